Context: an optimization exercise on an open-source flow, tuned for small area and a short achievable clock period. The choices shown serve that exercise and are no tape-out recipe.
At most, simulation tests tie the RTL to the original design; equivalence was not proved.
Order is by start time. A run may have started before the one above it ended, and the first run may already hold edits.
Not every run is shown, and edits may drop behaviour that the tests do not exercise.
The RTL of runs 4 and 9 was laid out without a check of its function.
The flow treats the clock pin as an ideal source, which a real chip does not have.
Power and IR drop assume default switching activity.

File: design/flow/constraint.sdc
create_clock -name core_clock -period 5.5 [get_ports {clk}]
set_input_delay 1.1000 -clock core_clock [delete_from_list [all_inputs] [get_ports {clk}]]
set_output_delay 1.1000 -clock core_clock [all_outputs]
set_load 0.01 [all_outputs]
File: design/flow/config.mk
export PLATFORM = sky130hd
export DESIGN_NAME = ets_sweep_controller
export DESIGN_NICKNAME = ets_sweep_controller
export VERILOG_FILES = /design/flow/design.v
export SDC_FILE = /design/flow/constraint.sdc
export NUM_CORES = 4
export LEC_CHECK = 0
export CAP_MARGIN = 20
export CORE_MARGIN = 2
export CORE_UTILIZATION = 40
export SLEW_MARGIN = 20
File: design/flow/design.v
module ets_sweep_controller #(
  parameter int RESULT_WIDTH  = 32,
  parameter int DEPTH         = 64,
  parameter int STEP_WIDTH    = 16,
  parameter int SETTLE_CYCLES = 16
) (
  input  logic                    clk,
  input  logic                    reset_n,
  input  logic                    start,
  input  logic                    abort,
  input  logic [STEP_WIDTH-1:0]   step_count,
  output logic                    sampler_request_run,
  input  logic                    sampler_running,
  input  logic                    sampler_result_ready,
  input  logic [RESULT_WIDTH-1:0] sampler_result,
  output logic                    phase_step,
  input  logic                    phase_step_ack,
  output logic                    busy,
  output logic                    done,
  output logic [STEP_WIDTH-1:0]   position,
  input  logic                    rd_en,
  output logic                    rd_valid,
  output logic [RESULT_WIDTH-1:0] rd_data,
  output logic [$clog2(DEPTH):0]  level
);
  localparam int AW = $clog2(DEPTH);
  localparam int CW = $clog2(SETTLE_CYCLES + 1);
  localparam logic [AW:0]         PTR_ONE    = 1;
  localparam logic [STEP_WIDTH-1:0] STEP_ONE = 1;
  localparam logic [CW-1:0]       SET_ONE    = 1;
  localparam logic [CW-1:0]       SET_LOAD   = CW'(SETTLE_CYCLES);
  typedef enum logic [2:0] {
    IDLE, CHECK, REQUEST, WAIT_RESULT, STEP, WAIT_ACK, SETTLE, DRAIN
  } state_t;
  state_t                  state, state_n;
  logic [STEP_WIDTH-1:0]   count_q, count_n, pos_n;
  logic [CW-1:0]           settle_q, settle_n;
  logic                    done_n, push, pop, flush, full;
  logic [AW:0]             wr_ptr, rd_ptr;
  logic [RESULT_WIDTH-1:0] mem [DEPTH];
  assign level    = wr_ptr - rd_ptr;
  assign full     = level[AW];
  assign rd_valid = (level != '0);
  assign rd_data  = mem[rd_ptr[AW-1:0]];
  assign pop      = rd_en && rd_valid;
  always_comb begin
    state_n  = state;
    count_n  = count_q;
    pos_n    = position;
    settle_n = settle_q;
    done_n   = 1'b0;
    push     = 1'b0;
    flush    = 1'b0;
    if (abort && state != IDLE && state != DRAIN) begin
      if ((state == REQUEST && sampler_running) ||
          (state == WAIT_RESULT && !sampler_result_ready)) begin
        state_n = DRAIN;
      end else begin
        state_n = IDLE;
        done_n  = 1'b1;
      end
    end else begin
      case (state)
        IDLE: if (start) begin
          count_n = step_count;
          pos_n   = '0;
          flush   = 1'b1;
          if (step_count == '0) done_n = 1'b1;
          else                  state_n = CHECK;
        end
        CHECK:   if (!full) state_n = REQUEST;
        REQUEST: if (sampler_running) state_n = WAIT_RESULT;
        WAIT_RESULT: if (sampler_result_ready) begin
          push = 1'b1;
          if (position == count_q - STEP_ONE) begin
            state_n = IDLE;
            done_n  = 1'b1;
          end else begin
            state_n = STEP;
            pos_n   = position + STEP_ONE;
          end
        end
        STEP: state_n = WAIT_ACK;
        WAIT_ACK: if (phase_step_ack) begin
          state_n  = SETTLE;
          settle_n = SET_LOAD;
        end
        SETTLE: begin
          settle_n = settle_q - SET_ONE;
          if (settle_q == SET_ONE) state_n = CHECK;
        end
        DRAIN: if (sampler_result_ready) begin
          state_n = IDLE;
          done_n  = 1'b1;
        end
        default: state_n = IDLE;
      endcase
    end
  end
  always_ff @(posedge clk or negedge reset_n) begin
    if (!reset_n) begin
      state               <= IDLE;
      count_q             <= '0;
      position            <= '0;
      settle_q            <= '0;
      sampler_request_run <= 1'b0;
      phase_step          <= 1'b0;
      busy                <= 1'b0;
      done                <= 1'b0;
    end else begin
      state               <= state_n;
      count_q             <= count_n;
      position            <= pos_n;
      settle_q            <= settle_n;
      sampler_request_run <= (state_n == REQUEST);
      phase_step          <= (state_n == STEP);
      busy                <= (state_n != IDLE);
      done                <= done_n;
    end
  end
  always_ff @(posedge clk or negedge reset_n) begin
    if (!reset_n) begin
      wr_ptr <= '0;
      rd_ptr <= '0;
    end else if (flush) begin
      wr_ptr <= '0;
      rd_ptr <= '0;
    end else begin
      if (push) wr_ptr <= wr_ptr + PTR_ONE;
      if (pop)  rd_ptr <= rd_ptr + PTR_ONE;
    end
  end
  always_ff @(posedge clk) begin
    if (push) mem[wr_ptr[AW-1:0]] <= sampler_result;
  end
endmodule
File: design/flow/run.sh
#!/bin/bash
# synth_recipe.tcl (not shown) runs the flow's synth.tcl, then flattens the netlist and writes it again
# the make line also repeats each setting of config.mk as NAME=value (left out here)
make -C /OpenROAD-flow-scripts/flow DESIGN_CONFIG=/design/flow/config.mk WORK_HOME=/design/flow/orfs CLKGATE_MAP_FILE= SYNTH_SCRIPT=/design/flow/synth_recipe.tcl finish
==> Flow_metrics.wiki, run 1 <==
{| class="wikitable"
! Metric !! Value
|-
| Switching power || 10.7 mW
|-
| Total number of yosys warnings || 1
|-
| Most frequent cells in the layout || 2,048 x edfxtp_1, 672 x mux4_2, 208 x clkbuf_16
|-
| Total of flip-flops plus latches after synthesis || 2,106
|-
| Hold_buf cts || 0
|-
| # setup viols final || 0
|-
| Setup tns final || 0 ps
|-
| Max-cap violations || 0
|-
| Remaining Overflow, GRT || 0
|-
| Type of the setup path with the least slack || reg2out
|-
| Worst Tran Pin Value || 1070 ps
|-
| Post-synth top flop || edfxtp_1
|-
| Filler Cells Inserted || 16.5k
|-
| Startpoint of the most critical setup path || rd_ptr[1]$_DFFE_PN0P_
|-
| Post-route minimum period || 5440 ps
|-
| Most common library cell in the layout ignoring fill and taps || edfxtp_1
|-
| Placer congestion estimate || 0.813
|-
| Setup slack on the worst flop-to-flop path || 2110 ps
|-
| Die area || 208,000 um^2
|-
| Share of the synthesized netlist area taken by xor and xnor gates || 0.00258
|-
| CTS H-tree depth || 4
|-
| Insertion delay to the later sink of the worst-skew pair || 850 ps
|-
| Run status || no timing/DRC/antenna violations
|-
| Root Buffer Master || clkbuf_16
|-
| Startpoint of the most critical register-to-register path || wr_ptr[0]$_DFFE_PN0P_
|-
| Horiz. Die Dim || 456 um
|-
| Unique cell type count in the Yosys netlist || 62
|-
| Detailed Place HPWL || 123 mm
|-
| EDFF count, synth || 2,048
|-
| Wire length per cell after detailed routing || 33.8 um
|-
| Detailed-route via count || 39.1k
|-
| Max VDD drop || 0.253 mV
|-
| Share of final-layout standard cells stronger than drive strength 1 || 0.320
|-
| Internal power of the cells || 30.3 mW
|-
| Gate Count Post-Synth || 3,439
|-
| Achievable clock frequency || 0.184 GHz
|-
| Antenna violations before repair || 11
|-
| Portion of the clock cycle consumed by the worst path in the final layout || 0.989
|-
| Buffers from clock root to sink, at most || 3
|-
| Routed Antenna Nets || 0
|-
| Post-synthesis average cell area || 23.7 um^2
|-
| Post-route DRC violation count || 0
|-
| Crit path DAT || 4340 ps
|-
| Sequential group share of total power || 0.438
|-
| Clock Power Share || 0.330
|-
| Cell Area, Synth || 81,600 um^2
|-
| Post-Place Setup Slack || 734 ps
|-
| Global router's overall resource usage || 0.214
|-
| Initial DRC count || 4,769
|-
| Wire length of the first global-routing pass || 311 mm
|-
| Hold crit path type || in2async
|-
| Setup repair after global routing missed its margin || false
|-
| Clock slew seen by the registers of the worst setup and hold paths || 70 ps
|-
| Maximum net fanout on the critical path || 64
|-
| Ratio of routed vias to standard cells || 5.91
|-
| Final WS setup || 59.8 ps
|-
| Async set-reset flop share out of synthesis || 0.0275
|-
| Sequential-to-total area share from yosys stat || 0.772
|-
| Initial DRT Pass Iterations || 8
|-
| Area occupied by registers || 63,000 um^2
|-
| Starting density of the core || 0.403
|-
| Sort of element at the end of the critical path || output port
|-
| Worst clock skew on the final layout || 31.3 ps
|-
| PwrDens || 435 nW/um^2
|-
| Count of port buffers added during placement || 115
|-
| Final worst hold slack || 459 ps
|-
| Post-synthesis compound-gate area fraction || 0.00724
|-
| Boundary Pins || 116
|-
| CP Capture Point || rd_data[18]
|-
| Footprint of the multi-input gates || 18,300 um^2
|-
| Syn_nets || 3,508
|-
| Layout Area Growth over Synthesis || 15.7%
|-
| Nets || 3,841
|-
| Number of hold-slack violations in the final timing report || 0
|-
| Number of global-route vias before repair || 38.7k
|-
| Critical R2R Capture || rd_ptr[0]$_DFFE_PN0P_
|-
| Floorplan die height || 456 um
|-
| Slew Limit Fails || 0
|-
| Crit start category || register
|-
| Mux cell area share after synthesis || 0.187
|-
| FP Rows || 165
|-
| Post-synthesis simple-gate area fraction || 0.0193
|-
| Number of sinks handled by clock tree synthesis || 2,106
|-
| Detailed Route WL || 224 mm
|-
| Leakage power total || 29.0 nW
|-
| Instance area at placement || 87,800 um^2
|-
| Headroom to the max-slew limit || 0.284
|-
| Sw frac || 0.261
|-
| Largest net degree at the start of global routing || 68
|-
| Number of buffers added by the clock tree synthesis step || 205
|-
| Final instance area || 94,400 um^2
|-
| CTS tree || done
|-
| Depth of the worst register-to-register path || 10
|-
| Largest family of logic cells by synthesized area || multiplexers
|-
| Core area || 202,000 um^2
|-
| Data required time of the critical path || 4400 ps
|-
| Relative contribution of combinational cells to total power || 0.232
|-
| Adder-Cell Fraction of Synth Area || 0.00209
|}
-- registers in the layout (all words and copies together), names as in the netlist --
| name | count |
|---|---|
| phase_step | 1 |
| wr_ptr | 7 |
| state | 3 |
| mem | 2048 |
| count_q | 16 |
| busy | 1 |
| position | 16 |
| rd_ptr | 7 |
| done | 1 |
| sampler_request_run | 1 |
| settle_q | 5 |
-- cell type report --
type	instances	share of cell area
Antenna cell	3	0.0000796
Clock buffer	272	0.0582
Clock inverter	109	0.0101
Inverter	23	0.00101
Multi-Input combinational cell	1125	0.194
Sequential cell	2106	0.667
Tap cell	2672	0.0354
Timing Repair Buffer	311	0.0342
-- metal layers --
layer / vias up / share of wire / global-route usage
li1: 15500 / - / -
met1: 21700 / 0.40 / 0.291
met2: 1670 / 0.50 / 0.355
met3: 320 / 0.074 / 0.0384
met4: 0 / 0.030 / 0.0643
met5: - / 0 / 0
-- timing repair --
action,in CTS,in global routing
setup endpoints to repair,21,0
setup buffers,6,0
resized for setup,2,0
-- cell families after synthesis --
logic type	count (synthesis)
DFF	2106
muxes	683
and+or+nand+nor	314
buffers and inverters	208
AOI/OAI and AO/OA	91
xor gates and xnor gates	24
adders and majority gates	13
-- critical path, cell delays in order, from the launching register on --
cell             delay [ps]
dfrtp_4                 860
buf_12                  400
mux4_2                  380
mux4_2                  510
mux4_2                  650
clkdlybuf4s50_1         550
-- worst min-delay path by stage --
stage	start	endpoint	slack (ps)	cells past startpoint
finish	reset_n	count_q[12]$_DFFE_PN0P_	460	2
global route	reset_n	count_q[2]$_DFFE_PN0P_	500	2
CTS	reset_n	count_q[12]$_DFFE_PN0P_	430	2
detailed placement	count_q[15]$_DFFE_PN0P_	count_q[15]$_DFFE_PN0P_	490	2
global placement	count_q[15]$_DFFE_PN0P_	count_q[15]$_DFFE_PN0P_	490	2
floorplan	count_q[15]$_DFFE_PN0P_	count_q[15]$_DFFE_PN0P_	470	2
-- metrics by stage --
step           utilization  instances  power, mW
2_1_floorplan            -       3439       24.6
3_3_place_gp         0.434       6230       27.8
3_5_place_dp         0.434       6230       27.9
4_1_cts              0.466       6617       41.4
5_1_grt              0.466       6618       42.4
6_report             0.466       6621       41.0
-- synth_stat cells, drive strengths merged, types with 3 or more instances --
cell type | instances | area, um^2
or2 | 8 | 50.1
o31ai | 6 | 45.0
nand3 | 25 | 125
or4 | 6 | 56.3
xnor2 | 10 | 87.6
and3 | 11 | 68.8
buf | 64 | 275
o21a | 6 | 45.0
dfrtp | 58 | 1450
nand2 | 86 | 323
inv | 23 | 86.3
nand2b | 6 | 37.5
o22ai | 3 | 18.8
nor4 | 14 | 115
nor2b | 9 | 56.3
or3 | 15 | 93.8
o21ai | 25 | 125
nand4 | 8 | 50.1
a21oi | 21 | 105
a211oi | 4 | 30.0
nor2 | 84 | 315
nand3b | 10 | 75.1
edfxtp | 2048 | 61500
nor4b | 4 | 35.0
clkbuf | 121 | 454
xor2 | 14 | 123
nor3 | 19 | 100
or3b | 4 | 35.0
mux2i | 11 | 110
o211ai | 4 | 30.0
ha | 12 | 150
mux4 | 672 | 15100
-- power by group through the flow --
stage | sequential (mW) | clock, mW | combinational (mW)
6_report | 18.0 | 13.6 | 9.51
3_3_place_gp | 18.3 | 0 | 9.52
3_5_place_dp | 18.3 | 0 | 9.54
5_1_grt | 18.0 | 14.4 | 10.0
2_1_floorplan | 18.1 | 0 | 6.44
4_1_cts | 17.9 | 13.8 | 9.67
==> run 2, diff against run 1 <==
==> design/flow/design.v (replaced) <==
module ets_sweep_controller #(
  parameter int RESULT_WIDTH  = 32,
  parameter int DEPTH         = 64,
  parameter int STEP_WIDTH    = 16,
  parameter int SETTLE_CYCLES = 16
) (
  input  logic                    clk,
  input  logic                    reset_n,
  input  logic                    start,
  input  logic                    abort,
  input  logic [STEP_WIDTH-1:0]   step_count,
  output logic                    sampler_request_run,
  input  logic                    sampler_running,
  input  logic                    sampler_result_ready,
  input  logic [RESULT_WIDTH-1:0] sampler_result,
  output logic                    phase_step,
  input  logic                    phase_step_ack,
  output logic                    busy,
  output logic                    done,
  output logic [STEP_WIDTH-1:0]   position,
  input  logic                    rd_en,
  output logic                    rd_valid,
  output logic [RESULT_WIDTH-1:0] rd_data,
  output logic [$clog2(DEPTH):0]  level
);
  localparam int LW   = $clog2(DEPTH) + 1;
  localparam int ROWS = 63;                        
  localparam logic [LW-1:0]         LVL_ONE  = 1;
  localparam logic [STEP_WIDTH-1:0] STEP_ONE = 1;
  localparam logic [3:0]            SET_LOAD = 4'(SETTLE_CYCLES - 1);
  logic s_check, s_wr, s_wack, s_settle, s_drain;   
  logic idle;                                       
  logic [STEP_WIDTH-1:0] count_q;
  logic [3:0]            settle_q;
  logic                  last_q;
  assign idle = ~busy;
  logic abort_eff, to_drain, cnt_nz, full, push, pop, set_last, start_i;
  logic n_check, n_req, n_wr, n_step, n_wack, n_settle, n_drain, n_done, n_busy;
  assign full      = level[LW-1];
  assign cnt_nz    = |step_count;
  assign start_i   = idle & start;
  assign set_last  = (settle_q == 4'd0);
  assign abort_eff = abort & busy & ~s_drain;
  assign to_drain  = abort_eff & ((sampler_request_run & sampler_running) |
                                  (s_wr & ~sampler_result_ready));
  assign push      = s_wr & sampler_result_ready & ~abort;
  assign pop       = rd_en & rd_valid;
  assign n_check  = ~abort_eff & ((start_i & cnt_nz) | (s_check & full) | (s_settle & set_last));
  assign n_req    = ~abort_eff & ((s_check & ~full) | (sampler_request_run & ~sampler_running));
  assign n_wr     = ~abort_eff & ((sampler_request_run & sampler_running) |
                                  (s_wr & ~sampler_result_ready));
  assign n_step   = push & ~last_q;
  assign n_wack   = ~abort_eff & (phase_step | (s_wack & ~phase_step_ack));
  assign n_settle = ~abort_eff & ((s_wack & phase_step_ack) | (s_settle & ~set_last));
  assign n_drain  = to_drain | (s_drain & ~sampler_result_ready);
  assign n_done   = (abort_eff & ~to_drain) | (start_i & ~cnt_nz) | (push & last_q) |
                    (s_drain & sampler_result_ready);
  assign n_busy   = busy ? ~n_done : (start & cnt_nz);
  always_ff @(posedge clk or negedge reset_n) begin
    if (!reset_n) begin
      busy                <= 1'b0;
      done                <= 1'b0;
      s_check             <= 1'b0;
      sampler_request_run <= 1'b0;
      s_wr                <= 1'b0;
      phase_step          <= 1'b0;
      s_wack              <= 1'b0;
      s_settle            <= 1'b0;
      s_drain             <= 1'b0;
      position            <= '0;
    end else begin
      busy                <= n_busy;
      done                <= n_done;
      s_check             <= n_check;
      sampler_request_run <= n_req;
      s_wr                <= n_wr;
      phase_step          <= n_step;
      s_wack              <= n_wack;
      s_settle            <= n_settle;
      s_drain             <= n_drain;
      if (start_i)            position <= '0;
      else if (n_step)        position <= position + STEP_ONE;
    end
  end
  always_ff @(posedge clk) begin
    if (start_i) count_q <= step_count;
    settle_q <= s_wack ? SET_LOAD : settle_q - 4'd1;
    last_q   <= (position + STEP_ONE == count_q);
  end
  logic [LW-1:0] lvl_n;
  logic          ge2, vld_n;
  logic          h_mem, h_din, wp_adv, rp_adv;
  logic [5:0]    wp, rp;
  logic [RESULT_WIDTH-1:0] rd_mem;
  assign ge2 = |level[LW-1:1];
  always_comb begin
    lvl_n = level;
    if (push & ~pop)      lvl_n = level + LVL_ONE;
    else if (pop & ~push) lvl_n = level - LVL_ONE;
  end
  assign vld_n = push | ge2 | (rd_valid & ~rd_en);
  assign h_mem  = ge2 & rd_en;
  assign h_din  = ~ge2 & (~rd_valid | rd_en);
  assign rp_adv = h_mem;
  assign wp_adv = push & ~h_din;
  function automatic logic [5:0] lfsr_next(input logic [5:0] p);
    lfsr_next = {p[4:0], p[5] ^ p[4]};
  endfunction
  always_ff @(posedge clk or negedge reset_n) begin
    if (!reset_n) begin
      level    <= '0;
      rd_valid <= 1'b0;
      wp       <= 6'd1;
      rp       <= 6'd1;
    end else if (start_i) begin
      level    <= '0;
      rd_valid <= 1'b0;
      wp       <= 6'd1;
      rp       <= 6'd1;
    end else begin
      level    <= lvl_n;
      rd_valid <= vld_n;
      if (wp_adv) wp <= lfsr_next(wp);
      if (rp_adv) rp <= lfsr_next(rp);
    end
  end
  logic [RESULT_WIDTH-1:0] rows [1:ROWS];
  logic [ROWS:1]           wsel, rsel;
  always_comb begin
    rd_mem = '0;
    for (int k = 1; k <= ROWS; k++) begin
      wsel[k] = push & (wp == 6'(k));
      rsel[k] = (rp == 6'(k));
      rd_mem  = rd_mem | (rows[k] & {RESULT_WIDTH{rsel[k]}});
    end
  end
  always_ff @(posedge clk) begin
    for (int k = 1; k <= ROWS; k++)
      if (wsel[k]) rows[k] <= sampler_result;
    if (h_mem)      rd_data <= rd_mem;
    else if (h_din) rd_data <= sampler_result;
  end
endmodule
==> run 2 against run 1 <==
  * Synthesized cell count rose by 29%
  * Utilization grew 0.35 points
  * Global-route usage grew 11 points
  * Final cell count up 13%
  * Worst hold slack worse by 97 ps
  * Largest power group unchanged
==> Flow_metrics.wiki, run 2 <==
{| class="wikitable"
! Metric !! Value
|-
| Crit-path max cell delay || 1020 ps (+160 ps)
|-
| Layout Area Growth over Synthesis || 16.5%
|-
| Crit path DAT || 5140 ps (+800 ps)
|-
| Die area || 198,000 um^2 (-4.6%)
|-
| Slew Limit Fails || 0 (unchanged)
|-
| Floorplan die height || 445 um (-2.3%)
|-
| Portion of the clock cycle consumed by the worst path in the final layout || 0.829 (-0.160)
|-
| Post-synthesis average cell area || 17.5 um^2 (-26%)
|-
| Sw frac || 0.261 (about the same)
|-
| Hold_buf cts || 0 (unchanged)
|-
| Horiz. Die Dim || 445 um (-2.3%)
|-
| FP Rows || 161 (-2.4%)
|-
| Met2 Use GR || 0.479 (+0.124)
|-
| Most instantiated cells after synthesis || 2,064 x edfxtp_1, 871 x a22oi_1, 181 x nor2_1
|-
| Post-CTS Resized || 0 (-2)
|-
| Detailed Route WL || 329 mm (+47%)
|-
| Post-synth top flop || edfxtp_1
|-
| Leakage power total || 28.9 nW (-0.46%)
|-
| Wire length per cell after detailed routing || 44.1 um (+31%)
|-
| Async set-reset flop share out of synthesis || 0.0213 (-0.00625)
|-
| Wire length of the first global-routing pass || 430 mm (+38%)
|-
| Total number of yosys warnings || 2 (+1)
|-
| Placed insts || 7,066 (+13%)
|-
| Critical R2R Capture || rd_data[20]$_DFFE_PP_
|-
| Setup repair after global routing missed its margin || false
|-
| Critical path's slowest cell || nor4_1
|-
| Final worst hold slack || 361 ps (-97.4 ps)
|-
| Routed Antenna Nets || 0 (unchanged)
|-
| Clock Power Share || 0.382 (+0.052)
|-
| Gate Count Post-Synth || 4,438 (+29%)
|-
| PwrDens || 398 nW/um^2 (-8.3%)
|-
| Number of global-route vias before repair || 47.2k (+22%)
|-
| Setup tns final || 0 ps (unchanged)
|-
| Setup slack on the worst flop-to-flop path || 940 ps (-1170 ps)
|-
| Count of port buffers added during placement || 115 (unchanged)
|-
| Share of final-layout standard cells stronger than drive strength 1 || 0.143 (-0.177)
|-
| Max-cap violations || 0 (unchanged)
|-
| Sequential group share of total power || 0.508 (+0.070)
|-
| Internal power of the cells || 26.7 mW (-12%)
|-
| Cell-by-cell trace of the critical path || and3b_1 > and2_4 > buf_4 > a22oi_1 > nand3_1 > nor4_1 > a31oi_1
|-
| Non-filler cells in the finished layout || 7,449 (+13%)
|-
| Headroom to the max-slew limit || 0.115 (-0.169)
|-
| Crit start category || register
|-
| Global routing usage on met3 || 0.0990 (+0.0607)
|-
| Most common cell in the netlist || edfxtp_1
|-
| Data required time of the critical path || 6080 ps (+1680 ps)
|-
| Buf+Inv Stages, Crit Path || 1 (-1)
|-
| Fin util || 0.470 (+0.00345)
|-
| Initial DRC count || 11.0k (+130%)
|-
| Startpoint of the most critical register-to-register path || rp[3]$_DFFE_PN0P_
|-
| Worst clock skew on the final layout || 79.1 ps (+47.8 ps)
|-
| Antenna violations before repair || 20 (+9)
|-
| # setup viols final || 0 (unchanged)
|-
| Top post-synthesis cells by area || edfxtp_1 80%, a22oi_1 8.4%, dfrtp_1 1.4%
|-
| Starting density of the core || 0.403 (about the same)
|-
| Run status || no timing/DRC/antenna violations
|-
| Unique cell type count in the Yosys netlist || 59 (-4.8%)
|-
| Top-area cell type share of the netlist area || 0.797 (+0.0430)
|-
| Filler Cells Inserted || 16.0k (-3.2%)
|-
| Total power after layout || 36.1 mW (-12%)
|-
| Global router's overall resource usage || 0.325 (+0.111)
|-
| Insertion delay to the later sink of the worst-skew pair || 900 ps (+50 ps)
|-
| Detailed Place HPWL || 184 mm (+50%)
|-
| Peak-usage layer in the global routing report || met2
|-
| Max VDD drop || 0.385 mV (+52%)
|-
| Number of sinks handled by clock tree synthesis || 2,114 (+0.38%)
|-
| Max reg flops || 2,016 (-1.6%)
|-
| Detailed-route via count || 51.6k (+32%)
|-
| Maximum net fanout on the critical path || 31 (-52%)
|-
| Type of the setup path with the least slack || reg2reg
|-
| Largest net degree at the start of global routing || 65 (-4.4%)
|-
| Initial DRT Pass Iterations || 9 (+1)
|-
| Achievable clock frequency || 0.219 GHz (+19%)
|-
| Syn_nets || 4,510 (+29%)
|-
| Worst Tran Pin Value || 1320 ps (+251 ps)
|-
| Met1 Track Usage GR || 0.420 (+0.128)
|-
| Hold crit path type || in2async
|-
| Switching power || 9.42 mW (-12%)
|-
| Root Buffer Master || clkbuf_16
|-
| CTS H-tree depth || 4 (unchanged)
|-
| Nets || 4,820 (+25%)
|-
| Clock slew seen by the registers of the worst setup and hold paths || 60 ps (about the same)
|-
| Sequential-to-total area share from yosys stat || 0.813 (+0.0410)
|-
| Cell Area, Synth || 77,800 um^2 (-4.7%)
|-
| Number of buffers inserted to repair setup after CTS || 0 (-6)
|-
| Family with the most delay on the worst path || simple AND/OR/NAND/NOR gates
|-
| Depth of the worst register-to-register path || 7 (-3)
|-
| Number of buffers added by the clock tree synthesis step || 205 (unchanged)
|-
| Relative contribution of combinational cells to total power || 0.110 (-0.122)
|-
| Sort of element at the end of the critical path || register
|-
| Buffers from clock root to sink, at most || 3 (unchanged)
|-
| Boundary Pins || 116 (unchanged)
|-
| Number of hold-slack violations in the final timing report || 0 (unchanged)
|-
| Total of flip-flops plus latches after synthesis || 2,114 (+0.38%)
|-
| Core area || 193,000 um^2 (-4.7%)
|-
| Most frequent cells in the layout || 2,064 x edfxtp_1, 871 x a22oi_1, 206 x buf_4
|-
| Footprint of the multi-input gates || 14,100 um^2 (-23%)
|-
| Post-route minimum period || 4560 ps (-883 ps)
|-
| Cell type with the largest total area after synthesis || edfxtp_1
|-
| Placer congestion estimate || 0.936 (+15%)
|-
| Area occupied by registers || 63,200 um^2 (+0.39%)
|-
| Post-route DRC violation count || 0 (unchanged)
|-
| Remaining Overflow, GRT || 0 (unchanged)
|-
| CTS tree || done
|-
| Most common library cell in the layout ignoring fill and taps || edfxtp_1
|-
| Ratio of routed vias to standard cells || 6.93 (+17%)
|-
| EDFF count, synth || 2,064 (+0.78%)
|}
run 2: changes by cell type after synthesis, sizes merged, moves of 39 or more:
cell / delta
a22oi: +871
a2111oi: +39
nand2: +89
and3: +123
nand3: +49
buf: +53
nor2: +97
mux4: -672
nand4: +141
run 2: through the flow:
| step | cell area [um^2] | setup WS [ps] |
|---|---|---|
| final | 90600 | 942 |
| after global routing | 90600 | 1080 |
| after CTS | 90500 | 1200 |
| after detailed placement | 84100 | 1250 |
| after global placement | 83900 | 970 |
| after floorplan | 77800 | 1730 |
run 2: how the worst max path moves through the flow:
stage | startpoint | to | cells after the start | slack [ps]
2_1_floorplan | abort | rows[10][0]$_DFFE_PP_ | 5 | 1730
3_3_place_gp | rp[3]$_DFFE_PN0P_ | rd_data[16]$_DFFE_PP_ | 7 | 970
3_5_place_dp | rd_en | rd_data[26]$_DFFE_PP_ | 8 | 1250
4_1_cts | rp[0]$_DFFE_PN1P_ | rd_data[18]$_DFFE_PP_ | 6 | 1200
5_1_grt | rp[3]$_DFFE_PN0P_ | rd_data[20]$_DFFE_PP_ | 7 | 1080
6_report | rp[3]$_DFFE_PN0P_ | rd_data[20]$_DFFE_PP_ | 7 | 940
run 2: area by class of cell:
class | instances | area share
inverters | 19 | 0.000787
clock inverters | 125 | 0.0130
diodes | 6 | 0.000166
multi-input cells | 2045 | 0.156
clock buffers | 251 | 0.0585
well taps | 2526 | 0.0349
repair buffers | 363 | 0.0390
flip-flops and latches | 2114 | 0.698
run 2: worst register-to-register path, delay by kind of cell (launching register included):
family / cells / cell delay, ps
compound gates: 2 / 680
buf+inv: 1 / 380
flops: 1 / 1000
simple gates: 4 / 2210
run 2: routing by layer:
metal	routed length, um	part of all wire
met4	25200	0.077
met3	52900	0.16
met1	110000	0.33
met5	150	0.00046
met2	141000	0.43
run 2: cells by family after synthesis:
kind of cell / after synthesis / share of synthesized area
mux: 17 / 0.00224
buf+inv: 279 / 0.0154
xor+xnor: 37 / 0.00417
simple gates: 905 / 0.0602
flops: 2114 / 0.813
compound gates: 1070 / 0.102
fa+ha+maj: 16 / 0.00267
run 2: power groups by stage:
stage	Combinational, mW	Clock, mW	Sequential, mW
floorplan	1.76	0	18.5
detailed placement	3.79	0	18.7
finish	3.97	13.8	18.3
global route	4.03	14.4	18.4
CTS	3.80	13.7	18.3
global placement	3.74	0	18.7
==> run 3, diff against run 2 <==
--- a/design/flow/config.mk
+++ b/design/flow/config.mk
@@ -7,2 +7,3 @@
 export LEC_CHECK = 0
+export ABC_CLOCK_PERIOD_IN_PS = 2500
 export CAP_MARGIN = 20
@@ -10,2 +11,3 @@
 export CORE_UTILIZATION = 40
+export SETUP_SLACK_MARGIN = 3.0
 export SLEW_MARGIN = 20
==> run 3 against run 2 <==
  * Die area stayed put
  * Final cell count is 6.1% higher
  * First-iteration DRC count is 21% higher
  * Register-to-register slack better by 1400 ps
  * Flip-flop and latch count stayed put
  * Non-clock buffer count is 443 higher
  * Global-route usage is 3.1 points higher
  * Largest power group unchanged
==> Flow_metrics.wiki, run 3 <==
{| class="wikitable"
! Metric !! Value
|-
| Initial DRT Pass Iterations || 11 (+2)
|-
| CTS tree || done
|-
| Type of the setup path with the least slack || reg2reg
|-
| Number of global-route vias before repair || 50.3k (+6.6%)
|-
| Most instantiated cells after synthesis || 2,064 x edfxtp_1, 871 x a22oi_1, 181 x nor2_1
|-
| Run status || no timing/DRC/antenna violations
|-
| Clock slew seen by the registers of the worst setup and hold paths || 70 ps (about the same)
|-
| CTS H-tree depth || 4 (unchanged)
|-
| Post-route DRC violation count || 0 (unchanged)
|-
| Achievable clock frequency || 0.321 GHz (+46%)
|-
| Post-route minimum period || 3120 ps (-1440 ps)
|-
| Startpoint of the most critical setup path || rp[4]$_DFFE_PN0P_
|-
| Family with the most delay on the worst path || simple AND/OR/NAND/NOR gates
|-
| Sequential-to-total area share from yosys stat || 0.813 (unchanged)
|-
| FP Rows || 161 (unchanged)
|-
| Relative contribution of combinational cells to total power || 0.155 (+0.045)
|-
| Top post-synthesis cells by area || edfxtp_1 80%, a22oi_1 8.4%, dfrtp_1 1.4%
|-
| Cell-by-cell trace of the critical path || buf_6 > inv_4 > ha_4 > nor2b_4 > buf_12 > and2_4 > buf_4 > a22oi_1 > nand4_1 > nor4_4 > a31oi_2
|-
| Nets || 5,272 (+9.4%)
|-
| Portion of the clock cycle consumed by the worst path in the final layout || 0.567 (-0.262)
|-
| Hold crit path type || in2async
|-
| Setup tns final || 0 ps (unchanged)
|-
| Initial DRC count || 13.3k (+21%)
|-
| Post-synth top flop || edfxtp_1
|-
| Routed Antenna Nets || 0 (unchanged)
|-
| EDFF count, synth || 2,064 (unchanged)
|-
| Critical R2R Capture || rd_data[8]$_DFFE_PP_
|-
| Number of sinks handled by clock tree synthesis || 2,114 (unchanged)
|-
| Async set-reset flop share out of synthesis || 0.0213 (unchanged)
|-
| Antenna violations before repair || 18 (-10%)
|-
| Core area || 193,000 um^2 (unchanged)
|-
| Starting density of the core || 0.403 (unchanged)
|-
| Sort of element at the end of the critical path || register
|-
| Slew Limit Fails || 0 (unchanged)
|-
| Largest net degree at the start of global routing || 65 (unchanged)
|-
| Stages on the worst setup path || 11 (+4)
|-
| Buf+Inv Stages, Crit Path || 4 (+3)
|-
| PwrDens || 385 nW/um^2 (-3.3%)
|-
| Top-area cell type share of the netlist area || 0.797 (unchanged)
|-
| Data required time of the critical path || 6080 ps (about the same)
|-
| Number of hold-slack violations in the final timing report || 0 (unchanged)
|-
| Switching power || 10.3 mW (+9.7%)
|-
| Boundary Pins || 116 (unchanged)
|-
| Max-cap violations || 0 (unchanged)
|-
| Worst clock skew on the final layout || 79.7 ps (+0.579 ps)
|-
| Crit-path max cell delay || 460 ps (-560 ps)
|-
| Most common cell in the netlist || edfxtp_1
|-
| Final worst hold slack || 356 ps (-5.27 ps)
|-
| Setup repair after global routing missed its margin || true
|-
| Layout Area Growth over Synthesis || 26.4%
|-
| Floorplan die height || 445 um (unchanged)
|-
| Detailed Place HPWL || 189 mm (+2.5%)
|-
| Sw frac || 0.273 (+0.0121)
|-
| Detailed-route via count || 56.1k (+8.5%)
|-
| CP Capture Point || rd_data[8]$_DFFE_PP_
|-
| Depth of the worst register-to-register path || 11 (+4)
|-
| Unique cell type count in the Yosys netlist || 59 (unchanged)
|-
| Wire length per cell after detailed routing || 46.2 um (+4.8%)
|-
| Sequential group share of total power || 0.482 (-0.026)
|-
| Wire length of the first global-routing pass || 467 mm (+8.5%)
|-
| Syn_nets || 4,510 (unchanged)
|-
| Max VDD drop || 0.286 mV (-26%)
|-
| Placer congestion estimate || 0.933 (-0.24%)
|-
| Number of buffers added by the clock tree synthesis step || 205 (unchanged)
|-
| Insertion delay to the later sink of the worst-skew pair || 930 ps (+30 ps)
|-
| Crit path DAT || 3700 ps (-1440 ps)
|-
| Gate Count Post-Synth || 4,438 (unchanged)
|-
| Remaining Overflow, GRT || 0 (unchanged)
|-
| Instance area at placement || 84,200 um^2 (+0.15%)
|-
| Maximum net fanout on the critical path || 9 (-71%)
|-
| Detailed Route WL || 365 mm (+11%)
|-
| # setup viols final || 0 (unchanged)
|-
| Count of port buffers added during placement || 115 (unchanged)
|-
| Global router's overall resource usage || 0.356 (+0.0312)
|-
| Cell Area, Synth || 77,800 um^2 (unchanged)
|-
| Most frequent cells in the layout || 2,064 x edfxtp_1, 740 x a22oi_1, 431 x buf_4
|-
| Internal power of the cells || 27.5 mW (+3.2%)
|-
| Crit start category || register
|-
| Clock Power Share || 0.363 (-0.019)
|-
| Max reg flops || 2,016 (unchanged)
|-
| Critical path's slowest cell || nor4_4
|-
| Total number of yosys warnings || 2 (unchanged)
|-
| Setup slack on the worst flop-to-flop path || 2380 ps (+1440 ps)
|-
| Horiz. Die Dim || 445 um (unchanged)
|-
| Headroom to the max-slew limit || 0.342 (+0.227)
|-
| Die area || 198,000 um^2 (unchanged)
|-
| Leakage power total || 32.4 nW (+12%)
|-
| Cell type with the largest total area after synthesis || edfxtp_1
|-
| Share of final-layout standard cells stronger than drive strength 1 || 0.292 (+0.149)
|-
| Buffers from clock root to sink, at most || 3 (unchanged)
|-
| Total of flip-flops plus latches after synthesis || 2,114 (unchanged)
|-
| Most common library cell in the layout ignoring fill and taps || edfxtp_1
|-
| Startpoint of the most critical register-to-register path || rp[4]$_DFFE_PN0P_
|-
| Worst Tran Pin Value || 988 ps (-337 ps)
|-
| Post-synthesis average cell area || 17.5 um^2 (unchanged)
|-
| Root Buffer Master || clkbuf_16
|-
| Ratio of routed vias to standard cells || 7.09 (+2.3%)
|-
| Final instance area || 98,300 um^2 (+8.5%)
|}
==> run 3: worst min path at each step <==
stage | start | end | cells after the start
2_1_floorplan | settle_q[0]$_SDFF_PP1_ | settle_q[0]$_SDFF_PP1_ | 1
3_5_place_dp | settle_q[0]$_SDFF_PP1_ | settle_q[0]$_SDFF_PP1_ | 1
4_1_cts | reset_n | s_drain$_DFF_PN0_ | 2
6_report | reset_n | rp[1]$_DFFE_PN0P_ | 2
3_3_place_gp | settle_q[0]$_SDFF_PP1_ | settle_q[0]$_SDFF_PP1_ | 1
5_1_grt | reset_n | position[3]$_DFFE_PN0P_ | 2
==> run 3: final cells by class <==
cell class	instances	area [um^2]
well taps	2526	3160
diodes	16	40.0
repair buffers	806	8740
clock buffers	253	5330
inverters	19	76.3
multi-input cells	2054	16600
flip-flops and latches	2114	63300
clock inverters	115	1070
fillers	15000	94500
==> run 3: kinds of logic after synthesis <==
| group | share of synthesized area |
|---|---|
| flip-flops | 0.813 |
| buffers and inverters | 0.0154 |
| AO/OA/AOI/OAI | 0.102 |
| adder cells (fa/ha/maj) | 0.00267 |
| XOR/XNOR | 0.00417 |
| multiplexers | 0.00224 |
| AND/OR/NAND/NOR | 0.0602 |
==> run 3: worst reg2reg max path, cell delays in order (launching register included) <==
cell and delay, ps:
dfrtp_2 440, buf_6 130, inv_4 50, ha_4 180, nor2b_4 160, buf_12 130, and2_4 150, buf_4 270
a22oi_1 230, nand4_1 430, nor4_4 470, a31oi_2 170
==> run 3: repair_timing <==
item,4_1_cts,5_1_grt
setup endpoints to repair,2147,155
hold buffers,0,0
gates resized for setup,895,130
setup buffers,347,80
pin swaps,241,131
endpoints found under the hold margin,0,0
gates cloned,20,3
==> run 3: routing by layer <==
layer | track usage | share of wire | vias to the layer above
met5 | 0 | 0.0028 | -
met4 | 0.245 | 0.091 | 40
met3 | 0.166 | 0.19 | 1741
met2 | 0.501 | 0.41 | 6651
met1 | 0.434 | 0.31 | 27800
li1 | - | - | 19800
==> run 3: stage by stage <==
stage	total power, mW	utilization	setup slack [ps]	instances
after floorplan	20.3	-	2670	4438
after global placement	22.5	0.436	1070	7066
after detailed placement	22.5	0.437	1050	7069
after CTS	37.0	0.502	2520	7804
after global routing	38.3	0.510	2450	7890
final	37.8	0.510	2380	7903
==> run 3: power by group through the flow <==
stage,clock network (mW),logic [mW],registers (mW)
global route,14.3,5.83,18.2
global placement,0,3.87,18.6
detailed placement,0,3.90,18.6
finish,13.7,5.86,18.2
floorplan,0,1.82,18.5
CTS,13.6,5.15,18.2
==> run 4, diff against run 3 <==
--- a/design/flow/design.v
+++ b/design/flow/design.v
@@ -90,20 +90,29 @@
   logic [LW-1:0] lvl_n;
-  logic          ge2, vld_n;
-  logic          h_mem, h_din, wp_adv, rp_adv;
-  logic [5:0]    wp, rp;
+  logic          ge2_q, ge3, vld_n, ge2_n, h_load, wp_adv, rp_adv;
+  logic [7:0]    wh, wl, rh, rl, wh_n, wl_n, rh_n, rl_n;
   logic [RESULT_WIDTH-1:0] rd_mem;
-  assign ge2 = |level[LW-1:1];
+  assign ge3 = |level[LW-1:2] | (level[1] & level[0]);
   always_comb begin
     lvl_n = level;
-    if (push & ~pop)      lvl_n = level + LVL_ONE;
-    else if (pop & ~push) lvl_n = level - LVL_ONE;
+    ge2_n = ge2_q;
+    if (push & ~pop) begin
+      lvl_n = level + LVL_ONE;
+      ge2_n = rd_valid;
+    end else if (pop & ~push) begin
+      lvl_n = level - LVL_ONE;
+      ge2_n = ge3;
+    end
   end
-  assign vld_n = push | ge2 | (rd_valid & ~rd_en);
-  assign h_mem  = ge2 & rd_en;
-  assign h_din  = ~ge2 & (~rd_valid | rd_en);
-  assign rp_adv = h_mem;
-  assign wp_adv = push & ~h_din;
-  function automatic logic [5:0] lfsr_next(input logic [5:0] p);
-    lfsr_next = {p[4:0], p[5] ^ p[4]};
+  assign vld_n = push | ge2_q | (rd_valid & ~rd_en);
+  assign h_load = rd_en | ~rd_valid;
+  assign rp_adv = ge2_q & rd_en;
+  assign wp_adv = push & (ge2_q | (rd_valid & ~rd_en));
+  function automatic logic [15:0] ring_next(input logic [7:0] h, input logic [7:0] l);
+    logic wrap;
+    wrap = l[7] | (h[7] & l[6]);
+    ring_next[15:8] = wrap ? {h[6:0], h[7]} : h;
+    ring_next[7:0]  = wrap ? 8'd1 : {l[6:0], 1'b0};
   endfunction
+  assign {wh_n, wl_n} = ring_next(wh, wl);
+  assign {rh_n, rl_n} = ring_next(rh, rl);
   always_ff @(posedge clk or negedge reset_n) begin
@@ -112,4 +121,7 @@
       rd_valid <= 1'b0;
-      wp       <= 6'd1;
-      rp       <= 6'd1;
+      ge2_q    <= 1'b0;
+      wh       <= 8'd1;
+      wl       <= 8'd1;
+      rh       <= 8'd1;
+      rl       <= 8'd1;
     end else if (start_i) begin
@@ -117,4 +129,7 @@
       rd_valid <= 1'b0;
-      wp       <= 6'd1;
-      rp       <= 6'd1;
+      ge2_q    <= 1'b0;
+      wh       <= 8'd1;
+      wl       <= 8'd1;
+      rh       <= 8'd1;
+      rl       <= 8'd1;
     end else begin
@@ -122,13 +137,16 @@
       rd_valid <= vld_n;
-      if (wp_adv) wp <= lfsr_next(wp);
-      if (rp_adv) rp <= lfsr_next(rp);
+      ge2_q    <= ge2_n;
+      if (wp_adv) begin wh <= wh_n; wl <= wl_n; end
+      if (rp_adv) begin rh <= rh_n; rl <= rl_n; end
     end
   end
-  logic [RESULT_WIDTH-1:0] rows [1:ROWS];
-  logic [ROWS:1]           wsel, rsel;
+  logic [RESULT_WIDTH-1:0] rows [ROWS];
+  logic [7:0]              wgh;
+  logic [ROWS-1:0]         wsel, rsel;
+  assign wgh = wh & {8{push}};
   always_comb begin
     rd_mem = '0;
-    for (int k = 1; k <= ROWS; k++) begin
-      wsel[k] = push & (wp == 6'(k));
-      rsel[k] = (rp == 6'(k));
+    for (int k = 0; k < ROWS; k++) begin
+      wsel[k] = wgh[k / 8] & wl[k % 8];
+      rsel[k] = rh[k / 8] & rl[k % 8];
       rd_mem  = rd_mem | (rows[k] & {RESULT_WIDTH{rsel[k]}});
@@ -137,6 +155,5 @@
   always_ff @(posedge clk) begin
-    for (int k = 1; k <= ROWS; k++)
+    for (int k = 0; k < ROWS; k++)
       if (wsel[k]) rows[k] <= sampler_result;
-    if (h_mem)      rd_data <= rd_mem;
-    else if (h_din) rd_data <= sampler_result;
+    if (h_load) rd_data <= ge2_q ? rd_mem : sampler_result;
   end
--- a/design/flow/config.mk
+++ b/design/flow/config.mk
@@ -7,4 +7,3 @@
 export LEC_CHECK = 0
-export ABC_CLOCK_PERIOD_IN_PS = 2500
-export CAP_MARGIN = 20
+export CAP_MARGIN = 30
 export CORE_MARGIN = 2
@@ -12,2 +11,2 @@
 export SETUP_SLACK_MARGIN = 3.0
-export SLEW_MARGIN = 20
+export SLEW_MARGIN = 30
==> run 4 against run 3 <==
  * Die area grew 1.6%
  * Still clean on timing, DRC and antenna
  * Synthesized area grew 1.6%
  * Worst hold slack lost 110 ps
  * Fmax grew 1.5%
  * Critical path depth shrank 4
  * Largest power group unchanged
  * Sequential power grew 3%
==> Flow_metrics.wiki, run 4 <==
{| class="wikitable"
! Metric !! Value
|-
| Worst clock skew on the final layout || 62.6 ps (-17.0 ps)
|-
| Max reg flops || 2,016 (unchanged)
|-
| Syn_nets || 4,540 (+0.67%)
|-
| Buffers from clock root to sink, at most || 3 (unchanged)
|-
| Global router's overall resource usage || 0.345 (-0.0108)
|-
| Met2 WL post-DR || 147 mm (-1.4%)
|-
| Initial DRT Pass Iterations || 14 (+3)
|-
| Final worst hold slack || 242 ps (-114 ps)
|-
| Detailed Place HPWL || 167 mm (-12%)
|-
| Horiz. Die Dim || 448 um (+0.78%)
|-
| CTS H-tree depth || 4 (unchanged)
|-
| Post-synth top flop || edfxtp_1
|-
| Non-filler cells in the finished layout || 7,914 (+0.14%)
|-
| Ratio of routed vias to standard cells || 7.26 (+2.4%)
|-
| Critical R2R Capture || rd_data[25]$_DFFE_PN_
|-
| Post-route DRC violation count || 0 (unchanged)
|-
| Number of sinks handled by clock tree synthesis || 2,135 (+0.99%)
|-
| Run status || no timing/DRC/antenna violations
|-
| Maximum net fanout on the critical path || 3 (-6)
|-
| Antenna violations before repair || 33 (+15)
|-
| Core area || 197,000 um^2 (+2.1%)
|-
| Most frequent cells in the layout || 2,064 x edfxtp_1, 548 x a22oi_1, 270 x buf_4
|-
| Portion of the clock cycle consumed by the worst path in the final layout || 0.558 (-0.00864)
|-
| Highest routed layer || met5
|-
| Die area || 201,000 um^2 (+1.6%)
|-
| Setup tns final || 0 ps (unchanged)
|-
| Cell Area, Synth || 79,000 um^2 (+1.6%)
|-
| Placed insts || 7,072 (+0.042%)
|-
| Most common library cell in the layout ignoring fill and taps || edfxtp_1
|-
| Unique cell type count in the Yosys netlist || 68 (+15%)
|-
| Total number of yosys warnings || 2 (unchanged)
|-
| PwrDens || 425 nW/um^2 (+10%)
|-
| Nets || 5,139 (-2.5%)
|-
| Share of final-layout standard cells stronger than drive strength 1 || 0.263 (-0.0299)
|-
| Number of buffers added by the clock tree synthesis step || 205 (unchanged)
|-
| Sort of element at the end of the critical path || register
|-
| Type of the setup path with the least slack || reg2reg
|-
| Total of flip-flops plus latches after synthesis || 2,135 (+0.99%)
|-
| Wire length per cell after detailed routing || 46.6 um (+0.74%)
|-
| Remaining Overflow, GRT || 0 (unchanged)
|-
| Max VDD drop || 0.390 mV (+36%)
|-
| Crit start category || register
|-
| FP Rows || 163 (+1.2%)
|-
| Post-synthesis average cell area || 17.6 um^2 (+0.72%)
|-
| Number of global-route vias before repair || 50.8k (+1.0%)
|-
| Most instantiated cells after synthesis || 2,064 x edfxtp_1, 607 x a22oi_1, 173 x clkbuf_1
|-
| Number of hold-slack violations in the final timing report || 0 (unchanged)
|-
| Achievable clock frequency || 0.326 GHz (+1.5%)
|-
| Max-cap violations || 0 (unchanged)
|-
| Wire length of the first global-routing pass || 463 mm (-0.67%)
|-
| Placer congestion estimate || 0.887 (-5.0%)
|-
| Layout Area Growth over Synthesis || 25.6%
|-
| Met1 WL || 116 mm (+2.3%)
|-
| Total power after layout || 42.2 mW (+12%)
|-
| Count of port buffers added during placement || 115 (unchanged)
|-
| Top post-synthesis cells by area || edfxtp_1 78%, a22oi_1 5.8%, dfrtp_1 2.0%
|-
| Setup repair after global routing missed its margin || true
|-
| Top-area cell type share of the netlist area || 0.785 (-0.0124)
|-
| Root Buffer Master || clkbuf_16
|-
| Worst Tran Pin Value || 1250 ps (+267 ps)
|-
| Boundary Pins || 116 (unchanged)
|-
| CTS tree || done
|-
| Wire length on met3 || 69.4 mm (+2.1%)
|-
| Hold crit path type || in2async
|-
| Depth of the worst register-to-register path || 7 (-4)
|-
| Fin util || 0.504 (-0.00555)
|-
| Routed Antenna Nets || 0 (unchanged)
|-
| Post-route minimum period || 3070 ps (-47.5 ps)
|-
| EDFF count, synth || 2,064 (unchanged)
|-
| Insertion delay to the later sink of the worst-skew pair || 900 ps (-30 ps)
|-
| Initial DRC count || 14.0k (+5.6%)
|-
| Slew Limit Fails || 0 (unchanged)
|-
| Largest net degree at the start of global routing || 65 (unchanged)
|-
| Headroom to the max-slew limit || 0.164 (-0.178)
|-
| Leakage power total || 30.9 nW (-4.5%)
|-
| Sequential-to-total area share from yosys stat || 0.807 (-0.00600)
|-
| Most common cell in the netlist || edfxtp_1
|-
| Data required time of the critical path || 6050 ps (-30 ps)
|-
| Setup slack on the worst flop-to-flop path || 2430 ps (+50 ps)
|-
| Gate Count Post-Synth || 4,476 (+0.86%)
|-
| Clock slew seen by the registers of the worst setup and hold paths || 70 ps (about the same)
|-
| Async set-reset flop share out of synthesis || 0.0309 (+0.00963)
|-
| Starting density of the core || 0.401 (-0.00199)
|-
| # setup viols final || 0 (unchanged)
|-
| Detailed Route WL || 369 mm (+0.88%)
|-
| Startpoint of the most critical register-to-register path || rl[3]$_DFFE_PN0P_
|-
| Crit path DAT || 3620 ps (-80 ps)
|-
| Startpoint of the most critical setup path || rl[3]$_DFFE_PN0P_
|-
| Detailed-route via count || 57.5k (+2.5%)
|-
| Floorplan die height || 448 um (+0.78%)
|-
| Cell type with the largest total area after synthesis || edfxtp_1
|}
==> run 4: cell types whose count changed after synthesis, sizes merged, moves of 77 or more <==
| cell | before | now |
|---|---|---|
| o22ai | 0 | 137 |
| a21oi | 55 | 150 |
| a222oi | 10 | 117 |
| a22o | 13 | 90 |
| a22oi | 871 | 607 |
| nand2 | 175 | 71 |
| nand4 | 149 | 38 |
==> run 4: metrics by stage <==
| stage | worst slack [ps] | instance area [um^2] |
|---|---|---|
| floorplan | 2720 | 79400 |
| global placement | 1480 | 83900 |
| detailed placement | 1410 | 84000 |
| CTS | 2620 | 96800 |
| global route | 2470 | 99200 |
| finish | 2430 | 99200 |
==> run 4: cell type report <==
| class | instances | area (um^2) |
|---|---|---|
| clock buffers | 253 | 5410 |
| inverters | 40 | 283 |
| well taps | 2640 | 3300 |
| fillers | 15700 | 97600 |
| repair buffers | 671 | 8680 |
| clock inverters | 130 | 1120 |
| multi-input cells | 2021 | 16500 |
| flip-flops and latches | 2135 | 63800 |
| diodes | 23 | 57.6 |
| repair inverters | 1 | 11.3 |
==> run 4: logic make-up (layout without fill, tap and decap cells) <==
family                     Yosys count  in the layout  synth area share
xor gates and xnor gates            36             36           0.00399
other                                0             23                 0
and+or+nand+nor                    519            565            0.0346
DFF                               2135           2135             0.807
AOI/OAI and AO/OA                 1407           1407             0.134
muxes                                5              5          0.000634
adders and majority gates            8              8           0.00136
buffers and inverters              366           1095            0.0185
==> run 4: worst max path at each step <==
stage                                        end  depth (start not counted)
after floorplan             level[6]$_DFFE_PN0P_                         11
after global placement    rows[12][18]$_DFFE_PP_                          4
after detailed placement   rows[35][9]$_DFFE_PP_                          4
after CTS                  rd_data[21]$_DFFE_PN_                          8
after global routing                 rd_data[29]                          1
final                      rd_data[25]$_DFFE_PN_                          7
==> run 4: repair_timing <==
action | CTS | global route
cloned | 59 | 28
hold buffers | 0 | 0
endpoints found under the setup margin | 1944 | 675
setup buffers | 267 | 78
resized for setup | 745 | 233
pin swaps | 144 | 124
==> run 4: report_power, final <==
group          internal, mW  switching, mW  total (mW)
combinational          3.16           6.15        9.31
clock                  7.74           6.32        14.1
sequential             18.2          0.645        18.8
==> run 4: per-layer routing <==
metal  track usage  up-vias
li1              -    20300
met1         0.439    28700
met2         0.480     6690
met3         0.142     1699
met4         0.236       39
met5       0.00697        -
==> run 4: worst max-delay path, cell delays in order (launching register included) <==
cell,delay [ps]
dfrtp_4,520
buf_8,160
buf_12,150
and2_4,170
a222oi_1,870
or4b_4,570
nor3_4,130
a31oi_2,170
==> run 5, diff against run 4 <==
--- a/design/flow/design.v
+++ b/design/flow/design.v
@@ -91,3 +91,4 @@
   logic          ge2_q, ge3, vld_n, ge2_n, h_load, wp_adv, rp_adv;
-  logic [7:0]    wh, wl, rh, rl, wh_n, wl_n, rh_n, rl_n;
+  logic [7:0]    wh, wl, wh_n, wl_n;
+  logic [ROWS-1:0] rring;
   logic [RESULT_WIDTH-1:0] rd_mem;
@@ -116,3 +117,2 @@
   assign {wh_n, wl_n} = ring_next(wh, wl);
-  assign {rh_n, rl_n} = ring_next(rh, rl);
   always_ff @(posedge clk or negedge reset_n) begin
@@ -122,6 +122,2 @@
       ge2_q    <= 1'b0;
-      wh       <= 8'd1;
-      wl       <= 8'd1;
-      rh       <= 8'd1;
-      rl       <= 8'd1;
     end else if (start_i) begin
@@ -130,6 +126,2 @@
       ge2_q    <= 1'b0;
-      wh       <= 8'd1;
-      wl       <= 8'd1;
-      rh       <= 8'd1;
-      rl       <= 8'd1;
     end else begin
@@ -138,4 +130,12 @@
       ge2_q    <= ge2_n;
+    end
+  end
+  always_ff @(posedge clk) begin
+    if (start_i) begin
+      wh    <= 8'd1;
+      wl    <= 8'd1;
+      rring <= ROWS'(1);
+    end else begin
       if (wp_adv) begin wh <= wh_n; wl <= wl_n; end
-      if (rp_adv) begin rh <= rh_n; rl <= rl_n; end
+      if (rp_adv) rring <= {rring[ROWS-2:0], rring[ROWS-1]};
     end
@@ -144,3 +144,3 @@
   logic [7:0]              wgh;
-  logic [ROWS-1:0]         wsel, rsel;
+  logic [ROWS-1:0]         wsel;
   assign wgh = wh & {8{push}};
@@ -150,4 +150,3 @@
       wsel[k] = wgh[k / 8] & wl[k % 8];
-      rsel[k] = rh[k / 8] & rl[k % 8];
-      rd_mem  = rd_mem | (rows[k] & {RESULT_WIDTH{rsel[k]}});
+      rd_mem  = rd_mem | (rows[k] & {RESULT_WIDTH{rring[k]}});
     end
==> design/flow/flow/run.sh (new file) <==
#!/bin/bash
# Own layout flow: the standard ORFS flow, with one hook after clock-tree synthesis
# (flow/post_cts.tcl) that puts a buffer next to each flip-flop driving an output port, so the
# long wire to the port's output buffer is not driven by the flip-flop itself.
set -euo pipefail
export POST_CTS_TCL="$PWD/flow/post_cts.tcl"
bash standard.sh > standard_flow.log 2>&1
==> design/flow/flow/post_cts.tcl (new file) <==
# Runs inside ORFS's CTS step, after its timing repair and legalisation.
set block [ord::get_db_block]
set bmaster [[ord::get_db] findMaster sky130_fd_sc_hd__buf_4]
proc drv_iterm {net} {
  foreach it [$net getITerms] { if {[$it isOutputSignal]} { return $it } }
  return ""
}
set nb 0
foreach bt [$block getBTerms] {
  if {[$bt getIoType] ne "OUTPUT"} { continue }
  set n1 [$bt getNet]
  if {$n1 eq "NULL"} { continue }
  set it [drv_iterm $n1]
  if {$it eq ""} { continue }
  set obuf [$it getInst]
  set obin ""
  foreach i2 [$obuf getITerms] { if {[$i2 isInputSignal]} { set obin $i2 } }
  if {$obin eq ""} { continue }
  set n2 [$obin getNet]
  set it2 [drv_iterm $n2]
  if {$it2 eq ""} { continue }
  set src [$it2 getInst]
  if {![[$src getMaster] isSequential]} { continue }
  incr nb
  set binst [odb::dbInst_create $block $bmaster "obuf_pre_$nb"]
  set nnet [odb::dbNet_create $block "obuf_pre_net_$nb"]
  $obin disconnect
  $obin connect $nnet
  foreach i3 [$binst getITerms] {
    if {[$i3 isInputSignal]} { $i3 connect $n2 }
    if {[$i3 isOutputSignal]} { $i3 connect $nnet }
  }
  set loc [$src getLocation]
  $binst setLocation [lindex $loc 0] [lindex $loc 1]
  $binst setPlacementStatus PLACED
}
puts "post_cts: inserted $nb buffers after output flip-flops"
detailed_placement
estimate_parasitics -placement
repair_timing_helper
detailed_placement
check_placement -verbose
report_worst_slack -max
==> design/flow/standard.sh (new file) <==
#!/bin/bash
# synth_recipe.tcl (not shown) runs the flow's synth.tcl, then flattens the netlist and writes it again
# the make line also repeats each setting of config.mk as NAME=value (left out here)
make -C /OpenROAD-flow-scripts/flow DESIGN_CONFIG=/design/flow/config.mk WORK_HOME=/design/flow/orfs CLKGATE_MAP_FILE= SYNTH_SCRIPT=/design/flow/synth_recipe.tcl "${@:-finish}"
--- a/design/flow/config.mk
+++ b/design/flow/config.mk
@@ -9,3 +9,5 @@
 export CORE_MARGIN = 2
-export CORE_UTILIZATION = 40
+export CORE_UTILIZATION = 48
+export CTS_CLUSTER_DIAMETER = 60
+export CTS_CLUSTER_SIZE = 30
 export SETUP_SLACK_MARGIN = 3.0
removed: design/flow/run.sh
==> run 5 against run 4 <==
  * Via count fell by 7.4%
  * Die area decreased by 17%
  * Synthesized cell count is 1.6% lower
  * Critical path type unchanged
  * Clock power fell by 16%
  * Power is 19% lower
  * Flip-flop and latch count up 47
  * Synthesized area fell by 0.55%
  * Still clean on timing, DRC and antenna
  * Sequential share of layout area grew 6.6 points
==> Flow_metrics.wiki, run 5 <==
{| class="wikitable"
! Metric !! Value
|-
| Total power after layout || 34.0 mW (-19%)
|-
| # setup viols final || 0 (unchanged)
|-
| Detailed-route via count || 53.2k (-7.4%)
|-
| Instance area at placement || 83,000 um^2 (-1.2%)
|-
| Worst clock skew on the final layout || 47.7 ps (-15.0 ps)
|-
| Initial DRC count || 11.9k (-15%)
|-
| Headroom to the max-slew limit || 0.203 (+0.0390)
|-
| Top-area cell type share of the netlist area || 0.789 (+0.00437)
|-
| Run status || no timing/DRC/antenna violations
|-
| Number of sinks handled by clock tree synthesis || 2,182 (+2.2%)
|-
| Sort of element at the end of the critical path || register
|-
| Crit-path max cell delay || 680 ps (-190 ps)
|-
| Most common cell in the netlist || edfxtp_1
|-
| Total number of yosys warnings || 2 (unchanged)
|-
| Data required time of the critical path || 6030 ps (-20 ps)
|-
| FP Rows || 148 (-9.2%)
|-
| EDFF count, synth || 2,064 (unchanged)
|-
| Family with the most delay on the worst path || simple AND/OR/NAND/NOR gates
|-
| Max reg flops || 2,016 (unchanged)
|-
| Count of port buffers added during placement || 115 (unchanged)
|-
| Clock slew seen by the registers of the worst setup and hold paths || 90 ps (+20 ps)
|-
| Unique cell type count in the Yosys netlist || 66 (-2.9%)
|-
| Met1 Track Usage GR || 0.523 (+0.0845)
|-
| Stages on the worst setup path || 4 (-3)
|-
| Crit start category || register
|-
| Post-synth top flop || edfxtp_1
|-
| Horiz. Die Dim || 409 um (-8.9%)
|-
| Post-synthesis average cell area || 17.8 um^2 (+1.0%)
|-
| Most instantiated cells after synthesis || 2,064 x edfxtp_1, 866 x a22oi_1, 287 x clkbuf_1
|-
| Floorplan die height || 409 um (-8.9%)
|-
| Global routing usage on met3 || 0.170 (+0.0286)
|-
| Wire length of the first global-routing pass || 448 mm (-3.2%)
|-
| Max VDD drop || 0.375 mV (-3.8%)
|-
| Cell-by-cell trace of the critical path || a22oi_1 > nand4_1 > nor4_4 > a21oi_1
|-
| Detailed Place HPWL || 177 mm (+6.1%)
|-
| Max-cap violations || 0 (unchanged)
|-
| Core area || 163,000 um^2 (-17%)
|-
| Sequential-to-total area share from yosys stat || 0.821 (+0.0144)
|-
| Share of final-layout standard cells stronger than drive strength 1 || 0.193 (-0.0693)
|-
| Depth of the worst register-to-register path || 4 (-3)
|-
| Mux cell area share after synthesis || 0.00284 (+0.00220)
|-
| Largest net degree at the start of global routing || 69 (+6.2%)
|-
| Insertion delay to the later sink of the worst-skew pair || 840 ps (-60 ps)
|-
| Most frequent cells in the layout || 2,064 x edfxtp_1, 860 x a22oi_1, 229 x nand4_1
|-
| Detailed Route WL || 346 mm (-6.0%)
|-
| Remaining Overflow, GRT || 0 (unchanged)
|-
| Ratio of routed vias to standard cells || 7.55 (+4.0%)
|-
| Global router's overall resource usage || 0.408 (+0.0627)
|-
| Cell Area, Synth || 78,600 um^2 (-0.55%)
|-
| Slew Limit Fails || 0 (unchanged)
|-
| Starting density of the core || 0.483 (+0.0818)
|-
| Met2 Use GR || 0.574 (+0.0932)
|-
| Worst Tran Pin Value || 1190 ps (-60.2 ps)
|-
| Peak-usage layer in the global routing report || met2
|-
| Setup repair after global routing missed its margin || true
|-
| Leakage power total || 28.4 nW (-8.1%)
|-
| Achievable clock frequency || 0.362 GHz (+11%)
|-
| Type of the setup path with the least slack || reg2reg
|-
| Most common library cell in the layout ignoring fill and taps || edfxtp_1
|-
| Critical path's slowest cell || a22oi_1
|-
| Maximum net fanout on the critical path || 25 (+22)
|-
| Boundary Pins || 116 (unchanged)
|-
| Final instance area || 91,200 um^2 (-8.1%)
|-
| Cell type with the largest total area after synthesis || edfxtp_1
|-
| Antenna violations before repair || 25 (-24%)
|-
| Async set-reset flop share out of synthesis || 0.0156 (-0.0153)
|-
| Adder-Cell Fraction of Synth Area || 0.00137 (+0.00000759)
|-
| Routed Antenna Nets || 0 (unchanged)
|-
| Portion of the clock cycle consumed by the worst path in the final layout || 0.503 (-0.0556)
|-
| Top post-synthesis cells by area || edfxtp_1 79%, a22oi_1 8.3%, dfxtp_1 2.1%
|-
| Syn_nets || 4,470 (-1.5%)
|-
| Initial DRT Pass Iterations || 8 (-6)
|-
| Post-route DRC violation count || 0 (unchanged)
|-
| Nets || 4,803 (-6.5%)
|-
| Total of flip-flops plus latches after synthesis || 2,182 (+2.2%)
|-
| Placer congestion estimate || 0.893 (+0.72%)
|-
| Number of global-route vias before repair || 47.8k (-6.0%)
|-
| PwrDens || 373 nW/um^2 (-12%)
|-
| Die area || 167,000 um^2 (-17%)
|-
| Crit path DAT || 3290 ps (-330 ps)
|-
| Layout Area Growth over Synthesis || 16.1%
|-
| Hold crit path type || in2async
|-
| Post-synthesis compound-gate area fraction || 0.107 (-0.0268)
|-
| CTS tree || done
|-
| Number of hold-slack violations in the final timing report || 0 (unchanged)
|-
| Post-route minimum period || 2770 ps (-306 ps)
|-
| Largest family of logic cells by synthesized area || compound AO/OA/AOI/OAI gates
|-
| Wire length per cell after detailed routing || 49.2 um (+5.6%)
|-
| Setup tns final || 0 ps (unchanged)
|-
| Gate Count Post-Synth || 4,406 (-1.6%)
|-
| Buf+Inv Stages, Crit Path || 0 (-2)
|-
| Post-synthesis simple-gate area fraction || 0.0478 (+0.0132)
|-
| Share of the synthesized netlist area taken by xor and xnor gates || 0.00413 (+0.000134)
|}
[run 5: cell types whose count changed in the layout (fill, tap and decap cells not counted), sizes merged, moves of 114 or more]
cell,change
nand4,+192
a22oi,+259
buf,-199
a222oi,-116
nand2,+114
o22ai,-135
[run 5: worst reg2reg max path, delay by kind of cell, from the launching register on]
| kind | cells | cell delay, ps |
|---|---|---|
| and+or+nand+nor | 2 | 930 |
| DFF | 1 | 590 |
| AOI/OAI and AO/OA | 2 | 940 |
[run 5: path summary, 6_finish.rpt]
check	end	slack, ps	from
max in group asynchronous	ge2_q$_DFFE_PN0P_	4470	reset_n
worst max register to register	rd_data[25]$_DFFE_PN_	2730	rring[46]$_SDFFE_PP0P_
worst min-delay path	position[15]$_DFFE_PN0P_	370	reset_n
worst max-delay path	rd_data[25]$_DFFE_PN_	2730	rring[46]$_SDFFE_PP0P_
worst min register to register	settle_q[0]$_SDFF_PP1_	420	settle_q[0]$_SDFF_PP1_
min in group core_clock	settle_q[0]$_SDFF_PP1_	420	settle_q[0]$_SDFF_PP1_
[run 5: area by class of cell, without the clock buffers]
class / instances / area, um^2
Tap cell: 2175 / 2720
Clock inverter: 98 / 1300
Timing Repair Buffer: 386 / 3890
Sequential cell: 2182 / 64700
Antenna cell: 18 / 45.0
Fill cell: 12600 / 71400
Buffer: 60 / 668
Multi-Input combinational cell: 1960 / 14200
Inverter: 13 / 51.3
[run 5: per-stage QoR]
stage          std cells  hold slack (ps)  setup WS [ps]   util
2_1_floorplan       4406              382           2880      -
3_3_place_gp        6550              397           1150  0.510
3_5_place_dp        6556              401           1090  0.511
5_1_grt             7029              423           2840  0.561
6_report            7045              369           2730  0.561
[run 5: metal layers]
| metal | routed length, um | share of wire | up-vias |
|---|---|---|---|
| met2 | 144000 | 0.42 | 5854 |
| met1 | 113000 | 0.33 | 27000 |
| met3 | 60800 | 0.18 | 1315 |
| li1 | - | - | 19000 |
| met4 | 28300 | 0.082 | 18 |
| met5 | 173 | 0.00050 | - |
[run 5: report_power, final]
part / internal (mW) / leakage [nW] / switching [mW] / total [mW]
logic: 1.28 / 6.29 / 2.20 / 3.48
registers: 18.4 / 19.7 / 0.260 / 18.7
clock network: 5.67 / 2.38 / 6.16 / 11.8
total: 25.4 / 28.4 / 8.63 / 34.0
[run 5: cells by family (layout without fill, tap and decap cells)]
logic type      after synthesis  count (layout)
compound gates             1137            1137
xor+xnor                     37              37
fa+ha+maj                     8               8
buf+inv                     315             710
flops                      2182            2182
mux                          22              22
other cells                   0              18
simple gates                705             756
==> run 6, diff against run 5 <==
--- a/design/flow/flow/run.sh
+++ b/design/flow/flow/run.sh
@@ -4,4 +4,6 @@
 # long wire to the port's output buffer is not driven by the flip-flop itself.
+# Ports are buffered with buf_4 (instead of a delay cell) and sizing may change footprints.
 set -euo pipefail
 export POST_CTS_TCL="$PWD/flow/post_cts.tcl"
-bash standard.sh > standard_flow.log 2>&1
+export BUFFER_PORTS_ARGS="-buffer_cell sky130_fd_sc_hd__buf_4"
+bash standard.sh MATCH_CELL_FOOTPRINT=0 finish > standard_flow.log 2>&1
==> run 6 against run 5 <==
  * Largest power group unchanged
  * Clock skew grew 4.5 ps
  * Combinational power down 6.0%
  * Power fell by 1.7%
  * First-iteration DRC count down 7.2%
  * Final cell count decreased by 1.3%
  * Fmax rose by 2.8%
  * Clock power down 3%
  * Die area unchanged
  * Sequential share of layout area grew 0.94 points
  * Synthesized area did not move
==> Flow_metrics.wiki, run 6 <==
{| class="wikitable"
! Metric !! Value
|-
| Setup tns final || 0 ps (unchanged)
|-
| Clock slew seen by the registers of the worst setup and hold paths || 90 ps (about the same)
|-
| Routed Antenna Nets || 0 (unchanged)
|-
| Boundary Pins || 116 (unchanged)
|-
| Sequential-to-total area share from yosys stat || 0.821 (unchanged)
|-
| Initial DRC count || 11.1k (-7.2%)
|-
| Detailed Route WL || 332 mm (-4.0%)
|-
| Horiz. Die Dim || 409 um (unchanged)
|-
| Nets || 4,725 (-1.6%)
|-
| Starting density of the core || 0.483 (unchanged)
|-
| Max VDD drop || 0.345 mV (-8.0%)
|-
| Maximum net fanout on the critical path || 15 (-40%)
|-
| Setup slack on the worst flop-to-flop path || 2810 ps (+70 ps)
|-
| Type of the setup path with the least slack || reg2reg
|-
| Layout Area Growth over Synthesis || 14.5%
|-
| Footprint of the multi-input gates || 13,900 um^2 (-2.3%)
|-
| Placed insts || 6,537 (-0.29%)
|-
| Sort of element at the end of the critical path || register
|-
| Relative contribution of combinational cells to total power || 0.098 (-0.004)
|-
| Switching power || 8.39 mW (-2.7%)
|-
| Post-synthesis average cell area || 17.8 um^2 (unchanged)
|-
| Most common cell in the netlist || edfxtp_1
|-
| Instance area at placement || 82,700 um^2 (-0.46%)
|-
| Initial DRT Pass Iterations || 6 (-2)
|-
| # setup viols final || 0 (unchanged)
|-
| Unique cell type count in the Yosys netlist || 66 (unchanged)
|-
| Clock Power Share || 0.342 (-0.006)
|-
| Number of sinks handled by clock tree synthesis || 2,182 (unchanged)
|-
| Total of flip-flops plus latches after synthesis || 2,182 (unchanged)
|-
| Area occupied by registers || 64,700 um^2 (about the same)
|-
| Async set-reset flop share out of synthesis || 0.0156 (unchanged)
|-
| Final instance area || 89,900 um^2 (-1.3%)
|-
| Die area || 167,000 um^2 (unchanged)
|-
| Number of hold-slack violations in the final timing report || 0 (unchanged)
|-
| Antenna violations before repair || 19 (-24%)
|-
| Sequential group share of total power || 0.560 (+0.010)
|-
| Most frequent cells in the layout || 2,064 x edfxtp_1, 863 x a22oi_1, 229 x nand4_1
|-
| Worst Tran Pin Value || 1180 ps (-14.8 ps)
|-
| Achievable clock frequency || 0.372 GHz (+2.8%)
|-
| Top post-synthesis cells by area || edfxtp_1 79%, a22oi_1 8.3%, dfxtp_1 2.1%
|-
| Largest net degree at the start of global routing || 65 (-5.8%)
|-
| Run status || no timing/DRC/antenna violations
|-
| Post-route minimum period || 2690 ps (-74.2 ps)
|-
| Cell type with the largest total area after synthesis || edfxtp_1
|-
| Data required time of the critical path || 6040 ps (about the same)
|-
| Core area || 163,000 um^2 (unchanged)
|-
| Insertion delay to the later sink of the worst-skew pair || 860 ps (+20 ps)
|-
| Post-synth top flop || edfxtp_1
|-
| Filler Cells Inserted || 12.6k (+0.072%)
|-
| Number of global-route vias before repair || 46.9k (-1.7%)
|-
| Detailed Place HPWL || 175 mm (-1.1%)
|-
| Portion of the clock cycle consumed by the worst path in the final layout || 0.489 (-0.0135)
|-
| Count of port buffers added during placement || 115 (unchanged)
|-
| Post-route DRC violation count || 0 (unchanged)
|-
| EDFF count, synth || 2,064 (unchanged)
|-
| Sw frac || 0.251 (-0.00260)
|-
| Most instantiated cells after synthesis || 2,064 x edfxtp_1, 866 x a22oi_1, 287 x clkbuf_1
|-
| Most common library cell in the layout ignoring fill and taps || edfxtp_1
|-
| Internal power of the cells || 25.0 mW (-1.4%)
|-
| Total number of yosys warnings || 2 (unchanged)
|-
| Slew Limit Fails || 0 (unchanged)
|-
| Headroom to the max-slew limit || 0.214 (+0.0110)
|-
| Crit path DAT || 3230 ps (-60 ps)
|-
| Worst clock skew on the final layout || 52.2 ps (+4.50 ps)
|-
| Non-filler cells in the finished layout || 6,954 (-1.3%)
|-
| Max-cap violations || 0 (unchanged)
|-
| Placer congestion estimate || 0.902 (+1.0%)
|-
| Share of final-layout standard cells stronger than drive strength 1 || 0.179 (-0.0139)
|-
| Leakage power total || 27.9 nW (-1.7%)
|-
| Top-area cell type share of the netlist area || 0.789 (unchanged)
|-
| Global router's overall resource usage || 0.392 (-0.0162)
|-
| CTS tree || done
|-
| Crit start category || register
|-
| Ratio of routed vias to standard cells || 7.49 (-0.85%)
|-
| Remaining Overflow, GRT || 0 (unchanged)
|-
| PwrDens || 372 nW/um^2 (-0.35%)
|-
| Wire length of the first global-routing pass || 433 mm (-3.4%)
|-
| Setup repair after global routing missed its margin || true
|-
| Max reg flops || 2,016 (unchanged)
|-
| Gate Count Post-Synth || 4,406 (unchanged)
|-
| Wire length per cell after detailed routing || 47.8 um (-2.8%)
|-
| Cell Area, Synth || 78,600 um^2 (unchanged)
|-
| Floorplan die height || 409 um (unchanged)
|-
| Detailed-route via count || 52.1k (-2.1%)
|-
| FP Rows || 148 (unchanged)
|-
| Syn_nets || 4,470 (unchanged)
|-
| Hold crit path type || in2async
|}
-- run 6: worst max-delay path, stage by stage, from the launching register on --
cell and delay [ps]:
dfxtp_1 1030, and3_2 960, buf_4 370
-- run 6: per-stage QoR --
stage               hold slack [ps]  utilization  total power [mW]  setup slack (ps)
global placement                394        0.507              21.5              1780
detailed placement              396        0.508              21.5              1780
global route                    254        0.553              34.0              2830
finish                          239        0.553              33.4              2810
floorplan                       382            -              20.0              2890
-- run 6: area by class of cell, without the clock buffers --
type / instances / area share
Buffer: 60 / 0.00743
Antenna cell: 8 / 0.000223
Multi-Input combinational cell: 1938 / 0.154
Inverter: 13 / 0.000556
Timing Repair Buffer: 333 / 0.0360
Tap cell: 2175 / 0.0303
Clock inverter: 93 / 0.0133
Sequential cell: 2182 / 0.719
-- run 6: final timing paths --
path | startpoint | endpoint | cells after the start
setup / recovery | wl[5]$_SDFFE_PP0P_ | rows[53][9]$_DFFE_PP_ | 2
hold / removal | reset_n | level[1]$_DFFE_PN0P_ | 1
setup reg to reg | wl[5]$_SDFFE_PP0P_ | rows[53][9]$_DFFE_PP_ | 2
hold reg to reg | settle_q[0]$_SDFF_PP1_ | settle_q[0]$_SDFF_PP1_ | 1
max in group asynchronous | reset_n | ge2_q$_DFFE_PN0P_ | 1
min in group core_clock | settle_q[0]$_SDFF_PP1_ | settle_q[0]$_SDFF_PP1_ | 1
-- run 6: logic make-up after synthesis --
kind of cell / Yosys count / share of synthesized area
and+or+nand+nor: 705 / 0.0478
DFF: 2182 / 0.821
xor gates and xnor gates: 37 / 0.00413
buffers and inverters: 315 / 0.0154
muxes: 22 / 0.00284
adders and majority gates: 8 / 0.00137
AOI/OAI and AO/OA: 1137 / 0.107
-- run 6: per-layer routing --
metal,vias up,share of wire,GRT usage,routed length (um)
li1,18800,-,-,-
met1,26500,0.33,0.516,110000
met2,5596,0.43,0.567,141000
met3,1166,0.17,0.142,56700
met4,18,0.071,0.215,23600
met5,-,0.00040,0,134
-- run 6: power by group through the flow --
stage,combinational (mW),clock [mW],sequential (mW)
global route,3.36,12.0,18.7
detailed placement,2.37,0,19.2
floorplan,1.03,0,19.0
global placement,2.35,0,19.2
finish,3.27,11.4,18.7
==> run 7, diff against run 6 <==
==> design/flow/run.sh (new file) <==
#!/bin/bash
# synth_recipe.tcl (not shown) runs the flow's synth.tcl, then flattens the netlist and writes it again
# the make line also repeats each setting of config.mk as NAME=value (left out here)
make -C /OpenROAD-flow-scripts/flow DESIGN_CONFIG=/design/flow/config.mk WORK_HOME=/design/flow/orfs CLKGATE_MAP_FILE= SYNTH_SCRIPT=/design/flow/synth_recipe.tcl finish
removed: design/flow/flow/run.sh
removed: design/flow/flow/post_cts.tcl
removed: design/flow/standard.sh
==> run 7 against run 6 <==
  * Flip-flop and latch count unchanged
  * Clock power increased by 4%
  * Synthesized cell count is the same
  * Register-to-register slack improved by 30 ps
  * Highest routed layer unchanged
==> Flow_metrics.wiki, run 7 <==
{| class="wikitable"
! Metric !! Value
|-
| Run status || no timing/DRC/antenna violations
|-
| Insertion delay to the later sink of the worst-skew pair || 850 ps (about the same)
|-
| Most common cell in the netlist || edfxtp_1
|-
| Share of final-layout standard cells stronger than drive strength 1 || 0.182 (+0.00250)
|-
| Largest net degree at the start of global routing || 69 (+6.2%)
|-
| Post-synthesis average cell area || 17.8 um^2 (unchanged)
|-
| Sequential group share of total power || 0.559 (about the same)
|-
| Wire length of the first global-routing pass || 446 mm (+3.0%)
|-
| Initial DRT Pass Iterations || 8 (+2)
|-
| Share of the synthesized netlist area taken by xor and xnor gates || 0.00413 (unchanged)
|-
| Hold crit path type || in2async
|-
| Root Buffer Master || clkbuf_16
|-
| Horiz. Die Dim || 409 um (unchanged)
|-
| Boundary Pins || 116 (unchanged)
|-
| Detailed Place HPWL || 177 mm (+1.1%)
|-
| Setup tns final || 0 ps (unchanged)
|-
| Portion of the clock cycle consumed by the worst path in the final layout || 0.485 (-0.00459)
|-
| Crit-path max cell delay || 1160 ps (+130 ps)
|-
| Gate Count Post-Synth || 4,406 (unchanged)
|-
| FP Rows || 148 (unchanged)
|-
| Cell type with the largest total area after synthesis || edfxtp_1
|-
| Buffers from clock root to sink, at most || 3
|-
| Total number of yosys warnings || 2 (unchanged)
|-
| Top-area cell type share of the netlist area || 0.789 (unchanged)
|-
| CTS tree || done
|-
| Initial DRC count || 11.8k (+6.6%)
|-
| Fin util || 0.555 (+0.00138)
|-
| Post-synth top flop || edfxtp_1
|-
| Sw frac || 0.254 (+0.00240)
|-
| Cell-by-cell trace of the critical path || and3_2
|-
| Ratio of routed vias to standard cells || 7.58 (+1.2%)
|-
| Critical path's slowest cell || and3_2
|-
| # setup viols final || 0 (unchanged)
|-
| Routed Antenna Nets || 0 (unchanged)
|-
| Buf+Inv Stages, Crit Path || 0 (-1)
|-
| Type of the setup path with the least slack || reg2reg
|-
| Switching power || 8.48 mW (+0.99%)
|-
| Starting density of the core || 0.483 (unchanged)
|-
| Most frequent cells in the layout || 2,064 x edfxtp_1, 857 x a22oi_1, 229 x nand4_1
|-
| Syn_nets || 4,470 (unchanged)
|-
| Number of global-route vias before repair || 47.4k (+0.93%)
|-
| Total power after layout || 33.4 mW (about the same)
|-
| Number of buffers added by the clock tree synthesis step || 136
|-
| Cell Area, Synth || 78,600 um^2 (unchanged)
|-
| Nets || 4,728 (+0.063%)
|-
| Hold_buf cts || 0
|-
| Max VDD drop || 0.384 mV (+11%)
|-
| Remaining Overflow, GRT || 0 (unchanged)
|-
| Post-synthesis simple-gate area fraction || 0.0478 (unchanged)
|-
| Most common library cell in the layout ignoring fill and taps || edfxtp_1
|-
| Layout Area Growth over Synthesis || 14.8%
|-
| Final worst hold slack || 356 ps (+117 ps)
|-
| Die area || 167,000 um^2 (unchanged)
|-
| Mux cell area share after synthesis || 0.00284 (unchanged)
|-
| Leakage power total || 27.9 nW (-0.11%)
|-
| Largest family of logic cells by synthesized area || compound AO/OA/AOI/OAI gates
|-
| Number of hold-slack violations in the final timing report || 0 (unchanged)
|-
| Adder-Cell Fraction of Synth Area || 0.00137 (unchanged)
|-
| Count of port buffers added during placement || 115 (unchanged)
|-
| Async set-reset flop share out of synthesis || 0.0156 (unchanged)
|-
| Detailed-route via count || 52.8k (+1.4%)
|-
| Placer congestion estimate || 0.893 (-1.0%)
|-
| Relative contribution of combinational cells to total power || 0.087 (-0.011)
|-
| Post-route minimum period || 2670 ps (-25.2 ps)
|-
| Clock slew seen by the registers of the worst setup and hold paths || 90 ps (about the same)
|-
| Maximum net fanout on the critical path || 18 (+3)
|-
| Worst clock skew on the final layout || 43.6 ps (-8.59 ps)
|-
| Sequential-to-total area share from yosys stat || 0.821 (unchanged)
|-
| Max reg flops || 2,016 (unchanged)
|-
| Setup repair after global routing missed its margin || true
|-
| Post-synthesis compound-gate area fraction || 0.107 (unchanged)
|-
| CTS H-tree depth || 4
|-
| Antenna violations before repair || 21 (+2)
|-
| Global router's overall resource usage || 0.407 (+0.0147)
|-
| Number of sinks handled by clock tree synthesis || 2,182 (unchanged)
|-
| Sort of element at the end of the critical path || register
|-
| Family with the most delay on the worst path || simple AND/OR/NAND/NOR gates
|-
| Most instantiated cells after synthesis || 2,064 x edfxtp_1, 866 x a22oi_1, 287 x clkbuf_1
|-
| Data required time of the critical path || 5950 ps (-90 ps)
|-
| Headroom to the max-slew limit || 0.214 (about the same)
|-
| Unique cell type count in the Yosys netlist || 66 (unchanged)
|-
| Wire length per cell after detailed routing || 49.4 um (+3.3%)
|-
| PwrDens || 371 nW/um^2 (-0.22%)
|-
| Crit start category || register
|-
| Post-route DRC violation count || 0 (unchanged)
|-
| Total of flip-flops plus latches after synthesis || 2,182 (unchanged)
|-
| Internal power of the cells || 25.0 mW (-0.29%)
|-
| Crit path DAT || 3120 ps (-110 ps)
|-
| Clock Power Share || 0.354 (+0.012)
|-
| Core area || 163,000 um^2 (unchanged)
|-
| EDFF count, synth || 2,064 (unchanged)
|-
| Max-cap violations || 0 (unchanged)
|-
| Worst Tran Pin Value || 1180 ps (+0.0624 ps)
|-
| Detailed Route WL || 344 mm (+3.5%)
|-
| Floorplan die height || 409 um (unchanged)
|-
| Filler Cells Inserted || 12.6k (+0.59%)
|-
| Achievable clock frequency || 0.375 GHz (+0.95%)
|-
| Top post-synthesis cells by area || edfxtp_1 79%, a22oi_1 8.3%, dfxtp_1 2.1%
|-
| Slew Limit Fails || 0 (unchanged)
|}
==> run 7: cell types whose count changed in the layout (fill, tap and decap cells not counted), moves of 6 or more <==
| cell | before | now |
|---|---|---|
| buf_6 | 129 | 29 |
| buf_2 | 0 | 69 |
| buf_4 | 228 | 190 |
| buf_12 | 33 | 59 |
| clkdlybuf4s50_1 | 0 | 19 |
| and3_4 | 86 | 104 |
| nor4_1 | 46 | 34 |
| nor4_2 | 11 | 21 |
| dfxtp_4 | 16 | 24 |
| diode_2 | 8 | 16 |
| a22oi_1 | 863 | 857 |
| a22oi_2 | 3 | 9 |
==> run 7: cell type report <==
class	instances	area (um^2)	share of cell area
Antenna cell	16	40.0	0.000444
Tap cell	2175	2720	0.0302
Multi-Input combinational cell	1960	14200	0.158
Timing Repair Buffer	371	3530	0.0392
Inverter	13	51.3	0.000569
Clock buffer	153	3630	0.0402
Clock inverter	98	1300	0.0144
Sequential cell	2182	64700	0.717
==> run 7: timing repair <==
item | CTS | global route
resized for setup | 404 | 39
pin swaps | 6 | 8
gates cloned | 51 | 0
endpoints found under the setup margin | 2160 | 241
setup buffers | 90 | 3
==> run 7: power by group through the flow <==
| stage | registers [mW] | logic [mW] | clock network, mW |
|---|---|---|---|
| finish | 18.7 | 2.91 | 11.8 |
| global route | 18.7 | 2.98 | 12.3 |
| global placement | 19.1 | 2.51 | 0 |
| floorplan | 19.0 | 1.03 | 0 |
| CTS | 18.7 | 2.77 | 11.8 |
| detailed placement | 19.1 | 2.52 | 0 |
==> run 7: stage by stage <==
| step | instances | area [um^2] | setup WS, ps |
|---|---|---|---|
| final | 6968 | 90200 | 2830 |
| after global routing | 6954 | 90100 | 2850 |
| after CTS | 6948 | 89900 | 2860 |
| after detailed placement | 6556 | 83000 | 1090 |
| after global placement | 6550 | 82900 | 1150 |
| after floorplan | 4406 | 78900 | 2880 |
==> run 7: worst paths after layout <==
kind	startpoint	to	slack, ps	depth (start not counted)
worst max-delay path	wl[3]$_SDFFE_PP0P_	rows[51][4]$_DFFE_PP_	2830	1
worst min-delay path	reset_n	position[11]$_DFFE_PN0P_	360	1
worst max register to register	wl[3]$_SDFFE_PP0P_	rows[51][4]$_DFFE_PP_	2830	1
worst min register to register	settle_q[0]$_SDFF_PP1_	settle_q[0]$_SDFF_PP1_	420	1
max in group asynchronous	reset_n	ge2_q$_DFFE_PN0P_	4480	1
min in group core_clock	settle_q[0]$_SDFF_PP1_	settle_q[0]$_SDFF_PP1_	420	1
==> run 7: logic make-up (layout without fill, tap and decap cells) <==
| group | Yosys count | count (layout) |
|---|---|---|
| adders and majority gates | 8 | 8 |
| muxes | 22 | 22 |
| xor gates and xnor gates | 37 | 37 |
| DFF | 2182 | 2182 |
| and+or+nand+nor | 705 | 756 |
| other | 0 | 16 |
| buffers and inverters | 315 | 635 |
| AOI/OAI and AO/OA | 1137 | 1137 |
==> run 7: routing by layer <==
layer	wire length, um	part of all wire	track usage	vias up
li1	-	-	-	18900
met1	112000	0.33	0.522	26700
met2	141000	0.41	0.569	5860
met3	61200	0.18	0.171	1396
met4	29200	0.085	0.256	22
met5	224	0.00065	0.00460	-
==> run 8, diff against run 7 <==
==> design/flow/flow/run.sh (new file) <==
#!/bin/bash
# Own layout flow: the standard ORFS flow, with one hook after clock-tree synthesis
# (flow/post_cts.tcl) that buffers flip-flop outputs with many loads next to the flip-flop,
# then repairs timing again.
# Ports are buffered with buf_4 (instead of a delay cell) and sizing may change footprints.
set -euo pipefail
export POST_CTS_TCL="$PWD/flow/post_cts.tcl"
export BUFFER_PORTS_ARGS="-buffer_cell sky130_fd_sc_hd__buf_4"
bash standard.sh MATCH_CELL_FOOTPRINT=0 finish > standard_flow.log 2>&1
==> design/flow/flow/post_cts.tcl (new file) <==
# Runs inside ORFS's CTS step, after its timing repair and legalisation. The resizer leaves
# flip-flops that drive many loads slow, so each flip-flop output with several loads gets a
# buffer placed next to the flip-flop that takes over those loads; then timing is repaired
# again.
set block [ord::get_db_block]
set bmaster [[ord::get_db] findMaster sky130_fd_sc_hd__buf_6]
set nb 0
foreach inst [$block getInsts] {
  set m [$inst getMaster]
  if {![$m isSequential]} { continue }
  foreach it [$inst getITerms] {
    if {![$it isOutputSignal]} { continue }
    set net [$it getNet]
    if {$net eq "NULL"} { continue }
    if {[$net getSigType] eq "CLOCK"} { continue }
    set loads [expr {[llength [$net getITerms]] - 1 + [llength [$net getBTerms]]}]
    if {$loads < 4} { continue }
    incr nb
    set binst [odb::dbInst_create $block $bmaster "ffbuf_$nb"]
    set nnet [odb::dbNet_create $block "ffbuf_net_$nb"]
    $it disconnect
    $it connect $nnet
    foreach bi [$binst getITerms] {
      if {[$bi isInputSignal]} { $bi connect $nnet }
      if {[$bi isOutputSignal]} { $bi connect $net }
    }
    set loc [$inst getLocation]
    $binst setLocation [lindex $loc 0] [lindex $loc 1]
    $binst setPlacementStatus PLACED
  }
}
puts "post_cts: buffered $nb flip-flop outputs"
detailed_placement
estimate_parasitics -placement
repair_timing_helper
detailed_placement
check_placement -verbose
report_worst_slack -max
==> design/flow/standard.sh (new file) <==
#!/bin/bash
# synth_recipe.tcl (not shown) runs the flow's synth.tcl, then flattens the netlist and writes it again
# the make line also repeats each setting of config.mk as NAME=value (left out here)
make -C /OpenROAD-flow-scripts/flow DESIGN_CONFIG=/design/flow/config.mk WORK_HOME=/design/flow/orfs CLKGATE_MAP_FILE= SYNTH_SCRIPT=/design/flow/synth_recipe.tcl "${@:-finish}"
removed: design/flow/run.sh
==> run 8 against run 7 <==
  * Global-route usage down 1.5 points
  * Setup slack worse by 37 ps
  * First-iteration DRC count down 5.4%
  * Critical path depth unchanged
  * Sequential power about the same
==> Flow_metrics.wiki, run 8 <==
{| class="wikitable"
! Metric !! Value
|-
| FP Rows || 148 (unchanged)
|-
| Sort of element at the end of the critical path || output port
|-
| Post-synthesis compound-gate area fraction || 0.107 (unchanged)
|-
| Setup tns final || 0 ps (unchanged)
|-
| Most common library cell in the layout ignoring fill and taps || edfxtp_1
|-
| Post-synthesis simple-gate area fraction || 0.0478 (unchanged)
|-
| Total number of yosys warnings || 2 (unchanged)
|-
| Largest net degree at the start of global routing || 65 (-5.8%)
|-
| Share of the synthesized netlist area taken by xor and xnor gates || 0.00413 (unchanged)
|-
| Remaining Overflow, GRT || 0 (unchanged)
|-
| Boundary Pins || 116 (unchanged)
|-
| Relative contribution of combinational cells to total power || 0.091 (+0.004)
|-
| Horiz. Die Dim || 409 um (unchanged)
|-
| Max VDD drop || 0.353 mV (-8.1%)
|-
| Type of the setup path with the least slack || reg2out
|-
| Crit start category || register
|-
| Floorplan die height || 409 um (unchanged)
|-
| Top-area cell type share of the netlist area || 0.789 (unchanged)
|-
| Crit path DAT || 1600 ps (-1520 ps)
|-
| Post-synth top flop || edfxtp_1
|-
| Most instantiated cells after synthesis || 2,064 x edfxtp_1, 866 x a22oi_1, 287 x clkbuf_1
|-
| Nets || 4,717 (-0.23%)
|-
| Buf+Inv Stages, Crit Path || 1 (+1)
|-
| Ratio of routed vias to standard cells || 7.48 (-1.3%)
|-
| Number of global-route vias before repair || 46.9k (-0.95%)
|-
| Post-synthesis average cell area || 17.8 um^2 (unchanged)
|-
| Max reg flops || 2,016 (unchanged)
|-
| Routed Antenna Nets || 0 (unchanged)
|-
| Top post-synthesis cells by area || edfxtp_1 79%, a22oi_1 8.3%, dfxtp_1 2.1%
|-
| Final worst hold slack || 243 ps (-114 ps)
|-
| EDFF count, synth || 2,064 (unchanged)
|-
| Hold crit path type || in2async
|-
| Critical R2R Capture || rd_data[8]$_DFFE_PN_
|-
| Most frequent cells in the layout || 2,064 x edfxtp_1, 863 x a22oi_1, 229 x nand4_1
|-
| Unique cell type count in the Yosys netlist || 66 (unchanged)
|-
| Worst clock skew on the final layout || 48.1 ps (+4.54 ps)
|-
| Global router's overall resource usage || 0.392 (-0.0148)
|-
| Count of port buffers added during placement || 115 (unchanged)
|-
| Total of flip-flops plus latches after synthesis || 2,182 (unchanged)
|-
| Non-filler cells in the finished layout || 6,947 (-0.30%)
|-
| Number of hold-slack violations in the final timing report || 0 (unchanged)
|-
| Portion of the clock cycle consumed by the worst path in the final layout || 0.491 (+0.00666)
|-
| Async set-reset flop share out of synthesis || 0.0156 (unchanged)
|-
| Startpoint of the most critical setup path || rd_data[24]$_DFFE_PN_
|-
| Initial DRC count || 11.2k (-5.4%)
|-
| Leakage power total || 27.9 nW (about the same)
|-
| Wire length per cell after detailed routing || 47.9 um (-3.1%)
|-
| Gate Count Post-Synth || 4,406 (unchanged)
|-
| Antenna violations before repair || 18 (-14%)
|-
| Clock Power Share || 0.346 (-0.008)
|-
| Critical path's slowest cell || edfxtp_1
|-
| Starting density of the core || 0.483 (unchanged)
|-
| Most common cell in the netlist || edfxtp_1
|-
| Maximum net fanout on the critical path || 1 (-17)
|-
| Final WS setup || 2800 ps (-36.6 ps)
|-
| Initial DRT Pass Iterations || 6 (-2)
|-
| Crit-path max cell delay || 570 ps (-590 ps)
|-
| Largest family of logic cells by synthesized area || compound AO/OA/AOI/OAI gates
|-
| Internal power of the cells || 24.7 mW (-0.85%)
|-
| Cell type with the largest total area after synthesis || edfxtp_1
|-
| Family with the most delay on the worst path || flip-flops
|-
| Run status || no timing/DRC/antenna violations
|-
| # setup viols final || 0 (unchanged)
|-
| Sequential group share of total power || 0.563 (+0.004)
|-
| Detailed Place HPWL || 175 mm (-1.1%)
|-
| CTS tree || done
|-
| Setup repair after global routing missed its margin || true
|-
| Placed insts || 6,537 (-0.29%)
|-
| Number of sinks handled by clock tree synthesis || 2,182 (unchanged)
|-
| Clock slew seen by the registers of the worst setup and hold paths || 80 ps (about the same)
|-
| PwrDens || 368 nW/um^2 (-0.74%)
|-
| Post-route DRC violation count || 0 (unchanged)
|-
| Fin util || 0.552 (-0.00225)
|-
| Placer congestion estimate || 0.902 (+1.0%)
|-
| Slew Limit Fails || 0 (unchanged)
|-
| Headroom to the max-slew limit || 0.224 (+0.0106)
|-
| Achievable clock frequency || 0.370 GHz (-1.4%)
|-
| Depth of the worst register-to-register path || 6 (+5)
|-
| Sw frac || 0.251 (-0.00220)
|-
| Sequential-to-total area share from yosys stat || 0.821 (unchanged)
|-
| Syn_nets || 4,470 (unchanged)
|-
| Post-route minimum period || 2700 ps (+36.6 ps)
|-
| Wire length of the first global-routing pass || 434 mm (-2.8%)
|-
| Cell Area, Synth || 78,600 um^2 (unchanged)
|-
| Detailed-route via count || 52.0k (-1.6%)
|-
| Die area || 167,000 um^2 (unchanged)
|-
| Data required time of the critical path || 4400 ps (-1550 ps)
|-
| Layout Area Growth over Synthesis || 14.3%
|-
| Cell-by-cell trace of the critical path || buf_6
|-
| Adder-Cell Fraction of Synth Area || 0.00137 (unchanged)
|-
| Detailed Route WL || 332 mm (-3.4%)
|-
| Max-cap violations || 0 (unchanged)
|-
| Setup slack on the worst flop-to-flop path || 2910 ps (+80 ps)
|-
| Share of final-layout standard cells stronger than drive strength 1 || 0.177 (-0.00450)
|-
| Mux cell area share after synthesis || 0.00284 (unchanged)
|-
| Startpoint of the most critical register-to-register path || rring[51]$_SDFFE_PP0P_
|-
| Core area || 163,000 um^2 (unchanged)
|-
| Insertion delay to the later sink of the worst-skew pair || 850 ps (about the same)
|-
| Switching power || 8.31 mW (-2.0%)
|-
| Post-Place Setup Slack || 1780 ps (+694 ps)
|-
| Worst Tran Pin Value || 1160 ps (-15.9 ps)
|}
==> run 8: cell counts after synthesis <==
No cell type changed its count.
==> run 8: power by group through the flow <==
stage	clock network, mW	registers, mW	logic, mW
final	11.4	18.6	3.00
after global routing	12.0	18.6	3.06
after detailed placement	0	19.2	2.37
after global placement	0	19.2	2.35
after floorplan	0	19.0	1.03
==> run 8: logic make-up (layout without fill, tap and decap cells) <==
family / count (synthesis) / count (layout)
flops: 2182 / 2182
compound gates: 1137 / 1137
simple gates: 705 / 734
buf+inv: 315 / 643
xor+xnor: 37 / 37
mux: 22 / 22
fa+ha+maj: 8 / 8
other cells: 0 / 9
==> run 8: layer usage <==
metal,wire length (um),share of wire,up-vias,GRT usage
li1,-,-,18800,-
met1,111000,0.33,26600,0.516
met2,141000,0.42,5391,0.566
met3,55900,0.17,1164,0.141
met4,24400,0.073,18,0.217
met5,345,0.0010,-,0.00431
==> run 8: worst max path at each step <==
stage | endpoint | slack, ps | depth (start not counted)
2_1_floorplan | level[6]$_DFFE_PN0P_ | 2890 | 10
3_3_place_gp | rows[51][22]$_DFFE_PP_ | 1780 | 5
3_5_place_dp | rows[45][27]$_DFFE_PP_ | 1780 | 5
5_1_grt | rd_data[24] | 2790 | 1
6_report | rd_data[24] | 2800 | 1
==> run 8: area by class of cell, without the clock buffers <==
cell class | count | area [um^2]
sequential | 2182 | 64600
multi-input combinational | 1938 | 13800
antenna | 9 | 22.5
inverter | 13 | 50.0
fill | 12600 | 72800
clock inverter | 93 | 1190
tap | 2175 | 2720
buffer | 68 | 766
timing repair buffer | 317 | 3050
==> run 8: per-stage QoR <==
| stage | area [um^2] | power (mW) |
|---|---|---|
| 5_1_grt | 89800 | 33.6 |
| 3_3_place_gp | 82500 | 21.5 |
| 2_1_floorplan | 78900 | 20.0 |
| 3_5_place_dp | 82700 | 21.5 |
| 6_report | 89800 | 33.1 |
==> run 9, diff against run 8 <==
--- a/design/flow/design.v
+++ b/design/flow/design.v
@@ -91,4 +91,3 @@
   logic          ge2_q, ge3, vld_n, ge2_n, h_load, wp_adv, rp_adv;
-  logic [7:0]    wh, wl, wh_n, wl_n;
-  logic [ROWS-1:0] rring;
+  logic [ROWS-1:0] wring, rring;
   logic [RESULT_WIDTH-1:0] rd_mem;
@@ -110,9 +109,2 @@
   assign wp_adv = push & (ge2_q | (rd_valid & ~rd_en));
-  function automatic logic [15:0] ring_next(input logic [7:0] h, input logic [7:0] l);
-    logic wrap;
-    wrap = l[7] | (h[7] & l[6]);
-    ring_next[15:8] = wrap ? {h[6:0], h[7]} : h;
-    ring_next[7:0]  = wrap ? 8'd1 : {l[6:0], 1'b0};
-  endfunction
-  assign {wh_n, wl_n} = ring_next(wh, wl);
   always_ff @(posedge clk or negedge reset_n) begin
@@ -134,7 +126,6 @@
     if (start_i) begin
-      wh    <= 8'd1;
-      wl    <= 8'd1;
+      wring <= ROWS'(1);
       rring <= ROWS'(1);
     end else begin
-      if (wp_adv) begin wh <= wh_n; wl <= wl_n; end
+      if (wp_adv) wring <= {wring[ROWS-2:0], wring[ROWS-1]};
       if (rp_adv) rring <= {rring[ROWS-2:0], rring[ROWS-1]};
@@ -143,5 +134,3 @@
   logic [RESULT_WIDTH-1:0] rows [ROWS];
-  logic [7:0]              wgh;
   logic [ROWS-1:0]         wsel;
-  assign wgh = wh & {8{push}};
   always_comb begin
@@ -149,3 +138,3 @@
     for (int k = 0; k < ROWS; k++) begin
-      wsel[k] = wgh[k / 8] & wl[k % 8];
+      wsel[k] = push & wring[k];
       rd_mem  = rd_mem | (rows[k] & {RESULT_WIDTH{rring[k]}});
==> design/flow/run.sh (new file) <==
#!/bin/bash
# synth_recipe.tcl (not shown) runs the flow's synth.tcl, then flattens the netlist and writes it again
# the make line also repeats each setting of config.mk as NAME=value (left out here)
make -C /OpenROAD-flow-scripts/flow DESIGN_CONFIG=/design/flow/config.mk WORK_HOME=/design/flow/orfs CLKGATE_MAP_FILE= SYNTH_SCRIPT=/design/flow/synth_recipe.tcl finish
removed: design/flow/flow/run.sh
removed: design/flow/flow/post_cts.tcl
removed: design/flow/standard.sh
==> run 9 against run 8 <==
  * Worst hold slack better by 140 ps
  * Clock power about the same
  * Synthesized area up 2.0%
  * Largest power group unchanged
==> Flow_metrics.wiki, run 9 <==
{| class="wikitable"
! Metric !! Value
|-
| Count of port buffers added during placement || 115 (unchanged)
|-
| Antenna violations before repair || 24 (+6)
|-
| Post-synth top flop || edfxtp_1
|-
| Total of flip-flops plus latches after synthesis || 2,229 (+2.2%)
|-
| Max VDD drop || 0.371 mV (+5.2%)
|-
| Placer congestion estimate || 0.890 (-1.4%)
|-
| # setup viols final || 0 (unchanged)
|-
| Most common library cell in the layout ignoring fill and taps || edfxtp_1
|-
| Run status || no timing/DRC/antenna violations
|-
| Most common cell in the netlist || edfxtp_1
|-
| Startpoint of the most critical register-to-register path || rring[11]$_SDFFE_PP0P_
|-
| Critical R2R Capture || rd_data[2]$_DFFE_PN_
|-
| Family with the most delay on the worst path || flip-flops
|-
| Achievable clock frequency || 0.374 GHz (+1.1%)
|-
| Worst Tran Pin Value || 1130 ps (-33.8 ps)
|-
| Initial DRT Pass Iterations || 11 (+5)
|-
| Mux cell area share after synthesis || 0.00101 (-0.00182)
|-
| Post-synthesis compound-gate area fraction || 0.109 (+0.00130)
|-
| Type of the setup path with the least slack || reg2reg
|-
| Internal power of the cells || 25.1 mW (+1.6%)
|-
| Syn_nets || 4,703 (+5.2%)
|-
| Sw frac || 0.250 (-0.00131)
|-
| Total power after layout || 33.5 mW (+1.4%)
|-
| Largest family of logic cells by synthesized area || compound AO/OA/AOI/OAI gates
|-
| Data required time of the critical path || 6100 ps (+1700 ps)
|-
| Most instantiated cells after synthesis || 2,064 x edfxtp_1, 867 x a22oi_1, 315 x nand2_1
|-
| Number of buffers added by the clock tree synthesis step || 134
|-
| Initial DRC count || 12.3k (+10%)
|-
| Top post-synthesis cells by area || edfxtp_1 77%, a22oi_1 8.1%, dfxtp_1 3.3%
|-
| EDFF count, synth || 2,064 (unchanged)
|-
| Cell-by-cell trace of the critical path || buf_4 > a22oi_1 > nand4_1 > nor4_2 > a21oi_1
|-
| Buf+Inv Stages, Crit Path || 1 (unchanged)
|-
| Final worst hold slack || 380 ps (+137 ps)
|-
| Leakage power total || 28.8 nW (+3.2%)
|-
| Detailed Route WL || 343 mm (+3.1%)
|-
| Share of final-layout standard cells stronger than drive strength 1 || 0.181 (+0.00349)
|-
| Portion of the clock cycle consumed by the worst path in the final layout || 0.486 (-0.00517)
|-
| Starting density of the core || 0.485 (+0.00144)
|-
| CTS tree || done
|-
| Max-cap violations || 0 (unchanged)
|-
| Post-synthesis simple-gate area fraction || 0.0524 (+0.00465)
|-
| Horiz. Die Dim || 413 um (+0.99%)
|-
| Maximum net fanout on the critical path || 23 (+22)
|-
| Clock slew seen by the registers of the worst setup and hold paths || 100 ps (+20 ps)
|-
| Floorplan die height || 413 um (+0.99%)
|-
| Wire length per cell after detailed routing || 47.3 um (-1.2%)
|-
| Core area || 165,000 um^2 (+1.7%)
|-
| Crit start category || register
|-
| Async set-reset flop share out of synthesis || 0.0153 (-0.000329)
|-
| Post-synthesis average cell area || 17.3 um^2 (-3.1%)
|-
| Depth of the worst register-to-register path || 5 (-1)
|-
| Setup tns final || 0 ps (unchanged)
|-
| Number of hold-slack violations in the final timing report || 0 (unchanged)
|-
| Post-route minimum period || 2670 ps (-28.4 ps)
|-
| Largest net degree at the start of global routing || 97 (+49%)
|-
| Number of global-route vias before repair || 48.5k (+3.4%)
|-
| Boundary Pins || 116 (unchanged)
|-
| Buffers from clock root to sink, at most || 3
|-
| Sequential group share of total power || 0.567 (+0.004)
|-
| Most frequent cells in the layout || 2,064 x edfxtp_1, 860 x a22oi_1, 311 x nand2_1
|-
| Clock Power Share || 0.349 (+0.003)
|-
| Post-Place Setup Slack || 1670 ps (-112 ps)
|-
| Max reg flops || 2,016 (unchanged)
|-
| Headroom to the max-slew limit || 0.247 (+0.0226)
|-
| Insertion delay to the later sink of the worst-skew pair || 840 ps (about the same)
|-
| FP Rows || 149 (+0.68%)
|-
| Switching power || 8.38 mW (+0.88%)
|-
| Hold crit path type || in2async
|-
| Nets || 5,004 (+6.1%)
|-
| Instance area at placement || 84,200 um^2 (+1.9%)
|-
| Unique cell type count in the Yosys netlist || 57 (-14%)
|-
| CTS H-tree depth || 4
|-
| PwrDens || 362 nW/um^2 (-1.6%)
|-
| Remaining Overflow, GRT || 0 (unchanged)
|-
| Cell Area, Synth || 80,100 um^2 (+2.0%)
|-
| Sort of element at the end of the critical path || register
|-
| Ratio of routed vias to standard cells || 7.43 (-0.64%)
|-
| Share of the synthesized netlist area taken by xor and xnor gates || 0.00393 (-0.000191)
|-
| Hold_buf cts || 0
|-
| Crit path DAT || 3280 ps (+1680 ps)
|-
| Global router's overall resource usage || 0.398 (+0.00644)
|-
| Setup slack on the worst flop-to-flop path || 2830 ps (-80 ps)
|-
| Root Buffer Master || clkbuf_16
|-
| Sequential-to-total area share from yosys stat || 0.817 (-0.00445)
|-
| Detailed Place HPWL || 172 mm (-2.0%)
|-
| Die area || 170,000 um^2 (+2.0%)
|-
| Layout Area Growth over Synthesis || 15.4%
|-
| Relative contribution of combinational cells to total power || 0.085 (-0.006)
|-
| Gate Count Post-Synth || 4,639 (+5.3%)
|-
| Detailed-route via count || 53.9k (+3.7%)
|-
| Cell type with the largest total area after synthesis || edfxtp_1
|-
| Number of sinks handled by clock tree synthesis || 2,229 (+2.2%)
|-
| Crit-path max cell delay || 780 ps (+210 ps)
|-
| Adder-Cell Fraction of Synth Area || 0.00134 (-0.0000270)
|-
| Routed Antenna Nets || 0 (unchanged)
|-
| Filler Cells Inserted || 12.5k (-0.83%)
|-
| Total number of yosys warnings || 2 (unchanged)
|-
| Critical path's slowest cell || dfxtp_2
|-
| Final WS setup || 2830 ps (+28.4 ps)
|-
| Wire length of the first global-routing pass || 445 mm (+2.6%)
|-
| Post-route DRC violation count || 0 (unchanged)
|-
| Setup repair after global routing missed its margin || true
|-
| Final instance area || 92,500 um^2 (+3.0%)
|-
| Top-area cell type share of the netlist area || 0.773 (-0.0156)
|-
| Slew Limit Fails || 0 (unchanged)
|-
| Worst clock skew on the final layout || 37.7 ps (-10.4 ps)
|}
==> run 9: timing repair <==
action | 4_1_cts | 5_1_grt
hold endpoints to repair | 0 | 0
gates resized for setup | 385 | 37
setup endpoints to repair | 2126 | 172
pin swaps | 24 | 7
setup buffers | 169 | 1
gates cloned | 47 | 0
==> run 9: worst register-to-register path: cells and delay by family (launching register included) <==
kind,cells,cell delay [ps]
buf+inv,1,600
compound gates,2,610
simple gates,2,470
flops,1,780
==> run 9: layout make-up <==
class,count,area (um^2),area share
Clock buffer,152,3640,0.0394
Inverter,15,60.1,0.000649
Antenna cell,16,40.0,0.000433
Sequential cell,2229,65600,0.709
Timing Repair Buffer,437,4770,0.0515
Tap cell,2189,2740,0.0296
Clock inverter,91,1160,0.0125
Multi-Input combinational cell,2123,14500,0.157
==> run 9: worst max-delay path by stage <==
stage	start	end	slack [ps]	cells after the start
floorplan	sampler_result_ready	level[6]$_DFFE_PN0P_	2880	10
global placement	sampler_result_ready	rows[27][2]$_DFFE_PP_	1690	6
finish	rring[11]$_SDFFE_PP0P_	rd_data[2]$_DFFE_PN_	2830	5
global route	position[6]$_DFFE_PN0P_	position[6]	2970	1
CTS	position[6]$_DFFE_PN0P_	position[6]	2640	1
detailed placement	sampler_result_ready	rows[27][4]$_DFFE_PP_	1670	6
==> run 9: cell families after synthesis <==
family | after synthesis
compound gates | 1198
xor+xnor | 36
fa+ha+maj | 8
buf+inv | 333
flops | 2229
mux | 8
simple gates | 827
==> run 9: stage by stage <==
| step | std cells | utilization |
|---|---|---|
| final | 7252 | 0.559 |
| after global routing | 7238 | 0.559 |
| after CTS | 7235 | 0.558 |
| after detailed placement | 6776 | 0.509 |
| after global placement | 6775 | 0.509 |
| after floorplan | 4639 | - |
==> run 9: power groups by stage <==
| stage | combinational [mW] | sequential [mW] | clock, mW |
|---|---|---|---|
| after floorplan | 1.07 | 19.3 | 0 |
| after global placement | 2.45 | 19.4 | 0 |
| after detailed placement | 2.46 | 19.4 | 0 |
| after CTS | 2.66 | 19.0 | 11.6 |
| after global routing | 2.91 | 19.0 | 12.2 |
| final | 2.84 | 19.0 | 11.7 |
==> run 9: metal layers <==
metal  GRT usage  part of all wire  wire (um)
met4       0.252             0.082      28000
met2       0.559              0.42     142000
met3       0.160              0.18      60700
met1       0.515              0.33     111000
met5     0.00113           0.00034        115
==> run 10, diff against run 9 <==
--- a/design/flow/design.v
+++ b/design/flow/design.v
@@ -91,3 +91,4 @@
   logic          ge2_q, ge3, vld_n, ge2_n, h_load, wp_adv, rp_adv;
-  logic [ROWS-1:0] wring, rring;
+  logic [7:0]    wh, wl, wh_n, wl_n;
+  logic [ROWS-1:0] rring;
   logic [RESULT_WIDTH-1:0] rd_mem;
@@ -109,2 +110,9 @@
   assign wp_adv = push & (ge2_q | (rd_valid & ~rd_en));
+  function automatic logic [15:0] ring_next(input logic [7:0] h, input logic [7:0] l);
+    logic wrap;
+    wrap = l[7] | (h[7] & l[6]);
+    ring_next[15:8] = wrap ? {h[6:0], h[7]} : h;
+    ring_next[7:0]  = wrap ? 8'd1 : {l[6:0], 1'b0};
+  endfunction
+  assign {wh_n, wl_n} = ring_next(wh, wl);
   always_ff @(posedge clk or negedge reset_n) begin
@@ -126,6 +134,7 @@
     if (start_i) begin
-      wring <= ROWS'(1);
+      wh    <= 8'd1;
+      wl    <= 8'd1;
       rring <= ROWS'(1);
     end else begin
-      if (wp_adv) wring <= {wring[ROWS-2:0], wring[ROWS-1]};
+      if (wp_adv) begin wh <= wh_n; wl <= wl_n; end
       if (rp_adv) rring <= {rring[ROWS-2:0], rring[ROWS-1]};
@@ -134,3 +143,5 @@
   logic [RESULT_WIDTH-1:0] rows [ROWS];
+  logic [7:0]              wgh;
   logic [ROWS-1:0]         wsel;
+  assign wgh = wh & {8{push}};
   always_comb begin
@@ -138,3 +149,3 @@
     for (int k = 0; k < ROWS; k++) begin
-      wsel[k] = push & wring[k];
+      wsel[k] = wgh[k / 8] & wl[k % 8];
       rd_mem  = rd_mem | (rows[k] & {RESULT_WIDTH{rring[k]}});
--- a/design/flow/config.mk
+++ b/design/flow/config.mk
@@ -10,4 +10,4 @@
 export CORE_UTILIZATION = 48
-export CTS_CLUSTER_DIAMETER = 60
-export CTS_CLUSTER_SIZE = 30
+export CTS_CLUSTER_DIAMETER = 100
+export CTS_CLUSTER_SIZE = 25
 export SETUP_SLACK_MARGIN = 3.0
==> run 10 against run 9 <==
  * Still clean
  * Sequential power about the same
  * Clock power decreased by 27%
  * Final cell count decreased by 5.4%
  * Flip-flop and latch count decreased by 47
  * Critical path depth decreased by 1
  * Power decreased by 9.9%
  * Final area decreased by 5.0%
  * Setup slack got worse by 10 ps
  * Synthesized area decreased by 2.0%
  * Clock skew decreased by 1.0 ps
  * Register-to-register slack about the same
  * Via count decreased by 2.5%
==> Flow_metrics.wiki, run 10 <==
{| class="wikitable"
! Metric !! Value
|-
| Instance area at placement || 83,000 um^2 (-1.4%)
|-
| Largest net degree at the start of global routing || 69 (-29%)
|-
| Root Buffer Master || clkbuf_16
|-
| Boundary Pins || 116 (unchanged)
|-
| Placed insts || 6,556 (-3.2%)
|-
| Wire length per cell after detailed routing || 49.8 um (+5.3%)
|-
| Initial DRC count || 11.5k (-6.4%)
|-
| Fin util || 0.541 (-0.0186)
|-
| Crit start category || register
|-
| Type of the setup path with the least slack || reg2reg
|-
| Most instantiated cells after synthesis || 2,064 x edfxtp_1, 866 x a22oi_1, 287 x clkbuf_1
|-
| Number of sinks handled by clock tree synthesis || 2,182 (-2.1%)
|-
| Startpoint of the most critical register-to-register path || rring[46]$_SDFFE_PP0P_
|-
| Nets || 4,693 (-6.2%)
|-
| Final WS setup || 2810 ps (-10.4 ps)
|-
| Async set-reset flop share out of synthesis || 0.0156 (+0.000329)
|-
| Portion of the clock cycle consumed by the worst path in the final layout || 0.488 (+0.00189)
|-
| Clock slew seen by the registers of the worst setup and hold paths || 100 ps (about the same)
|-
| Insertion delay to the later sink of the worst-skew pair || 780 ps (-60 ps)
|-
| Starting density of the core || 0.483 (-0.00144)
|-
| Top-area cell type share of the netlist area || 0.789 (+0.0156)
|-
| Count of port buffers added during placement || 115 (unchanged)
|-
| Initial DRT Pass Iterations || 10 (-1)
|-
| Number of hold-slack violations in the final timing report || 0 (unchanged)
|-
| Most common cell in the netlist || edfxtp_1
|-
| CTS tree || done
|-
| Detailed-route via count || 52.6k (-2.5%)
|-
| FP Rows || 148 (-0.67%)
|-
| Depth of the worst register-to-register path || 4 (-1)
|-
| Post-route minimum period || 2690 ps (+10.4 ps)
|-
| Routed Antenna Nets || 0 (unchanged)
|-
| Number of global-route vias before repair || 47.1k (-3.0%)
|-
| Floorplan die height || 409 um (-0.98%)
|-
| Hold_buf cts || 0 (unchanged)
|-
| Setup tns final || 0 ps (unchanged)
|-
| Max-cap violations || 0 (unchanged)
|-
| EDFF count, synth || 2,064 (unchanged)
|-
| Top post-synthesis cells by area || edfxtp_1 79%, a22oi_1 8.3%, dfxtp_1 2.1%
|-
| Die area || 167,000 um^2 (-2.0%)
|-
| Detailed Place HPWL || 177 mm (+3.2%)
|-
| Slew Limit Fails || 0 (unchanged)
|-
| Leakage power total || 26.8 nW (-6.7%)
|-
| Antenna violations before repair || 26 (+8.3%)
|-
| Buffers from clock root to sink, at most || 3 (unchanged)
|-
| Wire length of the first global-routing pass || 442 mm (-0.60%)
|-
| Total number of yosys warnings || 2 (unchanged)
|-
| Maximum net fanout on the critical path || 25 (+8.7%)
|-
| Non-filler cells in the finished layout || 6,860 (-5.4%)
|-
| Filler Cells Inserted || 12.9k (+2.9%)
|-
| Share of final-layout standard cells stronger than drive strength 1 || 0.159 (-0.0219)
|-
| Post-synth top flop || edfxtp_1
|-
| Critical R2R Capture || rd_data[25]$_DFFE_PN_
|-
| Total power after layout || 30.2 mW (-9.9%)
|-
| PwrDens || 344 nW/um^2 (-5.2%)
|-
| Core area || 163,000 um^2 (-1.7%)
|-
| Ratio of routed vias to standard cells || 7.66 (+3.1%)
|-
| Crit path DAT || 3180 ps (-100 ps)
|-
| CTS H-tree depth || 3 (-1)
|-
| Unique cell type count in the Yosys netlist || 66 (+16%)
|-
| Worst clock skew on the final layout || 36.7 ps (-1.01 ps)
|-
| Total of flip-flops plus latches after synthesis || 2,182 (-2.1%)
|-
| Headroom to the max-slew limit || 0.212 (-0.0351)
|-
| Cell type with the largest total area after synthesis || edfxtp_1
|-
| Detailed Route WL || 341 mm (-0.37%)
|-
| Layout Area Growth over Synthesis || 11.9%
|-
| Cell Area, Synth || 78,600 um^2 (-2.0%)
|-
| Run status || no timing/DRC/antenna violations
|-
| Worst Tran Pin Value || 1180 ps (+51.0 ps)
|-
| Hold crit path type || in2async
|-
| Number of buffers added by the clock tree synthesis step || 99 (-26%)
|-
| Final instance area || 87,900 um^2 (-5.0%)
|-
| Most common library cell in the layout ignoring fill and taps || edfxtp_1
|-
| Remaining Overflow, GRT || 0 (unchanged)
|-
| Post-Place Setup Slack || 1090 ps (-582 ps)
|-
| Placer congestion estimate || 0.893 (+0.37%)
|-
| Setup slack on the worst flop-to-flop path || 2810 ps (about the same)
|-
| Max reg flops || 2,016 (unchanged)
|-
| Achievable clock frequency || 0.372 GHz (-0.39%)
|-
| Post-route DRC violation count || 0 (unchanged)
|-
| Horiz. Die Dim || 409 um (-0.98%)
|-
| Gate Count Post-Synth || 4,406 (-5.0%)
|-
| Final worst hold slack || 412 ps (+32.1 ps)
|-
| # setup viols final || 0 (unchanged)
|-
| Sequential-to-total area share from yosys stat || 0.821 (+0.00445)
|-
| Sort of element at the end of the critical path || register
|-
| Syn_nets || 4,470 (-5.0%)
|-
| Max VDD drop || 0.255 mV (-31%)
|-
| Post-synthesis average cell area || 17.8 um^2 (+3.2%)
|-
| Data required time of the critical path || 6000 ps (-100 ps)
|-
| Global router's overall resource usage || 0.402 (+0.00393)
|-
| Most frequent cells in the layout || 2,064 x edfxtp_1, 860 x a22oi_1, 229 x nand4_1
|-
| Setup repair after global routing missed its margin || true
|}
run 10: cell type report:
| type | instances | area [um^2] | area share |
|---|---|---|---|
| clock inverters | 11 | 145 | 0.00165 |
| clock buffers | 133 | 2610 | 0.0296 |
| well taps | 2175 | 2720 | 0.0309 |
| inverters | 13 | 51.3 | 0.000583 |
| diodes | 13 | 32.5 | 0.000370 |
| repair buffers | 374 | 3500 | 0.0398 |
| multi-input cells | 1959 | 14200 | 0.161 |
| flip-flops and latches | 2182 | 64700 | 0.736 |
run 10: per-layer routing:
metal	track usage	share of wire	vias to the layer above
met5	0.00259	0.00060	-
met1	0.523	0.33	26500
li1	-	-	18700
met3	0.161	0.18	1356
met2	0.566	0.41	5982
met4	0.245	0.082	22
run 10: timing repair:
action | 4_1_cts | 5_1_grt
gates cloned | 50 | 0
pin swaps | 7 | 8
resized for setup | 377 | 38
setup endpoints to repair | 2161 | 830
setup buffers | 93 | 3
run 10: power breakdown:
part / leakage (nW) / switching, mW / internal [mW] / total [mW]
Sequential: 19.7 / 0.249 / 18.4 / 18.7
Combinational: 5.78 / 2.09 / 0.871 / 2.96
Clock: 1.33 / 5.20 / 3.38 / 8.58
run 10: cell families (layout without fill, tap and decap cells):
kind of cell	after synthesis	after routing	synth area share
flops	2182	2182	0.821
compound gates	1137	1137	0.107
simple gates	705	755	0.0478
buf+inv	315	531	0.0154
xor+xnor	37	37	0.00413
mux	22	22	0.00284
fa+ha+maj	8	8	0.00137
other cells	0	13	0
run 10: how the worst max path moves through the flow:
stage / startpoint / endpoint / cells after the start
CTS: rd_data[19]$_DFFE_PN_ / rd_data[19] / 1
global placement: sampler_result_ready / rows[50][24]$_DFFE_PP_ / 6
finish: rring[46]$_SDFFE_PP0P_ / rd_data[25]$_DFFE_PN_ / 4
detailed placement: sampler_result_ready / rows[50][23]$_DFFE_PP_ / 6
floorplan: sampler_result_ready / level[6]$_DFFE_PN0P_ / 10
global route: rd_data[31]$_DFFE_PN_ / rd_data[31] / 1
run 10: critical path, stage by stage (launching register included):
cell     delay [ps]
dfxtp_4         570
a22oi_1         610
nand4_1         340
nor4_4          680
a21oi_2         160
==> run 11, diff against run 10 <==
==> design/flow/flow/run.sh (new file) <==
#!/bin/bash
# Own layout flow: the standard ORFS flow, with one hook after clock-tree synthesis
# (flow/post_cts.tcl) that moves output-port buffers next to the flip-flops that feed them and
# buffers flip-flop outputs with many loads next to the flip-flop, then repairs timing again.
# Ports are buffered with buf_4 (instead of a delay cell) and sizing may change footprints.
set -euo pipefail
export POST_CTS_TCL="$PWD/flow/post_cts.tcl"
export BUFFER_PORTS_ARGS="-buffer_cell sky130_fd_sc_hd__buf_4"
bash standard.sh MATCH_CELL_FOOTPRINT=0 finish > standard_flow.log 2>&1
==> design/flow/flow/post_cts.tcl (new file) <==
# Runs inside ORFS's CTS step, after its timing repair and legalisation. The resizer leaves
# flip-flops slow when they drive long wires or many loads, so for each flip-flop output:
# 1. every output-port buffer it feeds is moved next to the flip-flop, so the buffer, not the
#    flip-flop, drives the wire to the pin;
# 2. if it has several other loads, a buffer placed next to the flip-flop takes them over.
# Then cells are legalised and timing is repaired again.
set block [ord::get_db_block]
set bmaster [[ord::get_db] findMaster sky130_fd_sc_hd__buf_6]
proc is_port_buffer {inst} {
  foreach it [$inst getITerms] {
    if {[$it isOutputSignal]} {
      set n [$it getNet]
      if {$n ne "NULL" && [llength [$n getBTerms]] > 0} { return 1 }
    }
  }
  return 0
}
set nm 0
set nb 0
foreach inst [$block getInsts] {
  if {![[$inst getMaster] isSequential]} { continue }
  set loc [$inst getLocation]
  foreach it [$inst getITerms] {
    if {![$it isOutputSignal]} { continue }
    set net [$it getNet]
    if {$net eq "NULL" || [$net getSigType] eq "CLOCK"} { continue }
    set others {}
    foreach ld [$net getITerms] {
      if {$ld eq $it} { continue }
      set li [$ld getInst]
      if {[is_port_buffer $li]} {
        $li setLocation [lindex $loc 0] [lindex $loc 1]
        incr nm
      } else {
        lappend others $ld
      }
    }
    if {[llength $others] + [llength [$net getBTerms]] < 4 || [llength [$net getBTerms]] > 0} { continue }
    incr nb
    set binst [odb::dbInst_create $block $bmaster "ffbuf_$nb"]
    set nnet [odb::dbNet_create $block "ffbuf_net_$nb"]
    foreach ld $others {
      $ld disconnect
      $ld connect $nnet
    }
    foreach bi [$binst getITerms] {
      if {[$bi isInputSignal]} { $bi connect $net }
      if {[$bi isOutputSignal]} { $bi connect $nnet }
    }
    $binst setLocation [lindex $loc 0] [lindex $loc 1]
    $binst setPlacementStatus PLACED
  }
}
puts "post_cts: moved $nm output buffers, buffered $nb flip-flop outputs"
detailed_placement
estimate_parasitics -placement
repair_timing_helper
detailed_placement
check_placement -verbose
report_worst_slack -max
==> design/flow/standard.sh (new file) <==
#!/bin/bash
# synth_recipe.tcl (not shown) runs the flow's synth.tcl, then flattens the netlist and writes it again
# the make line also repeats each setting of config.mk as NAME=value (left out here)
make -C /OpenROAD-flow-scripts/flow DESIGN_CONFIG=/design/flow/config.mk WORK_HOME=/design/flow/orfs CLKGATE_MAP_FILE= SYNTH_SCRIPT=/design/flow/synth_recipe.tcl "${@:-finish}"
removed: design/flow/run.sh
==> run 11 against run 10 <==
  * Highest routed layer unchanged
  * Worst hold slack worse by 140 ps
  * Critical path depth is 2 higher
  * Synthesized area stayed put
  * Critical path type unchanged
  * Final cell count is 0.66% higher
  * Still clean
  * Power hardly changed
==> Flow_metrics.wiki, run 11 <==
{| class="wikitable"
! Metric !! Value
|-
| Setup tns final || 0 ps (unchanged)
|-
| Max VDD drop || 0.263 mV (+3.0%)
|-
| Depth of the worst register-to-register path || 6 (+2)
|-
| Portion of the clock cycle consumed by the worst path in the final layout || 0.469 (-0.0191)
|-
| Total number of yosys warnings || 2 (unchanged)
|-
| Peak-usage layer in the global routing report || met2
|-
| Number of hold-slack violations in the final timing report || 0 (unchanged)
|-
| Sort of element at the end of the critical path || register
|-
| Number of global-route vias before repair || 46.7k (-0.87%)
|-
| Max-cap violations || 0 (unchanged)
|-
| Crit start category || register
|-
| Non-filler cells in the finished layout || 6,905 (+0.66%)
|-
| Cell Area, Synth || 78,600 um^2 (unchanged)
|-
| Floorplan die height || 409 um (unchanged)
|-
| Max reg flops || 2,016 (unchanged)
|-
| Post-route minimum period || 2580 ps (-105 ps)
|-
| Most common library cell in the layout ignoring fill and taps || edfxtp_1
|-
| Slew Limit Fails || 0 (unchanged)
|-
| Antenna violations before repair || 21 (-19%)
|-
| CP Capture Point || rd_data[0]$_DFFE_PN_
|-
| Setup repair after global routing missed its margin || false
|-
| Initial DRT Pass Iterations || 6 (-4)
|-
| Worst Tran Pin Value || 1150 ps (-25.8 ps)
|-
| Detailed Route WL || 332 mm (-2.9%)
|-
| Clock slew seen by the registers of the worst setup and hold paths || 100 ps (about the same)
|-
| Most instantiated cells after synthesis || 2,064 x edfxtp_1, 866 x a22oi_1, 287 x clkbuf_1
|-
| Critical R2R Capture || rd_data[0]$_DFFE_PN_
|-
| Maximum net fanout on the critical path || 26 (+4.0%)
|-
| Startpoint of the most critical register-to-register path || rring[52]$_SDFFE_PP0P_
|-
| Leakage power total || 27.1 nW (+1.1%)
|-
| Routed Antenna Nets || 0 (unchanged)
|-
| Total of flip-flops plus latches after synthesis || 2,182 (unchanged)
|-
| Cell type with the largest total area after synthesis || edfxtp_1
|-
| Worst clock skew on the final layout || 35.5 ps (-1.23 ps)
|-
| Crit path DAT || 3090 ps (-90 ps)
|-
| Unique cell type count in the Yosys netlist || 66 (unchanged)
|-
| Hold crit path type || in2async
|-
| Share of final-layout standard cells stronger than drive strength 1 || 0.160 (+0.00102)
|-
| Final worst hold slack || 274 ps (-138 ps)
|-
| Setup slack on the worst flop-to-flop path || 2920 ps (+100 ps)
|-
| Filler Cells Inserted || 12.7k (-0.89%)
|-
| Post-synthesis average cell area || 17.8 um^2 (unchanged)
|-
| Placed insts || 6,537 (-0.29%)
|-
| Starting density of the core || 0.483 (unchanged)
|-
| Horiz. Die Dim || 409 um (unchanged)
|-
| Die area || 167,000 um^2 (unchanged)
|-
| Top post-synthesis cells by area || edfxtp_1 79%, a22oi_1 8.3%, dfxtp_1 2.1%
|-
| Post-route DRC violation count || 0 (unchanged)
|-
| Sequential-to-total area share from yosys stat || 0.821 (unchanged)
|-
| Wire length per cell after detailed routing || 48.0 um (-3.5%)
|-
| Largest net degree at the start of global routing || 65 (-5.8%)
|-
| Wire length of the first global-routing pass || 433 mm (-2.2%)
|-
| Met2 Use GR || 0.564 (-0.00190)
|-
| Achievable clock frequency || 0.388 GHz (+4.1%)
|-
| Met1 Track Usage GR || 0.512 (-0.0109)
|-
| FP Rows || 148 (unchanged)
|-
| Startpoint of the most critical setup path || rring[52]$_SDFFE_PP0P_
|-
| CTS tree || done
|-
| Detailed Place HPWL || 175 mm (-1.1%)
|-
| Type of the setup path with the least slack || reg2reg
|-
| Async set-reset flop share out of synthesis || 0.0156 (unchanged)
|-
| Instance area at placement || 82,700 um^2 (-0.46%)
|-
| Most frequent cells in the layout || 2,064 x edfxtp_1, 863 x a22oi_1, 253 x buf_4
|-
| EDFF count, synth || 2,064 (unchanged)
|-
| Boundary Pins || 116 (unchanged)
|-
| Global routing usage on met3 || 0.141 (-0.0201)
|-
| Number of sinks handled by clock tree synthesis || 2,182 (unchanged)
|-
| Run status || no timing/DRC/antenna violations
|-
| # setup viols final || 0 (unchanged)
|-
| Final instance area || 88,400 um^2 (+0.50%)
|-
| Layout Area Growth over Synthesis || 12.5%
|-
| Core area || 163,000 um^2 (unchanged)
|-
| Placer congestion estimate || 0.902 (+1.0%)
|-
| Gate Count Post-Synth || 4,406 (unchanged)
|-
| Detailed-route via count || 51.8k (-1.4%)
|-
| Nets || 4,711 (+0.38%)
|-
| Headroom to the max-slew limit || 0.230 (+0.0182)
|-
| Post-synth top flop || edfxtp_1
|-
| Remaining Overflow, GRT || 0 (unchanged)
|-
| Syn_nets || 4,470 (unchanged)
|-
| Top-area cell type share of the netlist area || 0.789 (unchanged)
|-
| Most common cell in the netlist || edfxtp_1
|-
| Insertion delay to the later sink of the worst-skew pair || 800 ps (+20 ps)
|-
| Ratio of routed vias to standard cells || 7.50 (-2.1%)
|-
| Global router's overall resource usage || 0.390 (-0.0119)
|-
| PwrDens || 342 nW/um^2 (-0.57%)
|-
| Count of port buffers added during placement || 115 (unchanged)
|-
| Initial DRC count || 11.4k (-1.5%)
|-
| Data required time of the critical path || 6010 ps (about the same)
|}
run 11: cell counts after synthesis:
Identical to the previous run, type by type.
run 11: report_power, final:
part           leakage [nW]  internal (mW)  switching, mW
registers              19.7           18.4          0.121
clock network          1.35           3.45           5.18
logic                  6.04          0.905           2.10
run 11: kinds of logic (layout without fill, tap and decap cells):
logic type      Yosys count  in the layout  share of synthesized area
other cells               0             19                          0
simple gates            705            735                     0.0478
buf+inv                 315            590                     0.0154
flops                  2182           2182                      0.821
fa+ha+maj                 8              8                    0.00137
compound gates         1137           1137                      0.107
xor+xnor                 37             37                    0.00413
mux                      22             22                    0.00284
run 11: worst min path at each step:
stage,depth (start not counted),slack [ps],to,start
6_report,1,270,position[9]$_DFFE_PN0P_,reset_n
5_1_grt,1,310,position[15]$_DFFE_PN0P_,reset_n
3_5_place_dp,1,400,settle_q[0]$_SDFF_PP1_,settle_q[0]$_SDFF_PP1_
3_3_place_gp,1,390,settle_q[0]$_SDFF_PP1_,settle_q[0]$_SDFF_PP1_
2_1_floorplan,1,380,settle_q[0]$_SDFF_PP1_,settle_q[0]$_SDFF_PP1_
run 11: area by class of cell, without the clock buffers:
class | instances | area [um^2] | area share
timing repair buffer | 344 | 3520 | 0.0399
buffer | 69 | 777 | 0.00879
multi-input combinational | 1939 | 13800 | 0.156
inverter | 13 | 50.0 | 0.000566
antenna | 19 | 47.5 | 0.000538
clock inverter | 8 | 108 | 0.00122
sequential | 2182 | 64600 | 0.731
tap | 2175 | 2720 | 0.0308
run 11: routing by layer:
| metal | up-vias | wire (um) | part of all wire |
|---|---|---|---|
| met2 | 5483 | 141000 | 0.42 |
| li1 | 18700 | - | - |
| met3 | 1217 | 55900 | 0.17 |
| met1 | 26400 | 110000 | 0.33 |
| met5 | - | 192 | 0.00058 |
| met4 | 28 | 24600 | 0.074 |
run 11: critical path: stages, from the launching register on:
cell	delay, ps
dfxtp_2	330
buf_6	160
buf_6	280
a22oi_1	390
nand4_1	430
nor4_2	480
a21oi_1	180
run 11: metrics by stage:
stage	utilization	setup WS [ps]	power, mW
floorplan	-	2890	20.0
global placement	0.507	1780	21.5
detailed placement	0.508	1780	21.5
global route	0.543	3010	30.7
finish	0.544	2920	30.2
==> run 12, diff against run 11 <==
==> design/flow/flow/post_cts.tcl (replaced) <==
# Runs inside ORFS's CTS step, after its timing repair and legalisation.
# 1. An output port's buffer whose input comes straight from a flip-flop (and nothing else) is
#    moved next to that flip-flop, so the buffer, not the flip-flop, drives the wire to the pin.
# 2. The resizer leaves flip-flops that drive many loads slow, so each flip-flop output with
#    several loads gets a buffer placed next to the flip-flop that takes over those loads.
# Then cells are legalised and timing is repaired again.
set block [ord::get_db_block]
proc drv_iterm {net} {
  foreach it [$net getITerms] { if {[$it isOutputSignal]} { return $it } }
  return ""
}
set nm 0
foreach bt [$block getBTerms] {
  if {[$bt getIoType] ne "OUTPUT"} { continue }
  set n1 [$bt getNet]
  if {$n1 eq "NULL"} { continue }
  set it [drv_iterm $n1]
  if {$it eq ""} { continue }
  set obuf [$it getInst]
  set obin ""
  foreach i2 [$obuf getITerms] { if {[$i2 isInputSignal]} { set obin $i2 } }
  if {$obin eq ""} { continue }
  set n2 [$obin getNet]
  if {[llength [$n2 getITerms]] != 2 || [llength [$n2 getBTerms]] != 0} { continue }
  set it2 [drv_iterm $n2]
  if {$it2 eq ""} { continue }
  set src [$it2 getInst]
  if {![[$src getMaster] isSequential]} { continue }
  set loc [$src getLocation]
  $obuf setLocation [lindex $loc 0] [lindex $loc 1]
  incr nm
}
puts "post_cts: moved $nm output buffers next to their flip-flops"
set bmaster [[ord::get_db] findMaster sky130_fd_sc_hd__buf_6]
set nb 0
foreach inst [$block getInsts] {
  set m [$inst getMaster]
  if {![$m isSequential]} { continue }
  foreach it [$inst getITerms] {
    if {![$it isOutputSignal]} { continue }
    set net [$it getNet]
    if {$net eq "NULL"} { continue }
    if {[$net getSigType] eq "CLOCK"} { continue }
    set loads [expr {[llength [$net getITerms]] - 1 + [llength [$net getBTerms]]}]
    if {$loads < 4} { continue }
    incr nb
    set binst [odb::dbInst_create $block $bmaster "ffbuf_$nb"]
    set nnet [odb::dbNet_create $block "ffbuf_net_$nb"]
    $it disconnect
    $it connect $nnet
    foreach bi [$binst getITerms] {
      if {[$bi isInputSignal]} { $bi connect $nnet }
      if {[$bi isOutputSignal]} { $bi connect $net }
    }
    set loc [$inst getLocation]
    $binst setLocation [lindex $loc 0] [lindex $loc 1]
    $binst setPlacementStatus PLACED
  }
}
puts "post_cts: buffered $nb flip-flop outputs"
detailed_placement
estimate_parasitics -placement
repair_timing_helper
detailed_placement
check_placement -verbose
report_worst_slack -max
==> run 12 against run 11 <==
  * Flip-flop and latch count is the same
  * Critical path depth shrank 2
  * Via count shrank 0.27%
  * Final area grew 0.12%
  * First-iteration DRC count is essentially flat
  * Sequential power is essentially flat
  * Power is essentially flat
  * Register-to-register slack lost 40 ps
  * Synthesized cell count is the same
  * Clock skew shrank 1.3 ps
  * Die area is the same
  * Still clean
  * Largest cell class unchanged
==> Flow_metrics.wiki, run 12 <==
{| class="wikitable"
! Metric !! Value
|-
| Ratio of routed vias to standard cells || 7.47 (-0.36%)
|-
| FP Rows || 148 (unchanged)
|-
| Setup repair after global routing missed its margin || true
|-
| Top post-synthesis cells by area || edfxtp_1 79%, a22oi_1 8.3%, dfxtp_1 2.1%
|-
| Die area || 167,000 um^2 (unchanged)
|-
| Achievable clock frequency || 0.382 GHz (-1.4%)
|-
| Initial DRT Pass Iterations || 6 (unchanged)
|-
| Starting density of the core || 0.483 (unchanged)
|-
| Worst clock skew on the final layout || 34.1 ps (-1.35 ps)
|-
| Most frequent cells in the layout || 2,064 x edfxtp_1, 863 x a22oi_1, 252 x buf_4
|-
| Syn_nets || 4,470 (unchanged)
|-
| Hold crit path type || in2async
|-
| Max-cap violations || 0 (unchanged)
|-
| Number of global-route vias before repair || 46.9k (+0.46%)
|-
| Worst Tran Pin Value || 1160 ps (+2.29 ps)
|-
| Share of final-layout standard cells stronger than drive strength 1 || 0.162 (+0.00160)
|-
| Number of sinks handled by clock tree synthesis || 2,182 (unchanged)
|-
| Maximum net fanout on the critical path || 3 (-88%)
|-
| Remaining Overflow, GRT || 0 (unchanged)
|-
| Placer congestion estimate || 0.902 (unchanged)
|-
| Instance area at placement || 82,700 um^2 (unchanged)
|-
| Global router's overall resource usage || 0.390 (about the same)
|-
| Wire length on met3 || 55.4 mm (-0.99%)
|-
| Total power after layout || 30.2 mW (about the same)
|-
| Leakage power total || 27.2 nW (+0.22%)
|-
| Headroom to the max-slew limit || 0.229 (-0.00152)
|-
| Startpoint of the most critical setup path || rring[17]$_SDFFE_PP0P_
|-
| Total number of yosys warnings || 2 (unchanged)
|-
| Final instance area || 88,500 um^2 (+0.12%)
|-
| Total of flip-flops plus latches after synthesis || 2,182 (unchanged)
|-
| Routed Antenna Nets || 0 (unchanged)
|-
| Wire length per cell after detailed routing || 47.9 um (-0.31%)
|-
| Most common cell in the netlist || edfxtp_1
|-
| CP Capture Point || rd_data[7]$_DFFE_PN_
|-
| Max VDD drop || 0.258 mV (-1.9%)
|-
| Buf+Inv Stages, Crit Path || 0 (-2)
|-
| Boundary Pins || 116 (unchanged)
|-
| Post-synth top flop || edfxtp_1
|-
| Max reg flops || 2,016 (unchanged)
|-
| Insertion delay to the later sink of the worst-skew pair || 790 ps (about the same)
|-
| Cell-by-cell trace of the critical path || a22oi_1 > nand4_1 > nor4_4 > a21oi_1
|-
| Slew Limit Fails || 0 (unchanged)
|-
| Unique cell type count in the Yosys netlist || 66 (unchanged)
|-
| Crit path DAT || 3100 ps (about the same)
|-
| Core area || 163,000 um^2 (unchanged)
|-
| Final worst hold slack || 281 ps (+7.32 ps)
|-
| Largest net degree at the start of global routing || 65 (unchanged)
|-
| PwrDens || 342 nW/um^2 (about the same)
|-
| Async set-reset flop share out of synthesis || 0.0156 (unchanged)
|-
| Type of the setup path with the least slack || reg2reg
|-
| Number of hold-slack violations in the final timing report || 0 (unchanged)
|-
| Initial DRC count || 11.4k (+0.079%)
|-
| Most instantiated cells after synthesis || 2,064 x edfxtp_1, 866 x a22oi_1, 287 x clkbuf_1
|-
| Most common library cell in the layout ignoring fill and taps || edfxtp_1
|-
| Critical path's slowest cell || a22oi_1
|-
| Cell type with the largest total area after synthesis || edfxtp_1
|-
| Count of port buffers added during placement || 115 (unchanged)
|-
| Nets || 4,720 (+0.19%)
|-
| Portion of the clock cycle consumed by the worst path in the final layout || 0.476 (+0.00683)
|-
| Family with the most delay on the worst path || compound AO/OA/AOI/OAI gates
|-
| CTS tree || done
|-
| Post-synthesis average cell area || 17.8 um^2 (unchanged)
|-
| Crit start category || register
|-
| Top-area cell type share of the netlist area || 0.789 (unchanged)
|-
| Post-route DRC violation count || 0 (unchanged)
|-
| EDFF count, synth || 2,064 (unchanged)
|-
| Detailed Place HPWL || 175 mm (unchanged)
|-
| Met2 WL post-DR || 140 mm (-0.28%)
|-
| Sequential-to-total area share from yosys stat || 0.821 (unchanged)
|-
| Wire length of the first global-routing pass || 433 mm (about the same)
|-
| Setup tns final || 0 ps (unchanged)
|-
| Horiz. Die Dim || 409 um (unchanged)
|-
| Stages on the worst setup path || 4 (-2)
|-
| Floorplan die height || 409 um (unchanged)
|-
| Startpoint of the most critical register-to-register path || rring[17]$_SDFFE_PP0P_
|-
| Crit-path max cell delay || 730 ps (+250 ps)
|-
| Critical R2R Capture || rd_data[7]$_DFFE_PN_
|-
| Antenna violations before repair || 14 (-33%)
|-
| Detailed Route WL || 331 mm (-0.22%)
|-
| Detailed-route via count || 51.7k (-0.27%)
|-
| Data required time of the critical path || 5980 ps (-30 ps)
|-
| # setup viols final || 0 (unchanged)
|-
| Cell Area, Synth || 78,600 um^2 (unchanged)
|-
| Sort of element at the end of the critical path || register
|-
| Post-route minimum period || 2620 ps (+37.5 ps)
|-
| Run status || no timing/DRC/antenna violations
|-
| Clock slew seen by the registers of the worst setup and hold paths || 100 ps (about the same)
|-
| Met1 WL || 111 mm (+0.16%)
|-
| Layout Area Growth over Synthesis || 12.6%
|-
| Setup slack on the worst flop-to-flop path || 2880 ps (-40 ps)
|-
| Highest routed layer || met5
|-
| Depth of the worst register-to-register path || 4 (-2)
|-
| Gate Count Post-Synth || 4,406 (unchanged)
|}
-- run 12: cell count changes in the layout (fill, tap and decap cells not counted) --
cell	before	now
dfrtp_1	15	16
buf_6	94	104
dfrtp_2	18	17
diode_2	19	16
nor4_2	10	11
buf_4	253	252
nor4_1	50	49
-- run 12: metrics by stage --
stage / utilization / std cells / worst slack (ps)
detailed placement: 0.508 / 6537 / 1780
global placement: 0.507 / 6530 / 1780
global route: 0.544 / 6895 / 2970
floorplan: - / 4406 / 2890
finish: 0.544 / 6911 / 2880
-- run 12: logic make-up (layout without fill, tap and decap cells) --
family	count (synthesis)	in the layout	share of synthesized area
adders and majority gates	8	8	0.00137
AOI/OAI and AO/OA	1137	1137	0.107
buffers and inverters	315	599	0.0154
xor gates and xnor gates	37	37	0.00413
other	0	16	0
DFF	2182	2182	0.821
and+or+nand+nor	705	735	0.0478
muxes	22	22	0.00284
-- run 12: area by class of cell, without the clock buffers --
class                           count  area, um^2
Multi-Input combinational cell   1939       13800
Inverter                           13        50.0
Buffer                             74         833
Timing Repair Buffer              348        3570
Fill cell                       12700       74100
Clock inverter                      8         108
Sequential cell                  2182       64600
Antenna cell                       16        40.0
Tap cell                         2175        2720
-- run 12: routing by layer --
metal / vias up / track usage
met5: - / 0
met4: 14 / 0.229
met3: 1159 / 0.141
met2: 5339 / 0.558
met1: 26400 / 0.513
li1: 18700 / -
-- run 12: worst min path at each step --
stage	from	to	slack, ps	depth (start not counted)
floorplan	settle_q[0]$_SDFF_PP1_	settle_q[0]$_SDFF_PP1_	380	1
global placement	settle_q[0]$_SDFF_PP1_	settle_q[0]$_SDFF_PP1_	390	1
detailed placement	settle_q[0]$_SDFF_PP1_	settle_q[0]$_SDFF_PP1_	400	1
global route	reset_n	position[15]$_DFFE_PN0P_	320	1
finish	reset_n	position[15]$_DFFE_PN0P_	280	1
-- run 12: where the power goes --
part | internal (mW) | switching (mW)
Combinational | 0.935 | 2.10
Clock | 3.45 | 5.19
Sequential | 18.4 | 0.118
-- run 12: worst reg2reg max path: stages, from the launching register on --
cell	delay [ps]
dfxtp_2	400
a22oi_1	730
nand4_1	370
nor4_4	570
a21oi_1	260
==> run 13, diff against run 12 <==
==> design/flow/flow/post_cts.tcl (replaced) <==
# Runs inside ORFS's CTS step, after its timing repair and legalisation. The resizer leaves
# flip-flops slow when they drive long wires or many loads, so for each flip-flop output:
# 1. every output-port buffer it feeds is moved next to the flip-flop, so the buffer, not the
#    flip-flop, drives the wire to the pin;
# 2. if it has several other loads, a buffer placed next to the flip-flop takes them over.
# Then cells are legalised and timing is repaired again.
set block [ord::get_db_block]
set bmaster [[ord::get_db] findMaster sky130_fd_sc_hd__buf_6]
proc is_port_buffer {inst} {
  foreach it [$inst getITerms] {
    if {[$it isOutputSignal]} {
      set n [$it getNet]
      if {$n ne "NULL" && [llength [$n getBTerms]] > 0} { return 1 }
    }
  }
  return 0
}
set nm 0
set nb 0
foreach inst [$block getInsts] {
  if {![[$inst getMaster] isSequential]} { continue }
  set loc [$inst getLocation]
  foreach it [$inst getITerms] {
    if {![$it isOutputSignal]} { continue }
    set net [$it getNet]
    if {$net eq "NULL" || [$net getSigType] eq "CLOCK"} { continue }
    set others {}
    foreach ld [$net getITerms] {
      if {$ld eq $it} { continue }
      set li [$ld getInst]
      if {[is_port_buffer $li]} {
        $li setLocation [lindex $loc 0] [lindex $loc 1]
        incr nm
      } else {
        lappend others $ld
      }
    }
    if {[llength $others] + [llength [$net getBTerms]] < 4 || [llength [$net getBTerms]] > 0} { continue }
    incr nb
    set binst [odb::dbInst_create $block $bmaster "ffbuf_$nb"]
    set nnet [odb::dbNet_create $block "ffbuf_net_$nb"]
    foreach ld $others {
      $ld disconnect
      $ld connect $nnet
    }
    foreach bi [$binst getITerms] {
      if {[$bi isInputSignal]} { $bi connect $net }
      if {[$bi isOutputSignal]} { $bi connect $nnet }
    }
    $binst setLocation [lindex $loc 0] [lindex $loc 1]
    $binst setPlacementStatus PLACED
  }
}
puts "post_cts: moved $nm output buffers, buffered $nb flip-flop outputs"
detailed_placement
estimate_parasitics -placement
repair_timing_helper
detailed_placement
check_placement -verbose
report_worst_slack -max
--- a/design/flow/config.mk
+++ b/design/flow/config.mk
@@ -9,3 +9,3 @@
 export CORE_MARGIN = 2
-export CORE_UTILIZATION = 48
+export CORE_UTILIZATION = 52
 export CTS_CLUSTER_DIAMETER = 100
==> run 13 against run 12 <==
  * Via count decreased by 1.2%
  * Sequential share of layout area increased by 0.32 points
  * Critical path type unchanged
  * Largest cell class unchanged
  * Clock skew increased by 3.6 ps
  * Wire length shrank 1.5%
  * Highest routed layer unchanged
==> Flow_metrics.wiki, run 13 <==
{| class="wikitable"
! Metric !! Value
|-
| Initial DRC count || 11.0k (-3.7%)
|-
| Number of sinks handled by clock tree synthesis || 2,182 (unchanged)
|-
| Global router's overall resource usage || 0.421 (+0.0309)
|-
| Async set-reset flop share out of synthesis || 0.0156 (unchanged)
|-
| Floorplan die height || 393 um (-3.9%)
|-
| Detailed Route WL || 326 mm (-1.5%)
|-
| CTS tree || done
|-
| Internal power of the cells || 22.7 mW (-0.53%)
|-
| Clock slew seen by the registers of the worst setup and hold paths || 110 ps (about the same)
|-
| Max VDD drop || 0.247 mV (-4.2%)
|-
| Switching power || 7.24 mW (-2.1%)
|-
| Largest net degree at the start of global routing || 65 (unchanged)
|-
| Most common library cell in the layout ignoring fill and taps || edfxtp_1
|-
| Cell-by-cell trace of the critical path || buf_6 > buf_4 > a22oi_1 > nand4_1 > nor4_2 > a21oi_1
|-
| Antenna violations before repair || 14 (unchanged)
|-
| Wire length of the first global-routing pass || 425 mm (-1.7%)
|-
| Worst Tran Pin Value || 1160 ps (-0.226 ps)
|-
| Slew Limit Fails || 0 (unchanged)
|-
| Max reg flops || 2,016 (unchanged)
|-
| Data required time of the critical path || 6000 ps (+20 ps)
|-
| Maximum net fanout on the critical path || 14 (+11)
|-
| Core area || 150,000 um^2 (-7.8%)
|-
| Buf+Inv Stages, Crit Path || 2 (+2)
|-
| Wire length per cell after detailed routing || 48.5 um (+1.3%)
|-
| Type of the setup path with the least slack || reg2reg
|-
| PwrDens || 340 nW/um^2 (-0.51%)
|-
| Hold crit path type || in2async
|-
| Sw frac || 0.242 (-0.00296)
|-
| Cell Area, Synth || 78,600 um^2 (unchanged)
|-
| Relative contribution of combinational cells to total power || 0.098 (-0.002)
|-
| Most frequent cells in the layout || 2,064 x edfxtp_1, 862 x a22oi_1, 248 x buf_4
|-
| Top-area cell type share of the netlist area || 0.789 (unchanged)
|-
| Crit path DAT || 3060 ps (-40 ps)
|-
| Setup repair after global routing missed its margin || true
|-
| Ratio of routed vias to standard cells || 7.59 (+1.6%)
|-
| Insertion delay to the later sink of the worst-skew pair || 770 ps (-20 ps)
|-
| Boundary Pins || 116 (unchanged)
|-
| Sequential group share of total power || 0.619 (+0.005)
|-
| Initial DRT Pass Iterations || 6 (unchanged)
|-
| Top post-synthesis cells by area || edfxtp_1 79%, a22oi_1 8.3%, dfxtp_1 2.1%
|-
| Number of hold-slack violations in the final timing report || 0 (unchanged)
|-
| Number of global-route vias before repair || 46.5k (-0.79%)
|-
| Post-route DRC violation count || 0 (unchanged)
|-
| Critical path's slowest cell || a22oi_1
|-
| Post-route minimum period || 2560 ps (-56.4 ps)
|-
| EDFF count, synth || 2,064 (unchanged)
|-
| Nets || 4,706 (-0.30%)
|-
| FP Rows || 142 (-4.1%)
|-
| Post-synthesis average cell area || 17.8 um^2 (unchanged)
|-
| Achievable clock frequency || 0.390 GHz (+2.2%)
|-
| Post-synth top flop || edfxtp_1
|-
| Unique cell type count in the Yosys netlist || 66 (unchanged)
|-
| Family with the most delay on the worst path || simple AND/OR/NAND/NOR gates
|-
| Share of final-layout standard cells stronger than drive strength 1 || 0.161 (-0.000486)
|-
| Cell type with the largest total area after synthesis || edfxtp_1
|-
| Detailed Place HPWL || 166 mm (-5.1%)
|-
| Routed Antenna Nets || 0 (unchanged)
|-
| Detailed-route via count || 51.0k (-1.2%)
|-
| Clock Power Share || 0.283 (-0.003)
|-
| Leakage power total || 27.1 nW (-0.45%)
|-
| Die area || 154,000 um^2 (-7.6%)
|-
| Post-Place Setup Slack || 1920 ps (+136 ps)
|-
| Count of port buffers added during placement || 115 (unchanged)
|-
| Sort of element at the end of the critical path || register
|-
| # setup viols final || 0 (unchanged)
|-
| Crit start category || register
|-
| Setup tns final || 0 ps (unchanged)
|-
| Worst clock skew on the final layout || 37.8 ps (+3.64 ps)
|-
| Horiz. Die Dim || 393 um (-3.9%)
|-
| Most instantiated cells after synthesis || 2,064 x edfxtp_1, 866 x a22oi_1, 287 x clkbuf_1
|-
| Gate Count Post-Synth || 4,406 (unchanged)
|-
| Max-cap violations || 0 (unchanged)
|-
| Portion of the clock cycle consumed by the worst path in the final layout || 0.466 (-0.0103)
|-
| Syn_nets || 4,470 (unchanged)
|-
| Starting density of the core || 0.524 (+0.0407)
|-
| Run status || no timing/DRC/antenna violations
|-
| Sequential-to-total area share from yosys stat || 0.821 (unchanged)
|-
| Total of flip-flops plus latches after synthesis || 2,182 (unchanged)
|-
| Placer congestion estimate || 0.864 (-4.2%)
|-
| Layout Area Growth over Synthesis || 12.2%
|-
| Headroom to the max-slew limit || 0.229 (about the same)
|-
| Most common cell in the netlist || edfxtp_1
|-
| Total number of yosys warnings || 2 (unchanged)
|-
| Final WS setup || 2940 ps (+56.4 ps)
|-
| Remaining Overflow, GRT || 0 (unchanged)
|-
| Crit-path max cell delay || 500 ps (-230 ps)
|}
==> run 13: cell counts after synthesis <==
Identical to the previous run, type by type.
==> run 13: layout make-up, without the clock buffers <==
class | instances | area [um^2]
Multi-Input combinational cell | 1941 | 13900
Timing Repair Buffer | 332 | 3380
Sequential cell | 2182 | 64700
Antenna cell | 8 | 20.0
Fill cell | 11200 | 61800
Buffer | 75 | 845
Tap cell | 2016 | 2520
Clock inverter | 4 | 50.0
Inverter | 13 | 51.3
==> run 13: kinds of logic (layout without fill, tap and decap cells) <==
group	after synthesis	in the layout	share of synthesized area
DFF	2182	2182	0.821
AOI/OAI and AO/OA	1137	1137	0.107
and+or+nand+nor	705	737	0.0478
buffers and inverters	315	574	0.0154
xor gates and xnor gates	37	37	0.00413
muxes	22	22	0.00284
adders and majority gates	8	8	0.00137
other	0	8	0
==> run 13: metal layers <==
metal  vias up  global-route usage  wire [um]
li1      18700                   -          -
met1     26000               0.558     108000
met2      5272               0.599     137000
met3      1086               0.144      55100
met4        14               0.261      25600
met5         -            0.000957        123
==> run 13: worst register-to-register path, stage by stage, from the launching register on <==
cell and delay (ps):
dfxtp_4 350, buf_6 200, buf_4 320, a22oi_1 530, nand4_1 300, nor4_2 440, a21oi_1 170
==> run 13: stage by stage <==
| stage | power (mW) | hold WS, ps | cell area [um^2] | cells | util |
|---|---|---|---|---|---|
| finish | 29.9 | 292 | 88100 | 6721 | 0.588 |
| floorplan | 20.0 | 382 | 78900 | 4406 | - |
| detailed placement | 21.5 | 395 | 82200 | 6353 | 0.548 |
| global route | 30.5 | 331 | 88100 | 6714 | 0.587 |
| global placement | 21.5 | 395 | 82200 | 6351 | 0.548 |
==> run 13: path summary, 6_finish.rpt <==
| kind | slack, ps | cells past startpoint | start | end |
|---|---|---|---|---|
| worst max-delay path | 2940 | 6 | rring[29]$_SDFFE_PP0P_ | rd_data[27]$_DFFE_PN_ |
| worst min-delay path | 290 | 1 | reset_n | ge2_q$_DFFE_PN0P_ |
| worst max register to register | 2940 | 6 | rring[29]$_SDFFE_PP0P_ | rd_data[27]$_DFFE_PN_ |
| worst min register to register | 420 | 1 | settle_q[0]$_SDFF_PP1_ | settle_q[0]$_SDFF_PP1_ |
| max in group asynchronous | 4840 | 1 | reset_n | position[7]$_DFFE_PN0P_ |
| min in group core_clock | 420 | 1 | settle_q[0]$_SDFF_PP1_ | settle_q[0]$_SDFF_PP1_ |
==> run 13: power by group through the flow <==
stage,clock network [mW],logic [mW],registers (mW)
2_1_floorplan,0,1.03,19.0
5_1_grt,8.96,3.01,18.6
3_3_place_gp,0,2.43,19.0
3_5_place_dp,0,2.43,19.0
6_report,8.46,2.94,18.5
==> run 14, diff against run 13 <==
--- a/design/flow/flow/run.sh
+++ b/design/flow/flow/run.sh
@@ -5,2 +5,3 @@
 # Ports are buffered with buf_4 (instead of a delay cell) and sizing may change footprints.
+# The clock tree is built without dummy loads.
 set -euo pipefail
@@ -8,2 +9,3 @@
 export BUFFER_PORTS_ARGS="-buffer_cell sky130_fd_sc_hd__buf_4"
+export CTS_ARGS="-sink_clustering_enable -repair_clock_nets -sink_clustering_size 25 -sink_clustering_max_diameter 100 -dont_use_dummy_load"
 bash standard.sh MATCH_CELL_FOOTPRINT=0 finish > standard_flow.log 2>&1
--- a/design/flow/config.mk
+++ b/design/flow/config.mk
@@ -9,5 +9,6 @@
 export CORE_MARGIN = 2
-export CORE_UTILIZATION = 52
+export CORE_UTILIZATION = 48
 export CTS_CLUSTER_DIAMETER = 100
 export CTS_CLUSTER_SIZE = 25
+export PLACE_DENSITY = 0.7
 export SETUP_SLACK_MARGIN = 3.0
==> run 14 against run 13 <==
  * Die area increased by 8.2%
  * Sequential power about the same
  * Critical path depth increased by 1
  * Final area is 1.4% lower
  * Flip-flop and latch count did not move
  * First-iteration DRC count is 19% higher
  * Final cell count grew 0.79%
  * Synthesized area is the same
  * Utilization down 5.3 points
  * Power is 1.1% lower
  * Clock power decreased by 4.1%
  * Sequential share of layout area is 1.0 points higher
  * Largest cell class unchanged
  * Largest power group unchanged
==> Flow_metrics.wiki, run 14 <==
{| class="wikitable"
! Metric !! Value
|-
| Run status || no timing/DRC/antenna violations
|-
| Share of final-layout standard cells stronger than drive strength 1 || 0.150 (-0.0116)
|-
| PwrDens || 341 nW/um^2 (+0.26%)
|-
| Cell Area, Synth || 78,600 um^2 (unchanged)
|-
| Leakage power total || 26.5 nW (-2.0%)
|-
| Largest net degree at the start of global routing || 65 (unchanged)
|-
| Initial DRC count || 13.1k (+19%)
|-
| Most common cell in the netlist || edfxtp_1
|-
| Number of sinks handled by clock tree synthesis || 2,182 (unchanged)
|-
| FP Rows || 148 (+4.2%)
|-
| Detailed-route via count || 52.3k (+2.5%)
|-
| # setup viols final || 0 (unchanged)
|-
| Max-cap violations || 0 (unchanged)
|-
| Gate Count Post-Synth || 4,406 (unchanged)
|-
| Worst clock skew on the final layout || 105 ps (+67.5 ps)
|-
| Antenna violations before repair || 16 (+2)
|-
| Remaining Overflow, GRT || 0 (unchanged)
|-
| Post-synth top flop || edfxtp_1
|-
| Portion of the clock cycle consumed by the worst path in the final layout || 0.476 (+0.0105)
|-
| Maximum net fanout on the critical path || 16 (+2)
|-
| Core area || 163,000 um^2 (+8.4%)
|-
| Slew Limit Fails || 0 (unchanged)
|-
| Max reg flops || 2,016 (unchanged)
|-
| Adder-Cell Fraction of Synth Area || 0.00137 (unchanged)
|-
| Hold crit path type || in2async
|-
| Die area || 167,000 um^2 (+8.2%)
|-
| Sort of element at the end of the critical path || register
|-
| Largest family of logic cells by synthesized area || compound AO/OA/AOI/OAI gates
|-
| Global router's overall resource usage || 0.367 (-0.0536)
|-
| Number of global-route vias before repair || 47.6k (+2.4%)
|-
| Crit start category || register
|-
| Wire length per cell after detailed routing || 46.4 um (-4.4%)
|-
| Max VDD drop || 0.258 mV (+4.7%)
|-
| Share of the synthesized netlist area taken by xor and xnor gates || 0.00413 (unchanged)
|-
| Critical R2R Capture || rd_data[3]$_DFFE_PN_
|-
| Setup repair after global routing missed its margin || true
|-
| Most instantiated cells after synthesis || 2,064 x edfxtp_1, 866 x a22oi_1, 287 x clkbuf_1
|-
| Count of port buffers added during placement || 115 (unchanged)
|-
| Unique cell type count in the Yosys netlist || 66 (unchanged)
|-
| Post-synthesis compound-gate area fraction || 0.107 (unchanged)
|-
| Post-route DRC violation count || 0 (unchanged)
|-
| Detailed Place HPWL || 164 mm (-1.1%)
|-
| Cell type with the largest total area after synthesis || edfxtp_1
|-
| Post-synthesis average cell area || 17.8 um^2 (unchanged)
|-
| Number of hold-slack violations in the final timing report || 0 (unchanged)
|-
| Routed Antenna Nets || 0 (unchanged)
|-
| Insertion delay to the later sink of the worst-skew pair || 810 ps (+40 ps)
|-
| Initial DRT Pass Iterations || 9 (+3)
|-
| Wire length of the first global-routing pass || 413 mm (-2.8%)
|-
| Post-route minimum period || 2620 ps (+57.8 ps)
|-
| Post-synthesis simple-gate area fraction || 0.0478 (unchanged)
|-
| Nets || 4,647 (-1.3%)
|-
| Setup tns final || 0 ps (unchanged)
|-
| Detailed Route WL || 314 mm (-3.7%)
|-
| Type of the setup path with the least slack || reg2reg
|-
| Horiz. Die Dim || 409 um (+4.0%)
|-
| Most frequent cells in the layout || 2,064 x edfxtp_1, 864 x a22oi_1, 241 x buf_4
|-
| Total number of yosys warnings || 2 (unchanged)
|-
| Clock slew seen by the registers of the worst setup and hold paths || 100 ps (about the same)
|-
| Sequential-to-total area share from yosys stat || 0.821 (unchanged)
|-
| Setup slack on the worst flop-to-flop path || 2880 ps (-60 ps)
|-
| Mux cell area share after synthesis || 0.00284 (unchanged)
|-
| CTS tree || done
|-
| Data required time of the critical path || 6020 ps (+20 ps)
|-
| Ratio of routed vias to standard cells || 7.72 (+1.7%)
|-
| Worst Tran Pin Value || 1170 ps (+16.6 ps)
|-
| Starting density of the core || 0.483 (-0.0407)
|-
| Top-area cell type share of the netlist area || 0.789 (unchanged)
|-
| Most common library cell in the layout ignoring fill and taps || edfxtp_1
|-
| Total of flip-flops plus latches after synthesis || 2,182 (unchanged)
|-
| Depth of the worst register-to-register path || 7 (+1)
|-
| Syn_nets || 4,470 (unchanged)
|-
| Headroom to the max-slew limit || 0.218 (-0.0111)
|-
| Crit path DAT || 3140 ps (+80 ps)
|-
| Startpoint of the most critical register-to-register path || rring[55]$_SDFFE_PP0P_
|-
| Final worst hold slack || 269 ps (-22.8 ps)
|-
| Top post-synthesis cells by area || edfxtp_1 79%, a22oi_1 8.3%, dfxtp_1 2.1%
|-
| Floorplan die height || 409 um (+4.0%)
|-
| Achievable clock frequency || 0.382 GHz (-2.2%)
|-
| Placer congestion estimate || 0.919 (+6.3%)
|-
| Boundary Pins || 116 (unchanged)
|-
| Async set-reset flop share out of synthesis || 0.0156 (unchanged)
|-
| EDFF count, synth || 2,064 (unchanged)
|-
| Layout Area Growth over Synthesis || 10.6%
|}
run 14: changes by cell type in the layout (fill, tap and decap cells not counted), sizes merged, moves of 2 or more:
cell / change
and3: -10
diode: +10
clkinv: -2
clkbuf: -52
buf: -50
inv: -2
run 14: worst max-delay path by stage:
stage	startpoint	cells after the start	endpoint	slack [ps]
after global placement	sampler_result_ready	5	rows[53][20]$_DFFE_PP_	1600
after global routing	position[0]$_DFFE_PN0P_	8	last_q$_DFF_P_	2920
after floorplan	sampler_result_ready	10	level[6]$_DFFE_PN0P_	2890
after detailed placement	sampler_result_ready	6	rows[57][20]$_DFFE_PP_	1780
final	rring[55]$_SDFFE_PP0P_	7	rd_data[3]$_DFFE_PN_	2880
run 14: layout make-up, without the clock buffers:
type / count / area [um^2]
fillers: 12600 / 75700
flip-flops and latches: 2182 / 64700
multi-input cells: 1931 / 13700
well taps: 2175 / 2720
repair buffers: 276 / 2360
plain buffers: 81 / 912
inverters: 13 / 51.3
diodes: 18 / 45.0
run 14: where the power goes:
group	total, mW	internal [mW]	switching (mW)
registers	18.6	18.4	0.129
clock network	8.11	3.19	4.93
logic	2.94	0.864	2.08
total	29.6	22.5	7.13
run 14: metal layers:
layer	vias to the layer above	global-route usage	share of wire
met5	-	0.0155	0.0018
met3	1484	0.176	0.21
met2	6733	0.500	0.40
li1	18500	-	-
met4	18	0.233	0.084
met1	25600	0.468	0.31
run 14: cell families after synthesis:
logic type      after synthesis
flops                      2182
compound gates             1137
simple gates                705
buf+inv                     315
xor+xnor                     37
mux                          22
fa+ha+maj                     8
run 14: through the flow:
stage / worst slack, ps / std cells / util / cell area (um^2) / power [mW]
5_1_grt: 2920 / 6757 / 0.534 / 86900 / 30.0
3_3_place_gp: 1600 / 6523 / 0.507 / 82400 / 21.4
6_report: 2880 / 6774 / 0.535 / 86900 / 29.6
3_5_place_dp: 1780 / 6524 / 0.507 / 82500 / 21.4
2_1_floorplan: 2890 / 4406 / - / 78900 / 20.0
run 14: critical path: stages (launching register included):
cell	delay [ps]
dfxtp_2	340
buf_6	160
buf_4	290
buf_4	320
a22oi_1	510
nand3_1	180
nor4_2	330
a21oi_1	210
==> run 15, diff against run 14 <==
--- a/design/flow/config.mk
+++ b/design/flow/config.mk
@@ -12,4 +12,3 @@
 export CTS_CLUSTER_SIZE = 25
-export PLACE_DENSITY = 0.7
-export SETUP_SLACK_MARGIN = 3.0
+export SETUP_SLACK_MARGIN = 3.2
 export SLEW_MARGIN = 30
==> run 15 against run 14 <==
  * Fmax rose by 5.5%
  * Still clean on timing, DRC and antenna
  * Sequential share of layout area fell by 3.8 points
  * Wire length increased by 11%
  * Synthesized area did not move
  * Largest cell class unchanged
  * Sequential power is essentially flat
  * Power up 1.5%
  * Flip-flop and latch count stayed put
  * Combinational power is 13% higher
  * Via count up 1.9%
  * Global-route usage grew 4.3 points
  * First-iteration DRC count fell by 2.3%
  * Register-to-register slack better by 160 ps
  * Critical path type is now reg2out
==> Flow_metrics.wiki, run 15 <==
{| class="wikitable"
! Metric !! Value
|-
| Layout Area Growth over Synthesis || 16.7%
|-
| Count of port buffers added during placement || 115 (unchanged)
|-
| Placer congestion estimate || 0.872 (-5.1%)
|-
| Sequential-to-total area share from yosys stat || 0.821 (unchanged)
|-
| Cell type with the largest total area after synthesis || edfxtp_1
|-
| Max-cap violations || 0 (unchanged)
|-
| Hold crit path type || in2async
|-
| Worst clock skew on the final layout || 83.6 ps (-21.7 ps)
|-
| CTS tree || done
|-
| Horiz. Die Dim || 409 um (unchanged)
|-
| Post-Place Setup Slack || 1910 ps (+128 ps)
|-
| Number of global-route vias before repair || 48.7k (+2.2%)
|-
| Detailed Place HPWL || 172 mm (+4.5%)
|-
| Routed Antenna Nets || 0 (unchanged)
|-
| Starting density of the core || 0.483 (unchanged)
|-
| Remaining Overflow, GRT || 0 (unchanged)
|-
| Core area || 163,000 um^2 (unchanged)
|-
| Portion of the clock cycle consumed by the worst path in the final layout || 0.451 (-0.0249)
|-
| PwrDens || 328 nW/um^2 (-3.7%)
|-
| Sort of element at the end of the critical path || output port
|-
| Total of flip-flops plus latches after synthesis || 2,182 (unchanged)
|-
| Most instantiated cells after synthesis || 2,064 x edfxtp_1, 866 x a22oi_1, 287 x clkbuf_1
|-
| Crit start category || register
|-
| Final WS setup || 3020 ps (+137 ps)
|-
| Instance area at placement || 82,400 um^2 (about the same)
|-
| Headroom to the max-slew limit || 0.257 (+0.0393)
|-
| Top post-synthesis cells by area || edfxtp_1 79%, a22oi_1 8.3%, dfxtp_1 2.1%
|-
| Cell Area, Synth || 78,600 um^2 (unchanged)
|-
| # setup viols final || 0 (unchanged)
|-
| Number of sinks handled by clock tree synthesis || 2,182 (unchanged)
|-
| Ratio of routed vias to standard cells || 7.58 (-1.9%)
|-
| Achievable clock frequency || 0.403 GHz (+5.5%)
|-
| Post-synth top flop || edfxtp_1
|-
| Post-route DRC violation count || 0 (unchanged)
|-
| FP Rows || 148 (unchanged)
|-
| Family with the most delay on the worst path || flip-flops
|-
| Crit-path max cell delay || 410 ps (-100 ps)
|-
| Floorplan die height || 409 um (unchanged)
|-
| Post-route minimum period || 2480 ps (-137 ps)
|-
| Gate Count Post-Synth || 4,406 (unchanged)
|-
| Wire length per cell after detailed routing || 49.5 um (+6.7%)
|-
| Crit path DAT || 1380 ps (-1760 ps)
|-
| Number of hold-slack violations in the final timing report || 0 (unchanged)
|-
| EDFF count, synth || 2,064 (unchanged)
|-
| Detailed-route via count || 53.3k (+1.9%)
|-
| Unique cell type count in the Yosys netlist || 66 (unchanged)
|-
| Insertion delay to the later sink of the worst-skew pair || 800 ps (about the same)
|-
| Largest net degree at the start of global routing || 83 (+28%)
|-
| Leakage power total || 28.5 nW (+7.4%)
|-
| Most frequent cells in the layout || 2,064 x edfxtp_1, 835 x a22oi_1, 263 x buf_4
|-
| Area occupied by registers || 64,700 um^2 (about the same)
|-
| Initial DRT Pass Iterations || 10 (+1)
|-
| Die area || 167,000 um^2 (unchanged)
|-
| Wire length of the first global-routing pass || 452 mm (+9.3%)
|-
| Setup slack on the worst flop-to-flop path || 3040 ps (+160 ps)
|-
| Post-synthesis average cell area || 17.8 um^2 (unchanged)
|-
| Critical R2R Capture || rd_data[21]$_DFFE_PN_
|-
| Global router's overall resource usage || 0.410 (+0.0427)
|-
| Cell-by-cell trace of the critical path || buf_6
|-
| Most common library cell in the layout ignoring fill and taps || edfxtp_1
|-
| Most common cell in the netlist || edfxtp_1
|-
| Filler Cells Inserted || 12.3k (-2.4%)
|-
| Slew Limit Fails || 0 (unchanged)
|-
| Setup tns final || 0 ps (unchanged)
|-
| Depth of the worst register-to-register path || 7 (unchanged)
|-
| Max VDD drop || 0.253 mV (-2.0%)
|-
| Syn_nets || 4,470 (unchanged)
|-
| Initial DRC count || 12.8k (-2.3%)
|-
| Total number of yosys warnings || 2 (unchanged)
|-
| Async set-reset flop share out of synthesis || 0.0156 (unchanged)
|-
| Clock slew seen by the registers of the worst setup and hold paths || 100 ps (about the same)
|-
| Final instance area || 91,700 um^2 (+5.5%)
|-
| Detailed Route WL || 348 mm (+11%)
|-
| Share of final-layout standard cells stronger than drive strength 1 || 0.213 (+0.0633)
|-
| Antenna violations before repair || 26 (+10)
|-
| Boundary Pins || 116 (unchanged)
|-
| Footprint of the multi-input gates || 14,800 um^2 (+8.0%)
|-
| Critical path's slowest cell || edfxtp_1
|-
| Startpoint of the most critical register-to-register path || rring[6]$_SDFFE_PP0P_
|-
| Buf+Inv Stages, Crit Path || 1 (-2)
|-
| Data required time of the critical path || 4400 ps (-1620 ps)
|-
| Placed insts || 6,518 (-0.092%)
|-
| Top-area cell type share of the netlist area || 0.789 (unchanged)
|-
| Setup repair after global routing missed its margin || true
|-
| Worst Tran Pin Value || 1110 ps (-59.0 ps)
|-
| Maximum net fanout on the critical path || 1 (-15)
|-
| Type of the setup path with the least slack || reg2out
|-
| Nets || 4,915 (+5.8%)
|-
| Run status || no timing/DRC/antenna violations
|-
| Non-filler cells in the finished layout || 7,035 (+3.9%)
|-
| Max reg flops || 2,016 (unchanged)
|}
run 15: power breakdown:
group          internal [mW]  leakage [nW]  switching, mW
combinational           1.10          7.56           2.22
sequential              18.4          19.7          0.150
clock                   3.16          1.20           5.02
run 15: worst max-delay path by stage:
stage	from	to	slack [ps]	cells past startpoint
floorplan	sampler_result_ready	level[6]$_DFFE_PN0P_	2890	10
global placement	sampler_result_ready	rows[16][3]$_DFFE_PP_	1930	5
detailed placement	sampler_result_ready	rows[16][3]$_DFFE_PP_	1910	5
global route	rd_data[3]$_DFFE_PN_	rd_data[3]	3010	1
finish	rd_data[3]$_DFFE_PN_	rd_data[3]	3020	1
run 15: logic make-up (layout without fill, tap and decap cells):
kind of cell / Yosys count / in the layout / share of synthesized area
adders and majority gates: 8 / 8 / 0.00137
xor gates and xnor gates: 37 / 37 / 0.00413
DFF: 2182 / 2182 / 0.821
buffers and inverters: 315 / 696 / 0.0154
other: 0 / 11 / 0
muxes: 22 / 22 / 0.00284
AOI/OAI and AO/OA: 1137 / 1137 / 0.107
and+or+nand+nor: 705 / 767 / 0.0478
run 15: through the flow:
| stage | hold slack [ps] | power (mW) | util |
|---|---|---|---|
| floorplan | 382 | 20.0 | - |
| detailed placement | 399 | 21.5 | 0.507 |
| finish | 317 | 30.1 | 0.564 |
| global placement | 393 | 21.5 | 0.507 |
| global route | 343 | 30.5 | 0.564 |
run 15: area by class of cell, without the clock buffers:
cell class                      count  area share
Antenna cell                       11    0.000300
Multi-Input combinational cell   1971       0.161
Timing Repair Buffer              510      0.0663
Sequential cell                  2182       0.706
Tap cell                         2175      0.0297
Buffer                             76     0.00942
Inverter                           13    0.000587
run 15: routing by layer:
layer	GRT usage	share of wire	up-vias
li1	-	-	19100
met3	0.177	0.18	1322
met1	0.525	0.32	26800
met4	0.286	0.090	26
met2	0.559	0.40	6084
met5	0	0.00093	-
==> run 16, diff against run 15 <==
--- a/design/flow/config.mk
+++ b/design/flow/config.mk
@@ -12,3 +12,3 @@
 export CTS_CLUSTER_SIZE = 25
-export SETUP_SLACK_MARGIN = 3.2
+export SETUP_SLACK_MARGIN = 3.4
 export SLEW_MARGIN = 30
==> run 16 against run 15 <==
  * Still clean on timing, DRC and antenna
  * Sequential power about the same
  * First-iteration DRC count up 6.7%
  * Power up 1.5%
  * Critical endpoint is now rd_data[23]$_DFFE_PN_
  * Largest cell class unchanged
==> Flow_metrics.wiki, run 16 <==
{| class="wikitable"
! Metric !! Value
|-
| Worst clock skew on the final layout || 120 ps (+36.0 ps)
|-
| Starting density of the core || 0.483 (unchanged)
|-
| Initial DRT Pass Iterations || 12 (+2)
|-
| Filler Cells Inserted || 11.8k (-4.6%)
|-
| Portion of the clock cycle consumed by the worst path in the final layout || 0.478 (+0.0272)
|-
| Detailed-route via count || 55.6k (+4.3%)
|-
| Layout Area Growth over Synthesis || 23.2%
|-
| Detailed Place HPWL || 169 mm (-1.7%)
|-
| Count of port buffers added during placement || 115 (unchanged)
|-
| Largest net degree at the start of global routing || 91 (+9.6%)
|-
| Most common library cell in the layout ignoring fill and taps || edfxtp_1
|-
| Placed insts || 6,517 (-0.015%)
|-
| Maximum net fanout on the critical path || 13 (+12)
|-
| Nets || 5,146 (+4.7%)
|-
| Clock slew seen by the registers of the worst setup and hold paths || 100 ps (about the same)
|-
| Final WS setup || 2870 ps (-149 ps)
|-
| Post-route DRC violation count || 0 (unchanged)
|-
| Post-synthesis average cell area || 17.8 um^2 (unchanged)
|-
| Non-filler cells in the finished layout || 7,281 (+3.5%)
|-
| Total of flip-flops plus latches after synthesis || 2,182 (unchanged)
|-
| Slew Limit Fails || 0 (unchanged)
|-
| Headroom to the max-slew limit || 0.310 (+0.0529)
|-
| Top-area cell type share of the netlist area || 0.789 (unchanged)
|-
| Wire length per cell after detailed routing || 49.7 um (+0.46%)
|-
| CTS tree || done
|-
| Sequential-to-total area share from yosys stat || 0.821 (unchanged)
|-
| Achievable clock frequency || 0.380 GHz (-5.7%)
|-
| Crit start category || register
|-
| Unique cell type count in the Yosys netlist || 66 (unchanged)
|-
| Core area || 163,000 um^2 (unchanged)
|-
| Post-Place Setup Slack || 1990 ps (+82.5 ps)
|-
| Area occupied by registers || 64,800 um^2 (about the same)
|-
| Setup repair after global routing missed its margin || true
|-
| Post-route minimum period || 2630 ps (+149 ps)
|-
| # setup viols final || 0 (unchanged)
|-
| Number of global-route vias before repair || 49.6k (+1.7%)
|-
| Gate Count Post-Synth || 4,406 (unchanged)
|-
| Max-cap violations || 0 (unchanged)
|-
| Initial DRC count || 13.6k (+6.7%)
|-
| Boundary Pins || 116 (unchanged)
|-
| Most common cell in the netlist || edfxtp_1
|-
| Setup tns final || 0 ps (unchanged)
|-
| Post-synth top flop || edfxtp_1
|-
| EDFF count, synth || 2,064 (unchanged)
|-
| Number of hold-slack violations in the final timing report || 0 (unchanged)
|-
| Remaining Overflow, GRT || 0 (unchanged)
|-
| Final instance area || 96,800 um^2 (+5.5%)
|-
| Hold crit path type || in2async
|-
| Final worst hold slack || 332 ps (+14.9 ps)
|-
| Instance area at placement || 82,500 um^2 (about the same)
|-
| Run status || no timing/DRC/antenna violations
|-
| Ratio of routed vias to standard cells || 7.64 (+0.80%)
|-
| Routed Antenna Nets || 0 (unchanged)
|-
| Most frequent cells in the layout || 2,064 x edfxtp_1, 766 x a22oi_1, 329 x buf_4
|-
| Cell type with the largest total area after synthesis || edfxtp_1
|-
| Sort of element at the end of the critical path || register
|-
| Most instantiated cells after synthesis || 2,064 x edfxtp_1, 866 x a22oi_1, 287 x clkbuf_1
|-
| Async set-reset flop share out of synthesis || 0.0156 (unchanged)
|-
| Syn_nets || 4,470 (unchanged)
|-
| Crit path DAT || 3120 ps (+1740 ps)
|-
| Total power after layout || 30.5 mW (+1.5%)
|-
| Total number of yosys warnings || 2 (unchanged)
|-
| Max VDD drop || 0.258 mV (+1.8%)
|-
| Detailed Route WL || 362 mm (+4.0%)
|-
| Top post-synthesis cells by area || edfxtp_1 79%, a22oi_1 8.3%, dfxtp_1 2.1%
|-
| Fin util || 0.595 (+0.0313)
|-
| Leakage power total || 30.5 nW (+7.2%)
|-
| Global router's overall resource usage || 0.423 (+0.0130)
|-
| Data required time of the critical path || 5990 ps (+1590 ps)
|-
| Share of final-layout standard cells stronger than drive strength 1 || 0.278 (+0.0653)
|-
| Insertion delay to the later sink of the worst-skew pair || 820 ps (+20 ps)
|-
| FP Rows || 148 (unchanged)
|-
| PwrDens || 315 nW/um^2 (-3.9%)
|-
| Max reg flops || 2,016 (unchanged)
|-
| Footprint of the multi-input gates || 15,900 um^2 (+7.4%)
|-
| Floorplan die height || 409 um (unchanged)
|-
| Number of sinks handled by clock tree synthesis || 2,182 (unchanged)
|-
| Cell Area, Synth || 78,600 um^2 (unchanged)
|-
| Antenna violations before repair || 30 (+15%)
|-
| Worst Tran Pin Value || 1040 ps (-79.3 ps)
|-
| Wire length of the first global-routing pass || 465 mm (+2.9%)
|-
| Die area || 167,000 um^2 (unchanged)
|-
| Horiz. Die Dim || 409 um (unchanged)
|-
| Placer congestion estimate || 0.884 (+1.4%)
|-
| Type of the setup path with the least slack || reg2reg
|}
-- run 16: cell counts after synthesis --
Identical to the previous run, type by type.
-- run 16: cell type report, without the clock buffers --
class,instances,area share
Tap cell,2175,0.0281
Sequential cell,2182,0.669
Antenna cell,26,0.000672
Timing Repair Buffer,759,0.104
Buffer,55,0.00742
Inverter,13,0.000698
Multi-Input combinational cell,1973,0.164
-- run 16: power breakdown --
part | switching [mW] | leakage, nW | internal, mW | total [mW]
clock | 5.07 | 1.21 | 3.19 | 8.25
combinational | 2.44 | 9.58 | 1.25 | 3.69
sequential | 0.147 | 19.7 | 18.4 | 18.6
-- run 16: logic make-up after synthesis --
family / count (synthesis) / share of synthesized area
compound gates: 1137 / 0.107
xor+xnor: 37 / 0.00413
fa+ha+maj: 8 / 0.00137
buf+inv: 315 / 0.0154
flops: 2182 / 0.821
mux: 22 / 0.00284
simple gates: 705 / 0.0478
-- run 16: worst paths after layout --
kind                                         from                 endpoint  slack (ps)  cells past startpoint
min                                       reset_n  position[6]$_DFFE_PN0P_         330                      1
max in group asynchronous                 reset_n     level[6]$_DFFE_PN0P_        4780                      1
min reg2reg                settle_q[0]$_SDFF_PP1_   settle_q[0]$_SDFF_PP1_         420                      1
max reg2reg                rring[62]$_SDFFE_PP0P_    rd_data[23]$_DFFE_PN_        2870                      6
min in group core_clock    settle_q[0]$_SDFF_PP1_   settle_q[0]$_SDFF_PP1_         420                      1
max                        rring[62]$_SDFFE_PP0P_    rd_data[23]$_DFFE_PN_        2870                      6
-- run 16: metal layers --
layer | up-vias | wire [um] | track usage | part of all wire
met5 | - | 468 | 0.0164 | 0.0013
met4 | 34 | 32700 | 0.288 | 0.090
met3 | 1674 | 68200 | 0.202 | 0.19
met2 | 6571 | 147000 | 0.581 | 0.41
met1 | 27700 | 114000 | 0.526 | 0.31
li1 | 19600 | - | - | -
-- run 16: worst max-delay path, stage by stage (launching register included) --
cell and delay, ps:
dfxtp_4 350, buf_6 160, buf_6 220, a22oi_1 310
nand4_1 370, nor4_4 720, a21oi_4 230
==> run 17, diff against run 16 <==
--- a/design/flow/config.mk
+++ b/design/flow/config.mk
@@ -7,3 +7,3 @@
 export LEC_CHECK = 0
-export CAP_MARGIN = 30
+export CAP_MARGIN = 50
 export CORE_MARGIN = 2
@@ -12,3 +12,3 @@
 export CTS_CLUSTER_SIZE = 25
-export SETUP_SLACK_MARGIN = 3.4
-export SLEW_MARGIN = 30
+export SETUP_SLACK_MARGIN = 3.0
+export SLEW_MARGIN = 60
==> run 17 against run 16 <==
  * Wire length is 12% lower
  * Clock skew is 34 ps lower
  * Via count decreased by 8.4%
  * Register-to-register slack improved by 50 ps
  * Flip-flop and latch count unchanged
  * Synthesized cell count did not move
  * Critical path depth grew 1
  * Combinational power is 19% lower
  * Fmax grew 2.1%
  * Largest power group unchanged
==> Flow_metrics.wiki, run 17 <==
{| class="wikitable"
! Metric !! Value
|-
| Maximum net fanout on the critical path || 13 (unchanged)
|-
| Max reg flops || 2,016 (unchanged)
|-
| Initial DRT Pass Iterations || 8 (-4)
|-
| Antenna violations before repair || 14 (-53%)
|-
| FP Rows || 148 (unchanged)
|-
| Unique cell type count in the Yosys netlist || 66 (unchanged)
|-
| Insertion delay to the later sink of the worst-skew pair || 790 ps (-30 ps)
|-
| Core area || 163,000 um^2 (unchanged)
|-
| Startpoint of the most critical register-to-register path || rring[42]$_SDFFE_PP0P_
|-
| Global router's overall resource usage || 0.373 (-0.0496)
|-
| Detailed-route via count || 50.9k (-8.4%)
|-
| Async set-reset flop share out of synthesis || 0.0156 (unchanged)
|-
| Die area || 167,000 um^2 (unchanged)
|-
| Worst clock skew on the final layout || 85.8 ps (-33.7 ps)
|-
| Top post-synthesis cells by area || edfxtp_1 79%, a22oi_1 8.3%, dfxtp_1 2.1%
|-
| Starting density of the core || 0.483 (unchanged)
|-
| Remaining Overflow, GRT || 0 (unchanged)
|-
| Worst Tran Pin Value || 661 ps (-375 ps)
|-
| Hold crit path type || in2async
|-
| Startpoint of the most critical setup path || rring[42]$_SDFFE_PP0P_
|-
| Layout Area Growth over Synthesis || 14.2%
|-
| PwrDens || 331 nW/um^2 (+5.0%)
|-
| Top-area cell type share of the netlist area || 0.789 (unchanged)
|-
| Headroom to the max-slew limit || 0.560 (+0.250)
|-
| Cell Area, Synth || 78,600 um^2 (unchanged)
|-
| Crit path DAT || 3070 ps (-50 ps)
|-
| Sequential-to-total area share from yosys stat || 0.821 (unchanged)
|-
| Nets || 4,762 (-7.5%)
|-
| Most instantiated cells after synthesis || 2,064 x edfxtp_1, 866 x a22oi_1, 287 x clkbuf_1
|-
| Sw frac || 0.241 (-0.00954)
|-
| Switching power || 7.17 mW (-6.3%)
|-
| Gate Count Post-Synth || 4,406 (unchanged)
|-
| Sort of element at the end of the critical path || register
|-
| Final worst hold slack || 276 ps (-56.4 ps)
|-
| Post-synthesis average cell area || 17.8 um^2 (unchanged)
|-
| Number of hold-slack violations in the final timing report || 0 (unchanged)
|-
| Setup repair after global routing missed its margin || true
|-
| Clock Power Share || 0.276 (+0.005)
|-
| Portion of the clock cycle consumed by the worst path in the final layout || 0.468 (-0.00998)
|-
| # setup viols final || 0 (unchanged)
|-
| Sequential group share of total power || 0.624 (+0.016)
|-
| Type of the setup path with the least slack || reg2reg
|-
| Share of final-layout standard cells stronger than drive strength 1 || 0.169 (-0.109)
|-
| Leakage power total || 27.7 nW (-9.3%)
|-
| Max VDD drop || 0.296 mV (+15%)
|-
| Data required time of the critical path || 5990 ps (about the same)
|-
| Most frequent cells in the layout || 2,064 x edfxtp_1, 864 x a22oi_1, 229 x nand4_1
|-
| Most common library cell in the layout ignoring fill and taps || edfxtp_1
|-
| Total number of yosys warnings || 2 (unchanged)
|-
| Post-synth top flop || edfxtp_1
|-
| Syn_nets || 4,470 (unchanged)
|-
| Initial DRC count || 11.3k (-17%)
|-
| Placer congestion estimate || 0.902 (+2.1%)
|-
| Internal power of the cells || 22.5 mW (-1.4%)
|-
| Horiz. Die Dim || 409 um (unchanged)
|-
| Run status || no timing/DRC/antenna violations
|-
| Count of port buffers added during placement || 115 (unchanged)
|-
| Number of global-route vias before repair || 46.2k (-6.7%)
|-
| Detailed Route WL || 318 mm (-12%)
|-
| CTS tree || done
|-
| Max-cap violations || 0 (unchanged)
|-
| Post-route DRC violation count || 0 (unchanged)
|-
| Clock slew seen by the registers of the worst setup and hold paths || 100 ps (about the same)
|-
| Floorplan die height || 409 um (unchanged)
|-
| Largest net degree at the start of global routing || 65 (-29%)
|-
| Boundary Pins || 116 (unchanged)
|-
| Wire length of the first global-routing pass || 418 mm (-10%)
|-
| Cell type with the largest total area after synthesis || edfxtp_1
|-
| Wire length per cell after detailed routing || 46.2 um (-6.9%)
|-
| Ratio of routed vias to standard cells || 7.41 (-3.0%)
|-
| Routed Antenna Nets || 0 (unchanged)
|-
| Achievable clock frequency || 0.388 GHz (+2.1%)
|-
| Number of sinks handled by clock tree synthesis || 2,182 (unchanged)
|-
| Relative contribution of combinational cells to total power || 0.100 (-0.021)
|-
| Total of flip-flops plus latches after synthesis || 2,182 (unchanged)
|-
| EDFF count, synth || 2,064 (unchanged)
|-
| Post-route minimum period || 2580 ps (-54.9 ps)
|-
| Slew Limit Fails || 0 (unchanged)
|-
| Crit start category || register
|-
| Setup tns final || 0 ps (unchanged)
|-
| Detailed Place HPWL || 203 mm (+21%)
|-
| Most common cell in the netlist || edfxtp_1
|}
-- run 17: cell count changes in the layout (fill, tap and decap cells not counted), moves of 26 or more --
cell	change
a221oi_1	+38
a221oi_2	-30
a22oi_1	+98
a22oi_2	-98
and3_4	-63
buf_12	-204
buf_16	+49
buf_4	-102
buf_6	-35
buf_8	-26
nor4_1	+32
nor4_4	-32
-- run 17: logic make-up after synthesis --
logic type,share of synthesized area
compound gates,0.107
flops,0.821
buf+inv,0.0154
fa+ha+maj,0.00137
xor+xnor,0.00413
mux,0.00284
simple gates,0.0478
-- run 17: metrics by stage --
stage | setup WS [ps] | total power [mW] | area (um^2) | util | instances
floorplan | 2890 | 20.0 | 78900 | - | 4406
global placement | 1780 | 21.5 | 82500 | 0.507 | 6530
detailed placement | 2120 | 21.6 | 85900 | 0.528 | 6667
global route | 2900 | 30.3 | 89700 | 0.552 | 6871
finish | 2920 | 29.7 | 89700 | 0.552 | 6874
-- run 17: power by group through the flow --
stage | clock network, mW | logic (mW) | registers [mW]
detailed placement | 0 | 2.54 | 19.1
global placement | 0 | 2.35 | 19.2
finish | 8.19 | 2.99 | 18.5
global route | 8.63 | 3.06 | 18.6
floorplan | 0 | 1.03 | 19.0
-- run 17: final cells by class, without the clock buffers --
cell class                      instances  area [um^2]
Inverter                               13         53.8
Buffer                                 68          766
Tap cell                             2175         2720
Timing Repair Buffer                  426         5560
Antenna cell                            3         7.51
Sequential cell                      2182        64700
Multi-Input combinational cell       1909        13500
Fill cell                           12500        72900
-- run 17: worst max-delay path, stage by stage, from the launching register on --
cell and delay [ps]:
dfxtp_4 350, buf_6 190, buf_4 280, buf_16 210, a22oi_1 320, nand4_1 180, nor4_1 530, a21oi_1 200
-- run 17: routing by layer --
metal | routed length, um | share of wire | track usage
met5 | 92 | 0.00029 | 0
met4 | 21500 | 0.068 | 0.198
met3 | 49600 | 0.16 | 0.105
met2 | 139000 | 0.44 | 0.555
met1 | 107000 | 0.34 | 0.502
-- run 17: final timing paths --
check                                           end  slack (ps)  depth (start not counted)
setup / recovery               rd_data[3]$_DFFE_PN_        2920                          7
hold / removal             position[14]$_DFFE_PN0P_         280                          1
setup reg to reg               rd_data[3]$_DFFE_PN_        2920                          7
hold reg to reg              settle_q[0]$_SDFF_PP1_         420                          1
max in group asynchronous  position[11]$_DFFE_PN0P_        4800                          1
min in group core_clock      settle_q[0]$_SDFF_PP1_         420                          1
==> run 18, diff against run 17 <==
--- a/design/flow/config.mk
+++ b/design/flow/config.mk
@@ -7,3 +7,3 @@
 export LEC_CHECK = 0
-export CAP_MARGIN = 50
+export CAP_MARGIN = 30
 export CORE_MARGIN = 2
@@ -13,2 +13,2 @@
 export SETUP_SLACK_MARGIN = 3.0
-export SLEW_MARGIN = 60
+export SLEW_MARGIN = 30
==> run 18 against run 17 <==
  * Setup slack got worse by 24 ps
  * Via count up 1.1%
  * Sequential power hardly changed
  * First-iteration DRC count shrank 1.2%
  * Largest power group unchanged
  * Highest routed layer unchanged
  * Fmax is 0.91% lower
  * Still clean on timing, DRC and antenna
  * Wire length rose by 4.7%
  * Worst hold slack improved by 47 ps
  * Combinational power about the same
  * Synthesized cell count unchanged
==> Flow_metrics.wiki, run 18 <==
{| class="wikitable"
! Metric !! Value
|-
| Detailed Route WL || 333 mm (+4.7%)
|-
| Sort of element at the end of the critical path || register
|-
| # setup viols final || 0 (unchanged)
|-
| Syn_nets || 4,470 (unchanged)
|-
| Leakage power total || 27.0 nW (-2.6%)
|-
| Data required time of the critical path || 5950 ps (-40 ps)
|-
| Crit path DAT || 3050 ps (-20 ps)
|-
| Worst Tran Pin Value || 1170 ps (+508 ps)
|-
| Routed Antenna Nets || 0 (unchanged)
|-
| Die area || 167,000 um^2 (unchanged)
|-
| Startpoint of the most critical register-to-register path || rring[23]$_SDFFE_PP0P_
|-
| Post-synthesis average cell area || 17.8 um^2 (unchanged)
|-
| CTS tree || done
|-
| Layout Area Growth over Synthesis || 11.9%
|-
| Total of flip-flops plus latches after synthesis || 2,182 (unchanged)
|-
| Type of the setup path with the least slack || reg2reg
|-
| Remaining Overflow, GRT || 0 (unchanged)
|-
| Maximum net fanout on the critical path || 17 (+4)
|-
| Initial DRC count || 11.2k (-1.2%)
|-
| Cell Area, Synth || 78,600 um^2 (unchanged)
|-
| Global router's overall resource usage || 0.391 (+0.0178)
|-
| Final instance area || 87,900 um^2 (-2.0%)
|-
| Count of port buffers added during placement || 115 (unchanged)
|-
| Core area || 163,000 um^2 (unchanged)
|-
| Setup tns final || 0 ps (unchanged)
|-
| Total power after layout || 29.8 mW (+0.15%)
|-
| Max-cap violations || 0 (unchanged)
|-
| Unique cell type count in the Yosys netlist || 66 (unchanged)
|-
| Most frequent cells in the layout || 2,064 x edfxtp_1, 863 x a22oi_1, 258 x buf_4
|-
| Slew Limit Fails || 0 (unchanged)
|-
| PwrDens || 338 nW/um^2 (+2.2%)
|-
| Insertion delay to the later sink of the worst-skew pair || 780 ps (about the same)
|-
| Max reg flops || 2,016 (unchanged)
|-
| Horiz. Die Dim || 409 um (unchanged)
|-
| Initial DRT Pass Iterations || 8 (unchanged)
|-
| Global routing usage on met3 || 0.139 (+0.0339)
|-
| Number of hold-slack violations in the final timing report || 0 (unchanged)
|-
| Setup repair after global routing missed its margin || false
|-
| Post-route minimum period || 2600 ps (+23.6 ps)
|-
| Share of final-layout standard cells stronger than drive strength 1 || 0.159 (-0.0102)
|-
| Critical R2R Capture || rd_data[12]$_DFFE_PN_
|-
| Detailed Place HPWL || 175 mm (-14%)
|-
| Portion of the clock cycle consumed by the worst path in the final layout || 0.473 (+0.00428)
|-
| Most instantiated cells after synthesis || 2,064 x edfxtp_1, 866 x a22oi_1, 287 x clkbuf_1
|-
| Run status || no timing/DRC/antenna violations
|-
| Sequential-to-total area share from yosys stat || 0.821 (unchanged)
|-
| Top-area cell type share of the netlist area || 0.789 (unchanged)
|-
| Async set-reset flop share out of synthesis || 0.0156 (unchanged)
|-
| FP Rows || 148 (unchanged)
|-
| Placer congestion estimate || 0.902 (unchanged)
|-
| Wire length per cell after detailed routing || 48.7 um (+5.4%)
|-
| Met1 Track Usage GR || 0.514 (+0.0126)
|-
| Depth of the worst register-to-register path || 6 (-1)
|-
| Top post-synthesis cells by area || edfxtp_1 79%, a22oi_1 8.3%, dfxtp_1 2.1%
|-
| Non-filler cells in the finished layout || 6,827 (-0.68%)
|-
| Post-synth top flop || edfxtp_1
|-
| Hold crit path type || in2async
|-
| Number of global-route vias before repair || 46.6k (+0.80%)
|-
| Number of sinks handled by clock tree synthesis || 2,182 (unchanged)
|-
| Final worst hold slack || 322 ps (+46.6 ps)
|-
| Peak-usage layer in the global routing report || met2
|-
| Filler Cells Inserted || 12.7k (+1.9%)
|-
| Detailed-route via count || 51.5k (+1.1%)
|-
| Ratio of routed vias to standard cells || 7.54 (+1.8%)
|-
| Post-route DRC violation count || 0 (unchanged)
|-
| Floorplan die height || 409 um (unchanged)
|-
| Placed insts || 6,537 (-1.9%)
|-
| Most common cell in the netlist || edfxtp_1
|-
| Setup slack on the worst flop-to-flop path || 2900 ps (-20 ps)
|-
| Clock slew seen by the registers of the worst setup and hold paths || 100 ps (about the same)
|-
| Total number of yosys warnings || 2 (unchanged)
|-
| Final WS setup || 2900 ps (-23.6 ps)
|-
| Met2 Use GR || 0.561 (+0.00564)
|-
| Cell type with the largest total area after synthesis || edfxtp_1
|-
| Gate Count Post-Synth || 4,406 (unchanged)
|-
| Largest net degree at the start of global routing || 65 (unchanged)
|-
| Achievable clock frequency || 0.385 GHz (-0.91%)
|-
| Antenna violations before repair || 17 (+3)
|-
| Worst clock skew on the final layout || 75.0 ps (-10.8 ps)
|-
| Fin util || 0.541 (-0.0110)
|-
| Post-Place Setup Slack || 1780 ps (-334 ps)
|-
| Starting density of the core || 0.483 (unchanged)
|-
| Nets || 4,711 (-1.1%)
|-
| Crit start category || register
|-
| Most common library cell in the layout ignoring fill and taps || edfxtp_1
|-
| Wire length of the first global-routing pass || 433 mm (+3.8%)
|-
| Headroom to the max-slew limit || 0.221 (-0.338)
|-
| Max VDD drop || 0.264 mV (-11%)
|-
| EDFF count, synth || 2,064 (unchanged)
|-
| Instance area at placement || 82,700 um^2 (-3.8%)
|-
| Boundary Pins || 116 (unchanged)
|}
[run 18: cell counts after synthesis]
No cell type changed its count.
[run 18: area by class of cell, without the clock buffers]
class / count / area (um^2) / share of cell area
Sequential cell: 2182 / 64600 / 0.735
Multi-Input combinational cell: 1938 / 13800 / 0.157
Timing Repair Buffer: 338 / 3390 / 0.0385
Tap cell: 2175 / 2720 / 0.0310
Buffer: 76 / 856 / 0.00973
Inverter: 13 / 50.0 / 0.000569
Antenna cell: 7 / 17.5 / 0.000199
[run 18: cells by family after synthesis]
family / Yosys count / share of synthesized area
DFF: 2182 / 0.821
AOI/OAI and AO/OA: 1137 / 0.107
and+or+nand+nor: 705 / 0.0478
buffers and inverters: 315 / 0.0154
xor gates and xnor gates: 37 / 0.00413
muxes: 22 / 0.00284
adders and majority gates: 8 / 0.00137
[run 18: metal layers]
layer | up-vias | routed length, um
li1 | 18600 | -
met1 | 26200 | 110000
met2 | 5561 | 141000
met3 | 1114 | 56800
met4 | 20 | 25100
met5 | - | 142
[run 18: worst max-delay path by stage]
| stage | startpoint | end | slack [ps] | cells after the start |
|---|---|---|---|---|
| 6_report | rring[23]$_SDFFE_PP0P_ | rd_data[12]$_DFFE_PN_ | 2900 | 6 |
| 5_1_grt | rring[59]$_SDFFE_PP0P_ | rd_data[0]$_DFFE_PN_ | 3000 | 7 |
| 3_5_place_dp | sampler_result_ready | rows[45][27]$_DFFE_PP_ | 1780 | 5 |
| 3_3_place_gp | sampler_result_ready | rows[51][22]$_DFFE_PP_ | 1780 | 5 |
| 2_1_floorplan | sampler_result_ready | level[6]$_DFFE_PN0P_ | 2890 | 10 |
[run 18: power by group]
group          internal [mW]  total, mW  switching (mW)
registers               18.4       18.6           0.125
clock network           3.19       8.19            5.01
logic                  0.908       3.01            2.10
total                   22.5       29.8            7.23
[run 18: worst max-delay path: stages (launching register included)]
cell and delay, ps:
dfxtp_4 360, buf_6 200, a22o_1 250, a221oi_2 470, nand3_1 390, nor4_4 310
a21oi_1 270
==> run 19, diff against run 18 <==
--- a/design/flow/flow/post_cts.tcl
+++ b/design/flow/flow/post_cts.tcl
@@ -7,3 +7,3 @@
 set block [ord::get_db_block]
-set bmaster [[ord::get_db] findMaster sky130_fd_sc_hd__buf_6]
+set bmaster [[ord::get_db] findMaster sky130_fd_sc_hd__buf_4]
 proc is_port_buffer {inst} {
--- a/design/flow/config.mk
+++ b/design/flow/config.mk
@@ -12,3 +12,3 @@
 export CTS_CLUSTER_SIZE = 25
-export SETUP_SLACK_MARGIN = 3.0
+export SETUP_SLACK_MARGIN = 3.1
 export SLEW_MARGIN = 30
==> run 19 against run 18 <==
  * Global-route usage fell by 2.2 points
  * Die area unchanged
  * Flip-flop and latch count is the same
  * Critical endpoint is now rd_data[11]$_DFFE_PN_
  * Critical path depth grew 1
  * Still clean on timing, DRC and antenna
  * Worst hold slack worse by 14 ps
==> Flow_metrics.wiki, run 19 <==
{| class="wikitable"
! Metric !! Value
|-
| Run status || no timing/DRC/antenna violations
|-
| Sort of element at the end of the critical path || register
|-
| Achievable clock frequency || 0.404 GHz (+5.0%)
|-
| Horiz. Die Dim || 409 um (unchanged)
|-
| Setup tns final || 0 ps (unchanged)
|-
| Remaining Overflow, GRT || 0 (unchanged)
|-
| Max reg flops || 2,016 (unchanged)
|-
| CTS tree || done
|-
| Critical path's slowest cell || dfxtp_4
|-
| Maximum net fanout on the critical path || 23 (+6)
|-
| Clock Power Share || 0.272 (-0.003)
|-
| Async set-reset flop share out of synthesis || 0.0156 (unchanged)
|-
| Setup repair after global routing missed its margin || true
|-
| Buf+Inv Stages, Crit Path || 3 (+2)
|-
| Hold crit path type || in2async
|-
| Worst clock skew on the final layout || 96.0 ps (+20.9 ps)
|-
| Instance area at placement || 82,500 um^2 (-0.21%)
|-
| Detailed Place HPWL || 169 mm (-3.4%)
|-
| Global router's overall resource usage || 0.369 (-0.0222)
|-
| Wire length of the first global-routing pass || 412 mm (-4.8%)
|-
| Switching power || 7.26 mW (+0.34%)
|-
| Number of hold-slack violations in the final timing report || 0 (unchanged)
|-
| Post-route DRC violation count || 0 (unchanged)
|-
| Post-route minimum period || 2480 ps (-124 ps)
|-
| Starting density of the core || 0.483 (unchanged)
|-
| PwrDens || 341 nW/um^2 (+0.91%)
|-
| Most common cell in the netlist || edfxtp_1
|-
| Nets || 4,640 (-1.5%)
|-
| Boundary Pins || 116 (unchanged)
|-
| Die area || 167,000 um^2 (unchanged)
|-
| Data required time of the critical path || 5970 ps (+20 ps)
|-
| Most common library cell in the layout ignoring fill and taps || edfxtp_1
|-
| Crit path DAT || 2950 ps (-100 ps)
|-
| Share of final-layout standard cells stronger than drive strength 1 || 0.164 (+0.00553)
|-
| Max VDD drop || 0.293 mV (+11%)
|-
| Top post-synthesis cells by area || edfxtp_1 79%, a22oi_1 8.3%, dfxtp_1 2.1%
|-
| Antenna violations before repair || 12 (-5)
|-
| Clock slew seen by the registers of the worst setup and hold paths || 100 ps (about the same)
|-
| FP Rows || 148 (unchanged)
|-
| Type of the setup path with the least slack || reg2reg
|-
| Final instance area || 87,600 um^2 (-0.40%)
|-
| Largest net degree at the start of global routing || 72 (+11%)
|-
| Worst Tran Pin Value || 1170 ps (-1.68 ps)
|-
| Slew Limit Fails || 0 (unchanged)
|-
| Total of flip-flops plus latches after synthesis || 2,182 (unchanged)
|-
| Internal power of the cells || 22.6 mW (+0.57%)
|-
| Routed Antenna Nets || 0 (unchanged)
|-
| Max-cap violations || 0 (unchanged)
|-
| Insertion delay to the later sink of the worst-skew pair || 770 ps (about the same)
|-
| Number of global-route vias before repair || 45.7k (-2.0%)
|-
| Leakage power total || 26.7 nW (-0.97%)
|-
| Post-synthesis average cell area || 17.8 um^2 (unchanged)
|-
| Detailed-route via count || 50.0k (-2.9%)
|-
| Family with the most delay on the worst path || buffers and inverters
|-
| EDFF count, synth || 2,064 (unchanged)
|-
| Sequential-to-total area share from yosys stat || 0.821 (unchanged)
|-
| Cell-by-cell trace of the critical path || buf_6 > buf_4 > buf_4 > a22oi_1 > nand3_1 > nor4_1 > a21oi_1
|-
| Count of port buffers added during placement || 115 (unchanged)
|-
| Portion of the clock cycle consumed by the worst path in the final layout || 0.450 (-0.0226)
|-
| Initial DRT Pass Iterations || 6 (-2)
|-
| Ratio of routed vias to standard cells || 7.40 (-1.9%)
|-
| # setup viols final || 0 (unchanged)
|-
| Placed insts || 6,518 (-0.29%)
|-
| Wire length per cell after detailed routing || 46.6 um (-4.4%)
|-
| Crit start category || register
|-
| Crit-path max cell delay || 360 ps (-110 ps)
|-
| Floorplan die height || 409 um (unchanged)
|-
| Syn_nets || 4,470 (unchanged)
|-
| Initial DRC count || 10.6k (-5.3%)
|-
| Gate Count Post-Synth || 4,406 (unchanged)
|-
| Total number of yosys warnings || 2 (unchanged)
|-
| Most used cell along the critical path || buf_4
|-
| Most frequent cells in the layout || 2,064 x edfxtp_1, 840 x a22oi_1, 249 x buf_4
|-
| Number of sinks handled by clock tree synthesis || 2,182 (unchanged)
|-
| Layout Area Growth over Synthesis || 11.5%
|-
| Relative contribution of combinational cells to total power || 0.107 (+0.006)
|-
| Detailed Route WL || 315 mm (-5.4%)
|-
| Post-synth top flop || edfxtp_1
|-
| Headroom to the max-slew limit || 0.222 (+0.00112)
|-
| Top-area cell type share of the netlist area || 0.789 (unchanged)
|-
| Cell type with the largest total area after synthesis || edfxtp_1
|-
| Non-filler cells in the finished layout || 6,753 (-1.1%)
|-
| Core area || 163,000 um^2 (unchanged)
|-
| Sw frac || 0.243 (-0.000413)
|-
| Fin util || 0.539 (-0.00214)
|-
| Cell Area, Synth || 78,600 um^2 (unchanged)
|-
| Most instantiated cells after synthesis || 2,064 x edfxtp_1, 866 x a22oi_1, 287 x clkbuf_1
|-
| Sequential group share of total power || 0.621 (-0.002)
|-
| Unique cell type count in the Yosys netlist || 66 (unchanged)
|-
| Placer congestion estimate || 0.894 (-0.88%)
|}
==> run 19: final cells by class, without the clock buffers <==
| class | instances | area [um^2] |
|---|---|---|
| fill | 12800 | 75000 |
| sequential | 2182 | 64700 |
| multi-input combinational | 1909 | 14100 |
| timing repair buffer | 302 | 2980 |
| tap | 2175 | 2720 |
| buffer | 70 | 607 |
| inverter | 13 | 51.3 |
| antenna | 4 | 10.0 |
==> run 19: final timing paths <==
check	from	endpoint	slack, ps	depth (start not counted)
max in group asynchronous	reset_n	position[11]$_DFFE_PN0P_	4760	1
min in group core_clock	settle_q[0]$_SDFF_PP1_	settle_q[0]$_SDFF_PP1_	430	1
hold reg to reg	settle_q[0]$_SDFF_PP1_	settle_q[0]$_SDFF_PP1_	430	1
hold / removal	reset_n	position[15]$_DFFE_PN0P_	310	1
setup / recovery	rring[42]$_SDFFE_PP0P_	rd_data[11]$_DFFE_PN_	3020	7
setup reg to reg	rring[42]$_SDFFE_PP0P_	rd_data[11]$_DFFE_PN_	3020	7
==> run 19: logic make-up after synthesis <==
| family | share of synthesized area |
|---|---|
| multiplexers | 0.00284 |
| AO/OA/AOI/OAI | 0.107 |
| XOR/XNOR | 0.00413 |
| AND/OR/NAND/NOR | 0.0478 |
| buffers and inverters | 0.0154 |
| flip-flops | 0.821 |
| adder cells (fa/ha/maj) | 0.00137 |
==> run 19: stage by stage <==
step	hold WS (ps)	power (mW)	setup slack [ps]
6_report	308	29.9	3020
5_1_grt	341	30.5	3020
3_5_place_dp	413	21.5	1960
3_3_place_gp	393	21.5	1940
2_1_floorplan	382	20.0	2890
==> run 19: power by group through the flow <==
stage / Combinational [mW] / Sequential, mW / Clock, mW
after floorplan: 1.04 / 19.0 / 0
after global placement: 2.35 / 19.2 / 0
after detailed placement: 2.38 / 19.2 / 0
after global routing: 3.29 / 18.6 / 8.58
final: 3.21 / 18.6 / 8.13
==> run 19: routing by layer <==
layer,wire [um],GRT usage
met1,107000,0.496
met2,139000,0.554
met5,63,0
met3,47800,0.0934
met4,21100,0.201
==> run 20, diff against run 19 <==
--- a/design/flow/config.mk
+++ b/design/flow/config.mk
@@ -12,3 +12,3 @@
 export CTS_CLUSTER_SIZE = 25
-export SETUP_SLACK_MARGIN = 3.1
+export SETUP_SLACK_MARGIN = 3.15
 export SLEW_MARGIN = 30
==> run 20 against run 19 <==
  * Synthesized area stayed put
  * Critical path depth is 1 lower
  * Wire length increased by 8.6%
  * Final cell count grew 3.8%
  * Worst hold slack better by 19 ps
  * Synthesized cell count unchanged
  * Utilization grew 2.6 points
  * Sequential power hardly changed
  * Register-to-register slack got worse by 140 ps
  * Largest power group unchanged
  * Highest routed layer unchanged
==> Flow_metrics.wiki, run 20 <==
{| class="wikitable"
! Metric !! Value
|-
| Total of flip-flops plus latches after synthesis || 2,182 (unchanged)
|-
| Crit start category || register
|-
| Starting density of the core || 0.483 (unchanged)
|-
| Total number of yosys warnings || 2 (unchanged)
|-
| Sort of element at the end of the critical path || register
|-
| Routed Antenna Nets || 0 (unchanged)
|-
| Floorplan die height || 409 um (unchanged)
|-
| # setup viols final || 0 (unchanged)
|-
| Insertion delay to the later sink of the worst-skew pair || 810 ps (+40 ps)
|-
| Slew Limit Fails || 0 (unchanged)
|-
| Cell Area, Synth || 78,600 um^2 (unchanged)
|-
| Setup tns final || 0 ps (unchanged)
|-
| Top-area cell type share of the netlist area || 0.789 (unchanged)
|-
| Post-Place Setup Slack || 1810 ps (-152 ps)
|-
| Startpoint of the most critical register-to-register path || rring[18]$_SDFFE_PP0P_
|-
| Layout Area Growth over Synthesis || 16.9%
|-
| Achievable clock frequency || 0.383 GHz (-5.2%)
|-
| Headroom to the max-slew limit || 0.272 (+0.0495)
|-
| Max reg flops || 2,016 (unchanged)
|-
| Ratio of routed vias to standard cells || 7.55 (+2.0%)
|-
| Family with the most delay on the worst path || simple AND/OR/NAND/NOR gates
|-
| Final worst hold slack || 327 ps (+19.0 ps)
|-
| Final WS setup || 2890 ps (-136 ps)
|-
| Async set-reset flop share out of synthesis || 0.0156 (unchanged)
|-
| Number of global-route vias before repair || 47.6k (+4.2%)
|-
| Nets || 4,889 (+5.4%)
|-
| Run status || no timing/DRC/antenna violations
|-
| FP Rows || 148 (unchanged)
|-
| Fin util || 0.565 (+0.0261)
|-
| Critical R2R Capture || rd_data[5]$_DFFE_PN_
|-
| Cell-by-cell trace of the critical path || buf_4 > buf_12 > a22oi_1 > nand4_1 > nor4_4 > a21oi_2
|-
| Post-route DRC violation count || 0 (unchanged)
|-
| Leakage power total || 28.5 nW (+6.5%)
|-
| Most common library cell in the layout ignoring fill and taps || edfxtp_1
|-
| Syn_nets || 4,470 (unchanged)
|-
| Boundary Pins || 116 (unchanged)
|-
| Cell type with the largest total area after synthesis || edfxtp_1
|-
| Wire length of the first global-routing pass || 441 mm (+6.9%)
|-
| Buf+Inv Stages, Crit Path || 2 (-1)
|-
| Number of hold-slack violations in the final timing report || 0 (unchanged)
|-
| Crit-path max cell delay || 760 ps (+400 ps)
|-
| CP Capture Point || rd_data[5]$_DFFE_PN_
|-
| Worst Tran Pin Value || 1090 ps (-74.2 ps)
|-
| Portion of the clock cycle consumed by the worst path in the final layout || 0.475 (+0.0247)
|-
| Hold crit path type || in2async
|-
| Largest net degree at the start of global routing || 90 (+25%)
|-
| Share of final-layout standard cells stronger than drive strength 1 || 0.210 (+0.0456)
|-
| Setup repair after global routing missed its margin || true
|-
| Post-route minimum period || 2610 ps (+136 ps)
|-
| Detailed-route via count || 52.9k (+5.8%)
|-
| Wire length per cell after detailed routing || 48.8 um (+4.6%)
|-
| PwrDens || 327 nW/um^2 (-4.2%)
|-
| Horiz. Die Dim || 409 um (unchanged)
|-
| Crit path DAT || 3130 ps (+180 ps)
|-
| Core area || 163,000 um^2 (unchanged)
|-
| Type of the setup path with the least slack || reg2reg
|-
| Startpoint of the most critical setup path || rring[18]$_SDFFE_PP0P_
|-
| Maximum net fanout on the critical path || 16 (-30%)
|-
| Initial DRT Pass Iterations || 10 (+4)
|-
| Top post-synthesis cells by area || edfxtp_1 79%, a22oi_1 8.3%, dfxtp_1 2.1%
|-
| Depth of the worst register-to-register path || 6 (-1)
|-
| Setup slack on the worst flop-to-flop path || 2890 ps (-140 ps)
|-
| Unique cell type count in the Yosys netlist || 66 (unchanged)
|-
| Remaining Overflow, GRT || 0 (unchanged)
|-
| Sequential-to-total area share from yosys stat || 0.821 (unchanged)
|-
| Detailed Route WL || 342 mm (+8.6%)
|-
| Gate Count Post-Synth || 4,406 (unchanged)
|-
| EDFF count, synth || 2,064 (unchanged)
|-
| Max VDD drop || 0.251 mV (-14%)
|-
| Most instantiated cells after synthesis || 2,064 x edfxtp_1, 866 x a22oi_1, 287 x clkbuf_1
|-
| Post-synthesis average cell area || 17.8 um^2 (unchanged)
|-
| Placer congestion estimate || 0.875 (-2.1%)
|-
| Global router's overall resource usage || 0.399 (+0.0305)
|-
| Critical path's slowest cell || nand4_1
|-
| Data required time of the critical path || 6010 ps (+40 ps)
|-
| CTS tree || done
|-
| Most frequent cells in the layout || 2,064 x edfxtp_1, 842 x a22oi_1, 265 x buf_4
|-
| Die area || 167,000 um^2 (unchanged)
|-
| Antenna violations before repair || 17 (+5)
|-
| Detailed Place HPWL || 169 mm (-0.21%)
|-
| Most common cell in the netlist || edfxtp_1
|-
| Worst clock skew on the final layout || 102 ps (+5.91 ps)
|-
| Number of sinks handled by clock tree synthesis || 2,182 (unchanged)
|-
| Max-cap violations || 0 (unchanged)
|-
| Initial DRC count || 12.2k (+15%)
|-
| Stages on the worst setup path || 6 (-1)
|-
| Count of port buffers added during placement || 115 (unchanged)
|-
| Clock slew seen by the registers of the worst setup and hold paths || 100 ps (about the same)
|-
| Filler Cells Inserted || 12.4k (-2.7%)
|-
| Post-synth top flop || edfxtp_1
|}
[run 20: worst min-delay path by stage]
stage	from	endpoint	slack, ps	cells after the start
5_1_grt	reset_n	position[8]$_DFFE_PN0P_	360	1
6_report	reset_n	position[13]$_DFFE_PN0P_	330	1
3_5_place_dp	settle_q[0]$_SDFF_PP1_	settle_q[0]$_SDFF_PP1_	400	1
2_1_floorplan	settle_q[0]$_SDFF_PP1_	settle_q[0]$_SDFF_PP1_	380	1
3_3_place_gp	settle_q[0]$_SDFF_PP1_	settle_q[0]$_SDFF_PP1_	400	1
[run 20: layout make-up, without the clock buffers]
cell class                      instances  area (um^2)  share of cell area
Inverter                               13         51.3            0.000559
Sequential cell                      2182        64700               0.704
Multi-Input combinational cell       1963        14800               0.161
Antenna cell                           11         27.5            0.000300
Buffer                                 70          593             0.00646
Tap cell                             2175         2720              0.0296
Timing Repair Buffer                  498         6560              0.0714
[run 20: stage by stage]
stage | instance area, um^2 | total power, mW | cells
after floorplan | 78900 | 20.0 | 4406
after global placement | 82400 | 21.6 | 6503
after detailed placement | 82500 | 21.6 | 6507
after global routing | 91800 | 30.5 | 6999
final | 91800 | 30.0 | 7009
[run 20: report_power, final]
part | leakage (nW) | switching, mW | internal [mW]
registers | 19.7 | 0.136 | 18.4
logic | 7.54 | 2.25 | 1.06
clock network | 1.20 | 5.01 | 3.16
[run 20: logic make-up after synthesis]
| kind of cell | share of synthesized area |
|---|---|
| fa+ha+maj | 0.00137 |
| compound gates | 0.107 |
| simple gates | 0.0478 |
| buf+inv | 0.0154 |
| flops | 0.821 |
| mux | 0.00284 |
| xor+xnor | 0.00413 |
[run 20: layer usage]
metal | global-route usage | wire, um | vias to the layer above
met4 | 0.260 | 28000 | 12
met2 | 0.560 | 141000 | 5778
li1 | - | - | 19000
met5 | 0 | 160 | -
met1 | 0.522 | 112000 | 26800
met3 | 0.150 | 59900 | 1272
[run 20: worst register-to-register path: stages, from the launching register on]
cell and delay (ps):
dfxtp_4 350, buf_4 250, buf_12 200, a22oi_1 190
nand4_1 760, nor4_4 530, a21oi_2 130

## what the ideal ports hide
In the flow no input, the clock included, has a driving cell. The finished layouts below were timed again as built, in two steps.
Step 1 assumes that a clkbuf_16 drives the clock port and a buf_2 every other input.
Step 2 moves the port delays by t, midway between the first and last clock arrival at a register: inputs arrive t later, outputs are due t later. That takes back most of the time a late clock gives input paths.
a / b / c = ideal / step 1 / step 2; a / b = the first two.
| run | t (ns) | setup slack, ns | hold slack, ns | worst setup path at the end | clock arrival spread, ns |
|---|---|---|---|---|---|
| run 1 | 0.923 | 0.060 / -0.029 / 0.894 | 0.459 / 0.394 / 0.502 | register to output | 0.037 / 0.038 |
| run 2 | 0.946 | 0.942 / 0.942 / 0.942 | 0.361 / 0.293 / 0.410 | register to register | 0.089 / 0.089 |
| run 3 | 0.976 | 2.381 / 2.381 / 2.125 | 0.356 / 0.294 / 0.406 | input to register | 0.082 / 0.081 |
| run 4 | 0.951 | 2.428 / 2.406 / 2.117 | 0.242 / 0.187 / 0.408 | input to register | 0.067 / 0.067 |
| run 5 | 0.906 | 2.734 / 2.734 / 2.252 | 0.369 / 0.307 / 0.420 | input to register | 0.056 / 0.056 |
| run 6 | 0.907 | 2.808 / 2.782 / 2.200 | 0.239 / 0.179 / 0.416 | input to register | 0.063 / 0.063 |
| run 7 | 0.915 | 2.834 / 2.787 / 2.179 | 0.356 / 0.295 / 0.419 | input to register | 0.053 / 0.052 |
| run 8 | 0.910 | 2.797 / 2.713 / 2.220 | 0.243 / 0.182 / 0.416 | input to register | 0.061 / 0.061 |
| run 9 | 0.903 | 2.825 / 2.825 / 2.176 | 0.380 / 0.313 / 0.415 | input to register | 0.045 / 0.045 |
| run 10 | 0.853 | 2.815 / 2.815 / 2.213 | 0.412 / 0.351 / 0.421 | input to register | 0.046 / 0.045 |
| run 11 | 0.859 | 2.920 / 2.920 / 2.254 | 0.274 / 0.210 / 0.419 | input to register | 0.052 / 0.051 |
| run 12 | 0.853 | 2.882 / 2.882 / 2.221 | 0.281 / 0.218 / 0.421 | input to register | 0.053 / 0.052 |
| run 13 | 0.838 | 2.939 / 2.939 / 2.177 | 0.292 / 0.225 / 0.416 | input to register | 0.042 / 0.042 |
| run 14 | 0.837 | 2.881 / 2.881 / 2.113 | 0.269 / 0.214 / 0.413 | input to register | 0.106 / 0.106 |
| run 15 | 0.853 | 3.018 / 2.919 / 2.305 | 0.317 / 0.241 / 0.421 | input to register | 0.093 / 0.093 |
| run 16 | 0.847 | 2.869 / 2.869 / 2.417 | 0.332 / 0.268 / 0.424 | input to register | 0.126 / 0.126 |
| run 17 | 0.836 | 2.923 / 2.923 / 2.214 | 0.276 / 0.208 / 0.418 | input to register | 0.096 / 0.096 |
| run 18 | 0.812 | 2.900 / 2.900 / 2.190 | 0.322 / 0.266 / 0.419 | input to register | 0.105 / 0.105 |
| run 19 | 0.798 | 3.024 / 2.965 / 2.320 | 0.308 / 0.259 / 0.428 | input to register | 0.099 / 0.099 |
| run 20 | 0.830 | 2.888 / 2.888 / 2.375 | 0.327 / 0.272 / 0.418 | input to register | 0.122 / 0.122 |
After both steps setup and hold are still met in every run listed. For run 14, which loses most, drivers alone change the setup slack by 0.000 ns; drivers and shift together by -0.768 ns.
